This design comes from an exercise in tuning for small area, a short achievable clock period and few clock cycles per item on the open sky130 flow, not from production work.
RTL that was checked went through simulation tests only; none was proved equivalent to the original.
Order is by start time. A run may have started before the one above it ended, and the first run may already hold edits.
Some runs may be left out. An edit can pass the tests and still lose a function that they never use.
No functional check of the RTL was part of runs 2 to 6 and 8 to 14.
Power is estimated from default activity; no workload was simulated.

## flow/constraint.sdc

```tcl
create_clock -name core_clock -period 10.5 [get_ports {clk}]
set_input_delay 2.1000 -clock core_clock [delete_from_list [all_inputs] [get_ports {clk}]]
set_output_delay 2.1000 -clock core_clock [all_outputs]
set_load 0.01 [all_outputs]
```

## flow/design.v

```verilog
`default_nettype none
package agpt_pkg;
  localparam int MEAS_W    = 16;
  localparam int CFG_W     = 16;
  localparam int CFG_IDX_W = 2;
  localparam int VAR_W     = 24;
  localparam int DEN_W     = VAR_W + 1;
  localparam int GAIN_W    = 17;
  localparam logic [CFG_IDX_W-1:0] CFG_PROCESS_NOISE = 2'd0;
  localparam logic [CFG_IDX_W-1:0] CFG_MEAS_NOISE    = 2'd1;
  localparam logic [CFG_IDX_W-1:0] CFG_VEL_GAIN      = 2'd2;
  localparam logic [CFG_W-1:0]  PROCESS_NOISE_RST = 16'd1024;
  localparam logic [CFG_W-1:0]  MEAS_NOISE_RST    = 16'd6400;
  localparam logic [CFG_W-1:0]  VEL_GAIN_RST      = 16'd19661;
  localparam logic [VAR_W-1:0]  VAR_RST   = 24'd256;
  localparam logic [VAR_W-1:0]  VAR_MAX   = 24'hFFFFFF;
  localparam logic [GAIN_W-1:0] GAIN_ONE  = 17'h10000;
  typedef struct packed {
    logic                     detected;
    logic signed [MEAS_W-1:0] meas_x;
    logic signed [MEAS_W-1:0] meas_y;
  } in_word_t;
  typedef struct packed {
    logic signed [MEAS_W-1:0] est_x;
    logic signed [MEAS_W-1:0] est_y;
    logic                     track_valid;
  } out_word_t;
  typedef struct packed {
    logic              done;
    logic [GAIN_W-1:0] quo;
  } div_res_t;
endpackage
`default_nettype wire
`default_nettype none
import agpt_pkg::*;
module agpt_div (
  input  wire logic                       clk,
  input  wire logic                       rst_n,
  input  wire logic                       start,
  input  wire logic [agpt_pkg::VAR_W-1:0] num,
  input  wire logic [agpt_pkg::DEN_W-1:0] den,
  output agpt_pkg::div_res_t              res
);
  localparam int CNT_W = $clog2(GAIN_W + 1);
  logic [DEN_W-1:0]  rem_r;
  logic [DEN_W-1:0]  den_r;
  logic [GAIN_W-1:0] quo_r;
  logic [CNT_W-1:0]  cnt_r;
  logic              busy_r;
  logic              done_r;
  logic              lsb_r;
  logic [DEN_W:0]    shifted;
  logic              fits;
  assign shifted = {rem_r, (cnt_r == CNT_W'(GAIN_W)) ? lsb_r : 1'b0};
  assign fits    = (shifted >= {1'b0, den_r});
  always_ff @(posedge clk) begin
    if (!rst_n) begin
      busy_r <= 1'b0;
      done_r <= 1'b0;
      cnt_r  <= '0;
      quo_r  <= '0;
    end else begin
      done_r <= 1'b0;
      if (start) begin
        quo_r <= '0;
        if (den == '0) begin
          done_r <= 1'b1;
        end else begin
          rem_r  <= DEN_W'(num >> 1);
          den_r  <= den;
          lsb_r  <= num[0];
          cnt_r  <= CNT_W'(GAIN_W);
          busy_r <= 1'b1;
        end
      end else if (busy_r) begin
        rem_r <= fits ? DEN_W'(shifted - {1'b0, den_r}) : DEN_W'(shifted);
        quo_r <= {quo_r[GAIN_W-2:0], fits};
        cnt_r <= cnt_r - 1'b1;
        if (cnt_r == CNT_W'(1)) begin
          busy_r <= 1'b0;
          done_r <= 1'b1;
        end
      end
    end
  end
  assign res.done = done_r;
  assign res.quo  = quo_r;
endmodule
`default_nettype wire
`default_nettype none
import agpt_pkg::*;
module alpha_gain_position_tracker #(
  parameter int POS_FRAC_BITS = 12
) (
  input  wire logic                 clk,
  input  wire logic                 rst_n,
  input  wire logic                 cfg_we,
  input  wire logic [agpt_pkg::CFG_IDX_W-1:0] cfg_index,
  input  wire logic [agpt_pkg::CFG_W-1:0] cfg_data,
  input  wire logic                 in_valid,
  output logic                      in_stall,
  input  wire logic [32:0]          in_data,
  output logic                      out_valid,
  input  wire logic                 out_stall,
  output logic [32:0]               out_data
);
  agpt_pkg::in_word_t in_w;
  assign in_w = in_data;
  localparam int POS_W  = POS_FRAC_BITS + 12;
  localparam int STEP_W = POS_FRAC_BITS + 9;
  localparam int CW     = POS_W + 2;
  localparam int MB_W   = CW;
  localparam int PW     = VAR_W + 1 + MB_W;
  localparam int SH     = POS_FRAC_BITS - 4;
  localparam int RND    = (SH > 0) ? (1 << (SH - 1)) : 0;
  localparam logic [3:0] ST_IDLE = 4'd0;
  localparam logic [3:0] ST_PRED = 4'd1;
  localparam logic [3:0] ST_DIV  = 4'd2;
  localparam logic [3:0] ST_WAIT = 4'd3;
  localparam logic [3:0] ST_MUL1 = 4'd4;
  localparam logic [3:0] ST_CORR = 4'd5;
  localparam logic [3:0] ST_MUL2 = 4'd6;
  localparam logic [3:0] ST_STEP = 4'd7;
  localparam logic [3:0] ST_MUL3 = 4'd8;
  localparam logic [3:0] ST_VAR  = 4'd9;
  localparam logic [3:0] ST_OUT  = 4'd10;
  function automatic logic signed [POS_W-1:0] sat_pos(input logic signed [CW:0] v);
    logic signed [POS_W-1:0] r;
    if ((&v[CW:POS_W-1]) || !(|v[CW:POS_W-1])) begin
      r = v[POS_W-1:0];
    end else begin
      r = v[CW] ? {1'b1, {(POS_W-1){1'b0}}} : {1'b0, {(POS_W-1){1'b1}}};
    end
    sat_pos = r;
  endfunction
  function automatic logic signed [STEP_W-1:0] sat_step(input logic signed [CW:0] v);
    logic signed [STEP_W-1:0] r;
    if ((&v[CW:STEP_W-1]) || !(|v[CW:STEP_W-1])) begin
      r = v[STEP_W-1:0];
    end else begin
      r = v[CW] ? {1'b1, {(STEP_W-1){1'b0}}} : {1'b0, {(STEP_W-1){1'b1}}};
    end
    sat_step = r;
  endfunction
  function automatic logic signed [CW-1:0] round16(input logic signed [PW-1:0] p);
    logic signed [PW-1:0] t;
    t = p + PW'(32768);
    round16 = CW'(t >>> 16);
  endfunction
  function automatic logic signed [MEAS_W-1:0] to_port(input logic signed [POS_W-1:0] p);
    logic signed [POS_W:0] t;
    logic signed [POS_W:0] s;
    logic signed [MEAS_W-1:0] r;
    t = (POS_W+1)'(p) + (POS_W+1)'(RND);
    s = t >>> SH;
    if ((&s[POS_W:MEAS_W-1]) || !(|s[POS_W:MEAS_W-1])) begin
      r = s[MEAS_W-1:0];
    end else begin
      r = s[POS_W] ? {1'b1, {(MEAS_W-1){1'b0}}} : {1'b0, {(MEAS_W-1){1'b1}}};
    end
    to_port = r;
  endfunction
  logic [CFG_W-1:0] pn_r, mn_r, vg_r;
  logic [3:0]                state_r, state_nxt;
  logic                      ax_r;
  logic                      det_r;
  logic                      seeded_r;
  logic signed [MEAS_W-1:0]  meas_r [2];
  logic signed [POS_W-1:0]   pos_r  [2];
  logic signed [STEP_W-1:0]  step_r [2];
  logic [VAR_W-1:0]          var_r  [2];
  logic signed [POS_W:0]     resid_r;
  logic signed [CW-1:0]      corr_r;
  logic signed [PW-1:0]      prod_r;
  logic                      out_valid_r;
  agpt_pkg::out_word_t       out_data_r;
  logic signed [POS_W-1:0]   pred_pos [2];
  logic [VAR_W-1:0]          pred_var [2];
  logic signed [POS_W-1:0]   seed_pos [2];
  logic [DEN_W-1:0]          var_sum  [2];
  logic signed [POS_W-1:0]   pos_sel;
  logic signed [STEP_W-1:0]  step_sel;
  logic [VAR_W-1:0]          var_sel;
  logic signed [POS_W-1:0]   seed_sel;
  logic [GAIN_W-1:0]         k_inv;
  logic [VAR_W-1:0]          ma;
  logic signed [VAR_W:0]     ma_s;
  logic signed [MB_W-1:0]    mb;
  logic signed [PW-1:0]      prod;
  logic                      div_start;
  logic [DEN_W-1:0]          div_den;
  agpt_pkg::div_res_t        div_res;
  logic                      in_take;
  logic                      out_free;
  always_ff @(posedge clk) begin
    if (!rst_n) begin
      pn_r <= PROCESS_NOISE_RST;
      mn_r <= MEAS_NOISE_RST;
      vg_r <= VEL_GAIN_RST;
    end else if (cfg_we) begin
      case (cfg_index)
        CFG_PROCESS_NOISE: pn_r <= cfg_data;
        CFG_MEAS_NOISE:    mn_r <= cfg_data;
        CFG_VEL_GAIN:      vg_r <= cfg_data;
        default: ;
      endcase
    end
  end
  always_comb begin
    for (int i = 0; i < 2; i++) begin
      pred_pos[i] = sat_pos((CW+1)'(pos_r[i]) + (CW+1)'(step_r[i]));
      var_sum[i]  = {1'b0, var_r[i]} + DEN_W'(pn_r);
      pred_var[i] = var_sum[i][VAR_W] ? VAR_MAX : var_sum[i][VAR_W-1:0];
      seed_pos[i] = POS_W'(meas_r[i]) <<< SH;
    end
  end
  assign pos_sel  = pos_r[ax_r];
  assign step_sel = step_r[ax_r];
  assign var_sel  = var_r[ax_r];
  assign seed_sel = seed_pos[ax_r];
  assign k_inv    = GAIN_ONE - div_res.quo;
  always_comb begin
    ma = '0;
    mb = '0;
    case (state_r)
      ST_MUL1: begin
        ma = VAR_W'(div_res.quo);
        mb = MB_W'(resid_r);
      end
      ST_MUL2: begin
        ma = VAR_W'(vg_r);
        mb = corr_r;
      end
      ST_MUL3: begin
        ma = var_sel;
        mb = MB_W'($signed({1'b0, k_inv}));
      end
      default: ;
    endcase
  end
  assign ma_s = {1'b0, ma};
  assign prod = ma_s * mb;
  assign div_start = (state_r == ST_DIV);
  assign div_den   = {1'b0, var_sel} + DEN_W'(mn_r);
  agpt_div u_div (
    .clk   (clk),
    .rst_n (rst_n),
    .start (div_start),
    .num   (var_sel),
    .den   (div_den),
    .res   (div_res)
  );
  assign in_stall = (state_r != ST_IDLE);
  assign in_take  = in_valid && !in_stall;
  assign out_free = !out_valid_r || !out_stall;
  always_comb begin
    state_nxt = state_r;
    case (state_r)
      ST_IDLE: if (in_take) state_nxt = ST_PRED;
      ST_PRED: state_nxt = (det_r && seeded_r) ? ST_DIV : ST_OUT;
      ST_DIV:  state_nxt = ST_WAIT;
      ST_WAIT: if (div_res.done) state_nxt = ST_MUL1;
      ST_MUL1: state_nxt = ST_CORR;
      ST_CORR: state_nxt = ST_MUL2;
      ST_MUL2: state_nxt = ST_STEP;
      ST_STEP: state_nxt = ST_MUL3;
      ST_MUL3: state_nxt = ST_VAR;
      ST_VAR:  state_nxt = ax_r ? ST_OUT : ST_DIV;
      ST_OUT:  if (out_free) state_nxt = ST_IDLE;
      default: state_nxt = ST_IDLE;
    endcase
  end
  always_ff @(posedge clk) begin
    if (!rst_n) begin
      state_r  <= ST_IDLE;
      ax_r     <= 1'b0;
      seeded_r <= 1'b0;
      for (int i = 0; i < 2; i++) begin
        pos_r[i]  <= '0;
        step_r[i] <= '0;
        var_r[i]  <= VAR_RST;
      end
    end else begin
      state_r <= state_nxt;
      case (state_r)
        ST_PRED: begin
          ax_r <= 1'b0;
          for (int i = 0; i < 2; i++) begin
            var_r[i] <= pred_var[i];
            if (det_r && !seeded_r) begin
              pos_r[i]  <= seed_pos[i];
              step_r[i] <= '0;
            end else begin
              pos_r[i] <= pred_pos[i];
            end
          end
          if (det_r) seeded_r <= 1'b1;
        end
        ST_MUL2: pos_r[ax_r]  <= sat_pos((CW+1)'(pos_sel) + (CW+1)'(corr_r));
        ST_STEP: step_r[ax_r] <= sat_step((CW+1)'(step_sel) + (CW+1)'(round16(prod_r)));
        ST_VAR: begin
          var_r[ax_r] <= prod_r[VAR_W+15:16];
          ax_r        <= 1'b1;
        end
        default: ;
      endcase
    end
  end
  always_ff @(posedge clk) begin
    if (in_take) begin
      det_r     <= in_w.detected;
      meas_r[0] <= in_w.meas_x;
      meas_r[1] <= in_w.meas_y;
    end
    if (state_r == ST_DIV) begin
      resid_r <= (POS_W+1)'(seed_sel) - (POS_W+1)'(pos_sel);
    end
    if (state_r == ST_CORR) begin
      corr_r <= round16(prod_r);
    end
    if (state_r == ST_MUL1 || state_r == ST_MUL2 || state_r == ST_MUL3) begin
      prod_r <= prod;
    end
  end
  always_ff @(posedge clk) begin
    if (!rst_n) begin
      out_valid_r <= 1'b0;
    end else if (state_r == ST_OUT && out_free) begin
      out_valid_r <= 1'b1;
    end else if (!out_stall) begin
      out_valid_r <= 1'b0;
    end
  end
  always_ff @(posedge clk) begin
    if (state_r == ST_OUT && out_free) begin
      out_data_r.est_x       <= to_port(pos_r[0]);
      out_data_r.est_y       <= to_port(pos_r[1]);
      out_data_r.track_valid <= seeded_r;
    end
  end
  assign out_valid = out_valid_r;
  assign out_data  = out_data_r;
endmodule
`default_nettype wire
```

## flow/config.mk

```make
export PLATFORM = sky130hd
export DESIGN_NAME = alpha_gain_position_tracker
export DESIGN_NICKNAME = alpha_gain_position_tracker
export VERILOG_FILES = /design/flow/design.v
export SDC_FILE = /design/flow/constraint.sdc
export NUM_CORES = 4
export LEC_CHECK = 0
export CAP_MARGIN = 20
export CORE_MARGIN = 2
export CORE_UTILIZATION = 50
export SLEW_MARGIN = 20
```

## flow/run.sh

```bash
#!/bin/bash
# synth_recipe.tcl (not shown) runs the flow's synth.tcl, then flattens the netlist and writes it again
# the make line also repeats each setting of config.mk as NAME=value (left out here)
make -C /OpenROAD-flow-scripts/flow DESIGN_CONFIG=/design/flow/config.mk WORK_HOME=/design/flow/orfs CLKGATE_MAP_FILE= SYNTH_SCRIPT=/design/flow/synth_recipe.tcl finish
```

==> reports/results.tsv, run 1 <==
stage	metric	value	unit
clock_network	clk_path_buf_depth	3	
outcome	status	finished clean	
die	die_w	314	µm
synthesis	synth_edf_count	333	
global_route	track_usage	32.5	%
detailed_routing	ant_nets	0	
clock_network	clock-root-buffer	clkbuf_16	
clock_network	cts_num_sinks	413	
clock_network	clk_latency	600	ps
die	start_util	50.6	%
place	dp_hpwl	128000	µm
critical_path	critPathCaptureType	register	
critical_path	cp_common_cell	fa_1	
synthesis	ys_seq_elements	413	
critical_path	worst_setup_path_start_kind	register	
finish	drive_gt1_share	5.67	%
clock_network	numCtsBuffers	45	
detailed_routing	wirelength	159000	µm
global_route	grt_pass1_vias	38600	
synthesis	yosys_warnings	7	
power	total_power	7.11	mW
critical_path	cp.arrival	10120	ps
synthesis	synth_seq_area_share	24.1	%
detailed_routing	vias	39200	
synthesis	ys_dominant_reg_cell	edfxtp_1	
global_route	antenna_found_initial	4	
critical_path	slowest_stage	o21ai_1	
detailed_routing	drt_iter0_markers	3572	
timing	clock_skew	19.5	ps
global_route	grt_pass1_wl	240000	µm
synthesis	syn-cell-area	0.0482	mm²
finish	fin_cells	6659	
finish	area_growth_syn_to_layout	8.58	%
critical_path	path_class	reg2reg	
die	die_height	314	µm
place	portBuffers	90	
critical_path	crit_fanout	10	
synthesis	syn_inst	5298	
clock_network	cts_setup_buffers	0	
detailed_routing	drc	0	
detailed_routing	routedWlPerCell	23.9	µm
die	die_area	0.0989	mm²
power	peakVddDrop	0.130	mV
place	dp_cells	6576	
flow_run	maxCapViolCount	0	
die	io_pins	91	
timing	post-route-min-period	9780	ps
timing	maxSlewViolCount	0	
clock_network	cts_tree	done	
timing	fmax	102	MHz
clock_network	cts_resized	0	
place	routabilityCongestion	0.979	
die	core.rowCount	113	
timing	setup_viol	0	
die	coreArea	0.0953	mm²
global_route	grt_max_degree	68	
clock_network	clk_pin_slew	60	ps
power	p_per_area	136	mW/mm²
detailed_routing	avgViaCountPerCell	5.88	
synthesis	ys_types	108	
min_path	min_path_type	reg2reg	
global_route	grt.overflow.total	0	
timing	post-route-period-util	93.1	%
detailed_routing	drt_pass1_iterations	6	
synthesis	syn_area_per_cell	9.10	µm²
timing	max_slew_margin	22.2	%
clock_network	postCtsHoldBufs	0	
synthesis	async_flop_share	0	%
power	power_leakage	22.9	nW
critical_path	max_stage_delay	800	ps
critical_path	worstPathRequired	10830	ps
finish	nets	6298	
timing	tns	0	ps
timing	rsz0062_at_grt	no	
timing	report.final.hold_viol_count	0	
clock_network	htree_levels	2	
timing	worst_pin_slew	1160	ps
==> registers in the layout (all words and copies together) (netlist names), 25 cells and up, named ones only <==
signal	cells
meas_r	32
prod_r	27
out_data_r	33
corr_r	26
pos_r	48
u_div.den_r	25
u_div.rem_r	25
step_r	42
var_r	48
resid_r	25
==> stage by stage <==
step           area [µm²]  setup WS, ps  util, %  hold WS [ps]
2_1_floorplan       48300          1610        -           438
3_3_place_gp        50800           944     53.3           457
3_5_place_dp        50800           819     53.3           464
4_1_cts             52300           824     54.9           474
5_1_grt             52300           220     54.9           491
6_report            52300           719     54.9           472
==> layer usage <==
layer	GRT usage [%]	vias to the layer above	routed length, µm
met5	0	-	16
met4	13.6	2	7920
met3	4.49	336	12800
met2	51.8	1711	72600
met1	44.6	19400	65900
li1	-	17700	-
==> Yosys cell counts (10+ instances only) <==
master / instances / area (µm²)
a211oi_1: 21 / 158
a21boi_0: 47 / 353
a21o_1: 79 / 593
a21oi_1: 269 / 1350
a22o_1: 13 / 114
a22oi_1: 41 / 308
a2bb2oi_1: 20 / 175
a31oi_1: 49 / 307
and2_1: 36 / 225
and3_1: 43 / 269
buf_2: 16 / 80.1
clkbuf_1: 176 / 661
dfxtp_1: 80 / 1600
edfxtp_1: 333 / 10000
fa_1: 566 / 11300
ha_1: 318 / 3980
inv_1: 802 / 3010
mux2_2: 68 / 766
mux2i_1: 70 / 701
nand2_1: 716 / 2690
nand2b_1: 42 / 263
nand3_1: 102 / 510
nand4_1: 20 / 125
nor2_1: 410 / 1540
nor2b_1: 32 / 200
nor3_1: 68 / 340
nor3b_1: 11 / 82.6
nor4_1: 25 / 156
o211ai_1: 29 / 218
o21a_1: 53 / 398
o21ai_0: 179 / 896
o21ai_1: 18 / 90.1
o21bai_1: 28 / 210
o22ai_1: 19 / 119
o31ai_1: 25 / 188
or2_2: 10 / 62.6
or3_1: 19 / 119
xnor2_1: 174 / 1520
xor2_1: 89 / 780
==> power breakdown <==
| part | switching [mW] | internal, mW |
|---|---|---|
| sequential | 0.276 | 2.09 |
| clock | 0.708 | 1.02 |
| combinational | 1.91 | 1.10 |
| total | 2.90 | 4.21 |
==> area by class of cell <==
| class | count | area [µm²] |
|---|---|---|
| Clock inverter | 24 | 324 |
| Timing Repair Buffer | 191 | 1650 |
| Sequential cell | 413 | 11600 |
| Antenna cell | 1 | 2.50 |
| Clock buffer | 58 | 1230 |
| Fill cell | 8887 | 43000 |
| Multi-Input combinational cell | 3905 | 32900 |
| Tap cell | 1265 | 1580 |
| Inverter | 802 | 3010 |
==> layout by cell type, fill, tap and decap left out, types with 101 or more instances in the layout <==
cell and instances:
a21oi_1 268, inv_1 801, edfxtp_1 333, nand3_1 102, nand2_1 716, fa_1 566
xnor2_1 174, o21ai_0 175, ha_1 318, nor2_1 408, buf_4 101
==> worst max-delay path: cells and delay by family (launching register included) <==
kind	cells	cell delay [ps]
AND/OR/NAND/NOR	7	2060
adder cells (fa/ha/maj)	8	3780
XOR/XNOR	2	260
AO/OA/AOI/OAI	7	2500
flip-flops	1	390
buffers and inverters	4	500
==> path summary, 6_finish.rpt <==
path	start	to	slack (ps)	depth (start not counted)
worst max-delay path	u_div.quo_r[4]	prod_r[40]	720	28
worst min-delay path	mn_r[7]	mn_r[7]	470	2
worst max register to register	u_div.quo_r[4]	prod_r[40]	720	28
worst min register to register	mn_r[7]	mn_r[7]	470	2
==> kinds of logic after synthesis <==
group | count (synthesis) | share of synthesized area [%]
AOI/OAI and AO/OA | 1005 | 13.7
xor gates and xnor gates | 263 | 4.78
adders and majority gates | 884 | 31.8
buffers and inverters | 1006 | 8.01
DFF | 413 | 24.1
muxes | 139 | 3.07
other | 2 | 0.0156
and+or+nand+nor | 1586 | 14.6
Testbench counts, summed over its fixed seeds: cycles 149,858, frames 3,200.
==> inputs of run 2 (changes only) <==
==> flow/design.v (replaced) <==
`default_nettype none
package agpt_pkg;
  localparam int MEAS_W    = 16;
  localparam int CFG_W     = 16;
  localparam int CFG_IDX_W = 2;
  localparam int VAR_W     = 24;
  localparam int DEN_W     = VAR_W + 1;
  localparam int GAIN_W    = 17;
  localparam logic [CFG_IDX_W-1:0] CFG_PROCESS_NOISE = 2'd0;
  localparam logic [CFG_IDX_W-1:0] CFG_MEAS_NOISE    = 2'd1;
  localparam logic [CFG_IDX_W-1:0] CFG_VEL_GAIN      = 2'd2;
  localparam logic [CFG_W-1:0]  PROCESS_NOISE_RST = 16'd1024;
  localparam logic [CFG_W-1:0]  MEAS_NOISE_RST    = 16'd6400;
  localparam logic [CFG_W-1:0]  VEL_GAIN_RST      = 16'd19661;
  localparam logic [VAR_W-1:0]  VAR_RST   = 24'd256;
  localparam logic [VAR_W-1:0]  VAR_MAX   = 24'hFFFFFF;
endpackage
`default_nettype wire
`default_nettype none
module agpt_div #(
  parameter int W     = 25,
  parameter int DIV_B = 4
) (
  input  wire logic [W-1:0]     rem_in,
  input  wire logic [W-1:0]     den,
  output logic      [W-1:0]     rem_out,
  output logic      [DIV_B-1:0] q
);
  always_comb begin
    logic [W-1:0] r;
    logic [W:0]   t;
    r = rem_in;
    for (int i = DIV_B - 1; i >= 0; i--) begin
      t = {r, 1'b0} - {1'b0, den};
      if (!t[W]) begin
        r    = t[W-1:0];
        q[i] = 1'b1;
      end else begin
        r    = {r[W-2:0], 1'b0};
        q[i] = 1'b0;
      end
    end
    rem_out = r;
  end
endmodule
`default_nettype wire
`default_nettype none
module alpha_gain_position_tracker #(
  parameter int DIV_B = 4
) (
  input  wire logic                 clk,
  input  wire logic                 rst_n,
  input  wire logic                 cfg_we,
  input  wire logic [1:0]           cfg_index,
  input  wire logic [15:0]          cfg_data,
  input  wire logic                 in_valid,
  output logic                      in_stall,
  input  wire logic [32:0]          in_data,
  output logic                      out_valid,
  input  wire logic                 out_stall,
  output logic [32:0]               out_data
);
  localparam int POS_W  = 24;
  localparam int STEP_W = 21;
  localparam int VAR_W  = 24;
  localparam int DEN_W  = 25;
  localparam int MB_W   = 25;           
  localparam int PW     = 18 + MB_W;    
  localparam int NIT    = 16 / DIV_B;   
  localparam int CNT_W  = (NIT > 1) ? $clog2(NIT) : 1;
  localparam logic [2:0] T0 = 3'd0;
  localparam logic [2:0] T1 = 3'd1;
  localparam logic [2:0] T2 = 3'd2;
  localparam logic [2:0] T3 = 3'd3;
  localparam logic [2:0] T4 = 3'd4;
  localparam logic [2:0] T5 = 3'd5;
  localparam logic [1:0] V_IDLE = 2'd0;
  localparam logic [1:0] V_RUN  = 2'd1;
  localparam logic [1:0] V_DONE = 2'd2;
  function automatic logic signed [POS_W-1:0] sat_pos(input logic signed [POS_W+1:0] v);
    if ((&v[POS_W+1:POS_W-1]) || !(|v[POS_W+1:POS_W-1]))
      sat_pos = v[POS_W-1:0];
    else
      sat_pos = v[POS_W+1] ? {1'b1, {(POS_W-1){1'b0}}} : {1'b0, {(POS_W-1){1'b1}}};
  endfunction
  function automatic logic signed [STEP_W-1:0] sat_step(input logic signed [MB_W:0] v);
    if ((&v[MB_W:STEP_W-1]) || !(|v[MB_W:STEP_W-1]))
      sat_step = v[STEP_W-1:0];
    else
      sat_step = v[MB_W] ? {1'b1, {(STEP_W-1){1'b0}}} : {1'b0, {(STEP_W-1){1'b1}}};
  endfunction
  function automatic logic signed [15:0] to_port(input logic signed [POS_W-1:0] p);
    logic [16:0] t;
    t = {p[POS_W-1], p[POS_W-1:8]} + 17'(p[7]);
    if (t[16] != t[15]) to_port = 16'h7FFF;
    else                to_port = t[15:0];
  endfunction
  logic [15:0]               pn_r, mn_r, vg_r;
  logic [2:0]                seq_r;
  logic                      seeded_r;
  logic                      epa_r;         
  logic signed [POS_W-1:0]   pos_r  [2];
  logic signed [STEP_W-1:0]  step_r [2];
  logic [VAR_W-1:0]          var_r;
  logic signed [MB_W-1:0]    mb_r;          
  logic signed [PW-1:0]      prod_r;
  logic                      out_valid_r;
  logic [1:0]                vst_r;
  logic [CNT_W-1:0]          vcnt_r;
  logic [DEN_W-1:0]          rem_r;
  logic [DEN_W-1:0]          den_r;
  logic [16:0]               q_r;           
  logic                      z_r;           
  logic                      det;
  logic signed [15:0]        meas_x, meas_y;
  logic                      out_free;
  logic                      frame_ps;      
  logic                      frame_c;       
  logic                      go_ps, go_c;
  logic                      early_p;
  assign det      = in_data[32];
  assign meas_x   = in_data[31:16];
  assign meas_y   = in_data[15:0];
  assign out_free = !out_valid_r || !out_stall;
  assign frame_ps = in_valid && (!det || !seeded_r);
  assign frame_c  = in_valid && det && seeded_r;
  assign go_ps    = (seq_r == T0) && frame_ps && out_free;
  assign go_c     = (seq_r == T0) && frame_c && out_free && (vst_r == V_DONE);
  assign early_p  = (seq_r >= T2) && in_valid && !det && !epa_r;
  assign in_stall = !(go_ps || (seq_r == T1));
  logic signed [POS_W-1:0] pp [2];
  always_comb begin
    for (int i = 0; i < 2; i++)
      pp[i] = sat_pos((POS_W+2)'(pos_r[i]) + (POS_W+2)'(step_r[i]));
  end
  logic [16:0]               mul_a;
  logic signed [PW-1:0]      mul_c;
  logic signed [PW-1:0]      prod;
  always_comb begin
    if (seq_r == T3 || seq_r == T4) mul_a = {1'b0, vg_r};
    else                            mul_a = q_r;
    if (seq_r == T0) mul_c = PW'(rem_r);
    else             mul_c = PW'(32768);
  end
  assign prod = $signed({1'b0, mul_a}) * mb_r + mul_c;
  logic signed [MB_W-1:0]  prod_hi;    
  assign prod_hi = prod_r[MB_W+15:16];
  logic                      load_c;
  logic                      p_upd;
  logic [VAR_W-1:0]          vbase;
  logic [VAR_W:0]            vsum;
  logic [VAR_W-1:0]          vp;
  logic [DEN_W-1:0]          dsum;
  logic [DEN_W-1:0]          rem_nx;
  logic [DIV_B-1:0]          qbits;
  assign load_c = (seq_r == T1);
  assign p_upd  = (go_ps && !epa_r) || early_p;
  assign vbase  = load_c ? prod_r[VAR_W+15:16] : var_r;
  assign vsum   = {1'b0, vbase} + (VAR_W+1)'(pn_r);
  assign vp     = vsum[VAR_W] ? {VAR_W{1'b1}} : vsum[VAR_W-1:0];
  assign dsum   = {1'b0, vp} + DEN_W'(mn_r);
  agpt_div #(.W(DEN_W), .DIV_B(DIV_B)) u_div (
    .rem_in  (rem_r),
    .den     (den_r),
    .rem_out (rem_nx),
    .q       (qbits)
  );
  always_ff @(posedge clk) begin
    if (!rst_n) begin
      var_r  <= agpt_pkg::VAR_RST;
      vst_r  <= V_IDLE;
      vcnt_r <= '0;
    end else if (cfg_we) begin
      vst_r  <= V_IDLE;
    end else if (load_c || (vst_r == V_IDLE && !p_upd)) begin
      if (load_c) var_r <= vbase;
      vst_r  <= V_RUN;
      vcnt_r <= '0;
    end else if (p_upd) begin
      var_r  <= vp;
      vst_r  <= V_IDLE;
    end else if (vst_r == V_RUN) begin
      vcnt_r <= vcnt_r + 1'b1;
      if (vcnt_r == CNT_W'(NIT - 1)) vst_r <= V_DONE;
    end
  end
  always_ff @(posedge clk) begin
    if (load_c || (vst_r == V_IDLE && !p_upd)) begin
      if (mn_r == '0) begin
        rem_r <= '0;
        den_r <= '1;
        z_r   <= (vp != '0);
      end else begin
        rem_r <= DEN_W'(vp);
        den_r <= dsum;
        z_r   <= 1'b0;
      end
    end else if (vst_r == V_RUN) begin
      rem_r <= rem_nx;
      if (DIV_B < 16) q_r[15:0] <= {q_r[15-DIV_B:0], qbits};
      else            q_r[15:0] <= 16'(qbits);
      if (vcnt_r == CNT_W'(NIT - 1)) q_r[16] <= z_r;
    end
  end
  always_ff @(posedge clk) begin
    if (!rst_n) begin
      pn_r <= agpt_pkg::PROCESS_NOISE_RST;
      mn_r <= agpt_pkg::MEAS_NOISE_RST;
      vg_r <= agpt_pkg::VEL_GAIN_RST;
    end else if (cfg_we) begin
      case (cfg_index)
        2'd0: pn_r <= cfg_data;
        2'd1: mn_r <= cfg_data;
        2'd2: vg_r <= cfg_data;
        default: ;
      endcase
    end
  end
  always_ff @(posedge clk) begin
    if (!rst_n) begin
      seq_r       <= T0;
      seeded_r    <= 1'b0;
      epa_r       <= 1'b0;
      out_valid_r <= 1'b0;
      for (int i = 0; i < 2; i++) begin
        pos_r[i]  <= '0;
        step_r[i] <= '0;
      end
    end else begin
      if (out_valid_r && !out_stall) out_valid_r <= 1'b0;
      if (early_p) epa_r <= 1'b1;
      case (seq_r)
        T0: begin
          if (go_ps) begin
            epa_r       <= 1'b0;
            out_valid_r <= 1'b1;
            if (det) begin
              pos_r[0]  <= POS_W'(meas_x) <<< 8;
              pos_r[1]  <= POS_W'(meas_y) <<< 8;
              step_r[0] <= '0;
              step_r[1] <= '0;
              seeded_r  <= 1'b1;
            end else begin
              pos_r[0]  <= pp[0];
              pos_r[1]  <= pp[1];
            end
          end else if (go_c) begin
            pos_r[0] <= pp[0];
            pos_r[1] <= pp[1];
            seq_r    <= T1;
          end
        end
        T1: seq_r <= T2;
        T2: begin
          pos_r[0] <= sat_pos((POS_W+2)'(pos_r[0]) + (POS_W+2)'(prod_hi));
          seq_r    <= T3;
        end
        T3: begin
          pos_r[1]    <= sat_pos((POS_W+2)'(pos_r[1]) + (POS_W+2)'(prod_hi));
          out_valid_r <= 1'b1;
          seq_r       <= T4;
        end
        T4: begin
          step_r[0] <= sat_step((MB_W+1)'(step_r[0]) + (MB_W+1)'(prod_hi));
          seq_r     <= T5;
        end
        T5: begin
          step_r[1] <= sat_step((MB_W+1)'(step_r[1]) + (MB_W+1)'(prod_hi));
          seq_r     <= T0;
        end
        default: seq_r <= T0;
      endcase
    end
  end
  always_ff @(posedge clk) begin
    prod_r <= prod;
    case (seq_r)
      T0: begin
        if (go_c) mb_r <= MB_W'((POS_W+1)'(meas_x) <<< 8) - MB_W'(pp[0]);
        else      mb_r <= MB_W'(mn_r);
      end
      T1: mb_r <= MB_W'((POS_W+1)'(meas_y) <<< 8) - MB_W'(pos_r[1]);
      T2: mb_r <= prod_hi;
      T3: mb_r <= prod_hi;
      default: mb_r <= MB_W'(mn_r);
    endcase
  end
  assign out_valid = out_valid_r;
  assign out_data  = {to_port(pos_r[0]), to_port(pos_r[1]), seeded_r};
endmodule
`default_nettype wire
==> run 2 against run 1 <==
Net effect: now fails the layout checks on setup timing; critical path type unchanged; largest cell class unchanged; sequential share of layout area shrank 9.6 points; final cell count grew 6.0%; count of clock-buffer cells in the layout shrank 11; first-iteration DRC count shrank 6.2%; die area shrank 7.3%; wire length shrank 2.7%; critical path depth grew 18; non-clock buffer count grew 351.
==> reports/results.tsv, run 2 <==
stage	metric	value	unit	change
outcome	status	complete, but fails checks		was finished clean
outcome	checkFailReasons	setup timing		
place	routabilityCongestion	0.969		was 0.979
synthesis	syn_area_per_cell	8.13	µm²	was 9.10 µm²
place	dpl_worst_slack	-621	ps	was 819 ps
place	portBuffers	90		unchanged
timing	setup_viol	15		was 0
synthesis	yosysMostFrequentCell	nand2_1		was inv_1
timing	clock_skew	16.7	ps	was 19.5 ps
detailed_routing	ant_nets	0		unchanged
critical_path	path_class	reg2reg		unchanged
synthesis	syn-cell-area	0.0446	mm²	was 0.0482 mm²
global_route	met2_usage	54.4	%	was 51.8%
finish	drive_gt1_share	12.5	%	was 5.67%
global_route	grt.overflow.total	0		unchanged
finish	regMostFlops	pos_r		
synthesis	synth_top_cell_area_share	19.5	%	was 23.5%
timing	report.final.hold_viol_count	0		unchanged
clock_network	clk_pin_slew	60	ps	about the same
critical_path	worst_r2r_startpoint	rem_r[21]		was u_div.quo_r[4]
die	die_w	303	µm	was 314 µm
global_route	grt_max_degree	68		unchanged
synthesis	ys_types	105		was 108
critical_path	worst_setup_path_start_kind	register		unchanged
synthesis	synthTopCellsByArea	fa_1, ha_1, dfxtp_1		was fa_1, edfxtp_1, ha_1
timing	fmax	94.2	MHz	was 102 MHz
detailed_routing	drc	0		unchanged
global_route	grt_pass1_vias	40200		was 38600
die	core.rowCount	109		was 113
critical_path	crit_buf_inv	7		was 4
clock_network	numCtsBuffers	38		was 45
synthesis	synth_seq_area_share	14.5	%	was 24.1%
timing	rsz0062_at_grt	yes		was no
timing	max_slew_margin	21.7	%	was 22.2%
die	die_area	0.0916	mm²	was 0.0989 mm²
die	io_pins	91		unchanged
critical_path	critPathCaptureType	register		unchanged
detailed_routing	vias	41500		was 39200
clock_network	clock-root-buffer	clkbuf_16		unchanged
flow_run	maxCapViolCount	0		unchanged
critical_path	critPathTopFamily	compound AO/OA/AOI/OAI gates		was adder cells
synthesis	synth_edf_count	68		was 333
synthesis	yosysTopAreaCell	fa_1		unchanged
min_path	whs_endpoint	q_r[12]		was mn_r[7]
finish	reg_top3	pos_r: 48 flops, step_r: 42 flops		was pos_r: 48 flops, var_r: 48 flops, step_r: 42 flops
synthesis	async_flop_share	0	%	unchanged
finish	layout_commonest_cell	nand2_1		was inv_1
critical_path	crit_fanout	7		was 10
min_path	hp-start	q_r[8]		was mn_r[7]
timing	maxSlewViolCount	0		unchanged
clock_network	clk_path_buf_depth	3		unchanged
detailed_routing	wirelength	155000	µm	was 159000 µm
detailed_routing	drt_pass1_iterations	7		was 6
clock_network	clk_latency	570	ps	was 600 ps
min_path	worstHoldPathCells	0		was 2
detailed_routing	drt_iter0_markers	3351		was 3572
critical_path	max_stage_delay	480	ps	was 800 ps
clock_network	cts_num_sinks	290		was 413
critical_path	rrSetupSlack	-110	ps	was 720 ps
global_route	antenna_found_initial	5		was 4
detailed_routing	routedWlPerCell	22.0	µm	was 23.9 µm
clock_network	htree_levels	2		unchanged
clock_network	postCtsHoldBufs	0		unchanged
timing	post-route-period-util	101	%	was 93.1%
critical_path	slowest_stage	a2111o_1		was o21ai_1
timing	worst_pin_slew	1170	ps	was 1160 ps
timing	finalWorstSetupSlack	-113	ps	was 719 ps
synthesis	ys_seq_elements	290		was 413
finish	nets	6784		was 6298
synthesis	ys_dominant_reg_cell	dfxtp_1		was edfxtp_1
finish	largest_reg_flops	48		
critical_path	r2r.worst_path.cells	46		was 28
global_route	track_usage	33.6	%	was 32.5%
synthesis	synth_commonest_cells	nand2_1, inv_1, fa_1		was inv_1, nand2_1, fa_1
critical_path	r2r_end	rem_r[2]		was prod_r[40]
critical_path	worstPathRequired	10820	ps	was 10830 ps
synthesis	syn_inst	5491		was 5298
finish	layout_common_cells	nand2_1, inv_1, fa_1, buf_4, ha_1		was inv_1, nand2_1, fa_1
synthesis	yosys_warnings	5		was 7
global_route	grt_use_met1	45.7	%	was 44.6%
global_route	grt_busiest_layer	met2		unchanged
finish	area_growth_syn_to_layout	16.0	%	was 8.58%
finish	utilization	58.6	%	was 54.9%
die	die_height	303	µm	was 314 µm
detailed_routing	avgViaCountPerCell	5.88		about the same
die	start_util	50.5	%	was 50.6%
timing	post-route-min-period	10610	ps	was 9780 ps
global_route	grtUsageMet3	5.01	%	was 4.49%
global_route	grt_pass1_wl	237000	µm	was 240000 µm
clock_network	cts_tree	done		unchanged
critical_path	cp_common_cell	buf_4		was fa_1
die	coreArea	0.0884	mm²	was 0.0953 mm²
critical_path	cp.arrival	10930	ps	was 10120 ps
place	dp_hpwl	122000	µm	was 128000 µm
min_path	min_path_type	reg2reg		unchanged
[run 2: cell count changes after synthesis, moves of 123 or more]
cell	previous run	this run
a21oi_1	269	392
edfxtp_1	333	68
fa_1	566	434
dfxtp_1	80	222
inv_1	802	614
[run 2: layout make-up]
type / instances / area (µm²)
antenna: 4 / 10.0
timing repair buffer: 542 / 4420
tap: 1165 / 1460
clock buffer: 47 / 1080
sequential: 290 / 6490
fill: 8263 / 36600
timing repair inverter: 1 / 7.51
clock inverter: 18 / 139
inverter: 618 / 2320
multi-input combinational: 4375 / 35800
[run 2: worst register-to-register path, delay by kind of cell, from the launching register on]
family	cells	cell delay (ps)
fa+ha+maj	4	1050
simple gates	5	840
xor+xnor	2	490
mux	4	1150
flops	1	430
buf+inv	7	1230
compound gates	24	5160
[run 2: worst max path at each step]
stage | startpoint | end | slack (ps) | cells after the start
after global placement | rem_r[21] | rem_r[22] | -400 | 48
final | rem_r[21] | rem_r[2] | -110 | 46
after detailed placement | rem_r[21] | rem_r[22] | -620 | 48
after floorplan | rem_r[21] | rem_r[23] | -20 | 55
after global routing | rem_r[21] | rem_r[3] | -500 | 48
after CTS | rem_r[21] | rem_r[2] | 0.3 | 49
[run 2: cells by family after synthesis]
logic type                 share of synthesized area [%]
adders and majority gates                           31.6
muxes                                               2.05
and+or+nand+nor                                     18.8
DFF                                                 14.5
buffers and inverters                               7.07
AOI/OAI and AO/OA                                   19.6
xor gates and xnor gates                            6.39
[run 2: per-layer routing]
| metal | part of all wire [%] | up-vias |
|---|---|---|
| met5 | 0.0045 | - |
| met4 | 4.2 | 2 |
| met3 | 7.1 | 299 |
| met2 | 45 | 1419 |
| met1 | 43 | 20200 |
| li1 | - | 19500 |
[run 2: per-stage QoR]
stage	TNS, ps	instances	hold WS [ps]	area (µm²)
final	-653	7060	445	51800
after CTS	0	7035	446	51300
after floorplan	-23.0	5491	400	44800
after global routing	-10610	7056	450	51700
after global placement	-6380	6947	424	49400
after detailed placement	-10770	6947	417	49400
[run 2: repair_timing]
item | in CTS | in global routing
resized for setup | 83 | 60
setup buffers | 21 | 23
endpoints found under the setup margin | 26 | 26
gates cloned | 2 | 0
pin swaps | 18 | 51
Power of run 2 is not shown: default switching activity piles up to over one toggle a cycle in this logic, so the estimate is an artifact.
==> inputs of run 3 (changes only) <==
--- a/flow/design.v
+++ b/flow/design.v
@@ -20,9 +20,10 @@
 module agpt_div #(
-  parameter int W     = 25,
-  parameter int DIV_B = 4
+  parameter int W   = 25,
+  parameter int NST = 2
 ) (
-  input  wire logic [W-1:0]     rem_in,
-  input  wire logic [W-1:0]     den,
-  output logic      [W-1:0]     rem_out,
-  output logic      [DIV_B-1:0] q
+  input  wire logic [W-1:0]       rem_in,
+  input  wire logic [W-1:0]       den,
+  input  wire logic [W+1:0]       den3,
+  output logic      [W-1:0]       rem_out,
+  output logic      [2*NST-1:0]   q
 );
@@ -30,12 +31,20 @@
     logic [W-1:0] r;
-    logic [W:0]   t;
+    logic [W+2:0] t1, t2, t3;
     r = rem_in;
-    for (int i = DIV_B - 1; i >= 0; i--) begin
-      t = {r, 1'b0} - {1'b0, den};
-      if (!t[W]) begin
-        r    = t[W-1:0];
-        q[i] = 1'b1;
+    for (int i = NST - 1; i >= 0; i--) begin
+      t1 = {1'b0, r, 2'b00} - {3'b000, den};
+      t2 = {1'b0, r, 2'b00} - {2'b00, den, 1'b0};
+      t3 = {1'b0, r, 2'b00} - {1'b0, den3};
+      if (!t3[W+2]) begin
+        r = t3[W-1:0];
+        q[2*i +: 2] = 2'd3;
+      end else if (!t2[W+2]) begin
+        r = t2[W-1:0];
+        q[2*i +: 2] = 2'd2;
+      end else if (!t1[W+2]) begin
+        r = t1[W-1:0];
+        q[2*i +: 2] = 2'd1;
       end else begin
-        r    = {r[W-2:0], 1'b0};
-        q[i] = 1'b0;
+        r = {r[W-3:0], 2'b00};
+        q[2*i +: 2] = 2'd0;
       end
@@ -45,7 +54,46 @@
 endmodule
+module agpt_mul #(
+  parameter int AW = 17,
+  parameter int BW = 25,
+  parameter int PW = 43
+) (
+  input  wire logic [AW-1:0]        a,
+  input  wire logic signed [BW-1:0] b,
+  input  wire logic [PW-1:0]        c,
+  output logic      [PW-1:0]        p
+);
+  localparam int ND = (AW + 2) / 2;        
+  localparam int WW = BW + 1;              
+  logic [2*ND:0]    ax;
+  logic [PW-1:0]    rows [ND];
+  logic [PW-1:0]    negs;
+  logic [PW-1:0]    kc;
+  assign ax = {{(2*ND-AW){1'b0}}, a, 1'b0};
+  always_comb begin
+    kc   = '0;
+    negs = '0;
+    for (int j = 0; j < ND; j++) begin
+      logic [2:0]    g;
+      logic          one, two, neg;
+      logic [WW-1:0] m;
+      g    = ax[2*j +: 3];
+      one  = g[0] ^ g[1];
+      two  = (g == 3'b011) || (g == 3'b100);
+      neg  = g[2] && !(g == 3'b111);
+      m    = one ? {b[BW-1], b} : (two ? {b, 1'b0} : '0);
+      m    = neg ? ~m : m;
+      rows[j] = '0;
+      rows[j][2*j +: WW] = {~m[WW-1], m[WW-2:0]};
+      negs[2*j] = neg;
+      kc = kc - (PW'(1) << (WW - 1 + 2*j));
+    end
+  end
+  always_comb begin
+    p = c + kc + negs;
+    for (int j = 0; j < ND; j++) p = p + rows[j];
+  end
+endmodule
 `default_nettype wire
 `default_nettype none
-module alpha_gain_position_tracker #(
-  parameter int DIV_B = 4
-) (
+module alpha_gain_position_tracker (
   input  wire logic                 clk,
@@ -68,4 +116,4 @@
   localparam int PW     = 18 + MB_W;    
-  localparam int NIT    = 16 / DIV_B;   
-  localparam int CNT_W  = (NIT > 1) ? $clog2(NIT) : 1;
+  localparam int NIT    = 4;            
+  localparam int CNT_W  = 2;
   localparam logic [2:0] T0 = 3'd0;
@@ -111,2 +159,3 @@
   logic [DEN_W-1:0]          den_r;
+  logic [DEN_W+1:0]          den3_r;        
   logic [16:0]               q_r;           
@@ -144,3 +193,8 @@
   end
-  assign prod = $signed({1'b0, mul_a}) * mb_r + mul_c;
+  agpt_mul #(.AW(17), .BW(MB_W), .PW(PW)) u_mul (
+    .a (mul_a),
+    .b (mb_r),
+    .c (mul_c),
+    .p (prod)
+  );
   logic signed [MB_W-1:0]  prod_hi;    
@@ -154,3 +208,4 @@
   logic [DEN_W-1:0]          rem_nx;
-  logic [DIV_B-1:0]          qbits;
+  logic [3:0]                qbits;
+  logic [DEN_W+1:0]          dsum3;
   assign load_c = (seq_r == T1);
@@ -161,5 +216,7 @@
   assign dsum   = {1'b0, vp} + DEN_W'(mn_r);
-  agpt_div #(.W(DEN_W), .DIV_B(DIV_B)) u_div (
+  assign dsum3  = {1'b0, vp, 1'b0} + (DEN_W+1)'(vp) + (DEN_W+1)'({mn_r, 1'b0}) + (DEN_W+1)'(mn_r);
+  agpt_div #(.W(DEN_W), .NST(2)) u_div (
     .rem_in  (rem_r),
     .den     (den_r),
+    .den3    (den3_r),
     .rem_out (rem_nx),
@@ -189,9 +246,11 @@
       if (mn_r == '0) begin
-        rem_r <= '0;
-        den_r <= '1;
-        z_r   <= (vp != '0);
+        rem_r  <= '0;
+        den_r  <= '1;
+        den3_r <= '1;
+        z_r    <= (vp != '0);
       end else begin
-        rem_r <= DEN_W'(vp);
-        den_r <= dsum;
-        z_r   <= 1'b0;
+        rem_r  <= DEN_W'(vp);
+        den_r  <= dsum;
+        den3_r <= dsum3;
+        z_r    <= 1'b0;
       end
@@ -199,4 +258,3 @@
       rem_r <= rem_nx;
-      if (DIV_B < 16) q_r[15:0] <= {q_r[15-DIV_B:0], qbits};
-      else            q_r[15:0] <= 16'(qbits);
+      q_r[15:0] <= {q_r[11:0], qbits};
       if (vcnt_r == CNT_W'(NIT - 1)) q_r[16] <= z_r;
@@ -254,3 +312,3 @@
         T2: begin
-          pos_r[0] <= sat_pos((POS_W+2)'(pos_r[0]) + (POS_W+2)'(prod_hi));
+          pos_r[0] <= upd_pos;
           seq_r    <= T3;
@@ -258,3 +316,3 @@
         T3: begin
-          pos_r[1]    <= sat_pos((POS_W+2)'(pos_r[1]) + (POS_W+2)'(prod_hi));
+          pos_r[1]    <= upd_pos;
           out_valid_r <= 1'b1;
@@ -263,3 +321,3 @@
         T4: begin
-          step_r[0] <= sat_step((MB_W+1)'(step_r[0]) + (MB_W+1)'(prod_hi));
+          step_r[0] <= upd_step;
           seq_r     <= T5;
@@ -267,3 +325,3 @@
         T5: begin
-          step_r[1] <= sat_step((MB_W+1)'(step_r[1]) + (MB_W+1)'(prod_hi));
+          step_r[1] <= upd_step;
           seq_r     <= T0;
@@ -274,2 +332,23 @@
   end
+  logic signed [POS_W-1:0]   upd_a;
+  logic signed [MB_W:0]      upd_sum;
+  logic signed [POS_W-1:0]   upd_pos;
+  logic signed [STEP_W-1:0]  upd_step;
+  always_comb begin
+    case (seq_r)
+      T2:      upd_a = pos_r[0];
+      T3:      upd_a = pos_r[1];
+      T4:      upd_a = POS_W'(step_r[0]);
+      default: upd_a = POS_W'(step_r[1]);
+    endcase
+  end
+  assign upd_sum  = (MB_W+1)'(upd_a) + (MB_W+1)'(prod_hi);
+  assign upd_pos  = sat_pos((POS_W+2)'(upd_sum));
+  assign upd_step = sat_step(upd_sum);
+  logic signed [15:0]        res_m;
+  logic signed [POS_W-1:0]   res_p;
+  logic signed [MB_W-1:0]    resid;
+  assign res_m = (seq_r == T1) ? meas_y : meas_x;
+  assign res_p = (seq_r == T1) ? pos_r[1] : pp[0];
+  assign resid = MB_W'((POS_W+1)'(res_m) <<< 8) - MB_W'(res_p);
   always_ff @(posedge clk) begin
@@ -278,6 +357,6 @@
       T0: begin
-        if (go_c) mb_r <= MB_W'((POS_W+1)'(meas_x) <<< 8) - MB_W'(pp[0]);
+        if (go_c) mb_r <= resid;
         else      mb_r <= MB_W'(mn_r);
       end
-      T1: mb_r <= MB_W'((POS_W+1)'(meas_y) <<< 8) - MB_W'(pos_r[1]);
+      T1: mb_r <= resid;
       T2: mb_r <= prod_hi;
==> run 3 against run 2 <==
Net effect: now clean on timing, DRC and antenna; worst hold slack better by 0.69 ps; final cell count is 12% lower; synthesized cell count is 5.6% lower; die area is 5.4% lower; count of clock-buffer cells in the layout is 3 higher; critical path depth is 17 lower; critical endpoint is now prod_r[40].
==> reports/results.tsv, run 3 <==
stage	metric	value	unit	change
synthesis	synthTopCellsByArea	ha_1, dfxtp_1, fa_1		was fa_1, ha_1, dfxtp_1
detailed_routing	wirelength	154000	µm	was 155000 µm
die	coreArea	0.0836	mm²	was 0.0884 mm²
min_path	whs_endpoint	q_r[12]		unchanged
global_route	grt_pass1_wl	232000	µm	was 237000 µm
place	routabilityCongestion	0.983		was 0.969
detailed_routing	drt_iter0_markers	4392		was 3351
die	die_height	294	µm	was 303 µm
timing	maxSlewViolCount	0		unchanged
finish	fin_area	0.0455	mm²	was 0.0518 mm²
critical_path	crit_buf_inv	4		was 7
global_route	grt_pass1_vias	36900		was 40200
critical_path	slowest_stage	dfxtp_1		was a2111o_1
timing	report.final.hold_viol_count	0		unchanged
critical_path	critPathCaptureType	register		unchanged
finish	regMostFlops	pos_r		unchanged
clock_network	clock-root-buffer	clkbuf_16		unchanged
die	start_util	50.5	%	about the same
critical_path	critPathTopFamily	adder cells		was compound AO/OA/AOI/OAI gates
synthesis	synth_seq_area_share	17.2	%	was 14.5%
critical_path	worst_r2r_startpoint	seq_r[2]		was rem_r[21]
global_route	grt.overflow.total	0		unchanged
timing	post-route-period-util	93.4	%	was 101%
global_route	track_usage	35.0	%	was 33.6%
timing	max_slew_margin	23.2	%	was 21.7%
min_path	min_path_type	reg2reg		unchanged
finish	layout_common_cells	nand2_1, ha_1, a21oi_1		was nand2_1, inv_1, fa_1, buf_4, ha_1
critical_path	cp.arrival	10290	ps	was 10930 ps
synthesis	async_flop_share	0	%	unchanged
clock_network	htree_levels	2		unchanged
finish	reg_top3	pos_r: 48 flops, step_r: 42 flops, den3_r: 26 flops		was pos_r: 48 flops, step_r: 42 flops
place	dp_cells	6157		was 6947
synthesis	synth_commonest_cells	nand2_1, ha_1, a21oi_1		was nand2_1, inv_1, fa_1
synthesis	yosysTopAreaCell	ha_1		was fa_1
synthesis	yosys_warnings	7		was 5
global_route	grt_max_degree	86		was 68
timing	fmax	102	MHz	was 94.2 MHz
min_path	worstHoldPathCells	0		unchanged
timing	tns	0	ps	was -653 ps
flow_run	maxCapViolCount	0		unchanged
die	io_pins	91		unchanged
clock_network	postCtsHoldBufs	0		unchanged
finish	area_growth_syn_to_layout	7.78	%	was 16.0%
clock_network	cts_resized	0		was 83
place	dp_hpwl	118000	µm	was 122000 µm
detailed_routing	routedWlPerCell	24.7	µm	was 22.0 µm
critical_path	r2r.worst_path.cells	29		was 46
die	die_area	0.0867	mm²	was 0.0916 mm²
die	core.rowCount	106		was 109
detailed_routing	drt_pass1_iterations	8		was 7
detailed_routing	avgViaCountPerCell	6.41		was 5.88
finish	drive_gt1_share	5.44	%	was 12.5%
critical_path	crit_fanout	28		was 7
synthesis	synth_top_cell_area_share	13.2	%	was 19.5%
timing	worst_pin_slew	1150	ps	was 1170 ps
finish	layout_commonest_cell	nand2_1		unchanged
min_path	hp-start	q_r[8]		unchanged
synthesis	ys_dominant_reg_cell	dfxtp_1		unchanged
timing	post-route-min-period	9800	ps	was 10610 ps
timing	clock_skew	32.4	ps	was 16.7 ps
timing	setup_viol	0		was 15
outcome	status	finished clean		was complete, but fails checks
clock_network	numCtsBuffers	38		unchanged
clock_network	clk_path_buf_depth	3		unchanged
detailed_routing	vias	39900		was 41500
detailed_routing	drc	0		unchanged
die	die_w	294	µm	was 303 µm
clock_network	cts_num_sinks	316		was 290
critical_path	r2r_end	prod_r[40]		was rem_r[2]
detailed_routing	ant_nets	0		unchanged
clock_network	clk_latency	590	ps	was 570 ps
synthesis	syn_area_per_cell	8.14	µm²	was 8.13 µm²
synthesis	synth_edf_count	94		was 68
synthesis	syn-cell-area	0.0422	mm²	was 0.0446 mm²
clock_network	cts_setup_buffers	0		was 21
timing	rsz0062_at_grt	no		was yes
synthesis	ys_seq_elements	316		was 290
critical_path	worst_setup_path_start_kind	register		unchanged
critical_path	path_class	reg2reg		unchanged
critical_path	rrSetupSlack	700	ps	was -110 ps
synthesis	ys_types	105		unchanged
finish	fin_cells	6228		was 7060
global_route	antenna_found_initial	2		was 5
critical_path	worstPathRequired	10980	ps	was 10820 ps
finish	nets	5841		was 6784
clock_network	cts_tree	done		unchanged
place	placed_area	0.0442	mm²	was 0.0494 mm²
place	portBuffers	90		unchanged
synthesis	syn_inst	5181		was 5491
timing	hold_slack	446	ps	was 445 ps
synthesis	yosysMostFrequentCell	nand2_1		unchanged
critical_path	max_stage_delay	780	ps	was 480 ps
critical_path	cp_common_cell	fa_1		was buf_4
critical_path	setup.worst_path.start	seq_r[2]		was rem_r[21]
finish	largest_reg_flops	48		unchanged
clock_network	clk_pin_slew	60	ps	about the same
==> run 3: cell types whose count changed in the layout (fill, tap and decap cells not counted), moves of 103 or more <==
| cell | previous run | this run |
|---|---|---|
| nor2b_1 | 142 | 39 |
| fa_1 | 434 | 222 |
| inv_1 | 608 | 344 |
| nand2_1 | 720 | 529 |
| a22oi_1 | 17 | 218 |
| buf_4 | 434 | 95 |
| xor2_1 | 98 | 222 |
==> run 3: worst max path at each step <==
stage | slack (ps) | endpoint | cells after the start
2_1_floorplan | 2110 | den3_r[25] | 34
5_1_grt | 130 | prod_r[35] | 29
6_report | 700 | prod_r[40] | 29
3_5_place_dp | 870 | prod_r[35] | 29
3_3_place_gp | 1040 | prod_r[35] | 29
4_1_cts | 790 | prod_r[35] | 29
==> run 3: cell type report <==
type	instances	area, µm²
tap	1080	1350
timing repair buffer	186	1630
multi-input combinational	4226	32600
clock inverter	20	204
inverter	349	1310
clock buffer	50	1090
sequential	316	7270
fill	7996	38100
antenna	1	2.50
==> run 3: kinds of logic (layout without fill, tap and decap cells) <==
| group | Yosys count | after routing | share of synthesized area [%] |
|---|---|---|---|
| compound gates | 1663 | 1663 | 26.1 |
| simple gates | 1328 | 1328 | 14.9 |
| fa+ha+maj | 676 | 676 | 24.0 |
| buf+inv | 639 | 605 | 5.87 |
| xor+xnor | 457 | 457 | 9.49 |
| flops | 316 | 316 | 17.2 |
| mux | 102 | 102 | 2.48 |
| other cells | 0 | 1 | 0 |
==> run 3: layer usage <==
layer | track usage (%) | routed length [µm]
met1 | 51.5 | 69400
met2 | 49.6 | 62200
met3 | 7.73 | 16200
met5 | 0 | 30
met4 | 12.6 | 6280
==> run 3: metrics by stage <==
step,setup slack [ps],util (%)
2_1_floorplan,2110,-
3_5_place_dp,865,52.8
4_1_cts,790,54.4
5_1_grt,134,54.4
3_3_place_gp,1040,52.8
6_report,697,54.4
Power of run 3 is left out for the same reason.
==> inputs of run 4 (changes only) <==
--- a/flow/config.mk
+++ b/flow/config.mk
@@ -10,2 +10,3 @@
 export CORE_UTILIZATION = 50
+export SETUP_SLACK_MARGIN = 3.5
 export SLEW_MARGIN = 20
==> run 4 against run 3 <==
Net effect: first-iteration DRC count rose by 7.7%; non-clock buffer count rose by 180; wire length rose by 6.3%.
==> reports/results.tsv, run 4 <==
stage	metric	value	unit	change
outcome	status	finished clean		unchanged
synthesis	yosysMostFrequentCell	nand2_1		unchanged
die	start_util	50.5	%	unchanged
synthesis	synthTopCellsByArea	ha_1, dfxtp_1, fa_1		unchanged
clock_network	clk_path_buf_depth	3		unchanged
timing	post-route-min-period	7730	ps	was 9800 ps
global_route	grt_max_degree	88		was 86
die	core.rowCount	106		unchanged
die	io_pins	91		unchanged
critical_path	rrSetupSlack	2770	ps	was 700 ps
finish	layout_commonest_cell	nand2_1		unchanged
finish	area_growth_syn_to_layout	15.8	%	was 7.78%
critical_path	max_stage_delay	580	ps	was 780 ps
detailed_routing	ant_nets	0		unchanged
timing	report.final.hold_viol_count	0		unchanged
critical_path	crit_fanout	6		was 28
critical_path	worst_r2r_startpoint	seq_r[1]		was seq_r[2]
place	dp_cells	6151		was 6157
global_route	antenna_found_initial	3		was 2
critical_path	worst_setup_path_start_kind	register		unchanged
place	routabilityCongestion	0.980		was 0.983
detailed_routing	drc	0		unchanged
clock_network	clock-root-buffer	clkbuf_16		unchanged
detailed_routing	avgViaCountPerCell	6.49		was 6.41
global_route	grt.overflow.total	0		unchanged
critical_path	cp.arrival	8180	ps	was 10290 ps
place	portBuffers	90		unchanged
synthesis	yosysTopAreaCell	ha_1		unchanged
global_route	grt_pass1_wl	243000	µm	was 232000 µm
die	die_w	294	µm	unchanged
clock_network	clk_pin_slew	60	ps	about the same
finish	layout_common_cells	nand2_1, ha_1, a21oi_1		unchanged
flow_run	maxCapViolCount	0		unchanged
finish	reg_top3	pos_r: 48 flops, step_r: 42 flops, den3_r: 26 flops		unchanged
synthesis	synth_edf_count	94		unchanged
min_path	worstHoldPathCells	0		unchanged
finish	regMostFlops	pos_r		unchanged
global_route	grt_pass1_vias	39000		was 36900
synthesis	syn_inst	5181		unchanged
timing	setup_viol	0		unchanged
critical_path	worstPathRequired	10950	ps	was 10980 ps
clock_network	clk_latency	590	ps	about the same
die	die_area	0.0867	mm²	unchanged
synthesis	ys_dominant_reg_cell	dfxtp_1		unchanged
detailed_routing	wirelength	164000	µm	was 154000 µm
timing	fmax	129	MHz	was 102 MHz
place	dp_hpwl	119000	µm	was 118000 µm
synthesis	ys_types	105		unchanged
synthesis	yosys_warnings	7		unchanged
timing	clock_skew	30.9	ps	was 32.4 ps
finish	largest_reg_flops	48		unchanged
detailed_routing	drt_iter0_markers	4730		was 4392
timing	max_slew_margin	17.4	%	was 23.2%
synthesis	ys_seq_elements	316		unchanged
die	die_height	294	µm	unchanged
critical_path	r2r_end	prod_r[40]		unchanged
clock_network	numCtsBuffers	37		was 38
min_path	min_path_type	reg2reg		unchanged
critical_path	critPathCaptureType	register		unchanged
critical_path	slowest_stage	fa_2		was dfxtp_1
timing	rsz0062_at_grt	yes		was no
timing	maxSlewViolCount	0		unchanged
synthesis	syn-cell-area	0.0422	mm²	unchanged
synthesis	syn_area_per_cell	8.14	µm²	unchanged
finish	nets	6031		was 5841
finish	drive_gt1_share	12.7	%	was 5.44%
timing	post-route-period-util	73.6	%	was 93.4%
detailed_routing	drt_pass1_iterations	10		was 8
synthesis	synth_commonest_cells	nand2_1, ha_1, a21oi_1		unchanged
global_route	track_usage	36.7	%	was 35.0%
synthesis	synth_top_cell_area_share	13.2	%	unchanged
min_path	hp-start	q_r[6]		was q_r[8]
timing	tns	0	ps	unchanged
timing	worst_pin_slew	1240	ps	was 1150 ps
critical_path	path_class	reg2reg		unchanged
detailed_routing	vias	41700		was 39900
clock_network	cts_num_sinks	316		unchanged
critical_path	cp_common_cell	ha_4		was fa_1
synthesis	async_flop_share	0	%	unchanged
clock_network	htree_levels	2		unchanged
detailed_routing	routedWlPerCell	25.5	µm	was 24.7 µm
clock_network	cts_tree	done		unchanged
critical_path	r2r.worst_path.cells	31		was 29
min_path	whs_endpoint	q_r[10]		was q_r[12]
die	coreArea	0.0836	mm²	unchanged
finish	fin_cells	6413		was 6228
synthesis	synth_seq_area_share	17.2	%	unchanged
[run 4: cell counts after synthesis]
Identical to the previous run, type by type.
[run 4: cell type report]
cell class | count | area (µm²)
sequential | 316 | 7280
fill | 7589 | 34700
multi-input combinational | 4237 | 34200
tap | 1080 | 1350
antenna | 1 | 2.50
timing repair buffer | 366 | 3480
clock inverter | 17 | 204
clock buffer | 47 | 993
inverter | 349 | 1330
[run 4: what timing repair did]
item	4_1_cts	5_1_grt
endpoints found under the setup margin	83	67
setup buffers	151	32
pin swaps	90	115
gates cloned	12	1
gates resized for setup	199	131
hold buffers	0	0
[run 4: how the worst max path moves through the flow]
stage / startpoint / to / slack (ps) / depth (start not counted)
floorplan: seq_r[2] / prod_r[40] / 3130 / 29
CTS: seq_r[2] / prod_r[40] / 2860 / 32
global route: seq_r[2] / prod_r[40] / 2560 / 30
global placement: seq_r[2] / prod_r[40] / 1660 / 30
detailed placement: seq_r[2] / prod_r[40] / 1470 / 30
finish: seq_r[1] / prod_r[40] / 2770 / 31
[run 4: logic make-up (layout without fill, tap and decap cells)]
| group | after synthesis | in the layout | share of synthesized area [%] |
|---|---|---|---|
| flip-flops | 316 | 316 | 17.2 |
| XOR/XNOR | 457 | 457 | 9.49 |
| AO/OA/AOI/OAI | 1663 | 1663 | 26.1 |
| multiplexers | 102 | 102 | 2.48 |
| adder cells (fa/ha/maj) | 676 | 676 | 24.0 |
| AND/OR/NAND/NOR | 1328 | 1339 | 14.9 |
| other | 0 | 1 | 0 |
| buffers and inverters | 639 | 779 | 5.87 |
[run 4: stage by stage]
| stage | cell area [µm²] | hold WS [ps] | util (%) | worst slack, ps |
|---|---|---|---|---|
| floorplan | 42800 | 400 | - | 3130 |
| global placement | 44400 | 439 | 53.1 | 1660 |
| detailed placement | 44400 | 439 | 53.1 | 1470 |
| CTS | 48000 | 452 | 57.4 | 2860 |
| global route | 48800 | 464 | 58.5 | 2560 |
| finish | 48900 | 441 | 58.5 | 2770 |
[run 4: worst max-delay path: cells and delay by family, from the launching register on]
kind	cells	cell delay [ps]
AOI/OAI and AO/OA	11	2400
adders and majority gates	7	2720
and+or+nand+nor	4	890
buffers and inverters	5	540
muxes	2	380
xor gates and xnor gates	2	300
DFF	1	360
[run 4: routing by layer]
| metal | vias to the layer above | global-route usage, % | wire [µm] |
|---|---|---|---|
| met5 | - | 0 | 0 |
| met4 | 0 | 14.8 | 7690 |
| met3 | 383 | 7.29 | 17500 |
| met2 | 2177 | 52.9 | 67700 |
| met1 | 20200 | 53.3 | 70900 |
| li1 | 18900 | - | - |
Power of run 4 is left out for the same reason.
==> inputs of run 5 (changes only) <==
--- a/flow/config.mk
+++ b/flow/config.mk
@@ -7,2 +7,3 @@
 export LEC_CHECK = 0
+export ABC_CLOCK_PERIOD_IN_PS = 6000
 export CAP_MARGIN = 20
@@ -10,3 +11,3 @@
 export CORE_UTILIZATION = 50
-export SETUP_SLACK_MARGIN = 3.5
+export SETUP_SLACK_MARGIN = 4.5
 export SLEW_MARGIN = 20
==> run 5 against run 4 <==
Net effect: via count grew 3.0%; final area rose by 6.5%; critical endpoint unchanged; synthesized cell count is the same; count of clock-buffer cells in the layout up 6; critical path type unchanged; sequential cell count unchanged; global-route usage increased by 1.7 points; register-to-register slack better by 150 ps.
==> reports/results.tsv, run 5 <==
stage	metric	value	unit	change
outcome	status	finished clean		unchanged
synthesis	synth_commonest_cells	nand2_1, ha_1, a21oi_1		unchanged
detailed_routing	drt_iter0_markers	5392		was 4730
critical_path	rrSetupSlack	2920	ps	was 2770 ps
clock_network	cts_num_sinks	316		unchanged
synthesis	ys_types	105		unchanged
critical_path	worst_setup_path_start_kind	register		unchanged
synthesis	synthTopCellsByArea	ha_1, dfxtp_1, fa_1		unchanged
finish	reg_top3	pos_r: 48 flops, step_r: 42 flops, den3_r: 26 flops		unchanged
timing	post-route-min-period	7580	ps	was 7730 ps
timing	report.final.hold_viol_count	0		unchanged
min_path	min_path_type	reg2reg		unchanged
detailed_routing	vias	42900		was 41700
finish	layout_commonest_cell	nand2_1		unchanged
place	dp_hpwl	121000	µm	was 119000 µm
die	start_util	50.5	%	unchanged
clock_network	cts_tree	done		unchanged
die	core.rowCount	106		unchanged
timing	clock_skew	39.5	ps	was 30.9 ps
synthesis	syn_area_per_cell	8.14	µm²	unchanged
synthesis	yosysTopAreaCell	ha_1		unchanged
timing	setup_viol	0		unchanged
critical_path	critPathCaptureType	register		unchanged
place	routabilityCongestion	0.966		was 0.980
detailed_routing	ant_nets	0		unchanged
global_route	grt_pass1_wl	253000	µm	was 243000 µm
timing	worst_pin_slew	1260	ps	was 1240 ps
global_route	grt_max_degree	83		was 88
synthesis	ys_seq_elements	316		unchanged
detailed_routing	drt_pass1_iterations	8		was 10
timing	tns	0	ps	unchanged
clock_network	numCtsBuffers	38		was 37
global_route	antenna_found_initial	3		unchanged
die	die_w	294	µm	unchanged
detailed_routing	wirelength	173000	µm	was 164000 µm
clock_network	clock-root-buffer	clkbuf_16		unchanged
synthesis	syn-cell-area	0.0422	mm²	unchanged
timing	maxSlewViolCount	0		unchanged
synthesis	synth_edf_count	94		unchanged
min_path	worstHoldPathCells	2		was 0
critical_path	cp.arrival	8030	ps	was 8180 ps
global_route	track_usage	38.4	%	was 36.7%
synthesis	ys_dominant_reg_cell	dfxtp_1		unchanged
critical_path	path_class	reg2reg		unchanged
synthesis	async_flop_share	0	%	unchanged
clock_network	clk_path_buf_depth	3		unchanged
critical_path	r2r_end	prod_r[40]		unchanged
critical_path	slowest_stage	fa_1		was fa_2
finish	regMostFlops	pos_r		unchanged
detailed_routing	routedWlPerCell	26.2	µm	was 25.5 µm
die	die_area	0.0867	mm²	unchanged
synthesis	synth_top_cell_area_share	13.2	%	unchanged
critical_path	critPathCapture	prod_r[40]		unchanged
finish	drive_gt1_share	19.1	%	was 12.7%
timing	rsz0062_at_grt	yes		unchanged
finish	nFillCells	7241		was 7589
critical_path	r2r.worst_path.cells	27		was 31
synthesis	yosys_warnings	7		unchanged
finish	layout_common_cells	nand2_1, a21oi_1, ha_1		was nand2_1, ha_1, a21oi_1
finish	nets	6213		was 6031
global_route	grt_pass1_vias	40000		was 39000
timing	max_slew_margin	15.6	%	was 17.4%
clock_network	clk_pin_slew	60	ps	about the same
critical_path	worst_r2r_startpoint	seq_r[2]		was seq_r[1]
critical_path	max_stage_delay	580	ps	about the same
synthesis	yosysMostFrequentCell	nand2_1		unchanged
clock_network	htree_levels	2		unchanged
global_route	grt.overflow.total	0		unchanged
finish	area_growth_syn_to_layout	23.4	%	was 15.8%
flow_run	maxCapViolCount	0		unchanged
place	portBuffers	90		unchanged
finish	largest_reg_flops	48		unchanged
critical_path	setup.worst_path.start	seq_r[2]		was seq_r[1]
timing	post-route-period-util	72.2	%	was 73.6%
die	die_height	294	µm	unchanged
die	io_pins	91		unchanged
synthesis	syn_inst	5181		unchanged
timing	fmax	132	MHz	was 129 MHz
detailed_routing	avgViaCountPerCell	6.50		was 6.49
synthesis	synth_seq_area_share	17.2	%	unchanged
die	coreArea	0.0836	mm²	unchanged
clock_network	clk_latency	590	ps	about the same
critical_path	cp_common_cell	fa_1		was ha_4
critical_path	crit_fanout	14		was 6
detailed_routing	drc	0		unchanged
critical_path	worstPathRequired	10950	ps	about the same
-- run 5: cell counts after synthesis --
Identical to the previous run, type by type.
-- run 5: how the worst min path moves through the flow --
stage	slack [ps]	startpoint	to
2_1_floorplan	400	z_r	q_r[16]
3_3_place_gp	430	z_r	q_r[16]
3_5_place_dp	440	q_r[9]	q_r[13]
4_1_cts	450	z_r	q_r[16]
5_1_grt	450	z_r	q_r[16]
6_report	450	var_r[0]	var_r[0]
-- run 5: area by class of cell --
class	count	area, µm²	share of cell area, %
multi-input combinational	4237	35600	68.4
antenna	3	7.51	0.0144
clock buffer	53	1100	2.12
clock inverter	17	171	0.329
tap	1080	1350	2.60
inverter	349	1360	2.62
timing repair buffer	547	5180	9.96
sequential	316	7290	14.0
-- run 5: metal layers --
layer / track usage [%] / part of all wire (%) / vias up
met5: 0 / 0.0075 / -
met4: 14.7 / 4.5 / 2
met3: 7.59 / 12 / 391
met2: 55.3 / 41 / 2426
met1: 56.2 / 42 / 20800
li1: - / - / 19300
-- run 5: metrics by stage --
| step | worst slack (ps) | area (µm²) | cells | util [%] | hold slack (ps) |
|---|---|---|---|---|---|
| 6_report | 2920 | 52000 | 6602 | 62.3 | 452 |
| 5_1_grt | 2690 | 52000 | 6599 | 62.3 | 450 |
| 4_1_cts | 3020 | 50400 | 6513 | 60.3 | 450 |
| 3_5_place_dp | 1480 | 44600 | 6155 | 53.3 | 436 |
| 3_3_place_gp | 1630 | 44600 | 6155 | 53.3 | 433 |
| 2_1_floorplan | 3130 | 42900 | 5181 | - | 400 |
-- run 5: timing repair --
| item | 4_1_cts | 5_1_grt |
|---|---|---|
| gates cloned | 16 | 1 |
| setup buffers | 272 | 85 |
| pin swaps | 243 | 102 |
| gates resized for setup | 420 | 185 |
| endpoints found under the setup margin | 164 | 154 |
| hold buffers | 0 | 0 |
-- run 5: cells by family (layout without fill, tap and decap cells) --
| logic type | Yosys count | in the layout | synth area share (%) |
|---|---|---|---|
| multiplexers | 102 | 102 | 2.48 |
| adder cells (fa/ha/maj) | 676 | 676 | 24.0 |
| buffers and inverters | 639 | 966 | 5.87 |
| other | 0 | 3 | 0 |
| XOR/XNOR | 457 | 457 | 9.49 |
| AO/OA/AOI/OAI | 1663 | 1664 | 26.1 |
| AND/OR/NAND/NOR | 1328 | 1338 | 14.9 |
| flip-flops | 316 | 316 | 17.2 |
-- run 5: worst max-delay path, delay by kind of cell (launching register included) --
family | cells | cell delay [ps]
AOI/OAI and AO/OA | 9 | 1870
xor gates and xnor gates | 2 | 310
adders and majority gates | 7 | 3230
buffers and inverters | 4 | 500
DFF | 1 | 370
muxes | 1 | 370
and+or+nand+nor | 4 | 810
Power of run 5 is left out for the same reason.
==> inputs of run 6 (changes only) <==
--- a/flow/design.v
+++ b/flow/design.v
@@ -54,4 +54,23 @@
 endmodule
-module agpt_mul #(
+module agpt_benc #(
   parameter int AW = 17,
+  parameter int ND = (AW + 2) / 2
+) (
+  input  wire logic [AW-1:0]   a,
+  output logic      [3*ND-1:0] d
+);
+  logic [2*ND:0] ax;
+  assign ax = {{(2*ND-AW){1'b0}}, a, 1'b0};
+  always_comb begin
+    for (int j = 0; j < ND; j++) begin
+      logic [2:0] g;
+      g = ax[2*j +: 3];
+      d[3*j]     = g[0] ^ g[1];
+      d[3*j + 1] = (g == 3'b011) || (g == 3'b100);
+      d[3*j + 2] = g[2] && !(g == 3'b111);
+    end
+  end
+endmodule
+module agpt_mul #(
+  parameter int ND = 9,
   parameter int BW = 25,
@@ -59,3 +78,3 @@
 ) (
-  input  wire logic [AW-1:0]        a,
+  input  wire logic [3*ND-1:0]      d,
   input  wire logic signed [BW-1:0] b,
@@ -64,5 +83,3 @@
 );
-  localparam int ND = (AW + 2) / 2;        
   localparam int WW = BW + 1;              
-  logic [2*ND:0]    ax;
   logic [PW-1:0]    rows [ND];
@@ -70,3 +87,2 @@
   logic [PW-1:0]    kc;
-  assign ax = {{(2*ND-AW){1'b0}}, a, 1'b0};
   always_comb begin
@@ -75,9 +91,7 @@
     for (int j = 0; j < ND; j++) begin
-      logic [2:0]    g;
       logic          one, two, neg;
       logic [WW-1:0] m;
-      g    = ax[2*j +: 3];
-      one  = g[0] ^ g[1];
-      two  = (g == 3'b011) || (g == 3'b100);
-      neg  = g[2] && !(g == 3'b111);
+      one  = d[3*j];
+      two  = d[3*j + 1];
+      neg  = d[3*j + 2];
       m    = one ? {b[BW-1], b} : (two ? {b, 1'b0} : '0);
@@ -124,2 +138,3 @@
   localparam logic [2:0] T5 = 3'd5;
+  localparam logic [2:0] TP = 3'd6;     
   localparam logic [1:0] V_IDLE = 2'd0;
@@ -140,6 +155,11 @@
   function automatic logic signed [15:0] to_port(input logic signed [POS_W-1:0] p);
-    logic [16:0] t;
-    t = {p[POS_W-1], p[POS_W-1:8]} + 17'(p[7]);
-    if (t[16] != t[15]) to_port = 16'h7FFF;
-    else                to_port = t[15:0];
+    logic [15:0] h;
+    logic        c;
+    h = p[POS_W-1:8];
+    c = p[7];
+    for (int i = 0; i < 16; i++) begin
+      to_port[i] = h[i] ^ c;
+      c          = c & h[i];
+    end
+    if (!h[15] && to_port[15]) to_port = 16'h7FFF;
   endfunction
@@ -179,8 +199,6 @@
   assign in_stall = !(go_ps || (seq_r == T1));
-  logic signed [POS_W-1:0] pp [2];
-  always_comb begin
-    for (int i = 0; i < 2; i++)
-      pp[i] = sat_pos((POS_W+2)'(pos_r[i]) + (POS_W+2)'(step_r[i]));
-  end
-  logic [16:0]               mul_a;
+  logic [16:0]               a_nx;
+  logic [26:0]               a_enc;
+  logic [26:0]               benc_r;
+  logic signed [MB_W-1:0]    mul_b;
   logic signed [PW-1:0]      mul_c;
@@ -188,10 +206,21 @@
   always_comb begin
-    if (seq_r == T3 || seq_r == T4) mul_a = {1'b0, vg_r};
-    else                            mul_a = q_r;
-    if (seq_r == T0) mul_c = PW'(rem_r);
-    else             mul_c = PW'(32768);
+    if ((seq_r == T0 && go_c) || seq_r == T1) a_nx = q_r;
+    else if (seq_r == T2 || seq_r == T3)      a_nx = {1'b0, vg_r};
+    else                                      a_nx = {1'b0, mn_r};
+    if (seq_r == T0) begin
+      mul_b = MB_W'(q_r);
+      mul_c = PW'(rem_r);
+    end else begin
+      mul_b = mb_r;
+      mul_c = PW'(32768);
+    end
   end
-  agpt_mul #(.AW(17), .BW(MB_W), .PW(PW)) u_mul (
-    .a (mul_a),
-    .b (mb_r),
+  agpt_benc #(.AW(17)) u_benc (
+    .a (a_nx),
+    .d (a_enc)
+  );
+  always_ff @(posedge clk) benc_r <= a_enc;
+  agpt_mul #(.ND(9), .BW(MB_W), .PW(PW)) u_mul (
+    .d (benc_r),
+    .b (mul_b),
     .c (mul_c),
@@ -292,17 +321,16 @@
           if (go_ps) begin
-            epa_r       <= 1'b0;
-            out_valid_r <= 1'b1;
+            epa_r <= 1'b0;
             if (det) begin
-              pos_r[0]  <= POS_W'(meas_x) <<< 8;
-              pos_r[1]  <= POS_W'(meas_y) <<< 8;
-              step_r[0] <= '0;
-              step_r[1] <= '0;
-              seeded_r  <= 1'b1;
+              pos_r[0]    <= POS_W'(meas_x) <<< 8;
+              pos_r[1]    <= POS_W'(meas_y) <<< 8;
+              step_r[0]   <= '0;
+              step_r[1]   <= '0;
+              seeded_r    <= 1'b1;
+              out_valid_r <= 1'b1;
             end else begin
-              pos_r[0]  <= pp[0];
-              pos_r[1]  <= pp[1];
+              pos_r[0]    <= upd_pos;
+              seq_r       <= TP;
             end
           end else if (go_c) begin
-            pos_r[0] <= pp[0];
-            pos_r[1] <= pp[1];
+            pos_r[0] <= upd_pos;
             seq_r    <= T1;
@@ -310,3 +338,11 @@
         end
-        T1: seq_r <= T2;
+        TP: begin
+          pos_r[1]    <= upd_pos;
+          out_valid_r <= 1'b1;
+          seq_r       <= T0;
+        end
+        T1: begin
+          pos_r[1] <= upd_pos;
+          seq_r    <= T2;
+        end
         T2: begin
@@ -333,2 +369,3 @@
   logic signed [POS_W-1:0]   upd_a;
+  logic signed [MB_W-1:0]    upd_b;
   logic signed [MB_W:0]      upd_sum;
@@ -336,11 +373,13 @@
   logic signed [STEP_W-1:0]  upd_step;
+  logic                      upd_y;
   always_comb begin
-    case (seq_r)
-      T2:      upd_a = pos_r[0];
-      T3:      upd_a = pos_r[1];
-      T4:      upd_a = POS_W'(step_r[0]);
-      default: upd_a = POS_W'(step_r[1]);
-    endcase
+    upd_y = (seq_r == T1) || (seq_r == TP) || (seq_r == T3) || (seq_r == T5);
+    if (seq_r == T4 || seq_r == T5) upd_a = upd_y ? POS_W'(step_r[1]) : POS_W'(step_r[0]);
+    else                            upd_a = upd_y ? pos_r[1] : pos_r[0];
+    if (seq_r == T0 || seq_r == T1 || seq_r == TP)
+      upd_b = upd_y ? MB_W'(step_r[1]) : MB_W'(step_r[0]);
+    else
+      upd_b = prod_hi;
   end
-  assign upd_sum  = (MB_W+1)'(upd_a) + (MB_W+1)'(prod_hi);
+  assign upd_sum  = (MB_W+1)'(upd_a) + (MB_W+1)'(upd_b);
   assign upd_pos  = sat_pos((POS_W+2)'(upd_sum));
@@ -348,7 +387,5 @@
   logic signed [15:0]        res_m;
-  logic signed [POS_W-1:0]   res_p;
   logic signed [MB_W-1:0]    resid;
   assign res_m = (seq_r == T1) ? meas_y : meas_x;
-  assign res_p = (seq_r == T1) ? pos_r[1] : pp[0];
-  assign resid = MB_W'((POS_W+1)'(res_m) <<< 8) - MB_W'(res_p);
+  assign resid = MB_W'((POS_W+1)'(res_m) <<< 8) - MB_W'(upd_pos);
   always_ff @(posedge clk) begin
@@ -357,4 +394,3 @@
       T0: begin
-        if (go_c) mb_r <= resid;
-        else      mb_r <= MB_W'(mn_r);
+        mb_r <= resid;
       end
@@ -363,3 +399,3 @@
       T3: mb_r <= prod_hi;
-      default: mb_r <= MB_W'(mn_r);
+      default: ;
     endcase
--- a/flow/config.mk
+++ b/flow/config.mk
@@ -7,3 +7,2 @@
 export LEC_CHECK = 0
-export ABC_CLOCK_PERIOD_IN_PS = 6000
 export CAP_MARGIN = 20
==> run 6 against run 5 <==
Net effect: final area shrank 1.2%; synthesized cell count fell by 4.6%; register-to-register slack better by 650 ps; count of clock-buffer cells in the layout shrank 1.
==> reports/results.tsv, run 6 <==
stage	metric	value	unit	change
outcome	status	finished clean		unchanged
die	die_w	289	µm	was 294 µm
clock_network	clk_latency	590	ps	about the same
finish	utilization	63.9	%	was 62.3%
global_route	grt_max_degree	90		was 83
synthesis	yosysMostFrequentCell	nand2_1		unchanged
clock_network	htree_levels	2		unchanged
critical_path	critPathCaptureType	register		unchanged
min_path	min_path_type	reg2reg		unchanged
synthesis	syn_area_per_cell	8.20	µm²	was 8.14 µm²
synthesis	async_flop_share	0	%	unchanged
detailed_routing	ant_nets	0		unchanged
critical_path	setup.worst_path.start	seq_r[1]		was seq_r[2]
finish	largest_reg_flops	48		unchanged
place	dp_cells	5889		was 6155
place	portBuffers	90		unchanged
finish	fin_cells	6374		was 6602
finish	layout_common_cells	nand2_1, buf_4, ha_1		was nand2_1, a21oi_1, ha_1
synthesis	ys_seq_elements	342		was 316
clock_network	numCtsBuffers	39		was 38
timing	finalWorstSetupSlack	3570	ps	was 2920 ps
critical_path	max_stage_delay	600	ps	was 580 ps
finish	area_growth_syn_to_layout	26.9	%	was 23.4%
critical_path	worst_r2r_startpoint	seq_r[1]		was seq_r[2]
timing	worst_pin_slew	1200	ps	was 1260 ps
synthesis	syn_inst	4941		was 5181
critical_path	worstPathRequired	10990	ps	was 10950 ps
finish	drive_gt1_share	22.2	%	was 19.1%
timing	max_slew_margin	19.6	%	was 15.6%
global_route	grt.overflow.total	0		unchanged
die	core.rowCount	104		was 106
detailed_routing	routedWlPerCell	24.4	µm	was 26.2 µm
critical_path	path_class	reg2reg		unchanged
timing	clock_skew	27.7	ps	was 39.5 ps
place	dp_hpwl	107000	µm	was 121000 µm
die	die_area	0.0833	mm²	was 0.0867 mm²
critical_path	cp.arrival	7420	ps	was 8030 ps
synthesis	ys_types	94		was 105
critical_path	crit_fanout	13		was 14
finish	nets	5978		was 6213
timing	rsz0062_at_grt	yes		unchanged
synthesis	syn-cell-area	0.0405	mm²	was 0.0422 mm²
critical_path	slowest_stage	fa_1		unchanged
die	die_height	289	µm	was 294 µm
synthesis	synth_commonest_cells	nand2_1, ha_1, a21oi_1		unchanged
timing	report.final.hold_viol_count	0		unchanged
clock_network	clk_pin_slew	60	ps	about the same
synthesis	synth_seq_area_share	19.8	%	was 17.2%
die	coreArea	0.0804	mm²	was 0.0836 mm²
flow_run	maxCapViolCount	0		unchanged
timing	maxSlewViolCount	0		unchanged
place	dpl_worst_slack	1990	ps	was 1480 ps
synthesis	yosys_warnings	7		unchanged
die	io_pins	91		unchanged
detailed_routing	drt_pass1_iterations	8		unchanged
die	start_util	50.4	%	was 50.5%
critical_path	worst_setup_path_start_kind	register		unchanged
clock_network	clk_path_buf_depth	3		unchanged
global_route	grt_pass1_vias	36900		was 40000
clock_network	cts_tree	done		unchanged
timing	post-route-min-period	6930	ps	was 7580 ps
critical_path	r2r.worst_path.cells	28		was 27
synthesis	ys_dominant_reg_cell	dfxtp_1		unchanged
global_route	track_usage	35.5	%	was 38.4%
finish	regMostFlops	pos_r		unchanged
detailed_routing	avgViaCountPerCell	6.22		was 6.50
critical_path	r2r_end	prod_r[40]		unchanged
critical_path	critPathCapture	prod_r[40]		unchanged
detailed_routing	vias	39700		was 42900
synthesis	synthTopCellsByArea	ha_1, dfxtp_1, fa_1		unchanged
place	routabilityCongestion	0.936		was 0.966
global_route	antenna_found_initial	3		unchanged
finish	reg_top3	pos_r: 48 flops, step_r: 42 flops		was pos_r: 48 flops, step_r: 42 flops, den3_r: 26 flops
finish	layout_commonest_cell	nand2_1		unchanged
critical_path	rrSetupSlack	3570	ps	was 2920 ps
detailed_routing	drc	0		unchanged
clock_network	postCtsHoldBufs	0		unchanged
synthesis	yosysTopAreaCell	ha_1		unchanged
synthesis	synth_edf_count	119		was 94
timing	tns	0	ps	unchanged
timing	post-route-period-util	66.0	%	was 72.2%
critical_path	cp_common_cell	fa_1		unchanged
clock_network	cts_num_sinks	342		was 316
detailed_routing	wirelength	155000	µm	was 173000 µm
timing	fmax	144	MHz	was 132 MHz
synthesis	synth_top_cell_area_share	13.1	%	was 13.2%
detailed_routing	drt_iter0_markers	3875		was 5392
clock_network	clock-root-buffer	clkbuf_16		unchanged
global_route	grt_pass1_wl	227000	µm	was 253000 µm
timing	setup_viol	0		unchanged
==> run 6: changes by cell type in the layout (fill, tap and decap cells not counted), sizes merged, moves of 27 or more <==
cell | before | now
o21ai | 318 | 205
nor2 | 254 | 337
nand2 | 533 | 610
nor3 | 94 | 50
nand3 | 119 | 76
a2bb2oi | 0 | 37
a21oi | 410 | 375
clkdlybuf4s50 | 88 | 57
a211oi | 88 | 58
dlygate4sd2 | 1 | 31
o211ai | 65 | 38
o22ai | 55 | 28
==> run 6: final cells by class <==
type | instances | area, µm²
Clock inverter | 17 | 220
Timing Repair inverter | 1 | 6.26
Tap cell | 1060 | 1330
Timing Repair Buffer | 558 | 5120
Inverter | 359 | 1370
Sequential cell | 342 | 8060
Clock buffer | 52 | 1070
Fill cell | 6915 | 29000
Multi-Input combinational cell | 3984 | 34200
Antenna cell | 1 | 2.50
==> run 6: repair_timing <==
| item | CTS | global route |
|---|---|---|
| pin swaps | 190 | 231 |
| resized for setup | 605 | 307 |
| cloned | 21 | 7 |
| hold endpoints to repair | 0 | 0 |
| setup buffers | 259 | 128 |
| setup endpoints to repair | 240 | 143 |
==> run 6: cells by family after synthesis <==
family / Yosys count / share of synthesized area [%]
AO/OA/AOI/OAI: 1404 / 23.0
XOR/XNOR: 444 / 9.60
adder cells (fa/ha/maj): 637 / 23.6
buffers and inverters: 633 / 6.05
flip-flops: 342 / 19.8
multiplexers: 90 / 2.28
AND/OR/NAND/NOR: 1391 / 15.6
==> run 6: per-layer routing <==
layer / up-vias / wire [µm] / part of all wire, % / global-route usage [%]
met1: 19200 / 65800 / 42 / 50.5
li1: 18100 / - / - / -
met2: 2019 / 66400 / 43 / 52.6
met4: 6 / 8370 / 5.4 / 16.3
met3: 400 / 14600 / 9.4 / 5.97
met5: - / 41 / 0.026 / 0
==> run 6: how the worst min path moves through the flow <==
stage               start  endpoint  slack [ps]  cells past startpoint
finish                z_r   q_r[16]         430                      0
global route          z_r   q_r[16]         440                      0
CTS                   z_r   q_r[16]         430                      0
detailed placement    z_r   q_r[16]         410                      0
global placement      z_r   q_r[16]         400                      0
floorplan             z_r   q_r[16]         400                      0
==> run 6: worst max-delay path, delay by kind of cell, from the launching register on <==
kind / cells / cell delay (ps)
adder cells (fa/ha/maj): 6 / 2960
AO/OA/AOI/OAI: 10 / 1650
AND/OR/NAND/NOR: 5 / 830
buffers and inverters: 5 / 730
flip-flops: 1 / 360
XOR/XNOR: 2 / 300
==> run 6: per-stage QoR <==
stage	hold WS, ps	instance area (µm²)
after floorplan	400	41100
after global placement	404	42700
after detailed placement	414	42700
after CTS	429	48900
after global routing	439	51400
final	433	51400
Power of run 6 is left out for the same reason.
==> inputs of run 7 (changes only) <==
--- a/flow/design.v
+++ b/flow/design.v
@@ -142,2 +142,3 @@
   localparam logic [1:0] V_DONE = 2'd2;
+  localparam logic [1:0] V_LD2  = 2'd3;    
   function automatic logic signed [POS_W-1:0] sat_pos(input logic signed [POS_W+1:0] v);
@@ -202,3 +203,2 @@
   logic [26:0]               benc_r;
-  logic signed [MB_W-1:0]    mul_b;
   logic signed [PW-1:0]      mul_c;
@@ -209,9 +209,4 @@
     else                                      a_nx = {1'b0, mn_r};
-    if (seq_r == T0) begin
-      mul_b = MB_W'(q_r);
-      mul_c = PW'(rem_r);
-    end else begin
-      mul_b = mb_r;
-      mul_c = PW'(32768);
-    end
+    if (seq_r == T0) mul_c = PW'(rem_r);
+    else             mul_c = PW'(32768);
   end
@@ -224,3 +219,3 @@
     .d (benc_r),
-    .b (mul_b),
+    .b (mb_r),
     .c (mul_c),
@@ -235,13 +230,23 @@
   logic [VAR_W-1:0]          vp;
-  logic [DEN_W-1:0]          dsum;
   logic [DEN_W-1:0]          rem_nx;
   logic [3:0]                qbits;
+  logic                      ld_run;        
+  logic                      ld_idle;       
+  logic [VAR_W-1:0]          lbase;
+  logic [15:0]               lpn;
+  logic [DEN_W-1:0]          dsum;
   logic [DEN_W+1:0]          dsum3;
-  assign load_c = (seq_r == T1);
-  assign p_upd  = (go_ps && !epa_r) || early_p;
-  assign vbase  = load_c ? prod_r[VAR_W+15:16] : var_r;
-  assign vsum   = {1'b0, vbase} + (VAR_W+1)'(pn_r);
-  assign vp     = vsum[VAR_W] ? {VAR_W{1'b1}} : vsum[VAR_W-1:0];
-  assign dsum   = {1'b0, vp} + DEN_W'(mn_r);
-  assign dsum3  = {1'b0, vp, 1'b0} + (DEN_W+1)'(vp) + (DEN_W+1)'({mn_r, 1'b0}) + (DEN_W+1)'(mn_r);
+  assign load_c  = (seq_r == T1);
+  assign p_upd   = (go_ps && !epa_r) || early_p;
+  assign ld_idle = (vst_r == V_IDLE) && !p_upd && !load_c;
+  assign ld_run  = load_c || ((vst_r == V_LD2) && !p_upd);
+  assign vbase   = load_c ? prod_r[VAR_W+15:16] : var_r;
+  assign vsum    = {1'b0, vbase} + (VAR_W+1)'(pn_r);
+  assign vp      = vsum[VAR_W] ? {VAR_W{1'b1}} : vsum[VAR_W-1:0];
+  assign lbase   = load_c ? prod_r[VAR_W+15:16] : rem_r[VAR_W-1:0];
+  assign lpn     = load_c ? pn_r : 16'd0;
+  assign dsum    = DEN_W'(lbase) + DEN_W'(lpn) + DEN_W'(mn_r);
+  assign dsum3   = (DEN_W+2)'({lbase, 1'b0}) + (DEN_W+2)'(lbase)
+                 + (DEN_W+2)'({lpn, 1'b0}) + (DEN_W+2)'(lpn)
+                 + (DEN_W+2)'({mn_r, 1'b0}) + (DEN_W+2)'(mn_r);
   agpt_div #(.W(DEN_W), .NST(2)) u_div (
@@ -260,3 +265,3 @@
       vst_r  <= V_IDLE;
-    end else if (load_c || (vst_r == V_IDLE && !p_upd)) begin
+    end else if (ld_run) begin
       if (load_c) var_r <= vbase;
@@ -267,2 +272,4 @@
       vst_r  <= V_IDLE;
+    end else if (ld_idle) begin
+      vst_r  <= V_LD2;
     end else if (vst_r == V_RUN) begin
@@ -273,3 +280,5 @@
   always_ff @(posedge clk) begin
-    if (load_c || (vst_r == V_IDLE && !p_upd)) begin
+    if (ld_idle) begin
+      rem_r <= DEN_W'(vp);
+    end else if (ld_run) begin
       if (mn_r == '0) begin
@@ -278,5 +287,5 @@
         den3_r <= '1;
-        z_r    <= (vp != '0);
+        z_r    <= load_c ? (vp != '0) : (rem_r != '0);
       end else begin
-        rem_r  <= DEN_W'(vp);
+        if (load_c) rem_r <= DEN_W'(vp);
         den_r  <= dsum;
@@ -387,17 +396,22 @@
   logic signed [15:0]        res_m;
+  logic signed [MB_W-1:0]    res_ns;
+  logic                      pp_ovf;
   logic signed [MB_W-1:0]    resid;
-  assign res_m = (seq_r == T1) ? meas_y : meas_x;
-  assign resid = MB_W'((POS_W+1)'(res_m) <<< 8) - MB_W'(upd_pos);
+  assign res_m  = (seq_r == T1) ? meas_y : meas_x;
+  assign res_ns = MB_W'($signed({res_m, 8'h00})) - MB_W'(upd_a) - MB_W'(upd_b);
+  assign pp_ovf = !((&upd_sum[MB_W:POS_W-1]) || !(|upd_sum[MB_W:POS_W-1]));
+  always_comb begin
+    if (!pp_ovf)           resid = res_ns;
+    else if (upd_sum[MB_W]) resid = {1'b0, ~res_m[15], res_m[14:0], 8'h00};   
+    else                    resid = {1'b1, ~res_m[15], res_m[14:0], 8'h01};   
+  end
   always_ff @(posedge clk) begin
     prod_r <= prod;
-    case (seq_r)
-      T0: begin
-        mb_r <= resid;
-      end
-      T1: mb_r <= resid;
-      T2: mb_r <= prod_hi;
-      T3: mb_r <= prod_hi;
-      default: ;
-    endcase
-  end
+    if (seq_r == T0 && go_c || seq_r == T1)
+      mb_r <= resid;
+    else if (seq_r == T2 || seq_r == T3)
+      mb_r <= prod_hi;
+    else if (vst_r == V_RUN && vcnt_r == CNT_W'(NIT - 1))
+      mb_r <= MB_W'({z_r, q_r[11:0], qbits});   
+ end
   assign out_valid = out_valid_r;
==> run 7 against run 6 <==
Net effect: maximum frequency rose by 15%; area after synthesis rose by 5.5%; setup slack improved by 890 ps; critical path type is now reg2out; largest cell class unchanged.
==> reports/results.tsv, run 7 <==
stage	metric	value	unit	change
finish	area_growth_syn_to_layout	18.5	%	was 26.9%
timing	max_slew_margin	27.5	%	was 19.6%
detailed_routing	drt_pass1_iterations	6		was 8
clock_network	numCtsBuffers	42		was 39
detailed_routing	drt_iter0_markers	4377		was 3875
place	dpl_worst_slack	2920	ps	was 1990 ps
die	start_util	50.3	%	was 50.4%
place	dp_hpwl	114000	µm	was 107000 µm
timing	report.final.hold_viol_count	0		unchanged
finish	reg_top3	pos_r: 48 flops, step_r: 42 flops		unchanged
global_route	grt_busiest_layer	met1		was met2
timing	finalWorstSetupSlack	4460	ps	was 3570 ps
critical_path	path_cells	ha_4 > ha_4 > ha_4 > ha_4 > ha_4 > ha_4 > ha_4 > ha_4 > ha_4 > ha_4 > ha_4 > ha_4 > ha_4 > ha_4 > ha_4 > nand2b_4 > buf_6 > buf_12 > nand2b_4 > buf_6		
detailed_routing	routedWlPerCell	23.6	µm	was 24.4 µm
synthesis	yosysMostFrequentCell	nand2_1		unchanged
outcome	status	finished clean		unchanged
synthesis	synth_commonest_cells	nand2_1, inv_1, ha_1		was nand2_1, ha_1, a21oi_1
detailed_routing	drc	0		unchanged
critical_path	max_stage_delay	360	ps	was 600 ps
global_route	grt_pass1_vias	37100		was 36900
place	placed_area	0.0447	mm²	was 0.0427 mm²
synthesis	synth_top_cell_area_share	13.0	%	was 13.1%
min_path	whs_endpoint	var_r[14]		was q_r[16]
synthesis	async_flop_share	0	%	unchanged
critical_path	cp.arrival	3940	ps	was 7420 ps
clock_network	clk_pin_slew	60	ps	about the same
timing	tns	0	ps	unchanged
synthesis	syn-cell-area	0.0427	mm²	was 0.0405 mm²
min_path	min_path_type	reg2reg		unchanged
synthesis	ys_seq_elements	342		unchanged
die	die_w	296	µm	was 289 µm
synthesis	yosys_warnings	7		unchanged
critical_path	crit_buf_inv	3		was 5
finish	fin_area	0.0506	mm²	was 0.0514 mm²
global_route	grt_pass1_wl	231000	µm	was 227000 µm
global_route	grtUsageMet3	5.53	%	was 5.97%
clock_network	clock-root-buffer	clkbuf_16		unchanged
critical_path	cp_common_cell	ha_4		was fa_1
timing	setup_viol	0		unchanged
die	die_area	0.0878	mm²	was 0.0833 mm²
finish	regMostFlops	pos_r		unchanged
detailed_routing	avgViaCountPerCell	6.06		was 6.22
clock_network	cts_num_sinks	342		unchanged
critical_path	rrSetupSlack	4470	ps	was 3570 ps
critical_path	critPathCaptureType	output port		was register
synthesis	synth_seq_area_share	18.8	%	was 19.8%
clock_network	clk_path_buf_depth	3		unchanged
timing	post-route-period-util	57.5	%	was 66.0%
global_route	grt_use_met1	51.9	%	was 50.5%
critical_path	path_class	reg2out		was reg2reg
finish	layout_commonest_cell	nand2_1		unchanged
die	coreArea	0.0849	mm²	was 0.0804 mm²
clock_network	htree_levels	2		unchanged
critical_path	r2r_end	prod_r[38]		was prod_r[40]
timing	rsz0062_at_grt	yes		unchanged
critical_path	crit_fanout	6		was 13
global_route	grt_max_degree	85		was 90
detailed_routing	vias	40200		was 39700
min_path	hp-start	var_r[14]		was z_r
finish	nets	6231		was 5978
timing	worst_pin_slew	1080	ps	was 1200 ps
critical_path	worst_setup_path_start_kind	register		unchanged
critical_path	worst_r2r_startpoint	benc_r[18]		was seq_r[1]
die	die_height	296	µm	was 289 µm
global_route	track_usage	34.8	%	was 35.5%
die	io_pins	91		unchanged
synthesis	synth_edf_count	118		was 119
timing	post-route-min-period	6040	ps	was 6930 ps
synthesis	syn_area_per_cell	8.13	µm²	was 8.20 µm²
finish	layout_common_cells	nand2_1, inv_1, ha_1		was nand2_1, buf_4, ha_1
detailed_routing	ant_nets	0		unchanged
synthesis	ys_types	96		was 94
min_path	worstHoldPathCells	2		was 0
critical_path	critPathTopFamily	adder cells		unchanged
place	routabilityCongestion	0.968		was 0.936
flow_run	maxCapViolCount	0		unchanged
finish	largest_reg_flops	48		unchanged
critical_path	slowest_stage	dfxtp_4		was fa_1
global_route	met2_usage	50.7	%	was 52.6%
critical_path	worstPathRequired	8400	ps	was 10990 ps
timing	fmax	166	MHz	was 144 MHz
timing	maxSlewViolCount	0		unchanged
clock_network	cts_tree	done		unchanged
die	core.rowCount	107		was 104
global_route	antenna_found_initial	5		was 3
place	portBuffers	90		unchanged
critical_path	r2r.worst_path.cells	25		was 28
detailed_routing	wirelength	157000	µm	was 155000 µm
synthesis	syn_inst	5257		was 4941
clock_network	clk_latency	610	ps	was 590 ps
finish	utilization	59.7	%	was 63.9%
synthesis	yosysTopAreaCell	fa_1		was ha_1
global_route	grt.overflow.total	0		unchanged
timing	clock_skew	36.0	ps	was 27.7 ps
synthesis	ys_dominant_reg_cell	dfxtp_1		unchanged
finish	drive_gt1_share	15.3	%	was 22.2%
synthesis	synthTopCellsByArea	fa_1, ha_1, dfxtp_1		was ha_1, dfxtp_1, fa_1
run 7: changes by cell type after synthesis, sizes merged, moves of 18 or more:
cell / change
fa: +64
xor2: -18
nor2: -70
a2bb2oi: -34
nor3: +22
a21oi: -62
nand2: +177
o211ai: +23
o21ai: +141
inv: +114
o21a: +24
a22oi: -108
a221o: +35
run 7: what timing repair did:
action | 4_1_cts | 5_1_grt
cloned | 11 | 4
hold buffers | 0 | 0
setup buffers | 172 | 78
pin swaps | 59 | 107
gates resized for setup | 402 | 250
endpoints found under the setup margin | 218 | 194
run 7: kinds of logic after synthesis:
logic type	share of synthesized area, %
flops	18.8
compound gates	22.1
simple gates	16.0
fa+ha+maj	25.9
mux	1.94
xor+xnor	8.63
buf+inv	6.69
run 7: worst register-to-register path: cells and delay by family (launching register included):
family,cells,cell delay [ps]
compound gates,9,1460
buf+inv,6,560
simple gates,2,620
flops,1,350
fa+ha+maj,6,2650
xor+xnor,2,320
run 7: cell type report:
cell class	instances	area (µm²)
fillers	7825	34200
clock buffers	57	1180
multi-input cells	4164	33900
flip-flops and latches	342	8100
repair buffers	431	4030
inverters	476	1800
diodes	4	10.0
clock inverters	19	199
well taps	1144	1430
run 7: worst max path at each step:
stage | cells past startpoint | slack [ps] | endpoint | start
2_1_floorplan | 26 | 4500 | den3_r[25] | seq_r[1]
3_3_place_gp | 22 | 2960 | rem_r[14] | rem_r[0]
3_5_place_dp | 21 | 2920 | rem_r[14] | den_r[0]
4_1_cts | 25 | 4360 | prod_r[38] | benc_r[18]
5_1_grt | 25 | 4260 | prod_r[38] | mb_r[6]
6_report | 20 | 4460 | out_data[1] | pos_r[1][7]
run 7: through the flow:
stage / std cells / hold WS, ps
finish: 6637 / 452
global route: 6635 / 461
CTS: 6551 / 451
detailed placement: 6292 / 443
global placement: 6292 / 434
floorplan: 5257 / 425
run 7: routing by layer:
metal / up-vias / routed length (µm)
met5: - / 23
met4: 4 / 5850
met3: 269 / 15400
met2: 1962 / 65700
met1: 19300 / 69700
li1: 18700 / -
Testbench counts for the RTL of run 7, summed over its fixed seeds: cycles 18,130, frames 3,200.
Power of run 7 is left out for the same reason.
==> inputs of run 8 (changes only) <==
--- a/flow/design.v
+++ b/flow/design.v
@@ -25,3 +25,2 @@
   input  wire logic [W-1:0]       den,
-  input  wire logic [W+1:0]       den3,
   output logic      [W-1:0]       rem_out,
@@ -32,2 +31,3 @@
     logic [W+2:0] t1, t2, t3;
+    logic [W+2:0] a3, b3, c3, s3, k3;
     r = rem_in;
@@ -36,3 +36,8 @@
       t2 = {1'b0, r, 2'b00} - {2'b00, den, 1'b0};
-      t3 = {1'b0, r, 2'b00} - {1'b0, den3};
+      a3 = {1'b0, r, 2'b10};
+      b3 = ~{2'b00, den, 1'b0};
+      c3 = ~{3'b000, den};
+      s3 = a3 ^ b3 ^ c3;
+      k3 = (a3 & b3) | (a3 & c3) | (b3 & c3);
+      t3 = s3 + {k3[W+1:0], 1'b0};
       if (!t3[W+2]) begin
@@ -180,3 +185,2 @@
   logic [DEN_W-1:0]          den_r;
-  logic [DEN_W+1:0]          den3_r;        
   logic [16:0]               q_r;           
@@ -237,3 +241,2 @@
   logic [DEN_W-1:0]          dsum;
-  logic [DEN_W+1:0]          dsum3;
   assign load_c  = (seq_r == T1);
@@ -248,5 +251,2 @@
   assign dsum    = DEN_W'(lbase) + DEN_W'(lpn) + DEN_W'(mn_r);
-  assign dsum3   = (DEN_W+2)'({lbase, 1'b0}) + (DEN_W+2)'(lbase)
-                 + (DEN_W+2)'({lpn, 1'b0}) + (DEN_W+2)'(lpn)
-                 + (DEN_W+2)'({mn_r, 1'b0}) + (DEN_W+2)'(mn_r);
   agpt_div #(.W(DEN_W), .NST(2)) u_div (
@@ -254,3 +254,2 @@
     .den     (den_r),
-    .den3    (den3_r),
     .rem_out (rem_nx),
@@ -286,3 +285,2 @@
         den_r  <= '1;
-        den3_r <= '1;
         z_r    <= load_c ? (vp != '0) : (rem_r != '0);
@@ -291,3 +289,2 @@
         den_r  <= dsum;
-        den3_r <= dsum3;
         z_r    <= 1'b0;
--- a/flow/config.mk
+++ b/flow/config.mk
@@ -10,3 +10,4 @@
 export CORE_UTILIZATION = 50
-export SETUP_SLACK_MARGIN = 4.5
+export SETUP_SLACK_MARGIN = 4.0
 export SLEW_MARGIN = 20
+export TNS_END_PERCENT = 10
==> run 8 against run 7 <==
Net effect: area after synthesis shrank 5.4%; register-to-register slack lost 570 ps; still clean; count of clock-buffer cells in the layout shrank 10; final cell count shrank 5.3%; die area shrank 5.3%; global-route usage grew 0.67 points.
==> reports/results.tsv, run 8 <==
stage	metric	value	unit	change
outcome	status	finished clean		unchanged
synthesis	synthTopCellsByArea	fa_1, ha_1, dfxtp_1		unchanged
synthesis	synth_comb_area_leader	adder cells		unchanged
place	routabilityCongestion	0.981		was 0.968
critical_path	critPathCaptureType	register		was output port
synthesis	ys_dominant_reg_cell	dfxtp_1		unchanged
die	core.rowCount	104		was 107
clock_network	clk_pin_slew	70	ps	was 60 ps
critical_path	slowest_stage	fa_1		was dfxtp_4
critical_path	critPathCapture	rem_r[15]		was out_data[1]
critical_path	path_class	reg2reg		was reg2out
critical_path	max_stage_delay	580	ps	was 360 ps
critical_path	critPathTopFamily	compound AO/OA/AOI/OAI gates		was adder cells
synthesis	synthSimpleGateAreaFrac	15.9	%	was 16.0%
detailed_routing	ant_nets	0		unchanged
finish	multi_input_area	0.0322	mm²	was 0.0339 mm²
global_route	grt_max_degree	76		was 85
timing	max_slew_margin	19.1	%	was 27.5%
critical_path	worst_setup_path_start_kind	register		unchanged
finish	largest_reg_flops	48		unchanged
finish	layout_commonest_cell	nand2_1		unchanged
synthesis	syn-cell-area	0.0404	mm²	was 0.0427 mm²
critical_path	worstPathRequired	10790	ps	was 8400 ps
flow_run	maxCapViolCount	0		unchanged
synthesis	synth_top_cell_area_share	13.0	%	about the same
critical_path	setup.worst_path.start	den_r[3]		was pos_r[1][7]
finish	layout_common_cells	nand2_1, inv_1, ha_1		unchanged
detailed_routing	drc	0		unchanged
timing	rsz0062_at_grt	yes		unchanged
clock_network	cts_num_sinks	316		was 342
detailed_routing	drt_pass1_iterations	6		unchanged
clock_network	clk_path_buf_depth	3		unchanged
synthesis	synth_fa_ha_area_share	25.0	%	was 25.9%
finish	antenna_cells	0		was 4
global_route	track_usage	35.5	%	was 34.8%
synthesis	synth_compound_area_share	22.7	%	was 22.1%
global_route	grt.overflow.total	0		unchanged
detailed_routing	routedWlPerCell	24.6	µm	was 23.6 µm
timing	worst_pin_slew	1200	ps	was 1080 ps
synthesis	async_flop_share	0	%	unchanged
clock_network	numCtsBuffers	38		was 42
timing	clock_skew	24.0	ps	was 36.0 ps
critical_path	crit_buf_inv	8		was 3
synthesis	ys_seq_elements	316		was 342
detailed_routing	drt_iter0_markers	3938		was 4377
global_route	grt_pass1_wl	225000	µm	was 231000 µm
finish	drive_gt1_share	13.9	%	was 15.3%
die	die_w	288	µm	was 296 µm
critical_path	r2r.worst_path.cells	28		was 25
critical_path	worst_r2r_startpoint	den_r[3]		was benc_r[18]
synthesis	synthXorXnorAreaFrac	8.95	%	was 8.63%
synthesis	syn_inst	4976		was 5257
min_path	worstHoldPathCells	2		unchanged
finish	nFillCells	7259		was 7825
clock_network	clock-root-buffer	clkbuf_16		unchanged
critical_path	crit_fanout	10		was 6
detailed_routing	avgViaCountPerCell	6.20		was 6.06
synthesis	yosys_warnings	7		unchanged
timing	setup_viol	0		unchanged
finish	nets	5905		was 6231
synthesis	yosysMostFrequentCell	nand2_1		unchanged
synthesis	synth_commonest_cells	nand2_1, inv_1, ha_1		unchanged
clock_network	cts_tree	done		unchanged
finish	regMostFlops	pos_r		unchanged
global_route	grt_pass1_vias	36200		was 37100
finish	reg_top3	pos_r: 48 flops, step_r: 42 flops, benc_r: 26 flops		was pos_r: 48 flops, step_r: 42 flops
synthesis	synth_seq_area_share	17.9	%	was 18.8%
die	start_util	50.4	%	was 50.3%
min_path	min_path_type	reg2reg		unchanged
die	die_height	288	µm	was 296 µm
timing	maxSlewViolCount	0		unchanged
critical_path	r2r_end	rem_r[15]		was prod_r[38]
die	die_area	0.0832	mm²	was 0.0878 mm²
die	io_pins	91		unchanged
place	portBuffers	90		unchanged
synthesis	muxShareOfSynthArea	2.80	%	was 1.94%
detailed_routing	wirelength	154000	µm	was 157000 µm
timing	report.final.hold_viol_count	0		unchanged
synthesis	syn_area_per_cell	8.13	µm²	about the same
critical_path	rrSetupSlack	3900	ps	was 4470 ps
critical_path	path_depth	28		was 20
place	dp_hpwl	109000	µm	was 114000 µm
timing	tns	0	ps	unchanged
synthesis	yosysTopAreaCell	fa_1		unchanged
synthesis	ys_types	95		was 96
die	coreArea	0.0803	mm²	was 0.0849 mm²
finish	regArea	0.00728	mm²	was 0.00810 mm²
synthesis	synth_edf_count	92		was 118
clock_network	htree_levels	2		unchanged
detailed_routing	vias	38900		was 40200
critical_path	cp.arrival	6890	ps	was 3940 ps
timing	post-route-period-util	62.9	%	was 57.5%
clock_network	clk_latency	570	ps	was 610 ps
timing	fmax	152	MHz	was 166 MHz
timing	post-route-min-period	6600	ps	was 6040 ps
global_route	antenna_found_initial	3		was 5
finish	area_growth_syn_to_layout	19.1	%	was 18.5%
[run 8: through the flow]
| stage | cell area, µm² | worst slack (ps) | std cells | util, % | hold WS, ps |
|---|---|---|---|---|---|
| floorplan | 40400 | 4020 | 4976 | - | 424 |
| CTS | 45600 | 3760 | 6134 | 56.8 | 461 |
| finish | 48200 | 3900 | 6282 | 60.0 | 462 |
| global placement | 42300 | 2150 | 5938 | 52.7 | 438 |
| detailed placement | 42300 | 2010 | 5938 | 52.7 | 447 |
| global route | 48200 | 3700 | 6282 | 60.0 | 468 |
[run 8: cell type report]
| class | count | area share [%] |
|---|---|---|
| Clock inverter | 17 | 0.527 |
| Sequential cell | 316 | 15.1 |
| Tap cell | 1060 | 2.75 |
| Timing Repair Buffer | 451 | 9.15 |
| Multi-Input combinational cell | 3967 | 66.8 |
| Clock buffer | 47 | 2.17 |
| Inverter | 424 | 3.44 |
[run 8: worst min path at each step]
stage / startpoint / to
floorplan: pos_r[0][0] / pos_r[0][0]
global placement: pos_r[0][0] / pos_r[0][0]
detailed placement: pos_r[0][0] / pos_r[0][0]
CTS: pos_r[1][0] / pos_r[1][0]
global route: z_r / q_r[16]
finish: pos_r[1][0] / pos_r[1][0]
[run 8: repair_timing]
action | CTS | global route
pin swaps | 42 | 77
hold buffers | 0 | 0
setup buffers | 124 | 133
setup endpoints to repair | 114 | 118
gates cloned | 8 | 15
resized for setup | 167 | 261
hold endpoints to repair | 0 | 0
[run 8: worst reg2reg max path: cells and delay by family (launching register included)]
family / cells / cell delay [ps]
compound gates: 12 / 2520
fa+ha+maj: 4 / 1560
flops: 1 / 430
buf+inv: 8 / 1180
simple gates: 4 / 610
[run 8: logic make-up after synthesis]
logic type,after synthesis
adders and majority gates,651
muxes,113
buffers and inverters,699
AOI/OAI and AO/OA,1365
DFF,316
xor gates and xnor gates,413
and+or+nand+nor,1419
[run 8: routing by layer]
metal	vias to the layer above	wire length (µm)	GRT usage (%)
met5	-	0	0
met3	257	15100	6.12
li1	17900	-	-
met1	18800	66700	51.3
met4	0	5550	9.95
met2	1995	67100	54.2
Power of run 8 is left out for the same reason.
==> inputs of run 9 (changes only) <==
--- a/flow/design.v
+++ b/flow/design.v
@@ -147,3 +147,3 @@
   localparam logic [1:0] V_DONE = 2'd2;
-  localparam logic [1:0] V_LD2  = 2'd3;    
+  localparam logic [1:0] V_FIX  = 2'd3;    
   function automatic logic signed [POS_W-1:0] sat_pos(input logic signed [POS_W+1:0] v);
@@ -237,3 +237,3 @@
   logic                      ld_run;        
-  logic                      ld_idle;       
+  logic                      ld_fix;
   logic [VAR_W-1:0]          lbase;
@@ -243,4 +243,4 @@
   assign p_upd   = (go_ps && !epa_r) || early_p;
-  assign ld_idle = (vst_r == V_IDLE) && !p_upd && !load_c;
-  assign ld_run  = load_c || ((vst_r == V_LD2) && !p_upd);
+  assign ld_fix  = (vst_r == V_FIX);
+  assign ld_run  = load_c || ((vst_r == V_IDLE || ld_fix) && !p_upd);
   assign vbase   = load_c ? prod_r[VAR_W+15:16] : var_r;
@@ -248,4 +248,4 @@
   assign vp      = vsum[VAR_W] ? {VAR_W{1'b1}} : vsum[VAR_W-1:0];
-  assign lbase   = load_c ? prod_r[VAR_W+15:16] : rem_r[VAR_W-1:0];
-  assign lpn     = load_c ? pn_r : 16'd0;
+  assign lbase   = load_c ? prod_r[VAR_W+15:16] : (var_r | {VAR_W{ld_fix}});
+  assign lpn     = ld_fix ? 16'd0 : pn_r;
   assign dsum    = DEN_W'(lbase) + DEN_W'(lpn) + DEN_W'(mn_r);
@@ -266,3 +266,3 @@
       if (load_c) var_r <= vbase;
-      vst_r  <= V_RUN;
+      vst_r  <= (!load_c && !ld_fix && vsum[VAR_W] && mn_r != '0) ? V_FIX : V_RUN;
       vcnt_r <= '0;
@@ -271,4 +271,2 @@
       vst_r  <= V_IDLE;
-    end else if (ld_idle) begin
-      vst_r  <= V_LD2;
     end else if (vst_r == V_RUN) begin
@@ -279,5 +277,3 @@
   always_ff @(posedge clk) begin
-    if (ld_idle) begin
-      rem_r <= DEN_W'(vp);
-    end else if (ld_run) begin
+    if (ld_run) begin
       if (mn_r == '0) begin
@@ -285,5 +281,5 @@
         den_r  <= '1;
-        z_r    <= load_c ? (vp != '0) : (rem_r != '0);
+        z_r    <= (vp != '0);
       end else begin
-        if (load_c) rem_r <= DEN_W'(vp);
+        if (!ld_fix) rem_r <= DEN_W'(vp);
         den_r  <= dsum;
--- a/flow/config.mk
+++ b/flow/config.mk
@@ -10,4 +10,3 @@
 export CORE_UTILIZATION = 50
-export SETUP_SLACK_MARGIN = 4.0
+export SETUP_SLACK_MARGIN = 4.5
 export SLEW_MARGIN = 20
-export TNS_END_PERCENT = 10
==> run 9 against run 8 <==
Net effect: still clean on timing, DRC and antenna; final cell count up 1.7%; setup slack worse by 48 ps; worst hold slack worse by 9.6 ps; sequential cell count unchanged; core utilization up 1.1 points; sequential share of layout area down 0.25 points; maximum frequency down 0.72%; critical endpoint is now rem_r[24].
==> reports/results.tsv, run 9 <==
stage	metric	value	unit	change
outcome	status	finished clean		unchanged
timing	tns	0	ps	unchanged
synthesis	syn-cell-area	0.0408	mm²	was 0.0404 mm²
critical_path	r2r_end	rem_r[24]		was rem_r[15]
timing	post-route-min-period	6650	ps	was 6600 ps
clock_network	clk_pin_slew	60	ps	was 70 ps
clock_network	postCtsHoldBufs	0		unchanged
min_path	worstHoldPathCells	2		unchanged
synthesis	yosysTopAreaCell	fa_1		unchanged
synthesis	synthXorXnorAreaFrac	9.14	%	was 8.95%
critical_path	cp_common_cell	inv_2		
global_route	grt.overflow.total	0		unchanged
global_route	grt_pass1_vias	37600		was 36200
detailed_routing	drt_pass1_iterations	6		unchanged
critical_path	worstPathRequired	10800	ps	was 10790 ps
critical_path	worst_r2r_startpoint	rem_r[0]		was den_r[3]
finish	drive_gt1_share	16.2	%	was 13.9%
synthesis	synth_compound_area_share	23.3	%	was 22.7%
critical_path	max_stage_delay	570	ps	was 580 ps
die	start_util	50.6	%	was 50.4%
min_path	whs_endpoint	step_r[1][6]		was pos_r[1][0]
finish	layout_commonest_cell	nand2_1		unchanged
finish	largest_reg_flops	48		unchanged
clock_network	clk_path_buf_depth	3		unchanged
clock_network	clock-root-buffer	clkbuf_16		unchanged
synthesis	yosysMostFrequentCell	nand2_1		unchanged
synthesis	synth_top_cell_area_share	12.8	%	was 13.0%
die	core.rowCount	104		unchanged
timing	fmax	150	MHz	was 152 MHz
global_route	track_usage	35.7	%	was 35.5%
place	dp_hpwl	108000	µm	was 109000 µm
die	io_pins	91		unchanged
detailed_routing	drc	0		unchanged
critical_path	cp.arrival	6950	ps	was 6890 ps
global_route	antenna_found_initial	8		was 3
critical_path	worst_setup_path_start_kind	register		unchanged
synthesis	async_flop_share	0	%	unchanged
timing	rsz0062_at_grt	yes		unchanged
critical_path	setup.worst_path.start	rem_r[0]		was den_r[3]
place	portBuffers	90		unchanged
critical_path	slowest_stage	fa_1		unchanged
synthesis	syn_area_per_cell	8.05	µm²	was 8.13 µm²
detailed_routing	drt_iter0_markers	3551		was 3938
synthesis	synthSimpleGateAreaFrac	15.3	%	was 15.9%
timing	maxSlewViolCount	0		unchanged
finish	regMostFlops	pos_r		unchanged
timing	worst_pin_slew	1160	ps	was 1200 ps
detailed_routing	avgViaCountPerCell	6.13		was 6.20
synthesis	muxShareOfSynthArea	2.77	%	was 2.80%
timing	setup_viol	0		unchanged
detailed_routing	routedWlPerCell	23.8	µm	was 24.6 µm
timing	post-route-period-util	63.3	%	was 62.9%
critical_path	critPathTopFamily	compound AO/OA/AOI/OAI gates		unchanged
critical_path	rrSetupSlack	3850	ps	was 3900 ps
timing	report.final.hold_viol_count	0		unchanged
critical_path	critPathCaptureType	register		unchanged
die	coreArea	0.0807	mm²	was 0.0803 mm²
detailed_routing	vias	39200		was 38900
synthesis	synth_comb_area_leader	adder cells		unchanged
die	die_w	290	µm	was 288 µm
die	die_area	0.0840	mm²	was 0.0832 mm²
min_path	min_path_type	reg2reg		unchanged
flow_run	maxCapViolCount	0		unchanged
synthesis	synth_fa_ha_area_share	24.9	%	was 25.0%
die	die_height	290	µm	was 288 µm
min_path	hp-start	step_r[1][6]		was pos_r[1][0]
clock_network	clk_latency	580	ps	was 570 ps
finish	area_growth_syn_to_layout	20.6	%	was 19.1%
timing	max_slew_margin	22.7	%	was 19.1%
clock_network	cts_tree	done		unchanged
critical_path	crit_fanout	7		was 10
detailed_routing	wirelength	152000	µm	was 154000 µm
critical_path	crit_buf_inv	5		was 8
clock_network	htree_levels	2		unchanged
finish	nets	6008		was 5905
synthesis	ys_seq_elements	316		unchanged
finish	reg_top3	pos_r: 48 flops, step_r: 42 flops, benc_r: 26 flops		unchanged
finish	layout_common_cells	nand2_1, inv_1, a21oi_1		was nand2_1, inv_1, ha_1
synthesis	synth_commonest_cells	nand2_1, inv_1, ha_1		unchanged
clock_network	numCtsBuffers	39		was 38
clock_network	cts_num_sinks	316		unchanged
global_route	grt_pass1_wl	229000	µm	was 225000 µm
synthesis	synth_seq_area_share	17.8	%	was 17.9%
synthesis	synth_edf_count	93		was 92
place	routabilityCongestion	0.958		was 0.981
synthesis	yosys_warnings	7		unchanged
synthesis	synthTopCellsByArea	fa_1, ha_1, dfxtp_1		unchanged
timing	clock_skew	32.6	ps	was 24.0 ps
critical_path	r2r.worst_path.cells	27		was 28
synthesis	ys_types	98		was 95
detailed_routing	ant_nets	0		unchanged
critical_path	path_class	reg2reg		unchanged
global_route	grt_max_degree	67		was 76
synthesis	syn_inst	5069		was 4976
synthesis	ys_dominant_reg_cell	dfxtp_1		unchanged
[run 9: changes by cell type after synthesis, moves of 16 or more]
cell / previous run / this run
a21boi_0: 23 / 5
a21o_1: 90 / 116
a21oi_1: 304 / 373
a221o_1: 47 / 8
a221oi_1: 29 / 10
clkbuf_1: 214 / 237
nand2_1: 657 / 699
nor2_1: 274 / 251
nor3_1: 59 / 38
nor4_1: 29 / 10
o211ai_1: 40 / 87
o21a_1: 59 / 97
o21ai_0: 306 / 290
[run 9: area by class of cell]
class	count	area (µm²)
clock buffer	52	1090
fill	7227	31400
sequential	316	7320
antenna	2	5.00
timing repair buffer	476	4670
clock inverter	20	211
inverter	428	1680
multi-input combinational	4036	33000
tap	1060	1330
[run 9: how the worst max path moves through the flow]
| stage | end | slack [ps] | cells after the start |
|---|---|---|---|
| global placement | rem_r[1] | 2510 | 25 |
| detailed placement | rem_r[1] | 2360 | 25 |
| global route | rem_r[24] | 3670 | 28 |
| floorplan | rem_r[24] | 4210 | 27 |
| finish | rem_r[24] | 3850 | 27 |
| CTS | rem_r[24] | 3850 | 27 |
[run 9: layer usage]
metal	vias up	global-route usage [%]	share of wire, %
met2	1847	56.5	44
met4	14	13.4	4.5
met1	18900	48.6	42
li1	18100	-	-
met5	-	0.511	0.090
met3	302	6.37	9.0
[run 9: worst min-delay path, cell delays in order (launching register included)]
cell,delay [ps]
dfxtp_1,310
nand2_1,50
a21oi_1,50
[run 9: cells by family after synthesis]
group,Yosys count
muxes,112
adders and majority gates,655
xor gates and xnor gates,426
buffers and inverters,725
AOI/OAI and AO/OA,1439
and+or+nand+nor,1396
DFF,316
[run 9: timing repair]
action | in CTS | in global routing
setup endpoints to repair | 199 | 107
pin swaps | 115 | 101
cloned | 22 | 1
setup buffers | 213 | 71
endpoints found under the hold margin | 0 | 0
gates resized for setup | 451 | 168
[run 9: through the flow]
| stage | hold slack, ps | cell area (µm²) | std cells | utilization [%] | setup WS, ps |
|---|---|---|---|---|---|
| floorplan | 425 | 41300 | 5069 | - | 4210 |
| global placement | 439 | 42900 | 6009 | 53.2 | 2510 |
| detailed placement | 446 | 42900 | 6009 | 53.2 | 2360 |
| CTS | 454 | 48000 | 6316 | 59.5 | 3850 |
| global route | 471 | 49200 | 6388 | 61.0 | 3670 |
| finish | 452 | 49300 | 6390 | 61.1 | 3850 |
Power of run 9 is left out for the same reason.
==> inputs of run 10 (changes only) <==
--- a/flow/config.mk
+++ b/flow/config.mk
@@ -10,3 +10,3 @@
 export CORE_UTILIZATION = 50
-export SETUP_SLACK_MARGIN = 4.5
+export SETUP_SLACK_MARGIN = 5.0
 export SLEW_MARGIN = 20
==> run 10 against run 9 <==
Net effect: final area rose by 2.4%; die area did not move; via count rose by 0.66%; sequential share of layout area fell by 0.34 points; area after synthesis did not move; count of clock-buffer cells in the layout rose by 2; maximum frequency fell by 0.75%; setup slack got worse by 50 ps; wire length rose by 1.4%; critical path depth fell by 1; clock skew rose by 7.9 ps; final cell count rose by 0.41%; critical path type unchanged; critical endpoint is now rem_r[14].
==> reports/results.tsv, run 10 <==
stage	metric	value	unit	change
synthesis	syn_inst	5069		unchanged
critical_path	r2r.worst_path.cells	26		was 27
place	portBuffers	90		unchanged
detailed_routing	drt_pass1_iterations	9		was 6
finish	utilization	62.5	%	was 61.1%
flow_run	maxCapViolCount	0		unchanged
detailed_routing	vias	39400		was 39200
synthesis	ys_seq_elements	316		unchanged
min_path	worstHoldPathCells	2		unchanged
global_route	grt_busiest_layer	met2		unchanged
synthesis	yosysTopAreaCell	fa_1		unchanged
clock_network	clk_path_buf_depth	3		unchanged
timing	worst_pin_slew	1100	ps	was 1160 ps
die	die_height	290	µm	unchanged
synthesis	yosys_warnings	7		unchanged
synthesis	synth_commonest_cells	nand2_1, inv_1, ha_1		unchanged
timing	report.final.hold_viol_count	0		unchanged
outcome	status	finished clean		unchanged
critical_path	worstPathRequired	10810	ps	was 10800 ps
finish	layout_commonest_cell	nand2_1		unchanged
critical_path	rrSetupSlack	3800	ps	was 3850 ps
timing	tns	0	ps	unchanged
critical_path	worst_r2r_startpoint	den_r[20]		was rem_r[0]
clock_network	clock-root-buffer	clkbuf_16		unchanged
synthesis	synth_top_cell_area_share	12.8	%	unchanged
clock_network	clk_pin_slew	60	ps	about the same
min_path	hp-start	step_r[1][18]		was step_r[1][6]
place	dp_hpwl	107000	µm	was 108000 µm
detailed_routing	drt_iter0_markers	3543		was 3551
clock_network	postCtsHoldBufs	0		unchanged
synthesis	syn-cell-area	0.0408	mm²	unchanged
clock_network	clk_latency	590	ps	was 580 ps
global_route	antenna_found_initial	9		was 8
clock_network	htree_levels	2		unchanged
detailed_routing	ant_nets	0		unchanged
die	die_w	290	µm	unchanged
critical_path	worst_setup_path_start_kind	register		unchanged
die	io_pins	91		unchanged
detailed_routing	routedWlPerCell	24.0	µm	was 23.8 µm
place	dp_cells	6007		was 6009
timing	max_slew_margin	26.6	%	was 22.7%
global_route	grt_pass1_wl	232000	µm	was 229000 µm
synthesis	synth_edf_count	93		unchanged
die	start_util	50.6	%	unchanged
clock_network	cts_num_sinks	316		unchanged
timing	setup_viol	0		unchanged
place	routabilityCongestion	0.969		was 0.958
timing	maxSlewViolCount	0		unchanged
clock_network	numCtsBuffers	38		was 39
synthesis	ys_dominant_reg_cell	dfxtp_1		unchanged
timing	post-route-period-util	63.8	%	was 63.3%
global_route	grt_max_degree	50		was 67
global_route	grtUsageMet3	5.74	%	was 6.37%
critical_path	critPathCaptureType	register		unchanged
global_route	grt_pass1_vias	37700		was 37600
synthesis	synthTopCellsByArea	fa_1, ha_1, dfxtp_1		unchanged
global_route	track_usage	36.2	%	was 35.7%
critical_path	crit_fanout	6		was 7
finish	nFillCells	7122		was 7227
die	core.rowCount	104		unchanged
finish	reg_top3	pos_r: 48 flops, step_r: 42 flops, benc_r: 26 flops		unchanged
timing	clock_skew	40.5	ps	was 32.6 ps
critical_path	r2r_end	rem_r[14]		was rem_r[24]
min_path	min_path_type	reg2reg		unchanged
synthesis	async_flop_share	0	%	unchanged
finish	fin_cells	6416		was 6390
synthesis	synth_seq_area_share	17.8	%	unchanged
min_path	whs_endpoint	step_r[1][18]		was step_r[1][6]
die	die_area	0.0840	mm²	unchanged
timing	post-route-min-period	6700	ps	was 6650 ps
synthesis	ys_types	98		unchanged
detailed_routing	avgViaCountPerCell	6.14		was 6.13
global_route	met2_usage	57.6	%	was 56.5%
critical_path	path_class	reg2reg		unchanged
finish	nets	6032		was 6008
die	coreArea	0.0807	mm²	unchanged
timing	fmax	149	MHz	was 150 MHz
global_route	grt_use_met1	49.3	%	was 48.6%
finish	multi_input_area	0.0337	mm²	was 0.0330 mm²
finish	largest_reg_flops	48		unchanged
finish	area_growth_syn_to_layout	23.5	%	was 20.6%
finish	regArea	0.00732	mm²	about the same
finish	drive_gt1_share	18.4	%	was 16.2%
synthesis	yosysMostFrequentCell	nand2_1		unchanged
synthesis	syn_area_per_cell	8.05	µm²	unchanged
detailed_routing	drc	0		unchanged
global_route	grt.overflow.total	0		unchanged
clock_network	cts_tree	done		unchanged
detailed_routing	wirelength	154000	µm	was 152000 µm
critical_path	cp.arrival	7010	ps	was 6950 ps
finish	layout_common_cells	nand2_1, inv_1, a21oi_1		unchanged
finish	regMostFlops	pos_r		unchanged
timing	rsz0062_at_grt	yes		unchanged
[run 10: routing by layer]
layer | vias to the layer above | routed length [µm]
li1 | 18200 | -
met4 | 10 | 6990
met2 | 1814 | 69300
met1 | 19100 | 64900
met3 | 358 | 13000
met5 | - | 69
[run 10: timing repair]
item | in CTS | in global routing
setup buffers | 243 | 65
setup endpoints to repair | 216 | 194
resized for setup | 628 | 205
cloned | 24 | 2
pin swaps | 120 | 111
[run 10: critical path: stages, from the launching register on]
cell and delay (ps):
edfxtp_1 430, clkinvlp_4 260, buf_4 220, fa_1 450, ha_1 390, nand3_1 150, or3_1 350, a211o_4 340
o211ai_1 200, nand2_1 90, o31ai_1 80, a32o_2 230, inv_2 50, fa_1 490, inv_2 50, ha_4 270
a21o_1 200, a311oi_4 130, or4b_4 570, a21o_1 190, and2_4 140, nor3_2 100, o22a_2 280, nor2_4 100
a21boi_4 210, a221oi_2 340, o21ai_1 110
[run 10: how the worst max path moves through the flow]
stage / to / slack [ps] / depth (start not counted) / startpoint
detailed placement: rem_r[19] / 2420 / 27 / den_r[0]
CTS: rem_r[24] / 3900 / 27 / rem_r[0]
global placement: rem_r[19] / 2480 / 27 / den_r[0]
finish: rem_r[14] / 3800 / 26 / den_r[20]
floorplan: rem_r[24] / 4210 / 27 / rem_r[0]
global route: rem_r[14] / 3660 / 27 / rem_r[0]
[run 10: area by class of cell]
| cell class | count | share of cell area (%) |
|---|---|---|
| diodes | 6 | 0.0298 |
| clock inverters | 15 | 0.375 |
| well taps | 1060 | 2.63 |
| flip-flops and latches | 316 | 14.5 |
| clock buffers | 54 | 2.21 |
| inverters | 428 | 3.30 |
| multi-input cells | 4037 | 66.9 |
| repair buffers | 500 | 10.0 |
[run 10: cell families (layout without fill, tap and decap cells)]
group                      count (synthesis)  in the layout  share of synthesized area, %
xor gates and xnor gates                 426            426                          9.14
AOI/OAI and AO/OA                       1439           1443                          23.3
DFF                                      316            316                          17.8
buffers and inverters                    725            997                          6.80
and+or+nand+nor                         1396           1401                          15.3
adders and majority gates                655            655                          24.9
other                                      0              6                             0
muxes                                    112            112                          2.77
[run 10: metrics by stage]
step / setup slack (ps) / cell area, µm² / hold slack, ps
after floorplan: 4210 / 41500 / 425
after global placement: 2480 / 43000 / 440
after detailed placement: 2420 / 43000 / 444
after CTS: 3900 / 48900 / 450
after global routing: 3660 / 50400 / 464
final: 3800 / 50400 / 455
Power of run 10 is left out for the same reason.
==> inputs of run 11 (changes only) <==
--- a/flow/design.v
+++ b/flow/design.v
@@ -25,2 +25,3 @@
   input  wire logic [W-1:0]       den,
+  input  wire logic [W+1:0]       den3,
   output logic      [W-1:0]       rem_out,
@@ -31,3 +32,2 @@
     logic [W+2:0] t1, t2, t3;
-    logic [W+2:0] a3, b3, c3, s3, k3;
     r = rem_in;
@@ -36,8 +36,3 @@
       t2 = {1'b0, r, 2'b00} - {2'b00, den, 1'b0};
-      a3 = {1'b0, r, 2'b10};
-      b3 = ~{2'b00, den, 1'b0};
-      c3 = ~{3'b000, den};
-      s3 = a3 ^ b3 ^ c3;
-      k3 = (a3 & b3) | (a3 & c3) | (b3 & c3);
-      t3 = s3 + {k3[W+1:0], 1'b0};
+      t3 = {1'b0, r, 2'b00} - {1'b0, den3};
       if (!t3[W+2]) begin
@@ -185,2 +180,3 @@
   logic [DEN_W-1:0]          den_r;
+  logic [DEN_W+1:0]          den3_r;        
   logic [16:0]               q_r;           
@@ -238,2 +234,3 @@
   logic                      ld_fix;
+  logic                      ld_data;
   logic [VAR_W-1:0]          lbase;
@@ -241,2 +238,3 @@
   logic [DEN_W-1:0]          dsum;
+  logic [DEN_W+1:0]          dsum3;
   assign load_c  = (seq_r == T1);
@@ -244,3 +242,4 @@
   assign ld_fix  = (vst_r == V_FIX);
-  assign ld_run  = load_c || ((vst_r == V_IDLE || ld_fix) && !p_upd);
+  assign ld_data = load_c || vst_r == V_IDLE || ld_fix;
+  assign ld_run  = ld_data && !(p_upd && !load_c);
   assign vbase   = load_c ? prod_r[VAR_W+15:16] : var_r;
@@ -251,2 +250,5 @@
   assign dsum    = DEN_W'(lbase) + DEN_W'(lpn) + DEN_W'(mn_r);
+  assign dsum3   = (DEN_W+2)'({lbase, 1'b0}) + (DEN_W+2)'(lbase)
+                 + (DEN_W+2)'({lpn, 1'b0}) + (DEN_W+2)'(lpn)
+                 + (DEN_W+2)'({mn_r, 1'b0}) + (DEN_W+2)'(mn_r);
   agpt_div #(.W(DEN_W), .NST(2)) u_div (
@@ -254,2 +256,3 @@
     .den     (den_r),
+    .den3    (den3_r),
     .rem_out (rem_nx),
@@ -277,3 +280,3 @@
   always_ff @(posedge clk) begin
-    if (ld_run) begin
+    if (ld_data) begin
       if (mn_r == '0) begin
@@ -281,2 +284,3 @@
         den_r  <= '1;
+        den3_r <= '1;
         z_r    <= (vp != '0);
@@ -285,2 +289,3 @@
         den_r  <= dsum;
+        den3_r <= dsum3;
         z_r    <= 1'b0;
--- a/flow/config.mk
+++ b/flow/config.mk
@@ -7,2 +7,3 @@
 export LEC_CHECK = 0
+export ABC_AREA = 1
 export CAP_MARGIN = 20
@@ -10,3 +11,3 @@
 export CORE_UTILIZATION = 50
-export SETUP_SLACK_MARGIN = 5.0
+export SETUP_SLACK_MARGIN = 4.5
 export SLEW_MARGIN = 20
==> run 11 against run 10 <==
Net effect: still clean; non-clock buffer count down 274; count of clock-buffer cells in the layout up 1; area after synthesis up 13%; wire length up 11%; core utilization down 7.1 points; critical path depth down 20; global-route usage down 0.76 points; die area up 12%; final cell count up 24%; critical endpoint is now in_stall.
==> reports/results.tsv, run 11 <==
stage	metric	value	unit	change
timing	post-route-min-period	5990	ps	was 6700 ps
synthesis	synth_seq_area_share	17.5	%	was 17.8%
global_route	grt_pass1_wl	257000	µm	was 232000 µm
critical_path	cp.arrival	3890	ps	was 7010 ps
die	start_util	50.3	%	was 50.6%
clock_network	clk_pin_slew	50	ps	was 60 ps
synthesis	ys_seq_elements	342		was 316
place	portBuffers	90		unchanged
critical_path	rrSetupSlack	4710	ps	was 3800 ps
detailed_routing	wirelength	172000	µm	was 154000 µm
synthesis	yosysTopAreaCell	fa_1		unchanged
die	die_w	307	µm	was 290 µm
synthesis	ys_dominant_reg_cell	dfxtp_1		unchanged
finish	nets	7490		was 6032
outcome	status	finished clean		unchanged
finish	layout_common_cells	nand2_1, inv_1, o21ai_0		was nand2_1, inv_1, a21oi_1
finish	reg_top3	pos_r: 48 flops, step_r: 42 flops		was pos_r: 48 flops, step_r: 42 flops, benc_r: 26 flops
die	die_height	307	µm	was 290 µm
die	io_pins	91		unchanged
timing	worst_pin_slew	1110	ps	was 1100 ps
timing	tns	0	ps	unchanged
detailed_routing	drt_iter0_markers	5660		was 3543
global_route	grt_pass1_vias	42700		was 37700
synthesis	async_flop_share	0	%	unchanged
clock_network	clk_path_buf_depth	3		unchanged
place	routabilityCongestion	1.02		was 0.969
min_path	min_path_type	reg2reg		unchanged
clock_network	cts_tree	done		unchanged
critical_path	crit_fanout	6		unchanged
synthesis	syn_area_per_cell	6.88	µm²	was 8.05 µm²
finish	drive_gt1_share	7.68	%	was 18.4%
die	die_area	0.0944	mm²	was 0.0840 mm²
critical_path	worstPathRequired	8400	ps	was 10810 ps
global_route	grt.overflow.total	0		unchanged
synthesis	syn-cell-area	0.0460	mm²	was 0.0408 mm²
clock_network	clock-root-buffer	clkbuf_16		unchanged
finish	antenna_cells	0		was 6
finish	utilization	55.4	%	was 62.5%
synthesis	synthTopCellsByArea	fa_1, ha_1, nand2_1		was fa_1, ha_1, dfxtp_1
timing	post-route-period-util	57.0	%	was 63.8%
place	dp_hpwl	133000	µm	was 107000 µm
detailed_routing	vias	46000		was 39400
detailed_routing	ant_nets	0		unchanged
global_route	antenna_found_initial	2		was 9
synthesis	synth_edf_count	119		was 93
clock_network	clk_latency	600	ps	was 590 ps
global_route	grt_max_degree	75		was 50
clock_network	cts_num_sinks	342		was 316
synthesis	yosysMostFrequentCell	nand2_1		unchanged
finish	layout_commonest_cell	nand2_1		unchanged
critical_path	cp_common_cell	clkdlybuf4s50_1		
critical_path	worst_setup_path_start_kind	primary input		was register
finish	area_growth_syn_to_layout	10.1	%	was 23.5%
timing	maxSlewViolCount	0		unchanged
detailed_routing	routedWlPerCell	21.7	µm	was 24.0 µm
synthesis	yosys_warnings	7		unchanged
finish	largest_reg_flops	48		unchanged
global_route	track_usage	35.4	%	was 36.2%
detailed_routing	drt_pass1_iterations	6		was 9
critical_path	max_stage_delay	710	ps	was 570 ps
die	coreArea	0.0914	mm²	was 0.0807 mm²
clock_network	numCtsBuffers	41		was 38
timing	clock_skew	34.4	ps	was 40.5 ps
finish	regMostFlops	pos_r		unchanged
timing	rsz0062_at_grt	yes		unchanged
detailed_routing	avgViaCountPerCell	5.80		was 6.14
flow_run	maxCapViolCount	0		unchanged
synthesis	synth_top_cell_area_share	12.1	%	was 12.8%
critical_path	path_cells	clkdlybuf4s50_1 > nand2_1 > inv_1 > nor2_2 > nor2_1 > clkdlybuf4s50_1		
timing	report.final.hold_viol_count	0		unchanged
detailed_routing	drc	0		unchanged
die	core.rowCount	111		was 104
synthesis	syn_inst	6684		was 5069
timing	setup_viol	0		unchanged
critical_path	slowest_stage	clkdlybuf4s50_1		was or4b_4
clock_network	htree_levels	2		unchanged
timing	max_slew_margin	25.8	%	was 26.6%
critical_path	path_class	in2out		was reg2reg
timing	fmax	167	MHz	was 149 MHz
critical_path	critPathCaptureType	output port		was register
synthesis	ys_types	62		was 98
synthesis	synth_commonest_cells	nand2_1, inv_1, o21ai_0		was nand2_1, inv_1, ha_1
==> run 11: cell count changes in the layout (fill, tap and decap cells not counted), sizes merged, moves of 119 or more <==
cell   delta
nand2   +760
inv     +604
o21ai   +542
buf     -260
nand3   +234
a21oi   +163
xnor2   -152
a22oi   -129
xor2    +119
==> run 11: worst max-delay path, delay by kind of cell <==
| family | cells | cell delay (ps) |
|---|---|---|
| buf+inv | 3 | 1390 |
| simple gates | 3 | 390 |
==> run 11: final cells by class <==
cell class / instances / area, µm²
clock buffers: 55 / 1160
clock inverters: 20 / 278
fillers: 9223 / 40800
inverters: 1046 / 4040
multi-input cells: 5052 / 33600
flip-flops and latches: 342 / 8060
well taps: 1186 / 1480
repair buffers: 226 / 1950
repair inverters: 7 / 47.5
==> run 11: logic make-up (layout without fill, tap and decap cells) <==
family / after synthesis / after routing / share of synthesized area (%)
AOI/OAI and AO/OA: 1580 / 1580 / 18.5
xor gates and xnor gates: 393 / 393 / 7.49
adders and majority gates: 718 / 718 / 24.1
buffers and inverters: 1296 / 1354 / 10.9
DFF: 342 / 342 / 17.5
muxes: 8 / 8 / 0.174
and+or+nand+nor: 2347 / 2353 / 21.4
==> run 11: path summary, 6_finish.rpt <==
path / from / to / cells past startpoint
max: in_data[32] / in_stall / 6
min: var_r[1] / var_r[1] / 2
max reg2reg: seq_r[0] / prod_r[40] / 21
min reg2reg: var_r[1] / var_r[1] / 2
==> run 11: per-layer routing <==
metal,global-route usage (%),up-vias,routed length [µm]
li1,-,21800,-
met1,52.5,21600,76500
met5,0,-,13
met2,52.2,2286,71800
met4,10.9,2,6050
met3,5.82,302,17600
==> run 11: repair_timing <==
item	in CTS	in global routing
pin swaps	6	8
setup buffers	16	73
gates resized for setup	206	157
gates cloned	5	8
setup endpoints to repair	205	203
hold buffers	0	0
==> run 11: per-stage QoR <==
stage	setup slack [ps]	instance area, µm²	instances	hold WS, ps
4_1_cts	4470	49400	7853	459
6_report	4510	50600	7934	462
2_1_floorplan	4950	46000	6684	427
3_5_place_dp	3870	47700	7757	450
5_1_grt	4450	50600	7934	476
3_3_place_gp	3940	47700	7756	446
Power of run 11 is left out for the same reason.
==> inputs of run 12 (changes only) <==
--- a/flow/config.mk
+++ b/flow/config.mk
@@ -7,3 +7,2 @@
 export LEC_CHECK = 0
-export ABC_AREA = 1
 export CAP_MARGIN = 20
==> run 12 against run 11 <==
Net effect: final area rose by 0.21%; area after synthesis fell by 6.4%; wire length fell by 9.0%; global-route usage fell by 1.4 points; sequential share of layout area barely moved; setup slack got worse by 170 ps; critical path depth rose by 18; clock skew fell by 1.3 ps; core utilization rose by 4.1 points; final cell count fell by 17%; register-to-register slack got worse by 370 ps; highest routed layer unchanged.
==> reports/results.tsv, run 12 <==
stage	metric	value	unit	change
outcome	status	finished clean		unchanged
global_route	track_usage	34.0	%	was 35.4%
critical_path	rrSetupSlack	4340	ps	was 4710 ps
synthesis	synth_edf_count	119		unchanged
timing	max_slew_margin	32.5	%	was 25.8%
detailed_routing	wirelength	157000	µm	was 172000 µm
synthesis	synth_seq_area_share	18.7	%	was 17.5%
timing	maxSlewViolCount	0		unchanged
timing	fmax	162	MHz	was 167 MHz
flow_run	maxCapViolCount	0		unchanged
die	die_area	0.0884	mm²	was 0.0944 mm²
die	die_w	297	µm	was 307 µm
critical_path	slowest_stage	fa_1		was clkdlybuf4s50_1
finish	fin_cells	6576		was 7934
detailed_routing	drt_iter0_markers	4478		was 5660
critical_path	critPathTopFamily	adder cells		was buffers and inverters
die	coreArea	0.0853	mm²	was 0.0914 mm²
detailed_routing	drc	0		unchanged
global_route	grt_pass1_vias	37900		was 42700
clock_network	clk_latency	580	ps	was 600 ps
detailed_routing	ant_nets	0		unchanged
global_route	grt.overflow.total	0		unchanged
timing	setup_viol	0		unchanged
critical_path	r2r.worst_path.cells	24		was 21
finish	drive_gt1_share	14.5	%	was 7.68%
critical_path	crit_buf_inv	5		was 3
critical_path	worstPathRequired	10990	ps	was 8400 ps
place	portBuffers	90		unchanged
die	die_height	297	µm	was 307 µm
synthesis	synth_top_cell_area_share	12.9	%	was 12.1%
clock_network	htree_levels	2		unchanged
synthesis	syn_area_per_cell	8.22	µm²	was 6.88 µm²
clock_network	clk_path_buf_depth	3		unchanged
synthesis	yosysMostFrequentCell	nand2_1		unchanged
die	start_util	50.5	%	was 50.3%
critical_path	max_stage_delay	500	ps	was 710 ps
critical_path	r2r_end	prod_r[40]		unchanged
critical_path	cp.arrival	6650	ps	was 3890 ps
detailed_routing	drt_pass1_iterations	6		unchanged
clock_network	cts_num_sinks	342		unchanged
critical_path	cp_common_cell	fa_1		was clkdlybuf4s50_1
critical_path	critPathCapture	prod_r[40]		was in_stall
detailed_routing	routedWlPerCell	23.8	µm	was 21.7 µm
synthesis	syn-cell-area	0.0430	mm²	was 0.0460 mm²
global_route	grt_max_degree	69		was 75
synthesis	ys_dominant_reg_cell	dfxtp_1		unchanged
finish	area_growth_syn_to_layout	17.9	%	was 10.1%
finish	layout_common_cells	nand2_1, inv_1, ha_1		was nand2_1, inv_1, o21ai_0
detailed_routing	vias	40300		was 46000
timing	tns	0	ps	unchanged
global_route	antenna_found_initial	5		was 2
clock_network	cts_tree	done		unchanged
die	io_pins	91		unchanged
synthesis	synthTopCellsByArea	fa_1, ha_1, dfxtp_1		was fa_1, ha_1, nand2_1
synthesis	yosys_warnings	7		unchanged
min_path	worstHoldPathCells	2		unchanged
synthesis	yosysTopAreaCell	fa_1		unchanged
synthesis	ys_seq_elements	342		unchanged
clock_network	numCtsBuffers	41		unchanged
place	dp_hpwl	116000	µm	was 133000 µm
timing	worst_pin_slew	1010	ps	was 1110 ps
critical_path	worst_setup_path_start_kind	register		was primary input
timing	post-route-period-util	58.7	%	was 57.0%
place	routabilityCongestion	0.999		was 1.02
timing	report.final.hold_viol_count	0		unchanged
critical_path	crit_fanout	27		was 6
timing	rsz0062_at_grt	yes		unchanged
finish	regMostFlops	pos_r		unchanged
timing	clock_skew	33.1	ps	was 34.4 ps
critical_path	critPathCaptureType	register		was output port
critical_path	path_cells	buf_12 > nor3_4 > buf_8 > and2_1 > fa_1 > fa_2 > fa_1 > fa_1 > inv_1 > fa_1 > inv_2 > ha_4 > nand4_1 > buf_4 > a211oi_2 > o311ai_4 > a21oi_4 > a21oi_4 > o21ai_4 > o41a_1 > a31o_2 > a21o_1 > and2_4 > o22ai_1		was clkdlybuf4s50_1 > nand2_1 > inv_1 > nor2_2 > nor2_1 > clkdlybuf4s50_1
detailed_routing	avgViaCountPerCell	6.13		was 5.80
critical_path	setup.worst_path.start	seq_r[0]		was in_data[32]
finish	layout_commonest_cell	nand2_1		unchanged
die	core.rowCount	107		was 111
place	dp_cells	6267		was 7757
min_path	min_path_type	reg2reg		unchanged
global_route	grt_pass1_wl	234000	µm	was 257000 µm
critical_path	worst_r2r_startpoint	seq_r[0]		unchanged
clock_network	clock-root-buffer	clkbuf_16		unchanged
finish	antenna_cells	0		unchanged
synthesis	ys_types	103		was 62
finish	reg_top3	pos_r: 48 flops, step_r: 42 flops		unchanged
critical_path	path_depth	24		was 6
clock_network	postCtsHoldBufs	0		unchanged
synthesis	syn_inst	5235		was 6684
synthesis	synth_commonest_cells	nand2_1, ha_1, inv_1		was nand2_1, inv_1, o21ai_0
clock_network	clk_pin_slew	60	ps	was 50 ps
finish	largest_reg_flops	48		unchanged
timing	post-route-min-period	6160	ps	was 5990 ps
critical_path	path_class	reg2reg		was in2out
finish	nets	6174		was 7490
synthesis	async_flop_share	0	%	unchanged
[run 12: cell count changes after synthesis, moves of 138 or more]
cell and change:
nand2_1 -760, nand3_1 -232, a22oi_1 +138, xnor2_1 +140
a21oi_1 -177, inv_1 -595, o21ai_0 -529
[run 12: metal layers]
layer	share of wire, %	up-vias	routed length, µm	track usage (%)
met4	3.1	6	4880	9.51
li1	-	18700	-	-
met5	0.023	-	36	0
met2	44	1963	68200	51.8
met3	9.3	261	14500	4.97
met1	44	19400	68900	49.8
[run 12: logic make-up (layout without fill, tap and decap cells)]
kind of cell,count (synthesis),count (layout),synth area share (%)
mux,104,104,2.45
buf+inv,717,908,6.42
flops,342,342,18.7
compound gates,1421,1422,22.1
simple gates,1502,1507,15.9
fa+ha+maj,718,718,25.7
xor+xnor,431,431,8.77
[run 12: worst min-delay path by stage]
stage                      start           end  slack (ps)
floorplan           step_r[0][8]  step_r[0][8]         420
global placement         mn_r[2]       mn_r[2]         440
detailed placement      mn_r[10]      mn_r[10]         450
CTS                     mn_r[10]      mn_r[10]         460
global route            vg_r[15]      vg_r[15]         470
finish                   mn_r[3]       mn_r[3]         450
[run 12: layout make-up]
cell class | instances | area [µm²]
repair buffers | 407 | 3950
inverters | 426 | 1600
clock buffers | 54 | 1190
fillers | 7820 | 34600
clock inverters | 21 | 310
well taps | 1144 | 1430
multi-input cells | 4182 | 34100
flip-flops and latches | 342 | 8100
[run 12: worst reg2reg max path: stages, from the launching register on]
cell,delay (ps)
dfxtp_4,360
buf_12,150
nor3_4,200
buf_8,250
and2_1,340
fa_1,500
fa_2,370
fa_1,480
fa_1,490
inv_1,50
fa_1,490
inv_2,50
ha_4,210
nand4_1,90
buf_4,120
a211oi_2,40
o311ai_4,350
a21oi_4,140
a21oi_4,230
o21ai_4,110
o41a_1,330
a31o_2,280
a21o_1,200
and2_4,160
o22ai_1,90
[run 12: what timing repair did]
action,in CTS,in global routing
setup buffers,122,91
cloned,14,7
gates resized for setup,373,249
pin swaps,48,115
endpoints found under the setup margin,204,160
[run 12: stage by stage]
step / instance area [µm²] / util, % / setup WS [ps] / hold WS [ps]
floorplan: 43100 / - / 4500 / 425
global placement: 45000 / 52.7 / 2940 / 441
detailed placement: 45000 / 52.7 / 2920 / 447
CTS: 48700 / 57.1 / 4390 / 455
global route: 50700 / 59.5 / 4160 / 471
finish: 50700 / 59.5 / 4340 / 453
Power of run 12 is left out for the same reason.
==> inputs of run 13 (changes only) <==
--- a/flow/config.mk
+++ b/flow/config.mk
@@ -7,2 +7,3 @@
 export LEC_CHECK = 0
+export ABC_AREA = 1
 export CAP_MARGIN = 20
@@ -10,3 +11,3 @@
 export CORE_UTILIZATION = 50
-export SETUP_SLACK_MARGIN = 4.5
+export SETUP_SLACK_MARGIN = 4.2
 export SLEW_MARGIN = 20
==> run 13 against run 12 <==
Net effect: still clean on timing, DRC and antenna; synthesized cell count rose by 28%; final cell count rose by 20%; critical path depth fell by 6; die area rose by 6.7%; count of clock-buffer cells in the layout rose by 1; critical path type is now reg2out.
==> reports/results.tsv, run 13 <==
stage	metric	value	unit	change
global_route	track_usage	35.2	%	was 34.0%
detailed_routing	wirelength	170000	µm	was 157000 µm
finish	reg_top3	pos_r: 48 flops, step_r: 42 flops		unchanged
place	portBuffers	90		unchanged
critical_path	r2r.worst_path.cells	24		unchanged
finish	nFillCells	9317		was 7820
timing	fmax	162	MHz	about the same
timing	rsz0062_at_grt	yes		unchanged
clock_network	numCtsBuffers	41		unchanged
synthesis	ys_dominant_reg_cell	dfxtp_1		unchanged
synthesis	syn_inst	6684		was 5235
global_route	grt_busiest_layer	met1		was met2
detailed_routing	drt_pass1_iterations	6		unchanged
die	coreArea	0.0914	mm²	was 0.0853 mm²
synthesis	syn_area_per_cell	6.88	µm²	was 8.22 µm²
detailed_routing	drc	0		unchanged
clock_network	clk_pin_slew	60	ps	about the same
global_route	grt.overflow.total	0		unchanged
die	die_height	307	µm	was 297 µm
critical_path	max_stage_delay	340	ps	was 500 ps
synthesis	yosysMostFrequentCell	nand2_1		unchanged
synthesis	synthTopCellsByArea	fa_1, ha_1, nand2_1		was fa_1, ha_1, dfxtp_1
synthesis	synth_commonest_cells	nand2_1, inv_1, o21ai_0		was nand2_1, ha_1, inv_1
clock_network	htree_levels	2		unchanged
finish	regMostFlops	pos_r		unchanged
finish	area_growth_syn_to_layout	8.48	%	was 17.9%
critical_path	cp.arrival	4070	ps	was 6650 ps
timing	setup_viol	0		unchanged
critical_path	critPathCaptureType	output port		was register
synthesis	synth_compound_area_share	18.5	%	was 22.1%
synthesis	synth_seq_area_share	17.5	%	was 18.7%
synthesis	yosysTopAreaCell	fa_1		unchanged
timing	post-route-period-util	58.8	%	was 58.7%
clock_network	clock-root-buffer	clkbuf_16		unchanged
synthesis	synth_comb_area_leader	adder cells		unchanged
finish	multi_input_area	0.0332	mm²	was 0.0341 mm²
clock_network	cts_num_sinks	342		unchanged
outcome	status	finished clean		unchanged
detailed_routing	vias	45700		was 40300
global_route	grt_pass1_wl	256000	µm	was 234000 µm
timing	post-route-min-period	6170	ps	was 6160 ps
critical_path	critPathTopFamily	adder cells		unchanged
critical_path	rrSetupSlack	4400	ps	was 4340 ps
clock_network	cts_tree	done		unchanged
timing	tns	0	ps	unchanged
finish	layout_common_cells	nand2_1, inv_1, o21ai_0		was nand2_1, inv_1, ha_1
critical_path	worst_setup_path_start_kind	register		unchanged
detailed_routing	avgViaCountPerCell	5.78		was 6.13
synthesis	synth_edf_count	119		unchanged
global_route	antenna_found_initial	2		was 5
critical_path	r2r_end	prod_r[38]		was prod_r[40]
synthesis	synthSimpleGateAreaFrac	21.4	%	was 15.9%
timing	report.final.hold_viol_count	0		unchanged
flow_run	maxCapViolCount	0		unchanged
place	routabilityCongestion	1.02		was 0.999
global_route	grt_pass1_vias	42500		was 37900
die	io_pins	91		unchanged
global_route	grt_max_degree	75		was 69
clock_network	clk_latency	600	ps	was 580 ps
timing	maxSlewViolCount	0		unchanged
synthesis	synth_fa_ha_area_share	24.1	%	was 25.7%
timing	clock_skew	30.0	ps	was 33.1 ps
critical_path	crit_buf_inv	1		was 5
critical_path	setup.worst_path.start	pos_r[0][7]		was seq_r[0]
timing	max_slew_margin	27.0	%	was 32.5%
synthesis	yosys_warnings	7		unchanged
critical_path	critPathCapture	out_data[21]		was prod_r[40]
global_route	grtUsageMet3	5.88	%	was 4.97%
place	dp_hpwl	133000	µm	was 116000 µm
synthesis	async_flop_share	0	%	unchanged
die	die_area	0.0944	mm²	was 0.0884 mm²
detailed_routing	drt_iter0_markers	5625		was 4478
finish	regArea	0.00805	mm²	was 0.00810 mm²
finish	antenna_cells	0		unchanged
detailed_routing	routedWlPerCell	21.5	µm	was 23.8 µm
critical_path	worst_r2r_startpoint	mb_r[1]		was seq_r[0]
critical_path	crit_fanout	7		was 27
timing	worst_pin_slew	1100	ps	was 1010 ps
finish	layout_commonest_cell	nand2_1		unchanged
synthesis	syn-cell-area	0.0460	mm²	was 0.0430 mm²
clock_network	clk_path_buf_depth	3		unchanged
critical_path	path_cells	ha_2 > ha_1 > ha_1 > ha_1 > ha_1 > ha_1 > ha_1 > ha_1 > ha_1 > ha_1 > ha_1 > ha_1 > ha_1 > ha_2 > ha_4 > nand2_4 > nand2_1 > dlygate4sd2_1		was buf_12 > nor3_4 > buf_8 > and2_1 > fa_1 > fa_2 > fa_1 > fa_1 > inv_1 > fa_1 > inv_2 > ha_4 > nand4_1 > buf_4 > a211oi_2 > o311ai_4 > a21oi_4 > a21oi_4 > o21ai_4 > o41a_1 > a31o_2 > a21o_1 > and2_4 > o22ai_1
detailed_routing	ant_nets	0		unchanged
global_route	met2_usage	51.8	%	about the same
critical_path	worstPathRequired	8400	ps	was 10990 ps
critical_path	cp_common_cell	ha_1		was fa_1
global_route	grt_use_met1	52.3	%	was 49.8%
die	die_w	307	µm	was 297 µm
finish	nets	7463		was 6174
critical_path	slowest_stage	dfxtp_2		was fa_1
critical_path	path_depth	18		was 24
synthesis	muxShareOfSynthArea	0.174	%	was 2.45%
synthesis	synth_top_cell_area_share	12.1	%	was 12.9%
synthesis	synthXorXnorAreaFrac	7.49	%	was 8.77%
die	core.rowCount	111		was 107
die	start_util	50.3	%	was 50.5%
synthesis	ys_types	62		was 103
finish	largest_reg_flops	48		unchanged
synthesis	ys_seq_elements	342		unchanged
critical_path	path_class	reg2out		was reg2reg
min_path	min_path_type	reg2reg		unchanged
finish	drive_gt1_share	6.03	%	was 14.5%
-- run 13: changes by cell type in the layout (fill, tap and decap cells not counted), sizes merged, moves of 80 or more --
cell    previous run  this run
buf              334       122
nand2b            89         1
xnor2            229        89
nand3             91       332
a21o             112        32
a22oi            148        10
xor2             202       304
nand2            686      1458
o21ai            274       837
a21oi            358       537
mux2i             97         8
inv              427      1036
-- run 13: final cells by class --
type | count | area share, %
multi-input combinational | 5049 | 66.5
sequential | 342 | 16.1
inverter | 1046 | 7.99
timing repair buffer | 203 | 3.38
tap | 1186 | 2.98
clock buffer | 55 | 2.33
clock inverter | 20 | 0.557
timing repair inverter | 6 | 0.0853
-- run 13: cell families (layout without fill, tap and decap cells) --
kind of cell	after synthesis	count (layout)
AOI/OAI and AO/OA	1580	1580
xor gates and xnor gates	393	393
adders and majority gates	718	718
buffers and inverters	1296	1330
DFF	342	342
muxes	8	8
and+or+nand+nor	2347	2350
-- run 13: per-stage QoR --
stage | cell area (µm²) | instances | hold slack (ps) | util [%] | setup slack [ps]
floorplan | 46000 | 6684 | 427 | - | 4950
global route | 49900 | 7907 | 476 | 54.6 | 4100
CTS | 49200 | 7838 | 459 | 53.8 | 4040
global placement | 47700 | 7756 | 446 | 52.1 | 3940
finish | 49900 | 7907 | 462 | 54.6 | 4330
detailed placement | 47700 | 7757 | 450 | 52.2 | 3870
-- run 13: timing repair --
action,4_1_cts,5_1_grt
endpoints found under the setup margin,153,190
gates cloned,4,5
hold buffers,0,0
pin swaps,2,1
setup buffers,2,63
gates resized for setup,87,89
-- run 13: worst min path at each step --
stage / start / slack, ps / cells after the start / to
floorplan: z_r / 430 / 0 / q_r[16]
global placement: var_r[8] / 450 / 2 / var_r[8]
detailed placement: var_r[1] / 450 / 2 / var_r[1]
CTS: var_r[1] / 460 / 2 / var_r[1]
global route: q_r[1] / 480 / 0 / q_r[5]
finish: pos_r[1][6] / 460 / 2 / pos_r[1][6]
-- run 13: worst reg2reg max path, cell delays in order, from the launching register on --
cell and delay [ps]:
edfxtp_1 700, clkinvlp_4 180, buf_4 220, buf_4 150, o21ai_0 120, o21ai_0 130, xor2_1 160, inv_1 60
fa_1 480, inv_1 60, fa_1 520, inv_1 50, fa_1 380, fa_1 610, ha_1 270, ha_1 320
a21oi_1 220, inv_1 80, nor2_1 120, o221ai_1 140, a21oi_1 150, nand2_1 130, a31oi_1 340, o21ai_0 200
xor2_1 170
-- run 13: per-layer routing --
layer | vias to the layer above | routed length, µm
met5 | - | 13
met4 | 2 | 5690
met3 | 280 | 16000
met2 | 2157 | 71000
met1 | 21500 | 77200
li1 | 21700 | -
Power of run 13 is left out for the same reason.
==> inputs of run 14 (changes only) <==
--- a/flow/config.mk
+++ b/flow/config.mk
@@ -11,3 +11,4 @@
 export CORE_UTILIZATION = 50
-export SETUP_SLACK_MARGIN = 4.2
+export PLACE_DENSITY = 0.75
+export SETUP_SLACK_MARGIN = 4.5
 export SLEW_MARGIN = 20
==> run 14 against run 13 <==
Net effect: maximum frequency grew 3.9%; highest routed layer unchanged; still clean on timing, DRC and antenna; area after synthesis is the same; sequential share of layout area shrank 0.093 points; worst hold slack gained 1.8 ps; largest cell class unchanged; critical path type unchanged; core utilization grew 0.35 points.
==> reports/results.tsv, run 14 <==
stage	metric	value	unit	change
die	coreArea	0.0914	mm²	unchanged
clock_network	clk_path_buf_depth	3		unchanged
detailed_routing	drc	0		unchanged
detailed_routing	wirelength	165000	µm	was 170000 µm
critical_path	critPathCaptureType	output port		unchanged
synthesis	ys_seq_elements	342		unchanged
timing	clock_skew	23.3	ps	was 30.0 ps
detailed_routing	routedWlPerCell	20.8	µm	was 21.5 µm
global_route	grt_pass1_vias	43300		was 42500
die	die_area	0.0944	mm²	unchanged
timing	rsz0062_at_grt	no		was yes
synthesis	ys_types	62		unchanged
die	die_w	307	µm	unchanged
synthesis	synth_seq_area_share	17.5	%	unchanged
clock_network	cts_num_sinks	342		unchanged
finish	nFillCells	8856		was 9317
clock_network	clk_latency	580	ps	was 600 ps
detailed_routing	vias	46600		was 45700
place	routabilityCongestion	1.01		was 1.02
global_route	grt.overflow.total	0		unchanged
timing	max_slew_margin	31.9	%	was 27.0%
synthesis	yosys_warnings	7		unchanged
synthesis	yosysTopAreaCell	fa_1		unchanged
finish	antenna_cells	0		unchanged
detailed_routing	drt_pass1_iterations	9		was 6
timing	report.final.hold_viol_count	0		unchanged
clock_network	clock-root-buffer	clkbuf_16		unchanged
finish	layout_commonest_cell	nand2_1		unchanged
die	die_height	307	µm	unchanged
synthesis	syn_inst	6684		unchanged
finish	multi_input_area	0.0334	mm²	was 0.0332 mm²
clock_network	cts_tree	done		unchanged
global_route	grt_busiest_layer	met2		was met1
critical_path	cp.arrival	3840	ps	was 4070 ps
min_path	min_path_type	reg2reg		unchanged
finish	layout_common_cells	nand2_1, inv_1, o21ai_0		unchanged
place	dp_hpwl	127000	µm	was 133000 µm
finish	reg_top3	pos_r: 48 flops, step_r: 42 flops		unchanged
die	start_util	50.3	%	unchanged
synthesis	synth_commonest_cells	nand2_1, inv_1, o21ai_0		unchanged
die	io_pins	91		unchanged
critical_path	crit_fanout	5		was 7
synthesis	yosysMostFrequentCell	nand2_1		unchanged
timing	worst_pin_slew	1020	ps	was 1100 ps
critical_path	critPathCapture	out_data[11]		was out_data[21]
clock_network	clk_pin_slew	60	ps	about the same
global_route	grtUsageMet3	7.01	%	was 5.88%
critical_path	r2r.worst_path.cells	22		was 24
critical_path	path_class	reg2out		unchanged
synthesis	synth_edf_count	119		unchanged
global_route	antenna_found_initial	2		unchanged
flow_run	maxCapViolCount	0		unchanged
outcome	status	finished clean		unchanged
finish	nets	7491		was 7463
global_route	met2_usage	50.5	%	was 51.8%
finish	drive_gt1_share	7.24	%	was 6.03%
global_route	grt_use_met1	47.1	%	was 52.3%
clock_network	numCtsBuffers	37		was 41
finish	regMostFlops	pos_r		unchanged
finish	area_growth_syn_to_layout	9.18	%	was 8.48%
place	portBuffers	90		unchanged
timing	fmax	168	MHz	was 162 MHz
synthesis	syn-cell-area	0.0460	mm²	unchanged
timing	setup_viol	0		unchanged
critical_path	worst_setup_path_start_kind	register		unchanged
synthesis	async_flop_share	0	%	unchanged
critical_path	setup.worst_path.start	pos_r[1][7]		was pos_r[0][7]
clock_network	htree_levels	2		unchanged
critical_path	r2r_end	prod_r[38]		unchanged
die	core.rowCount	111		unchanged
global_route	grt_max_degree	76		was 75
timing	post-route-min-period	5940	ps	was 6170 ps
critical_path	worst_r2r_startpoint	benc_r[8]		was mb_r[1]
timing	tns	0	ps	unchanged
timing	post-route-period-util	56.6	%	was 58.8%
critical_path	rrSetupSlack	4570	ps	was 4400 ps
global_route	track_usage	33.7	%	was 35.2%
detailed_routing	drt_iter0_markers	5735		was 5625
global_route	grt_pass1_wl	248000	µm	was 256000 µm
detailed_routing	ant_nets	0		unchanged
synthesis	synthTopCellsByArea	fa_1, ha_1, nand2_1		unchanged
synthesis	ys_dominant_reg_cell	dfxtp_1		unchanged
synthesis	syn_area_per_cell	6.88	µm²	unchanged
timing	maxSlewViolCount	0		unchanged
finish	largest_reg_flops	48		unchanged
critical_path	worstPathRequired	8400	ps	about the same
finish	regArea	0.00805	mm²	about the same
clock_network	postCtsHoldBufs	0		unchanged
detailed_routing	avgViaCountPerCell	5.88		was 5.78
synthesis	synth_top_cell_area_share	12.1	%	unchanged
[run 14: worst max-delay path: stages (launching register included)]
cell,delay (ps)
dfxtp_4,360
ha_4,160
ha_1,170
ha_2,180
ha_4,160
ha_4,160
ha_2,160
ha_2,160
ha_2,180
ha_4,170
ha_2,180
ha_4,160
ha_4,160
ha_4,160
ha_4,160
ha_4,190
nand2_4,110
buf_6,110
nand2_1,40
buf_2,130
[run 14: kinds of logic (layout without fill, tap and decap cells)]
family                   after synthesis  after routing  share of synthesized area [%]
AND/OR/NAND/NOR                     2347           2351                           21.4
AO/OA/AOI/OAI                       1580           1580                           18.5
buffers and inverters               1296           1351                           10.9
adder cells (fa/ha/maj)              718            718                           24.1
XOR/XNOR                             393            393                           7.49
flip-flops                           342            342                           17.5
multiplexers                           8              8                          0.174
[run 14: layout make-up]
type,instances,area share (%)
Inverter,1046,8.09
Multi-Input combinational cell,5050,66.5
Timing Repair inverter,9,0.125
Tap cell,1186,2.96
Timing Repair Buffer,231,3.82
Sequential cell,342,16.0
Clock buffer,45,1.99
Clock inverter,20,0.439
[run 14: routing by layer]
layer  routed length (µm)  share of wire, %  vias to the layer above
li1                     -                 -                    21800
met1                67500                41                    21500
met2                68700                42                     2836
met3                19700                12                      483
met4                 8830               5.4                        4
met5                   80             0.049                        -
[run 14: worst min-delay path by stage]
stage / from / endpoint / slack (ps) / depth (start not counted)
floorplan: z_r / q_r[16] / 430 / 0
global placement: var_r[8] / var_r[8] / 440 / 2
detailed placement: var_r[8] / var_r[8] / 450 / 2
CTS: pos_r[1][0] / pos_r[1][0] / 460 / 2
global route: step_r[0][18] / step_r[0][18] / 480 / 2
finish: var_r[8] / var_r[8] / 460 / 2
[run 14: stage by stage]
step,util [%],std cells,setup WS (ps),hold slack [ps],area (µm²)
after floorplan,-,6684,4950,427,46000
after global placement,52.1,7750,3890,443,47600
after detailed placement,52.1,7750,3810,449,47600
after CTS,53.7,7837,4430,462,49100
after global routing,54.9,7929,4420,481,50200
final,54.9,7929,4560,463,50200
[run 14: what timing repair did]
action / in CTS / in global routing
setup buffers: 19 / 80
resized for setup: 173 / 132
cloned: 3 / 10
setup endpoints to repair: 200 / 194
pin swaps: 3 / 4
Power of run 14 is left out for the same reason.
==> inputs of run 15 (changes only) <==
--- a/flow/design.v
+++ b/flow/design.v
@@ -139,2 +139,3 @@
   localparam logic [2:0] TP = 3'd6;     
+  localparam logic [2:0] TS = 3'd7;     
   localparam logic [1:0] V_IDLE = 2'd0;
@@ -198,4 +199,4 @@
   assign go_c     = (seq_r == T0) && frame_c && out_free && (vst_r == V_DONE);
-  assign early_p  = (seq_r >= T2) && in_valid && !det && !epa_r;
-  assign in_stall = !(go_ps || (seq_r == T1));
+  assign early_p  = (seq_r >= T2) && (seq_r <= T5) && in_valid && !det && !epa_r;
+  assign in_stall = !((seq_r == T1) || (seq_r == TP) || (seq_r == TS));
   logic [16:0]               a_nx;
@@ -209,4 +210,4 @@
     else                                      a_nx = {1'b0, mn_r};
-    if (seq_r == T0) mul_c = PW'(rem_r);
-    else             mul_c = PW'(32768);
+    if (t0_r) mul_c = PW'(rem_r);
+    else      mul_c = PW'(32768);
   end
@@ -217,2 +218,6 @@
   always_ff @(posedge clk) benc_r <= a_enc;
+  logic                      t0_r;
+  always_ff @(posedge clk)
+    t0_r <= !rst_n || (seq_r == T0 && !go_ps && !go_c) || seq_r == T5 ||
+            seq_r == TP || seq_r == TS;
   agpt_mul #(.ND(9), .BW(MB_W), .PW(PW)) u_mul (
@@ -335,3 +340,3 @@
               seeded_r    <= 1'b1;
-              out_valid_r <= 1'b1;
+              seq_r       <= TS;
             end else begin
@@ -348,2 +353,6 @@
           out_valid_r <= 1'b1;
+          seq_r       <= T0;
+        end
+        TS: begin
+          out_valid_r <= 1'b1;
           seq_r       <= T0;
--- a/flow/config.mk
+++ b/flow/config.mk
@@ -11,3 +11,2 @@
 export CORE_UTILIZATION = 50
-export PLACE_DENSITY = 0.75
 export SETUP_SLACK_MARGIN = 4.5
==> run 15 against run 14 <==
Net effect: still clean on timing, DRC and antenna; setup slack improved by 17 ps; worst hold slack got worse by 2.3 ps; area after synthesis fell by 0.44%; sequential share of layout area fell by 0.076 points; largest cell class unchanged.
==> reports/results.tsv, run 15 <==
stage	metric	value	unit	change
outcome	status	finished clean		unchanged
synthesis	synthSimpleGateAreaFrac	20.6	%	was 21.4%
synthesis	synth_fa_ha_area_share	24.2	%	was 24.1%
finish	layout_common_cells	nand2_1, inv_1, o21ai_0		unchanged
clock_network	cts_tree	done		unchanged
finish	regMostFlops	pos_r		unchanged
synthesis	synth_top_cell_area_share	12.1	%	about the same
detailed_routing	drt_iter0_markers	5484		was 5735
finish	drive_gt1_share	7.79	%	was 7.24%
synthesis	ys_seq_elements	343		was 342
timing	maxSlewViolCount	0		unchanged
clock_network	clk_latency	620	ps	was 580 ps
global_route	antenna_found_initial	5		was 2
synthesis	syn_area_per_cell	6.90	µm²	was 6.88 µm²
critical_path	path_class	reg2out		unchanged
synthesis	synth_seq_area_share	17.6	%	was 17.5%
detailed_routing	ant_nets	0		unchanged
finish	layout_commonest_cell	nand2_1		unchanged
die	core.rowCount	110		was 111
synthesis	async_flop_share	0	%	unchanged
finish	largest_reg_flops	48		unchanged
timing	fmax	169	MHz	was 168 MHz
die	coreArea	0.0903	mm²	was 0.0914 mm²
clock_network	clock-root-buffer	clkbuf_16		unchanged
synthesis	synth_commonest_cells	nand2_1, inv_1, o21ai_0		unchanged
flow_run	maxCapViolCount	0		unchanged
detailed_routing	vias	46200		was 46600
place	portBuffers	90		unchanged
critical_path	rrSetupSlack	4580	ps	was 4570 ps
timing	clock_skew	39.8	ps	was 23.3 ps
detailed_routing	drt_pass1_iterations	7		was 9
detailed_routing	drc	0		unchanged
place	dp_hpwl	139000	µm	was 127000 µm
synthesis	synth_compound_area_share	18.8	%	was 18.5%
critical_path	setup.worst_path.start	pos_r[1][7]		unchanged
global_route	grt_pass1_vias	43000		was 43300
timing	worst_pin_slew	1020	ps	about the same
detailed_routing	wirelength	178000	µm	was 165000 µm
synthesis	ys_dominant_reg_cell	dfxtp_1		unchanged
synthesis	muxShareOfSynthArea	0.263	%	was 0.174%
timing	rsz0062_at_grt	no		unchanged
detailed_routing	avgViaCountPerCell	5.86		was 5.88
clock_network	htree_levels	2		unchanged
global_route	track_usage	36.9	%	was 33.7%
critical_path	crit_fanout	7		was 5
die	die_w	306	µm	was 307 µm
synthesis	synthTopCellsByArea	fa_1, ha_1, nand2_1		unchanged
clock_network	cts_num_sinks	343		was 342
synthesis	synth_edf_count	119		unchanged
die	die_area	0.0939	mm²	was 0.0944 mm²
global_route	grt_pass1_wl	265000	µm	was 248000 µm
global_route	grt.overflow.total	0		unchanged
synthesis	syn-cell-area	0.0458	mm²	was 0.0460 mm²
clock_network	clk_pin_slew	60	ps	about the same
timing	tns	0	ps	unchanged
timing	post-route-min-period	5930	ps	was 5940 ps
synthesis	yosysMostFrequentCell	nand2_1		unchanged
place	routabilityCongestion	1.06		was 1.01
synthesis	yosysTopAreaCell	fa_1		unchanged
timing	setup_viol	0		unchanged
timing	report.final.hold_viol_count	0		unchanged
synthesis	ys_types	59		was 62
die	io_pins	91		unchanged
synthesis	synth_comb_area_leader	adder cells		unchanged
synthesis	synthXorXnorAreaFrac	7.70	%	was 7.49%
die	die_height	306	µm	was 307 µm
clock_network	clk_path_buf_depth	3		unchanged
synthesis	syn_inst	6626		was 6684
detailed_routing	routedWlPerCell	22.6	µm	was 20.8 µm
finish	area_growth_syn_to_layout	10.5	%	was 9.18%
min_path	hp-start	var_r[7]		was var_r[8]
timing	max_slew_margin	31.5	%	was 31.9%
critical_path	cp.arrival	3830	ps	was 3840 ps
finish	nets	7453		was 7491
critical_path	critPathCaptureType	output port		unchanged
critical_path	worst_setup_path_start_kind	register		unchanged
die	start_util	50.7	%	was 50.3%
critical_path	worstPathRequired	8400	ps	about the same
clock_network	numCtsBuffers	41		was 37
critical_path	worst_r2r_startpoint	rem_r[19]		was benc_r[8]
finish	reg_top3	pos_r: 48 flops, step_r: 42 flops		unchanged
synthesis	yosys_warnings	7		unchanged
global_route	grt_max_degree	67		was 76
timing	post-route-period-util	56.4	%	was 56.6%
min_path	min_path_type	reg2reg		unchanged
run 15: changes by cell type in the layout (fill, tap and decap cells not counted), moves of 13 or more:
cell and delta:
xor2_1 +21, nor2_1 +19, buf_4 +17, nand2_1 -112, a31oi_1 +15, a22oi_1 +14
nand3_1 -33, a21o_1 -13
run 15: final timing paths:
kind                  end  cells after the start
min              var_r[7]                      2
min reg2reg      var_r[7]                      2
max          out_data[15]                     19
max reg2reg     rem_r[17]                     31
run 15: repair_timing:
action | CTS | global route
setup buffers | 24 | 80
pin swaps | 4 | 7
hold buffers | 0 | 0
gates cloned | 5 | 8
resized for setup | 208 | 144
setup endpoints to repair | 191 | 160
run 15: kinds of logic (layout without fill, tap and decap cells):
kind of cell | after synthesis | count (layout)
other | 0 | 1
muxes | 12 | 12
xor gates and xnor gates | 402 | 402
DFF | 343 | 343
and+or+nand+nor | 2241 | 2247
buffers and inverters | 1298 | 1378
adders and majority gates | 718 | 718
AOI/OAI and AO/OA | 1612 | 1612
run 15: final cells by class:
type	count	area (µm²)
fillers	9162	39700
multi-input cells	4991	33400
flip-flops and latches	343	8070
inverters	1053	4050
repair buffers	242	2010
well taps	1176	1470
clock buffers	53	1160
clock inverters	23	278
repair inverters	7	52.6
diodes	1	2.50
run 15: critical path, cell delays in order, from the launching register on:
cell     delay [ps]
dfxtp_4         370
ha_4            160
ha_2            160
ha_2            160
ha_1            170
ha_2            160
ha_2            170
ha_2            170
ha_2            160
ha_2            180
ha_4            160
ha_4            160
ha_4            160
ha_4            160
ha_4            150
ha_4            190
nand2_4         110
buf_6           100
nand2_1          30
buf_2           130
run 15: routing by layer:
layer / vias up / global-route usage, % / wire, µm
li1: 21700 / - / -
met1: 21800 / 54.5 / 78800
met2: 2420 / 54.6 / 74100
met3: 310 / 6.02 / 18900
met4: 4 / 11.6 / 6660
met5: - / 0 / 27
run 15: stage by stage:
stage	hold WS, ps	worst slack, ps	cells	instance area (µm²)	util, %
after CTS	461	4500	7800	49400	54.7
after global routing	471	4410	7888	50500	56.0
after detailed placement	447	3720	7695	47500	52.6
after floorplan	426	4950	6626	45800	-
after global placement	448	3840	7695	47500	52.6
final	461	4570	7889	50500	56.0
Testbench counts for the RTL of run 15, summed over its fixed seeds: cycles 17,844, frames 3,200.
Power of run 15 is left out for the same reason.
==> inputs of run 16 (changes only) <==
--- a/flow/design.v
+++ b/flow/design.v
@@ -169,2 +169,3 @@
   logic [2:0]                seq_r;
+  logic                      t0_r, t1_r;
   logic                      seeded_r;
@@ -218,6 +219,7 @@
   always_ff @(posedge clk) benc_r <= a_enc;
-  logic                      t0_r;
-  always_ff @(posedge clk)
+  always_ff @(posedge clk) begin
     t0_r <= !rst_n || (seq_r == T0 && !go_ps && !go_c) || seq_r == T5 ||
             seq_r == TP || seq_r == TS;
+    t1_r <= rst_n && go_c;
+  end
   agpt_mul #(.ND(9), .BW(MB_W), .PW(PW)) u_mul (
@@ -244,3 +246,3 @@
   logic [DEN_W+1:0]          dsum3;
-  assign load_c  = (seq_r == T1);
+  assign load_c  = t1_r;              
   assign p_upd   = (go_ps && !epa_r) || early_p;
==> run 16 against run 15 <==
Net effect: still clean; clock skew fell by 13 ps; die area shrank 0.41%; area after synthesis shrank 0.41%; via count decreased by 0.14%; register-to-register slack hardly changed; final cell count decreased by 0.52%; highest routed layer unchanged.
==> reports/results.tsv, run 16 <==
stage	metric	value	unit	change
finish	regMostFlops	pos_r		unchanged
critical_path	path_class	reg2reg		was reg2out
flow_run	maxCapViolCount	0		unchanged
min_path	min_path_type	reg2reg		unchanged
global_route	grt_pass1_vias	42500		was 43000
timing	fmax	169	MHz	about the same
global_route	grt.overflow.total	0		unchanged
critical_path	max_stage_delay	580	ps	was 370 ps
synthesis	yosys_warnings	7		unchanged
timing	rsz0062_at_grt	yes		was no
place	dp_hpwl	139000	µm	about the same
critical_path	critPathCaptureType	register		was output port
finish	drive_gt1_share	7.48	%	was 7.79%
timing	setup_viol	0		unchanged
critical_path	worstPathRequired	10990	ps	was 8400 ps
critical_path	path_cells	clkinvlp_4 > buf_6 > o21ai_0 > o21ai_1 > xor2_1 > fa_1 > inv_1 > fa_1 > fa_1 > fa_1 > fa_1 > ha_4 > nand2_1 > inv_1 > nand2_1 > nor3_2 > nand4_1 > o21ai_4 > nand3_1 > nand2_1 > a21oi_2 > xor2_1		was ha_4 > ha_2 > ha_2 > ha_1 > ha_2 > ha_2 > ha_2 > ha_2 > ha_2 > ha_4 > ha_4 > ha_4 > ha_4 > ha_4 > ha_4 > nand2_4 > buf_6 > nand2_1 > buf_2
critical_path	slowest_stage	fa_1		was dfxtp_4
detailed_routing	ant_nets	0		unchanged
clock_network	numCtsBuffers	42		was 41
finish	layout_common_cells	nand2_1, inv_1, o21ai_0		unchanged
clock_network	clk_path_buf_depth	3		unchanged
place	routabilityCongestion	1.01		was 1.06
synthesis	syn_inst	6584		was 6626
synthesis	syn-cell-area	0.0456	mm²	was 0.0458 mm²
synthesis	yosysTopAreaCell	fa_1		unchanged
finish	reg_top3	pos_r: 48 flops, step_r: 42 flops		unchanged
timing	tns	0	ps	unchanged
global_route	grt_pass1_wl	268000	µm	was 265000 µm
timing	post-route-min-period	5920	ps	was 5930 ps
synthesis	ys_dominant_reg_cell	dfxtp_1		unchanged
die	core.rowCount	110		unchanged
detailed_routing	drc	0		unchanged
finish	layout_commonest_cell	nand2_1		unchanged
die	start_util	50.5	%	was 50.7%
timing	clock_skew	27.3	ps	was 39.8 ps
place	dp_cells	7651		was 7695
timing	max_slew_margin	33.3	%	was 31.5%
finish	area_growth_syn_to_layout	10.6	%	was 10.5%
timing	worst_pin_slew	1000	ps	was 1020 ps
clock_network	clk_pin_slew	60	ps	about the same
global_route	track_usage	37.5	%	was 36.9%
clock_network	clk_latency	610	ps	was 620 ps
detailed_routing	drt_pass1_iterations	6		was 7
timing	post-route-period-util	56.4	%	about the same
synthesis	synth_edf_count	119		unchanged
timing	maxSlewViolCount	0		unchanged
detailed_routing	vias	46100		was 46200
die	die_area	0.0936	mm²	was 0.0939 mm²
die	io_pins	91		unchanged
global_route	grt_max_degree	67		unchanged
clock_network	cts_num_sinks	344		was 343
die	coreArea	0.0901	mm²	was 0.0903 mm²
synthesis	synth_seq_area_share	17.7	%	was 17.6%
place	portBuffers	90		unchanged
synthesis	synthTopCellsByArea	fa_1, ha_1, nand2_1		unchanged
finish	nets	7412		was 7453
critical_path	worst_setup_path_start_kind	register		unchanged
synthesis	async_flop_share	0	%	unchanged
detailed_routing	avgViaCountPerCell	5.88		was 5.86
critical_path	cp.arrival	6410	ps	was 3830 ps
synthesis	synth_commonest_cells	nand2_1, inv_1, o21ai_0		unchanged
synthesis	yosysMostFrequentCell	nand2_1		unchanged
clock_network	htree_levels	2		unchanged
finish	largest_reg_flops	48		unchanged
die	die_height	306	µm	about the same
clock_network	clock-root-buffer	clkbuf_16		unchanged
finish	antenna_cells	0		was 1
timing	report.final.hold_viol_count	0		unchanged
finish	fin_area	0.0504	mm²	was 0.0505 mm²
die	die_w	306	µm	about the same
detailed_routing	wirelength	181000	µm	was 178000 µm
synthesis	ys_types	64		was 59
synthesis	ys_seq_elements	344		was 343
detailed_routing	routedWlPerCell	23.1	µm	was 22.6 µm
synthesis	synth_top_cell_area_share	12.2	%	was 12.1%
detailed_routing	drt_iter0_markers	5708		was 5484
clock_network	cts_tree	done		unchanged
synthesis	syn_area_per_cell	6.92	µm²	was 6.90 µm²
critical_path	cp_common_cell	fa_1		
place	placed_area	0.0473	mm²	was 0.0475 mm²
critical_path	crit_fanout	8		was 7
finish	fin_cells	7848		was 7889
outcome	status	finished clean		unchanged
global_route	antenna_found_initial	3		was 5
[run 16: worst paths after layout]
path / start / to / slack [ps] / cells after the start
min reg2reg: vg_r[4] / vg_r[4] / 460 / 2
max reg2reg: mb_r[7] / prod_r[40] / 4580 / 22
max: mb_r[7] / prod_r[40] / 4580 / 22
min: vg_r[4] / vg_r[4] / 460 / 2
[run 16: cell type report]
cell class                 instances  area (µm²)
fill                            9042       39700
multi-input combinational       4996       33400
sequential                       344        8100
inverter                        1003        3870
timing repair buffer             240        2060
tap                             1176        1470
clock buffer                      57        1200
clock inverter                    21         250
timing repair inverter            11        75.1
[run 16: logic make-up (layout without fill, tap and decap cells)]
logic type / count (synthesis) / in the layout / share of synthesized area, %
adder cells (fa/ha/maj): 718 / 718 / 24.3
multiplexers: 11 / 11 / 0.242
AO/OA/AOI/OAI: 1598 / 1598 / 19.0
XOR/XNOR: 396 / 396 / 7.67
AND/OR/NAND/NOR: 2268 / 2273 / 20.6
buffers and inverters: 1249 / 1332 / 10.6
flip-flops: 344 / 344 / 17.7
[run 16: worst max-delay path, delay by kind of cell (launching register included)]
family          cells  cell delay, ps
compound gates      4             560
xor+xnor            2             380
fa+ha+maj           6            2860
buf+inv             4             680
flops               1             540
simple gates        6             790
[run 16: stage by stage]
stage               util (%)  hold slack [ps]  setup slack [ps]
finish                  55.9              457              4580
global route            55.9              477              4400
CTS                     54.8              455              4460
detailed placement      52.4              446              3380
global placement        52.4              442              3540
floorplan                  -              427              4950
[run 16: per-layer routing]
layer,GRT usage (%),wire (µm),share of wire (%),vias to the layer above
met5,0,27,0.015,-
met4,12.0,6870,3.8,4
li1,-,-,-,21600
met1,55.6,80000,44,21700
met3,7.20,20100,11,331
met2,54.6,74000,41,2496
[run 16: repair_timing]
item,4_1_cts,5_1_grt
gates cloned,10,6
gates resized for setup,183,146
hold endpoints to repair,0,0
hold buffers,0,0
setup buffers,45,57
pin swaps,5,30
endpoints found under the setup margin,115,170
Testbench counts for the RTL of run 16, summed over its fixed seeds: cycles 17,844, frames 3,200.
Power of run 16 is left out for the same reason.
==> inputs of run 17 (changes only) <==
--- a/flow/design.v
+++ b/flow/design.v
@@ -169,3 +169,2 @@
   logic [2:0]                seq_r;
-  logic                      t0_r, t1_r;
   logic                      seeded_r;
@@ -219,7 +218,6 @@
   always_ff @(posedge clk) benc_r <= a_enc;
-  always_ff @(posedge clk) begin
+  logic                      t0_r;
+  always_ff @(posedge clk)
     t0_r <= !rst_n || (seq_r == T0 && !go_ps && !go_c) || seq_r == T5 ||
             seq_r == TP || seq_r == TS;
-    t1_r <= rst_n && go_c;
-  end
   agpt_mul #(.ND(9), .BW(MB_W), .PW(PW)) u_mul (
@@ -246,3 +244,3 @@
   logic [DEN_W+1:0]          dsum3;
-  assign load_c  = t1_r;              
+  assign load_c  = (seq_r == T1);
   assign p_upd   = (go_ps && !epa_r) || early_p;
--- a/flow/config.mk
+++ b/flow/config.mk
@@ -11,2 +11,3 @@
 export CORE_UTILIZATION = 50
+export PLACE_DENSITY = 0.75
 export SETUP_SLACK_MARGIN = 4.5
==> run 17 against run 16 <==
Net effect: still clean; first-iteration DRC count rose by 3.5%; area after synthesis rose by 0.41%; sequential share of layout area fell by 0.050 points; maximum frequency fell by 0.10%; setup slack got worse by 6.2 ps; clock skew rose by 11 ps; critical path type is now reg2out.
==> reports/results.tsv, run 17 <==
stage	metric	value	unit	change
outcome	status	finished clean		unchanged
critical_path	rrSetupSlack	4600	ps	was 4580 ps
detailed_routing	drt_iter0_markers	5909		was 5708
synthesis	yosysTopAreaCell	fa_1		unchanged
global_route	track_usage	36.1	%	was 37.5%
finish	layout_common_cells	nand2_1, inv_1, o21ai_0		unchanged
finish	drive_gt1_share	7.86	%	was 7.48%
min_path	worstHoldPathCells	2		unchanged
critical_path	crit_fanout	8		unchanged
place	routabilityCongestion	1.03		was 1.01
timing	post-route-period-util	56.4	%	about the same
timing	tns	0	ps	unchanged
synthesis	yosysMostFrequentCell	nand2_1		unchanged
finish	layout_commonest_cell	nand2_1		unchanged
min_path	min_path_type	reg2reg		unchanged
min_path	hp-start	var_r[20]		was vg_r[4]
detailed_routing	avgViaCountPerCell	5.93		was 5.88
clock_network	clock-root-buffer	clkbuf_16		unchanged
die	die_height	306	µm	about the same
die	die_area	0.0939	mm²	was 0.0936 mm²
timing	max_slew_margin	22.4	%	was 33.3%
timing	setup_viol	0		unchanged
clock_network	htree_levels	2		unchanged
die	coreArea	0.0903	mm²	was 0.0901 mm²
synthesis	syn_inst	6626		was 6584
detailed_routing	wirelength	175000	µm	was 181000 µm
clock_network	clk_path_buf_depth	3		unchanged
detailed_routing	drt_pass1_iterations	7		was 6
timing	clock_skew	37.9	ps	was 27.3 ps
synthesis	ys_types	59		was 64
finish	regMostFlops	pos_r		unchanged
clock_network	clk_pin_slew	70	ps	was 60 ps
synthesis	synth_commonest_cells	nand2_1, inv_1, o21ai_0		unchanged
die	start_util	50.7	%	was 50.5%
global_route	grt_pass1_vias	44000		was 42500
flow_run	maxCapViolCount	0		unchanged
clock_network	clk_latency	600	ps	was 610 ps
critical_path	worst_setup_path_start_kind	register		unchanged
timing	fmax	169	MHz	about the same
synthesis	yosys_warnings	7		unchanged
timing	post-route-min-period	5920	ps	about the same
finish	largest_reg_flops	48		unchanged
timing	maxSlewViolCount	0		unchanged
global_route	grt_pass1_wl	262000	µm	was 268000 µm
clock_network	postCtsHoldBufs	0		unchanged
global_route	grt_max_degree	97		was 67
critical_path	r2r.worst_path.cells	22		unchanged
detailed_routing	drc	0		unchanged
clock_network	cts_num_sinks	343		was 344
detailed_routing	vias	46600		was 46100
timing	report.final.hold_viol_count	0		unchanged
synthesis	synth_seq_area_share	17.6	%	was 17.7%
timing	worst_pin_slew	1160	ps	was 1000 ps
min_path	whs_endpoint	var_r[20]		was vg_r[4]
critical_path	path_class	reg2out		was reg2reg
clock_network	cts_tree	done		unchanged
synthesis	ys_dominant_reg_cell	dfxtp_1		unchanged
die	die_w	306	µm	about the same
synthesis	synthTopCellsByArea	fa_1, ha_1, nand2_1		unchanged
detailed_routing	routedWlPerCell	22.3	µm	was 23.1 µm
finish	area_growth_syn_to_layout	10.2	%	was 10.6%
global_route	grt.overflow.total	0		unchanged
global_route	antenna_found_initial	0		was 3
critical_path	cp.arrival	3820	ps	was 6410 ps
critical_path	worstPathRequired	8400	ps	was 10990 ps
critical_path	r2r_end	prod_r[39]		was prod_r[40]
synthesis	synth_edf_count	119		unchanged
finish	nFillCells	8747		was 9042
critical_path	critPathCaptureType	output port		was register
synthesis	syn-cell-area	0.0458	mm²	was 0.0456 mm²
finish	reg_top3	pos_r: 48 flops, step_r: 42 flops		unchanged
timing	rsz0062_at_grt	yes		unchanged
synthesis	synth_top_cell_area_share	12.1	%	was 12.2%
detailed_routing	ant_nets	0		unchanged
synthesis	ys_seq_elements	343		was 344
clock_network	numCtsBuffers	40		was 42
place	dp_hpwl	136000	µm	was 139000 µm
die	io_pins	91		unchanged
place	portBuffers	90		unchanged
synthesis	async_flop_share	0	%	unchanged
finish	nets	7422		was 7412
synthesis	syn_area_per_cell	6.90	µm²	was 6.92 µm²
die	core.rowCount	110		unchanged
critical_path	worst_r2r_startpoint	benc_r[24]		was mb_r[7]
## run 17: logic make-up after synthesis
logic type               Yosys count  synth area share, %
AND/OR/NAND/NOR                 2241                 20.6
AO/OA/AOI/OAI                   1612                 18.8
buffers and inverters           1298                 10.9
adder cells (fa/ha/maj)          718                 24.2
XOR/XNOR                         402                 7.70
flip-flops                       343                 17.6
multiplexers                      12                0.263
## run 17: how the worst max path moves through the flow
stage | startpoint | to
after floorplan | pos_r[0][7] | out_data[22]
after global placement | rem_r[6] | rem_r[18]
after detailed placement | rem_r[6] | mb_r[0]
after CTS | pos_r[0][7] | out_data[21]
after global routing | seq_r[2] | mb_r[0]
final | pos_r[1][7] | out_data[7]
## run 17: layout make-up
| class | instances | area [µm²] | area share [%] |
|---|---|---|---|
| multi-input cells | 4990 | 33500 | 66.5 |
| clock buffers | 55 | 1150 | 2.28 |
| repair inverters | 8 | 57.6 | 0.114 |
| repair buffers | 212 | 1830 | 3.62 |
| inverters | 1053 | 4040 | 8.02 |
| flip-flops and latches | 343 | 8080 | 16.0 |
| well taps | 1176 | 1470 | 2.92 |
| diodes | 4 | 10.0 | 0.0199 |
| clock inverters | 19 | 226 | 0.449 |
## run 17: timing repair
action | 4_1_cts | 5_1_grt
endpoints found under the setup margin | 95 | 163
resized for setup | 206 | 195
pin swaps | 3 | 16
setup buffers | 34 | 37
cloned | 8 | 5
hold endpoints to repair | 0 | 0
## run 17: worst max-delay path: stages, from the launching register on
cell	delay, ps
dfxtp_4	360
ha_4	160
ha_1	180
ha_2	170
ha_1	170
ha_2	170
ha_2	160
ha_1	180
ha_2	180
ha_4	160
ha_4	160
ha_2	160
ha_1	170
ha_2	180
ha_4	160
ha_4	190
nand2_8	110
nand2_2	60
buf_2	140
## run 17: metal layers
metal / GRT usage, % / wire [µm] / up-vias
met3: 7.21 / 20000 / 445
met5: 0 / 0 / -
met1: 49.9 / 71700 / 21800
met2: 54.8 / 73800 / 2728
li1: - / - / 21600
met4: 15.7 / 9720 / 0
## run 17: stage by stage
step | utilization, % | setup WS, ps | instance area [µm²] | hold WS [ps] | instances
4_1_cts | 54.6 | 4410 | 49300 | 464 | 7813
5_1_grt | 55.8 | 4440 | 50400 | 480 | 7856
3_5_place_dp | 52.6 | 3860 | 47500 | 450 | 7697
3_3_place_gp | 52.6 | 3850 | 47500 | 444 | 7697
2_1_floorplan | - | 4950 | 45800 | 426 | 6626
6_report | 55.8 | 4580 | 50400 | 465 | 7860
Testbench counts for the RTL of run 17, summed over its fixed seeds: cycles 17,844, frames 3,200.
Power of run 17 is left out for the same reason.
==> inputs of run 18 (changes only) <==
--- a/flow/design.v
+++ b/flow/design.v
@@ -169,2 +169,3 @@
   logic [2:0]                seq_r;
+  logic                      t0_r, t1_r;
   logic                      seeded_r;
@@ -218,6 +219,7 @@
   always_ff @(posedge clk) benc_r <= a_enc;
-  logic                      t0_r;
-  always_ff @(posedge clk)
+  always_ff @(posedge clk) begin
     t0_r <= !rst_n || (seq_r == T0 && !go_ps && !go_c) || seq_r == T5 ||
             seq_r == TP || seq_r == TS;
+    t1_r <= rst_n && go_c;
+  end
   agpt_mul #(.ND(9), .BW(MB_W), .PW(PW)) u_mul (
@@ -244,3 +246,3 @@
   logic [DEN_W+1:0]          dsum3;
-  assign load_c  = (seq_r == T1);
+  assign load_c  = t1_r;              
   assign p_upd   = (go_ps && !epa_r) || early_p;
--- a/flow/config.mk
+++ b/flow/config.mk
@@ -8,3 +8,3 @@
 export ABC_AREA = 1
-export CAP_MARGIN = 20
+export CAP_MARGIN = 0
 export CORE_MARGIN = 2
@@ -13,2 +13,2 @@
 export SETUP_SLACK_MARGIN = 4.5
-export SLEW_MARGIN = 20
+export SLEW_MARGIN = 0
==> run 18 against run 17 <==
Net effect: global-route usage shrank 0.38 points; critical path depth did not move; sequential cell count grew 1; final cell count is 0.53% lower; final area is 1.2% lower; core utilization fell by 0.58 points; via count decreased by 0.15%; first-iteration DRC count fell by 0.83%; synthesized cell count is 0.63% lower; register-to-register slack gained 40 ps; sequential share of layout area up 0.24 points; non-clock buffer count grew 2; critical path type unchanged.
==> reports/results.tsv, run 18 <==
stage	metric	value	unit	change
timing	setup_viol	0		unchanged
synthesis	synth_seq_area_share	17.7	%	was 17.6%
flow_run	maxCapViolCount	0		unchanged
critical_path	cp_common_cell	ha_2		unchanged
synthesis	synth_commonest_cells	nand2_1, inv_1, o21ai_0		unchanged
synthesis	ys_dominant_reg_cell	dfxtp_1		unchanged
finish	layout_common_cells	nand2_1, inv_1, o21ai_0		unchanged
critical_path	r2r.worst_path.cells	25		was 22
global_route	track_usage	35.8	%	was 36.1%
finish	largest_reg_flops	48		unchanged
timing	worst_pin_slew	1070	ps	was 1160 ps
clock_network	numCtsBuffers	37		was 40
clock_network	clock-root-buffer	clkbuf_16		unchanged
critical_path	critPathCaptureType	output port		unchanged
finish	layout_commonest_cell	nand2_1		unchanged
die	start_util	50.5	%	was 50.7%
synthesis	yosysTopAreaCell	fa_1		unchanged
place	routabilityCongestion	1.06		was 1.03
clock_network	postCtsHoldBufs	0		unchanged
critical_path	r2r_end	prod_r[33]		was prod_r[39]
clock_network	cts_num_sinks	344		was 343
place	dp_hpwl	134000	µm	was 136000 µm
die	io_pins	91		unchanged
critical_path	setup.worst_path.start	pos_r[0][7]		was pos_r[1][7]
critical_path	worst_setup_path_start_kind	register		unchanged
synthesis	syn_area_per_cell	6.92	µm²	was 6.90 µm²
finish	reg_top3	pos_r: 48 flops, step_r: 42 flops		unchanged
global_route	antenna_found_initial	1		was 0
timing	clock_skew	32.9	ps	was 37.9 ps
detailed_routing	wirelength	173000	µm	was 175000 µm
detailed_routing	drt_pass1_iterations	7		unchanged
critical_path	crit_buf_inv	1		unchanged
die	core.rowCount	110		unchanged
min_path	worstHoldPathCells	2		unchanged
clock_network	htree_levels	2		unchanged
global_route	grt_pass1_wl	259000	µm	was 262000 µm
detailed_routing	routedWlPerCell	22.1	µm	was 22.3 µm
finish	area_growth_syn_to_layout	9.31	%	was 10.2%
die	die_height	306	µm	about the same
critical_path	path_class	reg2out		unchanged
global_route	grt.overflow.total	0		unchanged
timing	post-route-period-util	56.0	%	was 56.4%
timing	rsz0062_at_grt	yes		unchanged
finish	utilization	55.2	%	was 55.8%
clock_network	cts_tree	done		unchanged
outcome	status	finished clean		unchanged
critical_path	rrSetupSlack	4640	ps	was 4600 ps
synthesis	syn_inst	6584		was 6626
global_route	grt_pass1_vias	43400		was 44000
timing	tns	0	ps	unchanged
synthesis	syn-cell-area	0.0456	mm²	was 0.0458 mm²
synthesis	ys_types	64		was 59
synthesis	synth_edf_count	119		unchanged
die	die_area	0.0936	mm²	was 0.0939 mm²
min_path	hp-start	pos_r[1][2]		was var_r[20]
min_path	whs_endpoint	pos_r[1][2]		was var_r[20]
detailed_routing	drt_iter0_markers	5860		was 5909
synthesis	synth_top_cell_area_share	12.2	%	was 12.1%
critical_path	critPathTopFamily	adder cells		unchanged
timing	fmax	170	MHz	was 169 MHz
clock_network	clk_path_buf_depth	3		unchanged
critical_path	slowest_stage	dfxtp_2		was dfxtp_4
synthesis	async_flop_share	0	%	unchanged
global_route	grt_max_degree	77		was 97
detailed_routing	avgViaCountPerCell	5.96		was 5.93
critical_path	max_stage_delay	330	ps	was 360 ps
synthesis	yosysMostFrequentCell	nand2_1		unchanged
clock_network	clk_pin_slew	60	ps	was 70 ps
detailed_routing	drc	0		unchanged
detailed_routing	ant_nets	0		unchanged
place	portBuffers	90		unchanged
critical_path	worst_r2r_startpoint	mb_r[11]		was benc_r[24]
finish	regMostFlops	pos_r		unchanged
timing	max_slew_margin	28.5	%	was 22.4%
detailed_routing	vias	46600		about the same
synthesis	yosys_warnings	7		unchanged
clock_network	clk_latency	610	ps	was 600 ps
timing	maxSlewViolCount	0		unchanged
critical_path	cp.arrival	3780	ps	was 3820 ps
die	die_w	306	µm	about the same
finish	nets	7386		was 7422
synthesis	ys_seq_elements	344		was 343
critical_path	worstPathRequired	8400	ps	about the same
critical_path	crit_fanout	7		was 8
critical_path	path_cells	ha_2 > ha_2 > ha_4 > ha_4 > ha_4 > ha_2 > ha_1 > ha_2 > ha_1 > ha_1 > ha_2 > ha_2 > ha_1 > ha_2 > ha_4 > nand2_4 > nand2_1 > buf_2		was ha_4 > ha_1 > ha_2 > ha_1 > ha_2 > ha_2 > ha_1 > ha_2 > ha_4 > ha_4 > ha_2 > ha_1 > ha_2 > ha_4 > ha_4 > nand2_8 > nand2_2 > buf_2
timing	report.final.hold_viol_count	0		unchanged
die	coreArea	0.0901	mm²	was 0.0903 mm²
synthesis	synthTopCellsByArea	fa_1, ha_1, nand2_1		unchanged
finish	drive_gt1_share	6.91	%	was 7.86%
timing	post-route-min-period	5880	ps	was 5920 ps
min_path	min_path_type	reg2reg		unchanged
run 18: changes by cell type after synthesis, sizes merged, moves of 9 or more:
cell,previous run,this run
nand4,51,41
o211ai,39,60
or2,51,36
nor2,391,422
nor3,54,40
a21oi,549,534
a22oi,29,17
o21ai,833,811
inv,1046,997
xnor2,78,69
nand2,1359,1390
run 18: stage by stage:
step | area (µm²) | hold slack, ps | instances | setup WS, ps
after floorplan | 45600 | 427 | 6584 | 4950
after global placement | 47300 | 442 | 7651 | 3490
after detailed placement | 47300 | 452 | 7651 | 3410
after CTS | 48900 | 462 | 7759 | 4470
after global routing | 49800 | 475 | 7817 | 4440
final | 49800 | 462 | 7818 | 4620
run 18: layout make-up:
class                           count  area [µm²]
Antenna cell                        1        2.50
Sequential cell                   344        8100
Timing Repair inverter             16         118
Inverter                         1003        3840
Fill cell                        8757       40300
Clock inverter                     22         274
Timing Repair Buffer              214        1750
Tap cell                         1176        1470
Clock buffer                       46        1020
Multi-Input combinational cell   4996       33200
run 18: cell families (layout without fill, tap and decap cells):
family,Yosys count,after routing,share of synthesized area (%)
AO/OA/AOI/OAI,1598,1598,19.0
AND/OR/NAND/NOR,2268,2273,20.6
buffers and inverters,1249,1301,10.6
XOR/XNOR,396,396,7.67
flip-flops,344,344,17.7
other,0,1,0
adder cells (fa/ha/maj),718,718,24.3
multiplexers,11,11,0.242
run 18: how the worst max path moves through the flow:
stage / to / depth (start not counted)
after global routing: prod_r[35] / 26
after global placement: prod_r[37] / 22
after CTS: prod_r[37] / 23
after detailed placement: prod_r[37] / 22
final: out_data[23] / 18
after floorplan: out_data[22] / 18
run 18: worst reg2reg max path: cells and delay by family (launching register included):
family | cells | cell delay, ps
xor+xnor | 2 | 340
buf+inv | 5 | 590
compound gates | 5 | 750
flops | 1 | 580
fa+ha+maj | 6 | 2850
simple gates | 7 | 670
run 18: routing by layer:
layer	part of all wire, %	wire (µm)	global-route usage (%)	vias up
li1	-	-	-	21600
met1	42	72300	50.8	21700
met2	41	71300	52.7	2818
met3	12	20200	6.90	469
met4	5.3	9110	15.6	2
met5	0.0075	13	0	-
run 18: timing repair:
action / 4_1_cts / 5_1_grt
setup buffers: 29 / 48
endpoints found under the hold margin: 0 / 0
resized for setup: 195 / 126
pin swaps: 5 / 14
endpoints found under the setup margin: 157 / 165
gates cloned: 11 / 10
Testbench counts for the RTL of run 18, summed over its fixed seeds: cycles 17,844, frames 3,200.
Power of run 18 is left out for the same reason.
==> inputs of run 19 (changes only) <==
--- a/flow/config.mk
+++ b/flow/config.mk
@@ -8,3 +8,3 @@
 export ABC_AREA = 1
-export CAP_MARGIN = 0
+export CAP_MARGIN = 5
 export CORE_MARGIN = 2
@@ -12,3 +12,4 @@
 export PLACE_DENSITY = 0.75
-export SETUP_SLACK_MARGIN = 4.5
-export SLEW_MARGIN = 0
+export SETUP_SLACK_MARGIN = 4.7
+export SLEW_MARGIN = 5
+export TNS_END_PERCENT = 20
==> run 19 against run 18 <==
Net effect: core utilization up 0.70 points; final cell count rose by 0.47%; non-clock buffer count up 39; worst hold slack barely moved; clock skew fell by 4.3 ps; synthesized cell count stayed put; largest cell class unchanged; final area grew 1.3%; wire length increased by 0.63%.
==> reports/results.tsv, run 19 <==
stage	metric	value	unit	change
timing	post-route-min-period	5800	ps	was 5880 ps
detailed_routing	wirelength	174000	µm	was 173000 µm
synthesis	ys_types	64		unchanged
timing	max_slew_margin	27.7	%	was 28.5%
die	die_w	306	µm	unchanged
finish	fin_area	0.0504	mm²	was 0.0498 mm²
die	start_util	50.5	%	unchanged
synthesis	ys_dominant_reg_cell	dfxtp_1		unchanged
finish	layout_commonest_cell	nand2_1		unchanged
finish	nets	7424		was 7386
clock_network	clock-root-buffer	clkbuf_16		unchanged
global_route	grt_pass1_wl	261000	µm	was 259000 µm
die	core.rowCount	110		unchanged
critical_path	max_stage_delay	340	ps	was 330 ps
synthesis	synth_top_cell_area_share	12.2	%	unchanged
critical_path	worst_r2r_startpoint	mb_r[18]		was mb_r[11]
die	die_area	0.0936	mm²	unchanged
outcome	status	finished clean		unchanged
synthesis	syn_area_per_cell	6.92	µm²	unchanged
synthesis	yosysMostFrequentCell	nand2_1		unchanged
min_path	whs_endpoint	pos_r[1][4]		was pos_r[1][2]
detailed_routing	avgViaCountPerCell	5.94		was 5.96
clock_network	cts_num_sinks	344		unchanged
global_route	antenna_found_initial	2		was 1
die	io_pins	91		unchanged
clock_network	clk_pin_slew	60	ps	about the same
detailed_routing	vias	46700		was 46600
synthesis	async_flop_share	0	%	unchanged
place	routabilityCongestion	1.06		unchanged
critical_path	critPathCaptureType	output port		unchanged
detailed_routing	routedWlPerCell	22.2	µm	was 22.1 µm
timing	setup_viol	0		unchanged
critical_path	worst_setup_path_start_kind	register		unchanged
die	coreArea	0.0901	mm²	unchanged
critical_path	r2r_end	prod_r[40]		was prod_r[33]
die	die_height	306	µm	unchanged
timing	rsz0062_at_grt	yes		unchanged
timing	report.final.hold_viol_count	0		unchanged
flow_run	maxCapViolCount	0		unchanged
place	dp_hpwl	134000	µm	unchanged
global_route	grt_max_degree	77		unchanged
detailed_routing	drc	0		unchanged
timing	post-route-period-util	55.2	%	was 56.0%
finish	regMostFlops	pos_r		unchanged
clock_network	clk_path_buf_depth	3		unchanged
timing	tns	0	ps	unchanged
synthesis	yosysTopAreaCell	fa_1		unchanged
min_path	hp-start	pos_r[1][4]		was pos_r[1][2]
place	placed_area	0.0473	mm²	unchanged
synthesis	synth_commonest_cells	nand2_1, inv_1, o21ai_0		unchanged
critical_path	rrSetupSlack	4700	ps	was 4640 ps
critical_path	cp.arrival	3700	ps	was 3780 ps
clock_network	cts_tree	done		unchanged
critical_path	path_class	reg2out		unchanged
critical_path	cp_common_cell	ha_4		was ha_2
timing	maxSlewViolCount	0		unchanged
critical_path	path_cells	ha_4 > ha_4 > ha_4 > ha_4 > ha_4 > ha_2 > ha_1 > ha_2 > ha_2 > ha_1 > ha_2 > ha_4 > ha_4 > ha_4 > ha_4 > nand2_4 > nand2_1 > buf_2		was ha_2 > ha_2 > ha_4 > ha_4 > ha_4 > ha_2 > ha_1 > ha_2 > ha_1 > ha_1 > ha_2 > ha_2 > ha_1 > ha_2 > ha_4 > nand2_4 > nand2_1 > buf_2
synthesis	synth_seq_area_share	17.7	%	unchanged
synthesis	synth_edf_count	119		unchanged
synthesis	syn_inst	6584		unchanged
finish	area_growth_syn_to_layout	10.7	%	was 9.31%
synthesis	synthTopCellsByArea	fa_1, ha_1, nand2_1		unchanged
critical_path	crit_fanout	7		unchanged
finish	reg_top3	pos_r: 48 flops, step_r: 42 flops		unchanged
global_route	track_usage	36.2	%	was 35.8%
global_route	grt_pass1_vias	43700		was 43400
min_path	worstHoldPathCells	2		unchanged
clock_network	htree_levels	2		unchanged
timing	clock_skew	28.6	ps	was 32.9 ps
critical_path	worstPathRequired	8400	ps	about the same
finish	layout_common_cells	nand2_1, inv_1, o21ai_0		unchanged
clock_network	clk_latency	610	ps	about the same
critical_path	slowest_stage	dfxtp_2		unchanged
synthesis	ys_seq_elements	344		unchanged
synthesis	yosys_warnings	7		unchanged
synthesis	syn-cell-area	0.0456	mm²	unchanged
detailed_routing	drt_iter0_markers	6091		was 5860
min_path	min_path_type	reg2reg		unchanged
finish	antenna_cells	0		was 1
global_route	grt.overflow.total	0		unchanged
finish	largest_reg_flops	48		unchanged
clock_network	numCtsBuffers	37		unchanged
timing	fmax	172	MHz	was 170 MHz
finish	drive_gt1_share	8.25	%	was 6.91%
detailed_routing	drt_pass1_iterations	7		unchanged
detailed_routing	ant_nets	0		unchanged
critical_path	r2r.worst_path.cells	22		was 25
place	portBuffers	90		unchanged
timing	worst_pin_slew	1080	ps	was 1070 ps
[run 19: cell counts after synthesis]
Identical to the previous run, type by type.
[run 19: worst max path at each step]
stage                     start            to  depth (start not counted)
detailed placement   benc_r[24]    prod_r[37]                         22
floorplan           pos_r[0][7]  out_data[22]                         18
global placement     benc_r[24]    prod_r[37]                         22
global route           mb_r[11]    prod_r[40]                         23
finish              pos_r[0][7]  out_data[23]                         18
CTS                        t1_r    den3_r[21]                         20
[run 19: cell type report]
| class | instances | area [µm²] |
|---|---|---|
| clock buffers | 46 | 1020 |
| fillers | 8679 | 39700 |
| clock inverters | 22 | 274 |
| repair inverters | 16 | 115 |
| multi-input cells | 4995 | 33500 |
| well taps | 1176 | 1470 |
| repair buffers | 253 | 2060 |
| flip-flops and latches | 344 | 8120 |
| inverters | 1003 | 3870 |
[run 19: critical path: cells and delay by family (launching register included)]
kind / cells / cell delay (ps)
buffers and inverters: 1 / 130
and+or+nand+nor: 2 / 150
DFF: 1 / 340
adders and majority gates: 15 / 2450
[run 19: through the flow]
step	cells	util [%]	worst slack [ps]	hold WS, ps
after floorplan	6584	-	4950	427
after global placement	7651	52.4	3490	442
after detailed placement	7651	52.4	3410	452
after CTS	7789	54.8	4520	462
after global routing	7855	56.0	4560	475
final	7855	56.0	4700	462
[run 19: kinds of logic after synthesis]
group	share of synthesized area, %
buffers and inverters	10.6
and+or+nand+nor	20.6
muxes	0.242
AOI/OAI and AO/OA	19.0
xor gates and xnor gates	7.67
adders and majority gates	24.3
DFF	17.7
[run 19: metal layers]
| metal | GRT usage (%) | part of all wire, % | vias up |
|---|---|---|---|
| li1 | - | - | 21600 |
| met1 | 51.1 | 42 | 21800 |
| met2 | 53.2 | 41 | 2775 |
| met3 | 7.11 | 12 | 458 |
| met4 | 16.4 | 5.2 | 2 |
| met5 | 0 | 0.0075 | - |
[run 19: timing repair]
item | CTS | global route
gates cloned | 17 | 3
hold buffers | 0 | 0
gates resized for setup | 248 | 175
endpoints found under the setup margin | 167 | 185
pin swaps | 9 | 34
setup buffers | 53 | 63
Power of run 19 is left out for the same reason.
==> inputs of run 20 (changes only) <==
--- a/flow/config.mk
+++ b/flow/config.mk
@@ -12,4 +12,3 @@
 export PLACE_DENSITY = 0.75
-export SETUP_SLACK_MARGIN = 4.7
+export SETUP_SLACK_MARGIN = 4.5
 export SLEW_MARGIN = 5
-export TNS_END_PERCENT = 20
==> run 20 against run 19 <==
Net effect: still clean; global-route usage decreased by 0.40 points; count of clock-buffer cells in the layout unchanged; final cell count decreased by 0.47%; wire length decreased by 0.63%.
==> reports/results.tsv, run 20 <==
stage	metric	value	unit	change
outcome	status	finished clean		unchanged
die	io_pins	91		unchanged
synthesis	yosys_warnings	7		unchanged
synthesis	ys_seq_elements	344		unchanged
detailed_routing	avgViaCountPerCell	5.96		was 5.94
timing	max_slew_margin	28.5	%	was 27.7%
critical_path	critPathTopFamily	adder cells		unchanged
finish	nets	7386		was 7424
synthesis	async_flop_share	0	%	unchanged
timing	worst_pin_slew	1070	ps	was 1080 ps
detailed_routing	wirelength	173000	µm	was 174000 µm
global_route	antenna_found_initial	1		was 2
place	dp_hpwl	134000	µm	unchanged
clock_network	clock-root-buffer	clkbuf_16		unchanged
die	die_w	306	µm	unchanged
critical_path	worst_setup_path_start_kind	register		unchanged
finish	area_growth_syn_to_layout	9.31	%	was 10.7%
die	coreArea	0.0901	mm²	unchanged
timing	maxSlewViolCount	0		unchanged
global_route	track_usage	35.8	%	was 36.2%
die	die_area	0.0936	mm²	unchanged
die	start_util	50.5	%	unchanged
critical_path	max_stage_delay	330	ps	was 340 ps
critical_path	worstPathRequired	8400	ps	about the same
critical_path	slowest_stage	dfxtp_2		unchanged
finish	drive_gt1_share	6.91	%	was 8.25%
finish	reg_top3	pos_r: 48 flops, step_r: 42 flops		unchanged
clock_network	clk_pin_slew	60	ps	about the same
clock_network	cts_num_sinks	344		unchanged
timing	fmax	170	MHz	was 172 MHz
timing	report.final.hold_viol_count	0		unchanged
clock_network	htree_levels	2		unchanged
critical_path	path_cells	ha_2 > ha_2 > ha_4 > ha_4 > ha_4 > ha_2 > ha_1 > ha_2 > ha_1 > ha_1 > ha_2 > ha_2 > ha_1 > ha_2 > ha_4 > nand2_4 > nand2_1 > buf_2		was ha_4 > ha_4 > ha_4 > ha_4 > ha_4 > ha_2 > ha_1 > ha_2 > ha_2 > ha_1 > ha_2 > ha_4 > ha_4 > ha_4 > ha_4 > nand2_4 > nand2_1 > buf_2
global_route	grt_pass1_vias	43400		was 43700
timing	clock_skew	32.9	ps	was 28.6 ps
finish	regMostFlops	pos_r		unchanged
detailed_routing	drt_pass1_iterations	7		unchanged
critical_path	cp.arrival	3780	ps	was 3700 ps
clock_network	postCtsHoldBufs	0		unchanged
clock_network	numCtsBuffers	37		unchanged
synthesis	syn_inst	6584		unchanged
detailed_routing	drc	0		unchanged
critical_path	crit_buf_inv	1		unchanged
finish	largest_reg_flops	48		unchanged
finish	layout_common_cells	nand2_1, inv_1, o21ai_0		unchanged
place	portBuffers	90		unchanged
timing	post-route-min-period	5880	ps	was 5800 ps
synthesis	syn-cell-area	0.0456	mm²	unchanged
synthesis	ys_types	64		unchanged
flow_run	maxCapViolCount	0		unchanged
critical_path	critPathCaptureType	output port		unchanged
detailed_routing	drt_iter0_markers	5860		was 6091
detailed_routing	vias	46600		was 46700
synthesis	synth_top_cell_area_share	12.2	%	unchanged
synthesis	synth_seq_area_share	17.7	%	unchanged
global_route	grt_max_degree	77		unchanged
synthesis	ys_dominant_reg_cell	dfxtp_1		unchanged
place	routabilityCongestion	1.06		unchanged
global_route	grt.overflow.total	0		unchanged
timing	tns	0	ps	unchanged
synthesis	yosysTopAreaCell	fa_1		unchanged
critical_path	crit_fanout	7		unchanged
timing	post-route-period-util	56.0	%	was 55.2%
finish	layout_commonest_cell	nand2_1		unchanged
die	die_height	306	µm	unchanged
clock_network	clk_path_buf_depth	3		unchanged
synthesis	yosysMostFrequentCell	nand2_1		unchanged
critical_path	cp_common_cell	ha_2		was ha_4
synthesis	synth_edf_count	119		unchanged
global_route	grt_pass1_wl	259000	µm	was 261000 µm
finish	nFillCells	8757		was 8679
timing	rsz0062_at_grt	yes		unchanged
die	core.rowCount	110		unchanged
detailed_routing	ant_nets	0		unchanged
timing	setup_viol	0		unchanged
synthesis	synth_commonest_cells	nand2_1, inv_1, o21ai_0		unchanged
synthesis	syn_area_per_cell	6.92	µm²	unchanged
detailed_routing	routedWlPerCell	22.1	µm	was 22.2 µm
synthesis	synthTopCellsByArea	fa_1, ha_1, nand2_1		unchanged
critical_path	path_class	reg2out		unchanged
min_path	min_path_type	reg2reg		unchanged
clock_network	cts_tree	done		unchanged
clock_network	clk_latency	610	ps	about the same
-- run 20: cell type report --
| class | count | area (µm²) | area share, % |
|---|---|---|---|
| timing repair buffer | 214 | 1750 | 3.51 |
| tap | 1176 | 1470 | 2.95 |
| sequential | 344 | 8100 | 16.3 |
| inverter | 1003 | 3840 | 7.70 |
| multi-input combinational | 4996 | 33200 | 66.7 |
| clock inverter | 22 | 274 | 0.550 |
| antenna | 1 | 2.50 | 0.00502 |
| timing repair inverter | 16 | 118 | 0.236 |
| clock buffer | 46 | 1020 | 2.05 |
-- run 20: logic make-up after synthesis --
group	synth area share (%)
and+or+nand+nor	20.6
buffers and inverters	10.6
muxes	0.242
AOI/OAI and AO/OA	19.0
DFF	17.7
adders and majority gates	24.3
xor gates and xnor gates	7.67
-- run 20: worst paths after layout --
kind / startpoint / endpoint / slack [ps] / cells after the start
max: pos_r[0][7] / out_data[23] / 4620 / 18
min: pos_r[1][2] / pos_r[1][2] / 460 / 2
max reg2reg: mb_r[11] / prod_r[33] / 4640 / 25
min reg2reg: pos_r[1][2] / pos_r[1][2] / 460 / 2
-- run 20: per-layer routing --
metal / GRT usage (%) / routed length, µm / vias up
met5: 0 / 13 / -
met4: 15.6 / 9110 / 2
met3: 6.90 / 20200 / 469
met2: 52.7 / 71300 / 2818
met1: 50.8 / 72300 / 21700
li1: - / - / 21600
-- run 20: what timing repair did --
item | in CTS | in global routing
pin swaps | 5 | 14
setup endpoints to repair | 157 | 165
cloned | 11 | 10
setup buffers | 29 | 48
resized for setup | 195 | 126
-- run 20: per-stage QoR --
step | hold WS (ps) | worst slack [ps] | util [%] | instance area [µm²] | std cells
CTS | 462 | 4470 | 54.2 | 48900 | 7759
floorplan | 427 | 4950 | - | 45600 | 6584
finish | 462 | 4620 | 55.2 | 49800 | 7818
detailed placement | 452 | 3410 | 52.4 | 47300 | 7651
global route | 475 | 4440 | 55.2 | 49800 | 7817
global placement | 442 | 3490 | 52.4 | 47300 | 7651
-- run 20: tightest hold or removal path, delay by kind of cell (launching register included) --
family             cells  cell delay [ps]
and+or+nand+nor        1               60
AOI/OAI and AO/OA      1               60
DFF                    1              300
Power of run 20 is left out for the same reason.
==> inputs of run 21 (changes only) <==
--- a/flow/config.mk
+++ b/flow/config.mk
@@ -10,3 +10,3 @@
 export CORE_MARGIN = 2
-export CORE_UTILIZATION = 50
+export CORE_UTILIZATION = 60
 export PLACE_DENSITY = 0.75
==> run 21 against run 20 <==
Net effect: count of clock-buffer cells in the layout rose by 4; wire length fell by 0.33%; final area rose by 1.0%; sequential share of layout area fell by 0.15 points; largest cell class unchanged.
==> reports/results.tsv, run 21 <==
stage	metric	value	unit	change
clock_network	clk_path_buf_depth	3		unchanged
clock_network	htree_levels	2		unchanged
global_route	antenna_found_initial	6		was 1
synthesis	synth_commonest_cells	nand2_1, inv_1, o21ai_0		unchanged
finish	reg_top3	pos_r: 48 flops, step_r: 42 flops		unchanged
synthesis	synth_comb_area_leader	adder cells		unchanged
synthesis	synthTopCellsByArea	fa_1, ha_1, nand2_1		unchanged
detailed_routing	routedWlPerCell	22.5	µm	was 22.1 µm
finish	nets	7427		was 7386
synthesis	ys_types	64		unchanged
timing	post-route-period-util	56.7	%	was 56.0%
finish	nFillCells	6867		was 8757
detailed_routing	vias	47000		was 46600
critical_path	critPathCaptureType	output port		unchanged
die	die_area	0.0782	mm²	was 0.0936 mm²
die	io_pins	91		unchanged
global_route	track_usage	42.9	%	was 35.8%
critical_path	critPathCapture	out_data[2]		was out_data[23]
synthesis	synth_seq_area_share	17.7	%	unchanged
synthesis	yosys_warnings	7		unchanged
critical_path	cp.arrival	3850	ps	was 3780 ps
synthesis	async_flop_share	0	%	unchanged
die	start_util	60.3	%	was 50.5%
synthesis	ys_seq_elements	344		unchanged
critical_path	max_stage_delay	320	ps	was 330 ps
synthesis	synthXorXnorAreaFrac	7.67	%	unchanged
clock_network	clk_latency	610	ps	about the same
timing	tns	0	ps	unchanged
synthesis	synthSimpleGateAreaFrac	20.6	%	unchanged
critical_path	worst_r2r_startpoint	mb_r[3]		was mb_r[11]
timing	max_slew_margin	23.3	%	was 28.5%
synthesis	muxShareOfSynthArea	0.242	%	unchanged
critical_path	setup.worst_path.start	pos_r[1][7]		was pos_r[0][7]
clock_network	cts_num_sinks	344		unchanged
critical_path	r2r_end	prod_r[35]		was prod_r[33]
outcome	status	finished clean		unchanged
critical_path	crit_buf_inv	3		was 1
finish	drive_gt1_share	7.56	%	was 6.91%
detailed_routing	ant_nets	0		unchanged
synthesis	syn_inst	6584		unchanged
min_path	min_path_type	reg2reg		unchanged
detailed_routing	wirelength	172000	µm	was 173000 µm
timing	setup_viol	0		unchanged
synthesis	synth_edf_count	119		unchanged
synthesis	yosysTopAreaCell	fa_1		unchanged
synthesis	yosysMostFrequentCell	nand2_1		unchanged
detailed_routing	drc	0		unchanged
die	coreArea	0.0756	mm²	was 0.0901 mm²
finish	layout_common_cells	nand2_1, inv_1, o21ai_0		unchanged
finish	area_growth_syn_to_layout	10.4	%	was 9.31%
flow_run	maxCapViolCount	0		unchanged
finish	utilization	66.6	%	was 55.2%
synthesis	synth_fa_ha_area_share	24.3	%	unchanged
die	die_w	280	µm	was 306 µm
global_route	grt_pass1_wl	258000	µm	was 259000 µm
global_route	grt.overflow.total	0		unchanged
finish	layout_commonest_cell	nand2_1		unchanged
clock_network	clock-root-buffer	clkbuf_16		unchanged
critical_path	path_cells	ha_2 > ha_2 > ha_4 > ha_4 > ha_4 > ha_4 > ha_4 > ha_4 > ha_4 > ha_4 > ha_4 > ha_4 > ha_4 > ha_4 > ha_4 > nand2_8 > buf_12 > buf_4 > nand2_1 > buf_2		was ha_2 > ha_2 > ha_4 > ha_4 > ha_4 > ha_2 > ha_1 > ha_2 > ha_1 > ha_1 > ha_2 > ha_2 > ha_1 > ha_2 > ha_4 > nand2_4 > nand2_1 > buf_2
timing	report.final.hold_viol_count	0		unchanged
critical_path	worst_setup_path_start_kind	register		unchanged
synthesis	ys_dominant_reg_cell	dfxtp_1		unchanged
timing	clock_skew	48.6	ps	was 32.9 ps
timing	rsz0062_at_grt	yes		unchanged
finish	regMostFlops	pos_r		unchanged
synthesis	synth_top_cell_area_share	12.2	%	unchanged
place	portBuffers	90		unchanged
place	routabilityCongestion	1.05		was 1.06
critical_path	critPathTopFamily	adder cells		unchanged
die	die_height	280	µm	was 306 µm
detailed_routing	drt_iter0_markers	6760		was 5860
detailed_routing	avgViaCountPerCell	6.13		was 5.96
place	dp_hpwl	131000	µm	was 134000 µm
timing	post-route-min-period	5950	ps	was 5880 ps
critical_path	rrSetupSlack	4590	ps	was 4640 ps
synthesis	syn_area_per_cell	6.92	µm²	unchanged
critical_path	path_class	reg2out		unchanged
clock_network	numCtsBuffers	39		was 37
die	core.rowCount	101		was 110
critical_path	path_depth	20		was 18
critical_path	worstPathRequired	8400	ps	about the same
clock_network	cts_tree	done		unchanged
global_route	grt_max_degree	75		was 77
critical_path	cp_common_cell	ha_4		was ha_2
timing	maxSlewViolCount	0		unchanged
critical_path	crit_fanout	5		was 7
global_route	grt_pass1_vias	43400		about the same
clock_network	clk_pin_slew	60	ps	about the same
synthesis	syn-cell-area	0.0456	mm²	unchanged
timing	fmax	168	MHz	was 170 MHz
timing	worst_pin_slew	1150	ps	was 1070 ps
detailed_routing	drt_pass1_iterations	7		unchanged
finish	largest_reg_flops	48		unchanged
critical_path	slowest_stage	dfxtp_2		unchanged
critical_path	r2r.worst_path.cells	26		was 25
synthesis	synth_compound_area_share	19.0	%	unchanged
## run 21: what timing repair did
action | 4_1_cts | 5_1_grt
cloned | 16 | 1
setup endpoints to repair | 168 | 166
resized for setup | 195 | 137
setup buffers | 56 | 66
pin swaps | 5 | 17
hold buffers | 0 | 0
## run 21: layout make-up
class	instances	area [µm²]	area share, %
multi-input cells	4995	33400	66.4
flip-flops and latches	344	8110	16.1
inverters	1003	3870	7.70
repair buffers	257	2190	4.36
well taps	978	1220	2.43
clock buffers	50	1100	2.18
clock inverters	22	297	0.590
repair inverters	13	90.1	0.179
diodes	1	2.50	0.00497
## run 21: kinds of logic after synthesis
group | after synthesis
xor+xnor | 396
flops | 344
buf+inv | 1249
fa+ha+maj | 718
compound gates | 1598
simple gates | 2268
mux | 11
## run 21: metrics by stage
step	cell area, µm²	worst slack [ps]	std cells	hold WS (ps)
3_5_place_dp	47000	3450	7451	447
4_1_cts	49300	4430	7595	460
3_3_place_gp	47000	3460	7451	444
5_1_grt	50300	4360	7662	478
6_report	50300	4550	7663	460
2_1_floorplan	45600	4950	6584	427
## run 21: layer usage
metal | vias to the layer above | global-route usage, % | part of all wire (%)
li1 | 21600 | - | -
met1 | 21700 | 60.9 | 41
met2 | 3052 | 61.4 | 40
met3 | 524 | 10.8 | 13
met4 | 12 | 19.2 | 5.2
met5 | - | 0.438 | 0.050
## run 21: how the worst min path moves through the flow
stage | start | cells after the start | endpoint
final | pos_r[1][4] | 2 | pos_r[1][4]
after global routing | step_r[0][0] | 2 | step_r[0][0]
after CTS | vg_r[8] | 2 | vg_r[8]
after detailed placement | vg_r[8] | 2 | vg_r[8]
after global placement | vg_r[8] | 2 | vg_r[8]
after floorplan | z_r | 0 | q_r[16]
## run 21: worst reg2reg max path, stage by stage (launching register included)
cell and delay [ps]:
edfxtp_1 620, clkinvlp_4 220, buf_6 190, o21ai_0 130, o21ai_1 90, xor2_1 170
fa_1 520, inv_1 50, fa_1 480, fa_1 510, fa_1 580, inv_1 70
fa_1 510, inv_1 80, ha_4 230, a21oi_2 170, o21a_1 130, a21boi_0 220
o21ai_2 120, a21oi_2 230, nor2_1 60, nand2_1 60, nand2_1 80, nand2_1 110
nand2_1 60, nand2_1 50, nand2_1 70
Power of run 21 is left out for the same reason.

port drivers added, routing unchanged:
How much do the figures lean on ideal ports? The routed layouts below were timed once more, with nothing changed but the port constraints.
Step 1: set_driving_cell puts a clkbuf_16 on clk and a buf_2 on each other input, an assumption about the parent block.
Step 2 adds t to the input delays and takes it off the output delays; t is the mean of the earliest and latest rising clock arrival at the registers after step 1. Input paths then give back, and output paths get back, about the clock's delay inside the block.
a / b / c = ideal ports / drivers / drivers and shift; a / b = the first two.
run | t, ns | setup slack, ns | worst setup path after step 2 | clock arrival spread, ns | slew at the worst register clock pin (ns)
run 1 | 0.651 | 0.719 / 0.719 / 0.719 | register to register | 0.021 / 0.021 | 0.07 / 0.07
run 2 | 0.634 | -0.113 / -0.113 / -0.113 | register to register | 0.016 / 0.016 | 0.07 / 0.07
run 3 | 0.641 | 0.697 / 0.697 / 0.697 | register to register | 0.034 / 0.034 | 0.07 / 0.07
run 4 | 0.641 | 2.774 / 2.774 / 2.774 | register to register | 0.032 / 0.033 | 0.07 / 0.07
run 5 | 0.638 | 2.920 / 2.920 / 2.920 | register to register | 0.040 / 0.040 | 0.07 / 0.07
run 6 | 0.643 | 3.569 / 3.569 / 3.569 | register to register | 0.028 / 0.028 | 0.07 / 0.07
run 7 | 0.653 | 4.461 / 4.396 / 4.108 | input to register | 0.036 / 0.036 | 0.07 / 0.07
run 8 | 0.629 | 3.900 / 3.851 / 3.900 | register to register | 0.024 / 0.025 | 0.08 / 0.08
run 9 | 0.625 | 3.851 / 3.851 / 3.851 | register to register | 0.033 / 0.033 | 0.06 / 0.06
run 10 | 0.643 | 3.801 / 3.801 / 3.801 | register to register | 0.040 / 0.041 | 0.07 / 0.07
run 11 | 0.651 | 4.510 / 4.481 / 4.136 | input to register | 0.035 / 0.034 | 0.07 / 0.07
run 12 | 0.629 | 4.337 / 4.337 / 4.288 | input to register | 0.033 / 0.033 | 0.07 / 0.07
run 13 | 0.649 | 4.326 / 4.260 / 4.171 | input to register | 0.030 / 0.030 | 0.07 / 0.07
run 14 | 0.637 | 4.557 / 4.492 / 4.236 | input to register | 0.024 / 0.024 | 0.07 / 0.07
run 15 | 0.669 | 4.573 / 4.502 / 4.244 | input to register | 0.040 / 0.040 | 0.07 / 0.07
run 16 | 0.665 | 4.582 / 4.550 / 4.174 | input to register | 0.028 / 0.028 | 0.07 / 0.07
run 17 | 0.638 | 4.576 / 4.515 / 4.275 | input to register | 0.039 / 0.040 | 0.07 / 0.07
run 18 | 0.653 | 4.617 / 4.556 / 4.341 | input to register | 0.034 / 0.034 | 0.07 / 0.07
run 19 | 0.654 | 4.701 / 4.641 / 4.344 | input to register | 0.030 / 0.030 | 0.07 / 0.07
run 20 | 0.653 | 4.617 / 4.556 / 4.341 | input to register | 0.034 / 0.034 | 0.07 / 0.07
run 21 | 0.656 | 4.547 / 4.481 / 4.225 | input to register | 0.048 / 0.048 | 0.07 / 0.07
For run 16, which loses most, drivers alone change the setup slack by -0.032 ns; drivers and shift together by -0.408 ns.
